This design comes from an exercise in tuning for small area, a short achievable clock period and few clock cycles per item on the open sky130 flow, not from production work.
RTL that was checked went through simulation tests only; none was proved equivalent to the original.
Runs are listed by start time; runs that overlapped did not see each other's results, and the first one shown may already differ from the original design.
Some runs may be left out. An edit can pass the tests and still lose a function that they never use.
The RTL of runs 10 and 18 was laid out without a check of its function.
No activity file was given, so power comes from the tool's default toggle rates.

--- design/flow/constraint.sdc ---
create_clock -name core_clock -period 5.5 [get_ports {aclk}]
set_input_delay 1.1000 -clock core_clock [delete_from_list [all_inputs] [get_ports {aclk}]]
set_output_delay 1.1000 -clock core_clock [all_outputs]
set_load 0.01 [all_outputs]
--- design/flow/design.v ---
package bec_pkg;
    localparam int ROW_W    = 64;
    localparam int IDX_W    = 12;
    localparam int RCNT_W   = 13;
    localparam int CCNT_W   = 7;
    localparam int CFG_AW   = 1;
    localparam int MAX_COLS = 64;
    localparam int QDEPTH   = 4;
    localparam int MDATA_W  = 80;
    localparam logic [CFG_AW-1:0] REG_ROW_COUNT = 1'b0;
    localparam logic [CFG_AW-1:0] REG_COL_COUNT = 1'b1;
    localparam logic [RCNT_W-1:0] ROW_COUNT_RST = 13'd2;
    localparam logic [CCNT_W-1:0] COL_COUNT_RST = 7'd64;
    typedef logic [ROW_W-1:0] row_t;
    typedef struct packed {
        row_t mask;
        row_t top_bit;
    } col_cfg_t;
    typedef struct packed {
        row_t             r_up;
        row_t             r_mid;
        row_t             r_dn;
        logic [IDX_W-1:0] idx;
        logic             fin;
    } job_t;
    typedef struct packed {
        logic full;
        logic empty;
    } q_stat_t;
    typedef struct packed {
        logic second_pending;
    } back_stat_t;
endpackage
module bec_fifo (
    input  logic    aclk,
    input  logic    aresetn,
    input  logic    push,
    input  bec_pkg::job_t    wr_job,
    input  logic    pop,
    output bec_pkg::job_t    rd_job,
    output bec_pkg::q_stat_t stat
);
    localparam int PW = $clog2(bec_pkg::QDEPTH);
    localparam int JW = 3 * bec_pkg::ROW_W + bec_pkg::IDX_W + 1;
    logic [JW-1:0] mem [0:bec_pkg::QDEPTH-1];
    logic [PW-1:0] wr_ptr_reg, rd_ptr_reg;
    logic [PW:0]   count_reg;
    always_comb begin
        stat.full  = (count_reg == (PW+1)'(bec_pkg::QDEPTH));
        stat.empty = (count_reg == '0);
    end
    assign rd_job = mem[rd_ptr_reg];
    always_ff @(posedge aclk) begin
        if (push) begin
            mem[wr_ptr_reg] <= wr_job;
        end
    end
    always_ff @(posedge aclk) begin
        if (!aresetn) begin
            wr_ptr_reg <= '0;
            rd_ptr_reg <= '0;
            count_reg  <= '0;
        end else begin
            if (push) begin
                wr_ptr_reg <= wr_ptr_reg + PW'(1);
            end
            if (pop) begin
                rd_ptr_reg <= rd_ptr_reg + PW'(1);
            end
            case ({push, pop})
                2'b10:   count_reg <= count_reg + (PW+1)'(1);
                2'b01:   count_reg <= count_reg - (PW+1)'(1);
                default: count_reg <= count_reg;
            endcase
        end
    end
endmodule
module bec_front #(
    parameter int RW = 12
) (
    input  logic          aclk,
    input  logic          aresetn,
    input  logic          s_tvalid,
    input  logic          s_tready,
    input  bec_pkg::row_t          s_tdata,
    input  bec_pkg::col_cfg_t      col_cfg,
    input  logic [RW:0]   rows_eff,
    output logic          push,
    output bec_pkg::job_t          job
);
    bec_pkg::row_t          prev_row_reg, prev_row_next;
    bec_pkg::row_t          prev_prev_row_reg, prev_prev_row_next;
    logic [RW-1:0] rows_seen_reg, rows_seen_next;
    bec_pkg::row_t          cur;
    logic          accept;
    always_comb begin
        cur       = s_tdata & col_cfg.mask;
        accept    = s_tvalid & s_tready;
        job.r_up  = (rows_seen_reg == RW'(1)) ? '1 : prev_prev_row_reg;
        job.r_mid = prev_row_reg;
        job.r_dn  = cur;
        job.idx   = bec_pkg::IDX_W'(rows_seen_reg - RW'(1));
        job.fin   = ({1'b0, rows_seen_reg} + (RW+1)'(1)) >= rows_eff;
        push      = accept && (rows_seen_reg != '0);
        prev_row_next      = prev_row_reg;
        prev_prev_row_next = prev_prev_row_reg;
        rows_seen_next     = rows_seen_reg;
        if (accept) begin
            if (rows_seen_reg == '0) begin
                prev_row_next      = cur;
                prev_prev_row_next = '0;
                rows_seen_next     = RW'(1);
            end else if (job.fin) begin
                prev_row_next      = '0;
                prev_prev_row_next = '0;
                rows_seen_next     = '0;
            end else begin
                prev_row_next      = cur;
                prev_prev_row_next = prev_row_reg;
                rows_seen_next     = rows_seen_reg + RW'(1);
            end
        end
    end
    always_ff @(posedge aclk) begin
        if (!aresetn) begin
            prev_row_reg      <= '0;
            prev_prev_row_reg <= '0;
            rows_seen_reg     <= '0;
        end else begin
            prev_row_reg      <= prev_row_next;
            prev_prev_row_reg <= prev_prev_row_next;
            rows_seen_reg     <= rows_seen_next;
        end
    end
endmodule
module bec_back (
    input  logic               aclk,
    input  logic               aresetn,
    input  bec_pkg::job_t               head,
    input  logic               head_valid,
    input  bec_pkg::col_cfg_t           col_cfg,
    output logic               pop,
    output bec_pkg::back_stat_t         stat,
    output logic               m_tvalid,
    input  logic               m_tready,
    output logic [bec_pkg::MDATA_W-1:0] m_tdata,
    output logic               m_tlast
);
    typedef enum logic {PH_FIRST, PH_SECOND} phase_t;
    phase_t           phase_reg, phase_next;
    logic             valid_reg, valid_next;
    bec_pkg::row_t             row_reg, row_next;
    logic [bec_pkg::IDX_W-1:0] idx_reg, idx_next;
    logic             last_reg, last_next;
    logic             load;
    bec_pkg::row_t    ero_first, ero_second;
    assign ero_first  = head.r_mid & head.r_up & head.r_dn
                      & ((head.r_mid << 1) | bec_pkg::ROW_W'(1))
                      & ((head.r_mid >> 1) | col_cfg.top_bit) & col_cfg.mask;
    assign ero_second = head.r_dn & head.r_mid
                      & ((head.r_dn << 1) | bec_pkg::ROW_W'(1))
                      & ((head.r_dn >> 1) | col_cfg.top_bit) & col_cfg.mask;
    always_comb begin
        load       = head_valid && (!valid_reg || m_tready);
        pop        = 1'b0;
        phase_next = phase_reg;
        valid_next = valid_reg && !m_tready;
        row_next   = row_reg;
        idx_next   = idx_reg;
        last_next  = last_reg;
        if (load) begin
            valid_next = 1'b1;
            case (phase_reg)
                PH_FIRST: begin
                    row_next  = ero_first;
                    idx_next  = head.idx;
                    last_next = 1'b0;
                    if (head.fin) begin
                        phase_next = PH_SECOND;
                    end else begin
                        pop = 1'b1;
                    end
                end
                PH_SECOND: begin
                    row_next   = ero_second;
                    idx_next   = head.idx + bec_pkg::IDX_W'(1);
                    last_next  = 1'b1;
                    phase_next = PH_FIRST;
                    pop        = 1'b1;
                end
                default: begin
                    phase_next = PH_FIRST;
                end
            endcase
        end
    end
    always_ff @(posedge aclk) begin
        row_reg  <= row_next;
        idx_reg  <= idx_next;
        last_reg <= last_next;
        if (!aresetn) begin
            phase_reg <= PH_FIRST;
            valid_reg <= 1'b0;
        end else begin
            phase_reg <= phase_next;
            valid_reg <= valid_next;
        end
    end
    assign stat.second_pending = (phase_reg == PH_SECOND);
    assign m_tvalid = valid_reg;
    assign m_tdata  = bec_pkg::MDATA_W'({idx_reg, row_reg});
    assign m_tlast  = last_reg;
endmodule
module binary_erosion_cross_top #(
    parameter int MAX_ROWS = 4096
) (
    input  logic               aclk,
    input  logic               aresetn,
    input  logic               cfg_wr_en,
    input  logic [bec_pkg::CFG_AW-1:0]  cfg_addr,
    input  logic [bec_pkg::RCNT_W-1:0]  cfg_wdata,
    input  logic               s_tvalid,
    output logic               s_tready,
    input  logic [bec_pkg::ROW_W-1:0]   s_tdata,    
    output logic               m_tvalid,
    input  logic               m_tready,
    output logic [bec_pkg::MDATA_W-1:0] m_tdata,    
    output logic               m_tlast     
);
    localparam int RW = $clog2(MAX_ROWS);
    logic [bec_pkg::RCNT_W-1:0] row_count_reg;
    logic [bec_pkg::CCNT_W-1:0] col_count_reg;
    logic [RW:0]       rows_eff;
    logic [bec_pkg::CCNT_W-1:0] cols_eff;
    bec_pkg::col_cfg_t          col_cfg;
    logic              push;
    logic              pop;
    bec_pkg::job_t              wr_job;
    bec_pkg::job_t              head;
    bec_pkg::q_stat_t           q_stat;
    bec_pkg::back_stat_t        b_stat;
    always_ff @(posedge aclk) begin
        if (!aresetn) begin
            row_count_reg <= bec_pkg::ROW_COUNT_RST;
            col_count_reg <= bec_pkg::COL_COUNT_RST;
        end else if (cfg_wr_en) begin
            case (cfg_addr)
                bec_pkg::REG_ROW_COUNT: row_count_reg <= cfg_wdata;
                bec_pkg::REG_COL_COUNT: col_count_reg <= cfg_wdata[bec_pkg::CCNT_W-1:0];
                default: ;
            endcase
        end
    end
    always_comb begin
        if (row_count_reg < bec_pkg::RCNT_W'(2)) begin
            rows_eff = (RW+1)'(2);
        end else if (32'(row_count_reg) > MAX_ROWS) begin
            rows_eff = (RW+1)'(MAX_ROWS);
        end else begin
            rows_eff = (RW+1)'(row_count_reg);
        end
        if (col_count_reg < bec_pkg::CCNT_W'(2)) begin
            cols_eff = bec_pkg::CCNT_W'(2);
        end else if (col_count_reg > bec_pkg::CCNT_W'(bec_pkg::MAX_COLS)) begin
            cols_eff = bec_pkg::CCNT_W'(bec_pkg::MAX_COLS);
        end else begin
            cols_eff = col_count_reg;
        end
        col_cfg.mask    = (cols_eff >= bec_pkg::CCNT_W'(bec_pkg::ROW_W)) ? '1
                        : ((bec_pkg::ROW_W'(1) << cols_eff) - bec_pkg::ROW_W'(1));
        col_cfg.top_bit = bec_pkg::ROW_W'(1) << (cols_eff - bec_pkg::CCNT_W'(1));
    end
    assign s_tready = !q_stat.full;
    bec_front #(.RW(RW)) u_front (
        .aclk     (aclk),
        .aresetn  (aresetn),
        .s_tvalid (s_tvalid),
        .s_tready (s_tready),
        .s_tdata  (s_tdata),
        .col_cfg  (col_cfg),
        .rows_eff (rows_eff),
        .push     (push),
        .job      (wr_job)
    );
    bec_fifo u_fifo (
        .aclk    (aclk),
        .aresetn (aresetn),
        .push    (push),
        .wr_job  (wr_job),
        .pop     (pop),
        .rd_job  (head),
        .stat    (q_stat)
    );
    bec_back u_back (
        .aclk       (aclk),
        .aresetn    (aresetn),
        .head       (head),
        .head_valid (!q_stat.empty),
        .col_cfg    (col_cfg),
        .pop        (pop),
        .stat       (b_stat),
        .m_tvalid   (m_tvalid),
        .m_tready   (m_tready),
        .m_tdata    (m_tdata),
        .m_tlast    (m_tlast)
    );
endmodule
--- design/flow/config.mk ---
export PLATFORM = sky130hd
export DESIGN_NAME = binary_erosion_cross_top
export DESIGN_NICKNAME = binary_erosion_cross_top
export VERILOG_FILES = /design/flow/design.v
export SDC_FILE = /design/flow/constraint.sdc
export NUM_CORES = 4
export LEC_CHECK = 0
export CAP_MARGIN = 20
export CORE_MARGIN = 2
export CORE_UTILIZATION = 40
export SLEW_MARGIN = 20
--- design/flow/run.sh ---
#!/bin/bash
# synth_recipe.tcl (not shown) runs the flow's synth.tcl, then flattens the netlist and writes it again
# the make line also repeats each setting of config.mk as NAME=value (left out here)
make -C /OpenROAD-flow-scripts/flow DESIGN_CONFIG=/design/flow/config.mk WORK_HOME=/design/flow/orfs CLKGATE_MAP_FILE= SYNTH_SCRIPT=/design/flow/synth_recipe.tcl finish
==> impl_metrics.toml, run 1 <==
[power_and_ir_drop]
ir_drop_mv = 0.313
power_frac_seq = 0.467
total_power_uw = 21500
p_int_uw = 15600
combPwrFrac = 0.185
switchingPower_uw = 5860
p_leak_uw = 0.0170
p_per_area_nw_per_um2 = 410
switching_share = 0.273
p_clk_frac = 0.348

[hold_path]
hp-start = "row_count_reg[9]$_SDFFE_PN0P_"
worstHoldPathType = "reg2reg"

[synthesis]
synthCells = 2988
syn_area_um2 = 45200
ys_async_sr_fraction = 0
muxShareOfSynthArea = 0.104
ys.flop_type = "edfxtp_1"
ys_ff_latch = 1068
synth.distinct_cells = 85
postSynthAreaPerCell_um2 = 15.1
ys_seq_area_frac = 0.672
synth_compound_area_frac = 0.0786
synthSimpleGateAreaFrac = 0.107
synthXorXnorAreaFrac = 0.0112
synth_edf_count = 897
synth_comb_area_leader = "simple AND/OR/NAND/NOR gates"
yosys_warnings = 4
synthAdderAreaFrac = 0.00787

[status]
status = "timing/DRC/antenna clean"

[worst_setup_path]
end_kind = "flip-flop"
rrSetupSlack_ns = 0.73
critPathArrivalTime_ns = 5.17
cpLargestDelayFamily = "simple AND/OR/NAND/NOR gates"
crit_start = "col_count_reg[3]$_SDFFE_PN0P_"
timing.rr.start = "col_count_reg[3]$_SDFFE_PN0P_"
worstPathMaxFanout = 11
cp_cell_sequence = "or4_1 > buf_4 > nor2_1 > nor2_1 > ha_1 > nand2_1 > ha_1 > nand3b_2 > o21ai_4 > o2111ai_1 > or4_1 > nor2_1 > mux2_2 > a21oi_1 > nor2b_1"
critPathBufInv = 1
start_kind = "flip-flop"
timing.setup.critical_path_class = "reg2reg"
path_common_cell = "nor2_1"
cp_data_required_time_ns = 5.90
timing.critical_path.slowest_stage_cell = "or4_1"
critPathMaxStageDelay_ns = 0.73

[run]
maxCapViolCount = 0

[clock_network]
htreeDepth = 3
cts_setup_buffers = 0
numCtsBuffers = 108
tritoncts = "built"
postCtsHoldBufs = 0
clockBufferDepth = 3
cts_sinks = 1068
clk-insertion-delay-late_ns = 0.70
cts_resized = 0
root_buffer = "clkbuf_16"
clk_pin_slew_ns = 0.06

[finish]
largest_reg_flops = 820
drive_gt1_frac = 0.151
largest_register = "u_fifo.mem"
utilization = 0.467
area_delta_synth_final_pct = 16.1
fill_cells = 9585
nets = 3276
final_cell_area_um2 = 52400

[timing]
final_max_slew_viol_count = 0
relSlewSlack = 0.338
report.final.setup_viol = 0
tns_ns = 0
worst_slack_ns = 0.733
max_freq_mhz = 210
rsz0062_at_grt = "no"
worstMarginPinSlew_ns = 0.984
period_share = 0.867
finClkSkew_ns = 0.0256
hold_viol = 0
min_period_ns = 4.77

[grt]
overflow = 0
grt_pass1_vias = 26790
grt_pass1_wl_um = 183000
antenna_found_initial = 5
grt_max_degree = 74
grt.total_usage = 0.214

[floorplanning]
die_y_um = 340
num_rows = 123
pin_count = 166
fp.coreArea_um2 = 112000
die_area_um2 = 116000
die_x_um = 340
start_util = 0.403

[routing]
drt_wl_total_um = 126000
wl_per_cell_um = 26.4
ant_nets = 0
drtIter0Drc = 2922
firstDrtPassIters = 7
avgViaCountPerCell = 5.76
drc = 0
vias = 27461

[place]
hpwlAfterDp_um = 80200
pre_cts_ws_ns = 0.836
gp_congestion = 0.977
place_area_um2 = 48800
port-buffer-count = 161
==> cells in the final DEF, fill, tap and decap left out, drive strengths merged, types with 72 or more instances in the layout <==
cell | netlist | layout
edfxtp | 897 | 897
a21oi | 72 | 72
dfxtp | 171 | 171
nand2b | 73 | 73
nor2b | 125 | 125
nand2 | 241 | 241
buf | 59 | 78
and2 | 78 | 78
mux4 | 205 | 205
nand3 | 86 | 86
a22oi | 117 | 117
clkdlybuf4s50 | 0 | 160
nor2 | 141 | 141
clkbuf | 114 | 145
==> metrics by stage <==
step / std cells / hold WS, ns
6_report: 4764 / 0.486
3_3_place_gp: 4556 / 0.476
2_1_floorplan: 2991 / 0.428
4_1_cts: 4761 / 0.489
3_5_place_dp: 4556 / 0.480
5_1_grt: 4762 / 0.511
==> Yosys cell counts, types with 9 or more instances <==
cell type | instances | area, um^2
xor2_1 | 25 | 219
a32o_1 | 11 | 110
nand3_1 | 86 | 430
nand2b_1 | 73 | 457
nor4_1 | 9 | 56.3
nand2_1 | 241 | 905
and4_1 | 15 | 131
a31oi_1 | 15 | 93.8
a22oi_1 | 117 | 878
buf_2 | 33 | 165
nor3b_1 | 11 | 82.6
a22o_1 | 27 | 236
ha_1 | 26 | 325
xnor2_1 | 33 | 289
edfxtp_1 | 897 | 26900
dfxtp_1 | 171 | 3420
o2111ai_1 | 14 | 123
nand4_1 | 20 | 125
and2_1 | 77 | 482
inv_1 | 24 | 90.1
and3_1 | 47 | 294
nor3_1 | 35 | 175
buf_6 | 9 | 101
a211oi_1 | 12 | 90.1
o31ai_1 | 12 | 90.1
nor2b_1 | 125 | 782
buf_1 | 10 | 37.5
o21ai_0 | 62 | 310
o211ai_1 | 41 | 308
mux4_2 | 205 | 4620
a21oi_1 | 71 | 355
nor2_1 | 141 | 529
clkbuf_1 | 114 | 428
a21boi_0 | 41 | 308
==> final cells by class <==
type	instances	area [um^2]	share of cell area
Tap cell	1500	1880	0.0358
Clock buffer	145	3020	0.0576
Clock inverter	60	618	0.0118
Sequential cell	1068	30400	0.579
Antenna cell	3	7.51	0.000143
Inverter	25	96.3	0.00184
Timing Repair Buffer	238	2440	0.0465
Multi-Input combinational cell	1725	14000	0.267
==> routing by layer <==
metal,track usage,up-vias,part of all wire
met2,0.337,1131,0.47
li1,-,12064,-
met1,0.303,14074,0.43
met3,0.0377,186,0.073
met4,0.0691,6,0.028
met5,0,-,0.00037
==> cells by family (layout without fill, tap and decap cells) <==
logic type,Yosys count,in the layout
DFF,1068,1068
and+or+nand+nor,925,925
AOI/OAI and AO/OA,497,497
muxes,212,212
buffers and inverters,198,468
xor gates and xnor gates,58,58
adders and majority gates,28,28
other,2,8
==> worst min-delay path: cells and delay by family (launching register included) <==
family	cells	cell delay, ns
flops	1	0.32
compound gates	1	0.06
simple gates	1	0.05
==> final timing paths <==
check	end	depth (start not counted)
max	u_fifo.mem[0][65]$_DFFE_PP_	15
min reg2reg	row_count_reg[9]$_SDFFE_PN0P_	2
max reg2reg	u_fifo.mem[0][65]$_DFFE_PP_	15
min	row_count_reg[9]$_SDFFE_PN0P_	2
==> power groups by stage <==
stage          registers [uW]  clock network [uW]  logic [uW]
4_1_cts                 10100                7590        4000
2_1_floorplan           10200                   0        2110
6_report                10000                7470        3970
3_3_place_gp            10200                   0        3970
3_5_place_dp            10200                   0        3980
5_1_grt                 10100                7900        4240
Testbench counts, summed over its fixed seeds: cycles 8,046, results 7,566.
==> run 2: changes to the inputs <==
==> design/flow/design.v (replaced) <==
package bec_pkg;
    localparam int ROW_W    = 64;
    localparam int IDX_W    = 12;
    localparam int RCNT_W   = 13;
    localparam int CCNT_W   = 7;
    localparam int CFG_AW   = 1;
    localparam int MAX_COLS = 64;
    localparam int MDATA_W  = 80;
endpackage
module binary_erosion_cross_top #(
    parameter int MAX_ROWS = 4096
) (
    input  logic               aclk,
    input  logic               aresetn,
    input  logic               cfg_wr_en,
    input  logic [bec_pkg::CFG_AW-1:0]  cfg_addr,
    input  logic [bec_pkg::RCNT_W-1:0]  cfg_wdata,
    input  logic               s_tvalid,
    output logic               s_tready,
    input  logic [bec_pkg::ROW_W-1:0]   s_tdata,    
    output logic               m_tvalid,
    input  logic               m_tready,
    output logic [bec_pkg::MDATA_W-1:0] m_tdata,    
    output logic               m_tlast     
);
    localparam int ROW_W = bec_pkg::ROW_W;
    localparam int IDX_W = bec_pkg::IDX_W;
    logic [IDX_W-1:0] hm2_reg;       
    logic [5:0]       wm1_reg;       
    logic [ROW_W-1:0] cur_reg;
    logic [ROW_W-1:0] part_reg;
    logic [IDX_W-1:0] idx_reg;       
    logic             first_reg;     
    logic             fin_reg;       
    logic [ROW_W-1:0] mask;
    logic [ROW_W-1:0] east;
    logic [ROW_W-1:0] part_next;
    logic             take;
    logic             last_row;
    logic [12:0] cfg_rows;
    logic [6:0]  cfg_cols;
    always_comb begin
        cfg_rows = cfg_wdata;
        cfg_cols = cfg_wdata[6:0];
    end
    always_ff @(posedge aclk) begin
        if (!aresetn) begin
            hm2_reg <= '0;
            wm1_reg <= 6'd63;
        end else if (cfg_wr_en) begin
            if (cfg_addr == 1'b0) begin
                if (cfg_rows < 13'd2)         hm2_reg <= '0;
                else if (cfg_rows > 13'd4096) hm2_reg <= 12'd4094;
                else                          hm2_reg <= 12'(cfg_rows - 13'd2);
            end else begin
                if (cfg_cols < 7'd2)          wm1_reg <= 6'd1;
                else if (cfg_cols > 7'd64)    wm1_reg <= 6'd63;
                else                          wm1_reg <= 6'(cfg_cols - 7'd1);
            end
        end
    end
    always_comb begin
        for (int j = 0; j < ROW_W; j++) begin
            mask[j] = (6'(j) <= wm1_reg);
        end
        east = ({1'b0, s_tdata[ROW_W-1:1]}) | ~({1'b0, mask[ROW_W-1:1]});
        part_next = mask & s_tdata & {s_tdata[ROW_W-2:0], 1'b1} & east
                  & (cur_reg | {ROW_W{first_reg}});
    end
    assign take     = s_tvalid && s_tready;
    assign last_row = !first_reg && (idx_reg == hm2_reg);
    always_ff @(posedge aclk) begin
        if (take) begin
            cur_reg  <= s_tdata;
            part_reg <= part_next;
        end
    end
    always_ff @(posedge aclk) begin
        if (!aresetn) begin
            first_reg <= 1'b1;
            fin_reg   <= 1'b0;
        end else begin
            if (fin_reg && m_tready) begin
                fin_reg <= 1'b0;
            end
            if (take) begin
                first_reg <= last_row;
                if (last_row) begin
                    fin_reg <= 1'b1;
                end
            end
        end
    end
    always_ff @(posedge aclk) begin
        if (take) begin
            idx_reg <= first_reg ? '0 : idx_reg + IDX_W'(1);
        end
    end
    assign s_tready = m_tready || (first_reg && !fin_reg);
    assign m_tvalid = fin_reg || (s_tvalid && !first_reg);
    assign m_tdata  = {4'd0, idx_reg, part_reg & (s_tdata | {ROW_W{fin_reg}})};
    assign m_tlast  = fin_reg;
endmodule
==> run 2 against run 1 <==
- largest cell class unchanged
- still clean on timing, DRC and antenna
- die area down 82%
- clock power down 85%
- final area down 80%
- synthesized cell count down 76%
- clock-buffer cell count down 127
- critical path depth down 12
- non-clock buffer count down 70
- clock skew down 0.019 ns
- cell count down 76%
- first-iteration DRC count down 78%
- routed wire length down 82%
- sequential power down 86%
==> impl_metrics.toml, run 2 <==
[routing]
drt_wl_total_um = 22400
vias = 6449
dr_wl_met2_um = 10500
ant_nets = 0
avgViaCountPerCell = 5.75
wl_per_cell_um = 20.0
drc = 0
drtIter0Drc = 629
maxUsedRoutingLayer = "met4"
firstDrtPassIters = 5
wl_met1_um = 9980
wl_met3_um = 1540

[place]
port-buffer-count = 161
gp_congestion = 0.879
hpwlAfterDp_um = 15000

[timing]
relSlewSlack = 0.270
period_share = 0.649
worstMarginPinSlew_ns = 1.09
max_freq_mhz = 280
final_max_slew_viol_count = 0
tns_ns = 0
min_period_ns = 3.57
report.final.setup_viol = 0
finClkSkew_ns = 0.00654
rsz0062_at_grt = "no"
hold_viol = 0

[synthesis]
synthCells = 704
ys_async_sr_fraction = 0
synth.distinct_cells = 56
synthTopCellsByArea = "edfxtp_1 53%, o21a_1 6.5%, dfxtp_1 5.1%"
ys.flop_type = "edfxtp_1"
syn_area_um2 = 7910
synth_edf_count = 140
synth_common_cells = "140 x edfxtp_1, 68 x o21a_1, 62 x nor2_1"
yosysMostFrequentCell = "edfxtp_1"
yosysTopAreaCell = "edfxtp_1"
yosys_warnings = 1
yosysTopAreaCellShare = 0.532
ys_ff_latch = 160
ys_seq_area_frac = 0.582
postSynthAreaPerCell_um2 = 11.2

[floorplanning]
pin_count = 166
start_util = 0.408
num_rows = 51
die_area_um2 = 20900
die_x_um = 145
die_y_um = 145
fp.coreArea_um2 = 19400

[clock_network]
cts_sinks = 160
numCtsBuffers = 17
clk-insertion-delay-late_ns = 0.42
htreeDepth = 4
clockBufferDepth = 2
tritoncts = "built"
root_buffer = "clkbuf_16"
cts_resized = 0
postCtsHoldBufs = 0
cts_setup_buffers = 0
clk_pin_slew_ns = 0.06

[worst_setup_path]
timing.setup.critical_path_class = "in2out"
worstPathMaxFanout = 6
critPathArrivalTime_ns = 2.47
cp_cell_sequence = "clkdlybuf4s50_1 > o21a_1 > clkdlybuf4s50_1"
path_common_cell = "clkdlybuf4s50_1"
end_kind = "output pin"
critPathMaxStageDelay_ns = 0.64
timing.critical_path.slowest_stage_cell = "clkdlybuf4s50_1"
start_kind = "primary input"
cp_data_required_time_ns = 4.40

[finish]
fill_cells = 1770
utilization = 0.529
drive_gt1_frac = 0.0572
layout_commonest_cell = "clkdlybuf4s50_1"
area_delta_synth_final_pct = 29.8
num_antenna_cells = 0
nets = 930
final_cell_mix = "161 x clkdlybuf4s50_1, 140 x edfxtp_1, 68 x o21a_1"

[power_and_ir_drop]
ir_drop_mv = 0.237
combPwrFrac = 0.137
p_leak_uw = 0.00345
switchingPower_uw = 731
p_per_area_nw_per_um2 = 291
p_int_uw = 2250
p_clk_frac = 0.377
power_frac_seq = 0.487
switching_share = 0.245

[run]
maxCapViolCount = 0

[grt]
grt.total_usage = 0.214
grt_pass1_wl_um = 34300
grt_pass1_vias = 6127
overflow = 0
antenna_found_initial = 0
grt_max_degree = 82

[status]
status = "timing/DRC/antenna clean"

[hold_path]
worstHoldPathType = "reg2reg"
run 2: cell count changes in the layout (fill, tap and decap cells not counted), sizes merged, moves of 112 or more:
| cell | previous run | this run |
|---|---|---|
| dfxtp | 171 | 20 |
| clkbuf | 145 | 18 |
| edfxtp | 897 | 140 |
| nand2 | 241 | 33 |
| mux4 | 205 | 0 |
| nor2b | 125 | 3 |
| a22oi | 117 | 5 |
run 2: kinds of logic after synthesis:
group | count (synthesis) | share of synthesized area
flip-flops | 160 | 0.582
XOR/XNOR | 28 | 0.0310
AO/OA/AOI/OAI | 239 | 0.213
other | 1 | 0.000474
adder cells (fa/ha/maj) | 3 | 0.00475
AND/OR/NAND/NOR | 210 | 0.134
buffers and inverters | 63 | 0.0339
run 2: power by group through the flow:
stage | registers, uW | logic (uW) | clock network [uW]
floorplan | 1470 | 203 | 0
global placement | 1470 | 403 | 0
detailed placement | 1480 | 407 | 0
CTS | 1450 | 410 | 1140
global route | 1460 | 444 | 1190
finish | 1450 | 408 | 1120
run 2: cell type report:
type                       count  area (um^2)  area share
timing repair buffer         168         1680       0.163
tap                          265          332      0.0323
clock inverter                13          121      0.0118
sequential                   160         4610       0.449
inverter                      13         48.8     0.00476
clock buffer                  18          429      0.0418
multi-input combinational    484         3050       0.297
run 2: metrics by stage:
step	area [um^2]	total power [uW]	cells	setup WS [ns]	hold WS, ns
final	10300	2980	1121	1.93	0.477
after global routing	10300	3090	1121	1.83	0.502
after CTS	10300	3000	1121	1.91	0.477
after detailed placement	9710	1880	1090	1.93	0.466
after global placement	9710	1880	1090	1.93	0.459
after floorplan	7920	1670	707	0.437	0.444
run 2: path summary, 6_finish.rpt:
| path | from | endpoint | slack, ns | cells past startpoint |
|---|---|---|---|---|
| max | s_tdata[12] | m_tdata[12] | 1.93 | 3 |
| min | wm1_reg[2]$_SDFFE_PN1P_ | wm1_reg[2]$_SDFFE_PN1P_ | 0.48 | 2 |
| max reg2reg | first_reg$_SDFFE_PN1P_ | part_reg[32]$_DFFE_PP_ | 2.41 | 5 |
| min reg2reg | wm1_reg[2]$_SDFFE_PN1P_ | wm1_reg[2]$_SDFFE_PN1P_ | 0.48 | 2 |
run 2: metal layers:
metal / up-vias / track usage
li1: 3006 / -
met1: 3166 / 0.303
met2: 244 / 0.336
met3: 33 / 0.0437
met4: 0 / 0.0583
met5: - / 0
run 2: critical path: cells and delay by family:
kind                   cells  cell delay, ns
buffers and inverters      2            1.21
AOI/OAI and AO/OA          1            0.15
Testbench counts for the RTL of run 2, summed over its fixed seeds: cycles 7,854, results 7,566.
==> run 3: changes to the inputs <==
--- a/design/flow/config.mk
+++ b/design/flow/config.mk
@@ -10,2 +10,3 @@
 export CORE_UTILIZATION = 40
+export SETUP_SLACK_MARGIN = 3
 export SLEW_MARGIN = 20
==> run 3 against run 2 <==
- highest routed layer unchanged
- critical path type unchanged
- power is 5.0% higher
- hold slack better by 0.0055 ns
- register-to-register slack improved by 0.70 ns
- synthesized cell count is the same
- clock-buffer cell count down 1
==> impl_metrics.toml, run 3 <==
[routing]
drt_wl_total_um = 24700
vias = 6960
drc = 0
firstDrtPassIters = 5
ant_nets = 0
avgViaCountPerCell = 5.69
wl_per_cell_um = 20.2
drtIter0Drc = 657

[grt]
grt_pass1_vias = 6696
grt_pass1_wl_um = 37500
antenna_found_initial = 0
grt_max_degree = 74
overflow = 0
grt.total_usage = 0.237

[timing]
final_max_slew_viol_count = 0
min_period_ns = 2.63
relSlewSlack = 0.270
hold_viol = 0
rsz0062_at_grt = "yes"
report.final.setup_viol = 0
hold_slack_ns = 0.482
finClkSkew_ns = 0.00745
period_share = 0.478
tns_ns = 0
max_freq_mhz = 381
worstMarginPinSlew_ns = 1.09

[worst_setup_path]
crit_start = "s_tdata[11]"
start_kind = "primary input"
timing.setup.critical_path_class = "in2out"
critPathMaxStageDelay_ns = 0.18
critPathArrivalTime_ns = 1.53
rrSetupSlack_ns = 3.11
cp_data_required_time_ns = 4.40
r2r_end = "part_reg[23]$_DFFE_PP_"
timing.rr.start = "wm1_reg[1]$_SDFFE_PN1P_"
timing.critical_path.slowest_stage_cell = "o21a_1"
cp_cell_sequence = "buf_8 > o21a_1 > buf_2"
critPathBufInv = 2
cpLargestDelayFamily = "buffers and inverters"
end_kind = "output pin"
r2r_cells = 4
worstPathMaxFanout = 2

[finish]
fill_cells = 1655
drive_gt1_frac = 0.314
num_antenna_cells = 0
multi_input_area_um2 = 3120
nets = 1031
layout_commonest_cell = "edfxtp_1"
area_delta_synth_final_pct = 42.5
final-seq-area_um2 = 4610
final_cell_mix = "140 x edfxtp_1, 101 x buf_4, 68 x o21a_1"

[synthesis]
synthCells = 704
ys_seq_area_frac = 0.582
synthTopCellsByArea = "edfxtp_1 53%, o21a_1 6.5%, dfxtp_1 5.1%"
yosysMostFrequentCell = "edfxtp_1"
yosys_warnings = 1
ys_ff_latch = 160
postSynthAreaPerCell_um2 = 11.2
yosysTopAreaCellShare = 0.532
synth.distinct_cells = 56
ys_async_sr_fraction = 0
ys.flop_type = "edfxtp_1"
yosysTopAreaCell = "edfxtp_1"
synth_edf_count = 140
synth_common_cells = "140 x edfxtp_1, 68 x o21a_1, 62 x nor2_1"
syn_area_um2 = 7910

[floorplanning]
fp.coreArea_um2 = 19400
die_y_um = 145
num_rows = 51
die_area_um2 = 20900
die_x_um = 145
pin_count = 166
start_util = 0.408

[clock_network]
htreeDepth = 4
clk_pin_slew_ns = 0.06
clk-insertion-delay-late_ns = 0.43
tritoncts = "built"
postCtsHoldBufs = 0
clockBufferDepth = 2
cts_sinks = 160
root_buffer = "clkbuf_16"
numCtsBuffers = 17

[hold_path]
holdPathStages = 2
worstHoldPathType = "reg2reg"
holdPathEnd = "hm2_reg[0]$_SDFFE_PN0P_"
hp-start = "hm2_reg[0]$_SDFFE_PN0P_"

[run]
maxCapViolCount = 0

[status]
status = "timing/DRC/antenna clean"

[place]
gp_congestion = 0.837
port-buffer-count = 161
hpwlAfterDp_um = 15100

[power_and_ir_drop]
p_leak_uw = 0.00443
p_per_area_nw_per_um2 = 278
ir_drop_mv = 0.269
## run 3: cell counts after synthesis
Identical to the previous run, type by type.
## run 3: routing by layer
layer	GRT usage	vias to the layer above	wire length, um
li1	-	3215	-
met5	0	-	0
met4	0.0649	0	420
met2	0.394	329	11800
met3	0.0474	29	2010
met1	0.318	3387	10500
## run 3: power breakdown
| part | total [uW] | switching (uW) | internal, uW | leakage, uW |
|---|---|---|---|---|
| Sequential | 1450 | 41.2 | 1410 | 0.00155 |
| Clock | 1200 | 489 | 709 | 0.000274 |
| Combinational | 486 | 249 | 237 | 0.00261 |
## run 3: how the worst max path moves through the flow
| stage | endpoint | slack, ns | cells past startpoint |
|---|---|---|---|
| after floorplan | hm2_reg[6]$_SDFFE_PN0P_ | 2.72 | 7 |
| after global placement | m_tdata[10] | 1.94 | 3 |
| after detailed placement | hm2_reg[6]$_SDFFE_PN0P_ | 1.89 | 7 |
| final | m_tdata[11] | 2.87 | 3 |
| after global routing | m_tdata[10] | 2.86 | 3 |
| after CTS | m_tdata[26] | 2.86 | 4 |
## run 3: stage by stage
stage	setup slack [ns]	power, uW	area [um^2]	instances	utilization
2_1_floorplan	2.72	1670	7980	707	-
3_3_place_gp	1.94	1880	9760	1090	0.503
3_5_place_dp	1.89	1890	9760	1090	0.503
4_1_cts	2.86	3130	11100	1206	0.572
5_1_grt	2.86	3240	11300	1223	0.581
6_report	2.87	3130	11300	1223	0.581
## run 3: cell families (layout without fill, tap and decap cells)
kind of cell    Yosys count  count (layout)  share of synthesized area
compound gates          239             239                      0.213
other cells               1               4                   0.000474
buf+inv                  63             313                     0.0339
flops                   160             160                      0.582
xor+xnor                 28              28                     0.0310
simple gates            210             211                      0.134
fa+ha+maj                 3               3                    0.00475
## run 3: cell type report
type	instances	area share
Sequential cell	160	0.409
Multi-Input combinational cell	485	0.277
Timing Repair Buffer	268	0.226
Clock buffer	17	0.0378
Tap cell	265	0.0294
Clock inverter	15	0.0148
Inverter	13	0.00622
## run 3: what timing repair did
action                     CTS  global route
setup endpoints to repair  240           157
setup buffers               82            16
resized for setup          758            28
pin swaps                   59            33
cloned                       2             1
## run 3: worst reg2reg max path: cells and delay by family (launching register included)
kind	cells	cell delay, ns
AO/OA/AOI/OAI	2	0.55
flip-flops	1	0.86
AND/OR/NAND/NOR	2	0.85
==> run 4: changes to the inputs <==
--- a/design/flow/config.mk
+++ b/design/flow/config.mk
@@ -10,3 +10,3 @@
 export CORE_UTILIZATION = 40
-export SETUP_SLACK_MARGIN = 3
+export SETUP_SLACK_MARGIN = 2
 export SLEW_MARGIN = 20
==> run 4 against run 3 <==
- critical endpoint is now m_tdata[22]
- first-iteration DRC count decreased by 29%
- largest power group unchanged
- clock skew is 0.0016 ns higher
- critical path depth unchanged
- non-clock buffer count down 100
- routed wire length fell by 8.8%
- cell count down 8.3%
- highest routed layer unchanged
- register-to-register slack worse by 0.37 ns
- fmax decreased by 25%
==> impl_metrics.toml, run 4 <==
[worst_setup_path]
critPathMaxStageDelay_ns = 0.59
start_kind = "primary input"
cpLargestDelayFamily = "buffers and inverters"
crit_start = "s_tdata[22]"
r2r_end = "part_reg[56]$_DFFE_PP_"
timing.rr.start = "first_reg$_SDFFE_PN1P_"
worstPathMaxFanout = 5
cp_data_required_time_ns = 4.40
critPathBufInv = 2
critPathArrivalTime_ns = 2.38
r2r_cells = 5
end_kind = "output pin"
timing.setup.critical_path_class = "in2out"
cp_cell_sequence = "clkdlybuf4s50_1 > o21a_1 > clkdlybuf4s50_1"
path_common_cell = "clkdlybuf4s50_1"
rrSetupSlack_ns = 2.74
timing.critical_path.slowest_stage_cell = "clkdlybuf4s50_1"

[power_and_ir_drop]
p_per_area_nw_per_um2 = 293
p_leak_uw = 0.00363
ir_drop_mv = 0.217

[timing]
rsz0062_at_grt = "no"
final_max_slew_viol_count = 0
period_share = 0.633
report.final.setup_viol = 0
hold_slack_ns = 0.465
finClkSkew_ns = 0.00901
worstMarginPinSlew_ns = 1.06
hold_viol = 0
max_freq_mhz = 287
min_period_ns = 3.48
tns_ns = 0
relSlewSlack = 0.293
worst_slack_ns = 2.02

[grt]
grt_max_degree = 102
grt_pass1_wl_um = 34500
antenna_found_initial = 0
grt.total_usage = 0.216
overflow = 0
grt_pass1_vias = 6140

[floorplanning]
pin_count = 166
die_x_um = 145
start_util = 0.408
die_y_um = 145
num_rows = 51
die_area_um2 = 20900
fp.coreArea_um2 = 19400

[clock_network]
clk_pin_slew_ns = 0.06
numCtsBuffers = 17
root_buffer = "clkbuf_16"
clockBufferDepth = 2
cts_sinks = 160
htreeDepth = 4
clk-insertion-delay-late_ns = 0.42
postCtsHoldBufs = 0
cts_resized = 7
tritoncts = "built"
cts_setup_buffers = 0

[place]
gp_congestion = 0.862
hpwlAfterDp_um = 15000
pre_cts_ws_ns = 1.91
port-buffer-count = 161

[synthesis]
ys_seq_area_frac = 0.582
yosysTopAreaCell = "edfxtp_1"
yosysMostFrequentCell = "edfxtp_1"
synth_edf_count = 140
synth.distinct_cells = 56
postSynthAreaPerCell_um2 = 11.2
yosysTopAreaCellShare = 0.532
ys_async_sr_fraction = 0
synthCells = 704
synth_common_cells = "140 x edfxtp_1, 68 x o21a_1, 62 x nor2_1"
ys_ff_latch = 160
synthTopCellsByArea = "edfxtp_1 53%, o21a_1 6.5%, dfxtp_1 5.1%"
ys.flop_type = "edfxtp_1"
syn_area_um2 = 7910
yosys_warnings = 1

[hold_path]
worstHoldPathType = "reg2reg"
holdPathStages = 2
holdPathEnd = "hm2_reg[0]$_SDFFE_PN0P_"
hp-start = "hm2_reg[0]$_SDFFE_PN0P_"

[routing]
ant_nets = 0
wl_per_cell_um = 20.1
drc = 0
vias = 6436
drt_wl_total_um = 22600
avgViaCountPerCell = 5.74
drtIter0Drc = 466
firstDrtPassIters = 5

[finish]
drive_gt1_frac = 0.0596
area_delta_synth_final_pct = 30.8
num_antenna_cells = 0
nets = 930
final_cell_mix = "140 x edfxtp_1, 138 x clkdlybuf4s50_1, 68 x o21a_1"
layout_commonest_cell = "edfxtp_1"

[status]
status = "timing/DRC/antenna clean"

[run]
maxCapViolCount = 0
-- run 4: cell counts after synthesis --
No cell type changed its count.
-- run 4: kinds of logic (layout without fill, tap and decap cells) --
family	count (synthesis)	after routing	share of synthesized area
compound gates	239	239	0.213
flops	160	160	0.582
simple gates	210	210	0.134
fa+ha+maj	3	3	0.00475
buf+inv	63	212	0.0339
xor+xnor	28	28	0.0310
other cells	1	4	0.000474
-- run 4: how the worst max path moves through the flow --
stage	depth (start not counted)	slack (ns)	end
after floorplan	7	2.61	hm2_reg[6]$_SDFFE_PN0P_
after global placement	3	1.92	m_tdata[12]
after detailed placement	3	1.91	m_tdata[12]
after CTS	3	2.00	m_tdata[13]
after global routing	3	2.00	m_tdata[46]
final	3	2.02	m_tdata[22]
-- run 4: metal layers --
metal | part of all wire | track usage
met1 | 0.44 | 0.297
met4 | 0.013 | 0.0629
met2 | 0.48 | 0.347
met5 | 0 | 0
met3 | 0.071 | 0.0444
-- run 4: power breakdown --
| group | total (uW) | internal [uW] | switching [uW] |
|---|---|---|---|
| Clock | 1180 | 706 | 471 |
| Sequential | 1460 | 1410 | 48.5 |
| Combinational | 400 | 182 | 218 |
-- run 4: final cells by class --
type	count	area, um^2
clock inverter	12	144
inverter	13	48.8
sequential	160	4610
multi-input combinational	484	3050
tap	265	332
timing repair buffer	168	1720
fill	1693	9060
clock buffer	19	433
-- run 4: through the flow --
stage / power [uW] / cells / cell area (um^2) / utilization
floorplan: 1660 / 707 / 7920 / -
global placement: 1880 / 1090 / 9710 / 0.501
detailed placement: 1880 / 1090 / 9710 / 0.501
CTS: 3050 / 1121 / 10300 / 0.530
global route: 3140 / 1121 / 10300 / 0.533
finish: 3030 / 1121 / 10300 / 0.533
-- run 4: worst min-delay path: cells and delay by family (launching register included) --
family / cells / cell delay, ns
AO/OA/AOI/OAI: 1 / 0.05
AND/OR/NAND/NOR: 1 / 0.05
flip-flops: 1 / 0.32
==> run 5: changes to the inputs <==
--- a/design/flow/config.mk
+++ b/design/flow/config.mk
@@ -7,2 +7,3 @@
 export LEC_CHECK = 0
+export ABC_AREA = 1
 export CAP_MARGIN = 20
@@ -10,3 +11,3 @@
 export CORE_UTILIZATION = 40
-export SETUP_SLACK_MARGIN = 2
+export SETUP_SLACK_MARGIN = 3
 export SLEW_MARGIN = 20
==> run 5 against run 4 <==
- global-route usage increased by 0.72 points
- sequential share of layout area is 3.7 points lower
- clock power rose by 5%
- fmax is 33% higher
- synthesized cell count grew 15%
==> impl_metrics.toml, run 5 <==
[status]
status = "timing/DRC/antenna clean"

[synthesis]
ys_seq_area_frac = 0.580
synth_compound_area_frac = 0.195
yosysMostFrequentCell = "edfxtp_1"
synthTopCellsByArea = "edfxtp_1 53%, o21a_1 6.2%, nand2_1 5.2%"
syn_area_um2 = 7930
yosysTopAreaCellShare = 0.530
yosysTopAreaCell = "edfxtp_1"
yosys_warnings = 1
ys.flop_type = "edfxtp_1"
synthCells = 812
synth_comb_area_leader = "compound AO/OA/AOI/OAI gates"
muxShareOfSynthArea = 0
ys_ff_latch = 160
synthXorXnorAreaFrac = 0.00773
synth_edf_count = 140
synth_common_cells = "140 x edfxtp_1, 110 x nand2_1, 93 x nor2_1"
ys_async_sr_fraction = 0
synthSimpleGateAreaFrac = 0.151
synthAdderAreaFrac = 0.00473
postSynthAreaPerCell_um2 = 9.77
synth.distinct_cells = 38

[worst_setup_path]
start_kind = "primary input"
cp_data_required_time_ns = 4.40
timing.setup.critical_path_class = "in2out"
end_kind = "output pin"
critPathArrivalTime_ns = 1.51
worstPathMaxFanout = 2

[timing]
final_max_slew_viol_count = 0
max_freq_mhz = 383
period_share = 0.474
tns_ns = 0
relSlewSlack = 0.473
hold_viol = 0
hold_slack_ns = 0.475
min_period_ns = 2.61
worstMarginPinSlew_ns = 0.789
rsz0062_at_grt = "yes"
finClkSkew_ns = 0.0121
report.final.setup_viol = 0

[routing]
ant_nets = 0
avgViaCountPerCell = 5.22
wl_per_cell_um = 17.3
drc = 0
drtIter0Drc = 434
vias = 6989
drt_wl_total_um = 23200
firstDrtPassIters = 5

[finish]
nets = 1149
area_delta_synth_final_pct = 42.2
drive_gt1_frac = 0.272
fill_cells = 1702
num_antenna_cells = 0
final_cell_mix = "140 x edfxtp_1, 106 x nand2_1, 91 x buf_4"
layout_commonest_cell = "edfxtp_1"
finalNonFillerCells = 1340

[clock_network]
clockBufferDepth = 2
root_buffer = "clkbuf_16"
clk-insertion-delay-late_ns = 0.43
postCtsHoldBufs = 0
cts_sinks = 160
numCtsBuffers = 17
clk_pin_slew_ns = 0.06
htreeDepth = 4
tritoncts = "built"

[grt]
grt.total_usage = 0.223
antenna_found_initial = 0
grt_pass1_wl_um = 35500
grt_max_degree = 69
grt_pass1_vias = 6556
overflow = 0

[floorplanning]
die_y_um = 145
fp.coreArea_um2 = 19500
die_area_um2 = 21000
num_rows = 51
pin_count = 166
die_x_um = 145
start_util = 0.408

[power_and_ir_drop]
ir_drop_mv = 0.211
p_per_area_nw_per_um2 = 281
p_leak_uw = 0.00470

[run]
maxCapViolCount = 0

[place]
hpwlAfterDp_um = 15700
place_inst = 1216
gp_congestion = 0.899
port-buffer-count = 161

[hold_path]
worstHoldPathType = "reg2reg"
[run 5: cell count changes after synthesis, sizes merged, moves of 9 or more]
cell | before | now
nor4 | 15 | 5
nand2 | 33 | 111
inv | 12 | 92
nand3 | 17 | 26
o21ai | 30 | 49
nor2 | 62 | 97
clkbuf | 31 | 7
xor2 | 23 | 4
[run 5: final timing paths]
kind	startpoint	end	slack, ns	cells after the start
max	s_tdata[12]	m_tdata[12]	2.89	3
max reg2reg	fin_reg$_SDFF_PN0_	part_reg[17]$_DFFE_PP_	3.28	5
min reg2reg	hm2_reg[0]$_SDFFE_PN0P_	hm2_reg[0]$_SDFFE_PN0P_	0.47	2
min	hm2_reg[0]$_SDFFE_PN0P_	hm2_reg[0]$_SDFFE_PN0P_	0.47	2
[run 5: stage by stage]
stage               setup slack [ns]  utilization  cell area (um^2)  power (uW)
global placement                1.99        0.505              9830        1890
floorplan                       1.57            -              7970        1670
global route                    2.88        0.579             11300        3290
finish                          2.89        0.579             11300        3160
detailed placement              2.00        0.505              9830        1900
CTS                             2.84        0.565             11000        3160
[run 5: area by class of cell]
class	count	area [um^2]	share of cell area
multi-input cells	534	2920	0.258
clock inverters	13	188	0.0166
clock buffers	18	429	0.0381
inverters	92	358	0.0317
repair buffers	258	2450	0.217
well taps	265	332	0.0294
flip-flops and latches	160	4610	0.409
[run 5: timing repair]
action,4_1_cts,5_1_grt
gates cloned,0,0
pin swaps,55,38
setup buffers,71,22
gates resized for setup,720,30
setup endpoints to repair,214,80
[run 5: cells by family (layout without fill, tap and decap cells)]
family,Yosys count,count (layout)
AO/OA/AOI/OAI,234,234
XOR/XNOR,7,7
other,1,4
buffers and inverters,121,381
flip-flops,160,160
adder cells (fa/ha/maj),3,3
AND/OR/NAND/NOR,286,286
[run 5: power breakdown]
group | internal, uW | total [uW] | switching [uW]
combinational | 226 | 477 | 251
clock | 759 | 1240 | 483
sequential | 1410 | 1450 | 36.9
[run 5: routing by layer]
| metal | wire, um | GRT usage |
|---|---|---|
| met1 | 10300 | 0.308 |
| met3 | 1350 | 0.0355 |
| met2 | 11200 | 0.368 |
| met5 | 0 | 0 |
| met4 | 343 | 0.0593 |
[run 5: critical path, stage by stage]
cell	delay [ns]
buf_8	0.09
o21a_1	0.17
buf_2	0.14
==> run 6: changes to the inputs <==
--- a/design/flow/config.mk
+++ b/design/flow/config.mk
@@ -7,3 +7,2 @@
 export LEC_CHECK = 0
-export ABC_AREA = 1
 export CAP_MARGIN = 20
@@ -11,2 +10,3 @@
 export CORE_UTILIZATION = 40
+export CTS_BUF_LIST = sky130_fd_sc_hd__clkbuf_8
 export SETUP_SLACK_MARGIN = 3
==> run 6 against run 5 <==
- power down 11%
- still clean
- critical path depth stayed put
- first-iteration DRC count grew 32%
- clock-buffer cell count is 1 lower
- synthesized cell count fell by 13%
- sequential share of layout area up 0.94 points
- largest power group unchanged
- sequential power about the same
==> impl_metrics.toml, run 6 <==
[status]
status = "timing/DRC/antenna clean"

[grt]
grt_max_degree = 74
antenna_found_initial = 0
grt.total_usage = 0.237
grt_pass1_vias = 6687
overflow = 0
grt_pass1_wl_um = 37300

[timing]
final_max_slew_viol_count = 0
report.final.setup_viol = 0
worstMarginPinSlew_ns = 1.05
rsz0062_at_grt = "yes"
relSlewSlack = 0.294
finClkSkew_ns = 0.0126
min_period_ns = 2.63
period_share = 0.478
tns_ns = 0
max_freq_mhz = 381
hold_viol = 0

[worst_setup_path]
rrSetupSlack_ns = 3.15
timing.critical_path.slowest_stage_cell = "o21a_1"
worstPathMaxFanout = 2
worst-path-stages = 3
critPathBufInv = 2
start_kind = "primary input"
critPathMaxStageDelay_ns = 0.18
timing.rr.start = "wm1_reg[1]$_SDFFE_PN1P_"
r2r_end = "part_reg[23]$_DFFE_PP_"
cp_data_required_time_ns = 4.40
crit_start = "s_tdata[11]"
critPathArrivalTime_ns = 1.53
timing.setup.critical_path_class = "in2out"
cpLargestDelayFamily = "buffers and inverters"
cp_cell_sequence = "buf_8 > o21a_1 > buf_2"
r2r_cells = 4
end_kind = "output pin"
endpoint = "m_tdata[11]"

[place]
place_inst = 1090
hpwlAfterDp_um = 15100
gp_congestion = 0.837
port-buffer-count = 161

[clock_network]
htreeDepth = 4
clockBufferDepth = 2
numCtsBuffers = 17
clk-insertion-delay-late_ns = 0.47
cts_sinks = 160
tritoncts = "built"
clk_pin_slew_ns = 0.09
postCtsHoldBufs = 0
root_buffer = "clkbuf_8"

[synthesis]
yosysTopAreaCell = "edfxtp_1"
ys.flop_type = "edfxtp_1"
yosys_warnings = 1
synthCells = 704
ys_ff_latch = 160
synthTopCellsByArea = "edfxtp_1 53%, o21a_1 6.5%, dfxtp_1 5.1%"
yosysTopAreaCellShare = 0.532
yosysMostFrequentCell = "edfxtp_1"
synth_common_cells = "140 x edfxtp_1, 68 x o21a_1, 62 x nor2_1"
ys_async_sr_fraction = 0
synth.distinct_cells = 56
synth_edf_count = 140
ys_seq_area_frac = 0.582
postSynthAreaPerCell_um2 = 11.2
syn_area_um2 = 7910

[routing]
vias = 7015
drt_wl_total_um = 24700
firstDrtPassIters = 5
ant_nets = 0
drtIter0Drc = 575
avgViaCountPerCell = 5.75
wl_per_cell_um = 20.2
drc = 0

[floorplanning]
die_y_um = 145
die_area_um2 = 20900
start_util = 0.408
pin_count = 166
num_rows = 51
fp.coreArea_um2 = 19400
die_x_um = 145

[finish]
layout_commonest_cell = "edfxtp_1"
nets = 1029
final_cell_mix = "140 x edfxtp_1, 99 x buf_4, 68 x o21a_1"
num_antenna_cells = 0
drive_gt1_frac = 0.313
area_delta_synth_final_pct = 39.5
finalNonFillerCells = 1221

[power_and_ir_drop]
p_leak_uw = 0.00430
ir_drop_mv = 0.171
p_per_area_nw_per_um2 = 256

[hold_path]
worstHoldPathType = "reg2reg"

[run]
maxCapViolCount = 0
run 6: cell types whose count changed after synthesis, sizes merged, moves of 9 or more:
cell | before | now
inv | 92 | 12
nand2 | 111 | 33
nor2 | 97 | 62
clkbuf | 7 | 31
o21ai | 49 | 30
xor2 | 4 | 23
nor4 | 5 | 15
nand3 | 26 | 17
run 6: per-layer routing:
layer / up-vias / wire, um / part of all wire / track usage
li1: 3210 / - / - / -
met1: 3448 / 10400 / 0.42 / 0.317
met2: 323 / 11900 / 0.48 / 0.388
met3: 34 / 1990 / 0.080 / 0.0576
met4: 0 / 419 / 0.017 / 0.0623
met5: - / 0 / 0 / 0
run 6: worst min path at each step:
stage	from	endpoint	slack, ns	cells past startpoint
floorplan	hm2_reg[0]$_SDFFE_PN0P_	hm2_reg[0]$_SDFFE_PN0P_	0.44	2
global placement	hm2_reg[0]$_SDFFE_PN0P_	hm2_reg[0]$_SDFFE_PN0P_	0.46	2
CTS	hm2_reg[0]$_SDFFE_PN0P_	hm2_reg[0]$_SDFFE_PN0P_	0.48	2
detailed placement	hm2_reg[0]$_SDFFE_PN0P_	hm2_reg[0]$_SDFFE_PN0P_	0.47	2
global route	hm2_reg[0]$_SDFFE_PN0P_	hm2_reg[0]$_SDFFE_PN0P_	0.52	2
finish	hm2_reg[0]$_SDFFE_PN0P_	hm2_reg[0]$_SDFFE_PN0P_	0.48	2
run 6: logic make-up (layout without fill, tap and decap cells):
family | Yosys count | count (layout) | share of synthesized area
and+or+nand+nor | 210 | 211 | 0.134
other | 1 | 4 | 0.000474
buffers and inverters | 63 | 311 | 0.0339
adders and majority gates | 3 | 3 | 0.00475
DFF | 160 | 160 | 0.582
AOI/OAI and AO/OA | 239 | 239 | 0.213
xor gates and xnor gates | 28 | 28 | 0.0310
run 6: what timing repair did:
item	4_1_cts	5_1_grt
hold endpoints to repair	0	0
setup endpoints to repair	242	126
resized for setup	762	23
gates cloned	2	1
setup buffers	84	12
pin swaps	58	37
run 6: final cells by class:
| class | instances | area [um^2] |
|---|---|---|
| Multi-Input combinational cell | 485 | 3120 |
| Fill cell | 1694 | 8370 |
| Clock inverter | 15 | 166 |
| Clock buffer | 17 | 234 |
| Sequential cell | 160 | 4610 |
| Inverter | 13 | 72.6 |
| Tap cell | 265 | 332 |
| Timing Repair Buffer | 266 | 2490 |
run 6: power breakdown:
part	total (uW)	internal, uW	switching (uW)
sequential	1450	1410	41.2
combinational	482	233	249
clock	897	444	453
run 6: worst reg2reg max path, cell delays in order (launching register included):
cell,delay [ns]
dfxtp_1,0.84
nand3_1,0.68
o31ai_1,0.43
a22oi_1,0.11
nor2_1,0.15
run 6: through the flow:
step | cell area, um^2 | total power, uW | setup slack (ns) | hold slack, ns | util
6_report | 11000 | 2830 | 2.87 | 0.482 | 0.568
5_1_grt | 11000 | 2930 | 2.86 | 0.525 | 0.568
4_1_cts | 10900 | 2830 | 2.86 | 0.479 | 0.561
3_5_place_dp | 9760 | 1890 | 1.89 | 0.466 | 0.503
3_3_place_gp | 9760 | 1880 | 1.94 | 0.464 | 0.503
2_1_floorplan | 7980 | 1670 | 2.72 | 0.444 | -
==> run 7: changes to the inputs <==
--- a/design/flow/config.mk
+++ b/design/flow/config.mk
@@ -10,3 +10,4 @@
 export CORE_UTILIZATION = 40
-export CTS_BUF_LIST = sky130_fd_sc_hd__clkbuf_8
+export CTS_BUF_LIST = sky130_fd_sc_hd__clkbuf_4 sky130_fd_sc_hd__clkbuf_8
+export CTS_CLUSTER_SIZE = 20
 export SETUP_SLACK_MARGIN = 3
==> run 7 against run 6 <==
- clock skew unchanged
- via count unchanged
- sequential power is essentially flat
- register-to-register slack about the same
- clock power about the same
- routed wire length unchanged
- critical path depth stayed put
- flip-flop and latch count stayed put
- combinational power about the same
- die area unchanged
- critical path type unchanged
- largest cell class unchanged
==> impl_metrics.toml, run 7 <==
[power_and_ir_drop]
ir_drop_mv = 0.171
switching_share = 0.263
p_int_uw = 2080
p_clk_frac = 0.317
combPwrFrac = 0.171
p_per_area_nw_per_um2 = 256
switchingPower_uw = 743
power_frac_seq = 0.512
p_leak_uw = 0.00430

[synthesis]
synth_compound_area_frac = 0.213
synthTopCellsByArea = "edfxtp_1 53%, o21a_1 6.5%, dfxtp_1 5.1%"
yosysMostFrequentCell = "edfxtp_1"
synth_common_cells = "140 x edfxtp_1, 68 x o21a_1, 62 x nor2_1"
ys_async_sr_fraction = 0
synth.distinct_cells = 56
yosysTopAreaCellShare = 0.532
synthSimpleGateAreaFrac = 0.134
syn_area_um2 = 7910
synthXorXnorAreaFrac = 0.0310
muxShareOfSynthArea = 0
yosys_warnings = 1
synth_edf_count = 140
ys_ff_latch = 160
synth_comb_area_leader = "compound AO/OA/AOI/OAI gates"
synthAdderAreaFrac = 0.00475
synthCells = 704
yosysTopAreaCell = "edfxtp_1"
postSynthAreaPerCell_um2 = 11.2
ys_seq_area_frac = 0.582
ys.flop_type = "edfxtp_1"

[clock_network]
clk_pin_slew_ns = 0.09
root_buffer = "clkbuf_8"
numCtsBuffers = 17
clockBufferDepth = 2
tritoncts = "built"
cts_sinks = 160
clk-insertion-delay-late_ns = 0.47
htreeDepth = 4

[hold_path]
worstHoldPathType = "reg2reg"
hp-start = "hm2_reg[0]$_SDFFE_PN0P_"
holdPathEnd = "hm2_reg[0]$_SDFFE_PN0P_"
holdPathStages = 2

[floorplanning]
num_rows = 51
die_x_um = 145
start_util = 0.408
fp.coreArea_um2 = 19400
pin_count = 166
die_y_um = 145
die_area_um2 = 20900

[worst_setup_path]
r2r_end = "part_reg[23]$_DFFE_PP_"
timing.rr.start = "wm1_reg[1]$_SDFFE_PN1P_"
r2r_cells = 4
end_kind = "output pin"
rrSetupSlack_ns = 3.15
start_kind = "primary input"
critPathArrivalTime_ns = 1.53
timing.setup.critical_path_class = "in2out"
worstPathMaxFanout = 2
cp_data_required_time_ns = 4.40

[status]
status = "timing/DRC/antenna clean"

[grt]
antenna_found_initial = 0
grt_max_degree = 74
grt.total_usage = 0.237
overflow = 0
grt_pass1_vias = 6687
grt_pass1_wl_um = 37300

[place]
gp_congestion = 0.837
hpwlAfterDp_um = 15100
port-buffer-count = 161
place_inst = 1090

[finish]
fill_cells = 1694
nets = 1029
drive_gt1_frac = 0.313
area_delta_synth_final_pct = 39.5
layout_commonest_cell = "edfxtp_1"
finalNonFillerCells = 1221
multi_input_area_um2 = 3120
utilization = 0.568
num_antenna_cells = 0
final_cell_mix = "140 x edfxtp_1, 99 x buf_4, 68 x o21a_1"
final-seq-area_um2 = 4610

[routing]
firstDrtPassIters = 5
ant_nets = 0
vias = 7015
drc = 0
avgViaCountPerCell = 5.75
drtIter0Drc = 575
drt_wl_total_um = 24700
wl_per_cell_um = 20.2

[timing]
worstMarginPinSlew_ns = 1.05
report.final.setup_viol = 0
final_max_slew_viol_count = 0
hold_viol = 0
rsz0062_at_grt = "yes"
finClkSkew_ns = 0.0126
relSlewSlack = 0.294
tns_ns = 0
period_share = 0.478
min_period_ns = 2.63
max_freq_mhz = 381

[run]
maxCapViolCount = 0
run 7: cell counts in the layout (fill, tap and decap cells not counted):
No cell type changed its count.
run 7: layout make-up:
type / count / area share
clock buffers: 17 / 0.0212
clock inverters: 15 / 0.0151
inverters: 13 / 0.00658
multi-input cells: 485 / 0.283
flip-flops and latches: 160 / 0.418
well taps: 265 / 0.0301
repair buffers: 266 / 0.226
run 7: metal layers:
metal	vias up	wire (um)	track usage
li1	3210	-	-
met1	3448	10400	0.317
met2	323	11900	0.388
met3	34	1990	0.0576
met4	0	419	0.0623
met5	-	0	0
run 7: what timing repair did:
item / 4_1_cts / 5_1_grt
hold buffers: 0 / 0
cloned: 2 / 1
resized for setup: 762 / 23
setup buffers: 84 / 12
endpoints found under the setup margin: 242 / 126
pin swaps: 58 / 37
run 7: metrics by stage:
| stage | worst slack (ns) | area [um^2] | hold WS, ns | power (uW) |
|---|---|---|---|---|
| after floorplan | 2.72 | 7980 | 0.444 | 1670 |
| after global placement | 1.94 | 9760 | 0.464 | 1880 |
| after detailed placement | 1.89 | 9760 | 0.466 | 1890 |
| after CTS | 2.86 | 10900 | 0.479 | 2830 |
| after global routing | 2.86 | 11000 | 0.525 | 2930 |
| final | 2.87 | 11000 | 0.482 | 2830 |
run 7: power groups by stage:
stage / sequential, uW / combinational [uW] / clock, uW
after floorplan: 1460 / 207 / 0
after global placement: 1480 / 401 / 0
after detailed placement: 1480 / 406 / 0
after CTS: 1450 / 470 / 910
after global routing: 1460 / 521 / 958
final: 1450 / 482 / 897
run 7: critical path, cell delays in order:
cell and delay [ns]:
buf_8 0.10, o21a_1 0.18, buf_2 0.14
run 7: worst max-delay path by stage:
stage	start	end	cells past startpoint
finish	s_tdata[11]	m_tdata[11]	3
global route	s_tdata[10]	m_tdata[10]	3
CTS	s_tdata[62]	m_tdata[62]	3
detailed placement	cfg_wdata[2]	hm2_reg[6]$_SDFFE_PN0P_	7
global placement	s_tdata[10]	m_tdata[10]	3
floorplan	cfg_wdata[2]	hm2_reg[6]$_SDFFE_PN0P_	7
run 7: cell families after synthesis:
| family | count (synthesis) |
|---|---|
| AOI/OAI and AO/OA | 239 |
| xor gates and xnor gates | 28 |
| adders and majority gates | 3 |
| buffers and inverters | 63 |
| DFF | 160 |
| other | 1 |
| and+or+nand+nor | 210 |
==> run 8: changes to the inputs <==
==> design/flow/flow/run.sh (new file) <==
#!/bin/bash
# Standard layout, with the port buffers inserted as buf_2 cells instead of the default choice.
set -euo pipefail
export BUFFER_PORTS_ARGS="-buffer_cell sky130_fd_sc_hd__buf_2"
bash standard.sh finish > orfs_flow.log 2>&1
==> design/flow/standard.sh (new file) <==
#!/bin/bash
# synth_recipe.tcl (not shown) runs the flow's synth.tcl, then flattens the netlist and writes it again
# the make line also repeats each setting of config.mk as NAME=value (left out here)
make -C /OpenROAD-flow-scripts/flow DESIGN_CONFIG=/design/flow/config.mk WORK_HOME=/design/flow/orfs CLKGATE_MAP_FILE= SYNTH_SCRIPT=/design/flow/synth_recipe.tcl "${@:-finish}"
--- a/design/flow/config.mk
+++ b/design/flow/config.mk
@@ -10,4 +10,3 @@
 export CORE_UTILIZATION = 40
-export CTS_BUF_LIST = sky130_fd_sc_hd__clkbuf_4 sky130_fd_sc_hd__clkbuf_8
-export CTS_CLUSTER_SIZE = 20
+export CTS_BUF_LIST = sky130_fd_sc_hd__clkbuf_8
 export SETUP_SLACK_MARGIN = 3
removed: design/flow/run.sh
==> run 8 against run 7 <==
- still clean
- routed wire length shrank 0.82%
- global-route usage is 0.81 points lower
- via count is 2.5% lower
- utilization is 1.6 points lower
- synthesized area is the same
- clock power decreased by 8.2%
- register-to-register slack barely moved
- power down 3.3%
- sequential power hardly changed
- critical path depth is the same
- first-iteration DRC count down 4.9%
==> impl_metrics.toml, run 8 <==
[run]
maxCapViolCount = 0

[power_and_ir_drop]
p_leak_uw = 0.00413
switching_share = 0.263
combPwrFrac = 0.167
power_frac_seq = 0.532
p_clk_frac = 0.301
switchingPower_uw = 718
ir_drop_mv = 0.142
p_int_uw = 2020
total_power_uw = 2730
p_per_area_nw_per_um2 = 255

[synthesis]
yosysTopAreaCell = "edfxtp_1"
syn_area_um2 = 7910
yosysMostFrequentCell = "edfxtp_1"
ys_async_sr_fraction = 0
ys_ff_latch = 160
synth_common_cells = "140 x edfxtp_1, 68 x o21a_1, 62 x nor2_1"
yosysTopAreaCellShare = 0.532
synthTopCellsByArea = "edfxtp_1 53%, o21a_1 6.5%, dfxtp_1 5.1%"
ys.flop_type = "edfxtp_1"
ys_seq_area_frac = 0.582
synth_edf_count = 140
postSynthAreaPerCell_um2 = 11.2
yosys_warnings = 1
synth.distinct_cells = 56
synthCells = 704

[routing]
drt_wl_total_um = 24500
wl_per_cell_um = 20.3
vias = 6843
avgViaCountPerCell = 5.68
drtIter0Drc = 547
ant_nets = 0
firstDrtPassIters = 5
drc = 0

[timing]
final_max_slew_viol_count = 0
rsz0062_at_grt = "yes"
report.final.setup_viol = 0
finClkSkew_ns = 0.0176
max_freq_mhz = 380
min_period_ns = 2.63
relSlewSlack = 0.319
tns_ns = 0
worstMarginPinSlew_ns = 1.02
hold_viol = 0
period_share = 0.479

[floorplanning]
pin_count = 166
die_area_um2 = 20900
die_y_um = 145
fp.coreArea_um2 = 19400
num_rows = 51
die_x_um = 145
start_util = 0.408

[worst_setup_path]
worst-path-stages = 3
critPathMaxStageDelay_ns = 0.19
timing.critical_path.slowest_stage_cell = "o21a_1"
critPathBufInv = 2
worstPathMaxFanout = 2
start_kind = "primary input"
r2r_cells = 4
cp_data_required_time_ns = 4.40
cp_cell_sequence = "buf_8 > o21a_1 > buf_2"
critPathArrivalTime_ns = 1.53
cpLargestDelayFamily = "buffers and inverters"
end_kind = "output pin"
timing.setup.critical_path_class = "in2out"

[place]
port-buffer-count = 161
hpwlAfterDp_um = 14700
gp_congestion = 0.782

[clock_network]
clk_pin_slew_ns = 0.08
clk-insertion-delay-late_ns = 0.46
htreeDepth = 4
root_buffer = "clkbuf_8"
tritoncts = "built"
clockBufferDepth = 2
postCtsHoldBufs = 0
numCtsBuffers = 17
cts_sinks = 160

[grt]
grt.total_usage = 0.229
grt_max_degree = 76
antenna_found_initial = 0
grt_pass1_wl_um = 35700
grt_pass1_vias = 6454
overflow = 0

[status]
status = "timing/DRC/antenna clean"

[hold_path]
worstHoldPathType = "reg2reg"
holdPathStages = 2

[finish]
final_cell_mix = "140 x edfxtp_1, 91 x buf_2, 85 x buf_4"
drive_gt1_frac = 0.319
num_antenna_cells = 0
layout_commonest_cell = "edfxtp_1"
fill_cells = 1748
nets = 1015
area_delta_synth_final_pct = 35.5
==> run 8: cell counts after synthesis <==
No cell type changed its count.
==> run 8: worst reg2reg max path, cell delays in order, from the launching register on <==
cell,delay (ns)
dfxtp_1,0.87
nand3_1,0.66
o31ai_1,0.43
a22oi_1,0.10
nor2_1,0.12
==> run 8: metrics by stage <==
stage	hold WS (ns)	util	cell area, um^2	setup slack [ns]	std cells
floorplan	0.444	-	7980	2.72	707
global placement	0.460	0.462	8970	2.41	1091
detailed placement	0.462	0.462	8970	2.40	1091
CTS	0.482	0.540	10500	2.86	1180
global route	0.502	0.552	10700	2.85	1205
finish	0.478	0.552	10700	2.87	1205
==> run 8: kinds of logic after synthesis <==
group,synth area share
AO/OA/AOI/OAI,0.213
AND/OR/NAND/NOR,0.134
flip-flops,0.582
buffers and inverters,0.0339
XOR/XNOR,0.0310
adder cells (fa/ha/maj),0.00475
other,0.000474
==> run 8: final cells by class <==
type	instances	area (um^2)	share of cell area
flip-flops and latches	160	4610	0.430
multi-input cells	485	3100	0.289
repair buffers	252	2250	0.210
well taps	265	332	0.0309
clock buffers	17	234	0.0218
clock inverters	13	121	0.0113
inverters	13	68.8	0.00642
==> run 8: power groups by stage <==
stage / clock network [uW] / registers (uW) / logic, uW
2_1_floorplan: 0 / 1460 / 207
3_3_place_gp: 0 / 1480 / 345
3_5_place_dp: 0 / 1480 / 346
4_1_cts: 841 / 1450 / 436
5_1_grt: 895 / 1460 / 493
6_report: 823 / 1450 / 457
==> run 8: timing repair <==
action                                  4_1_cts  5_1_grt
cloned                                        3        1
endpoints found under the setup margin      214      138
resized for setup                           193        9
pin swaps                                    54       38
setup buffers                                56       24
==> run 8: path summary, 6_finish.rpt <==
check / end / slack (ns) / start
setup reg to reg: part_reg[23]$_DFFE_PP_ / 3.16 / wm1_reg[0]$_SDFFE_PN1P_
setup / recovery: m_tdata[10] / 2.87 / s_tdata[10]
hold reg to reg: wm1_reg[4]$_SDFFE_PN1P_ / 0.48 / wm1_reg[4]$_SDFFE_PN1P_
hold / removal: wm1_reg[4]$_SDFFE_PN1P_ / 0.48 / wm1_reg[4]$_SDFFE_PN1P_
==> run 8: metal layers <==
layer  share of wire  up-vias  global-route usage
li1                -     3172                   -
met1            0.43     3347               0.304
met2            0.49      294               0.377
met3           0.068       30              0.0434
met4           0.022        0              0.0797
met5               0        -                   0
==> run 9: changes to the inputs <==
==> design/flow/run.sh (new file) <==
#!/bin/bash
# synth_recipe.tcl (not shown) runs the flow's synth.tcl, then flattens the netlist and writes it again
# the make line also repeats each setting of config.mk as NAME=value (left out here)
make -C /OpenROAD-flow-scripts/flow DESIGN_CONFIG=/design/flow/config.mk WORK_HOME=/design/flow/orfs CLKGATE_MAP_FILE= SYNTH_SCRIPT=/design/flow/synth_recipe.tcl finish
--- a/design/flow/config.mk
+++ b/design/flow/config.mk
@@ -9,3 +9,3 @@
 export CORE_MARGIN = 2
-export CORE_UTILIZATION = 40
+export CORE_UTILIZATION = 50
 export CTS_BUF_LIST = sky130_fd_sc_hd__clkbuf_8
removed: design/flow/flow/run.sh
removed: design/flow/standard.sh
==> run 9 against run 8 <==
- combinational power grew 3%
- register-to-register slack better by 0.02 ns
- synthesized area unchanged
- sequential power hardly changed
- utilization increased by 16 points
- critical path depth stayed put
- clock-buffer cell count is the same
- first-iteration DRC count rose by 27%
- largest cell class unchanged
- highest routed layer unchanged
==> impl_metrics.toml, run 9 <==
[power_and_ir_drop]
ir_drop_mv = 0.181
power_frac_seq = 0.513
total_power_uw = 2820
combPwrFrac = 0.167
switchingPower_uw = 772
p_int_uw = 2050
p_clk_frac = 0.321
switching_share = 0.273
p_leak_uw = 0.00428
p_per_area_nw_per_um2 = 259

[floorplanning]
num_rows = 45
die_y_um = 130
die_x_um = 130
die_area_um2 = 16800
fp.coreArea_um2 = 15300
pin_count = 166
start_util = 0.516

[clock_network]
postCtsHoldBufs = 0
root_buffer = "clkbuf_8"
tritoncts = "built"
clockBufferDepth = 2
clk-insertion-delay-late_ns = 0.47
numCtsBuffers = 17
htreeDepth = 4
clk_pin_slew_ns = 0.09
cts_sinks = 160

[hold_path]
holdPathEnd = "hm2_reg[0]$_SDFFE_PN0P_"
holdPathStages = 2
hp-start = "hm2_reg[0]$_SDFFE_PN0P_"
worstHoldPathType = "reg2reg"

[grt]
grt_pass1_vias = 6318
grt.total_usage = 0.270
antenna_found_initial = 0
grt_pass1_wl_um = 35000
grt_max_degree = 79
overflow = 0

[synthesis]
yosysTopAreaCellShare = 0.532
postSynthAreaPerCell_um2 = 11.2
synthTopCellsByArea = "edfxtp_1 53%, o21a_1 6.5%, dfxtp_1 5.1%"
ys_seq_area_frac = 0.582
yosysMostFrequentCell = "edfxtp_1"
synthCells = 704
ys_async_sr_fraction = 0
synth_edf_count = 140
synth_common_cells = "140 x edfxtp_1, 68 x o21a_1, 62 x nor2_1"
yosysTopAreaCell = "edfxtp_1"
yosys_warnings = 1
synth.distinct_cells = 56
ys.flop_type = "edfxtp_1"
ys_ff_latch = 160
syn_area_um2 = 7910

[place]
port-buffer-count = 161
hpwlAfterDp_um = 14300
gp_congestion = 0.824

[timing]
report.final.setup_viol = 0
relSlewSlack = 0.296
worstMarginPinSlew_ns = 1.06
final_max_slew_viol_count = 0
min_period_ns = 2.63
period_share = 0.479
hold_viol = 0
tns_ns = 0
rsz0062_at_grt = "yes"
max_freq_mhz = 380
finClkSkew_ns = 0.0140
hold_slack_ns = 0.481

[routing]
drc = 0
firstDrtPassIters = 5
avgViaCountPerCell = 6.01
wl_per_cell_um = 19.8
drt_wl_total_um = 23300
drtIter0Drc = 695
ant_nets = 0
vias = 7051

[worst_setup_path]
rrSetupSlack_ns = 3.18
r2r_end = "part_reg[23]$_DFFE_PP_"
start_kind = "primary input"
cpLargestDelayFamily = "buffers and inverters"
timing.setup.critical_path_class = "in2out"
worstPathMaxFanout = 2
cp_data_required_time_ns = 4.40
critPathBufInv = 2
end_kind = "output pin"
timing.critical_path.slowest_stage_cell = "o21a_1"
critPathArrivalTime_ns = 1.53
r2r_cells = 4
timing.rr.start = "wm1_reg[1]$_SDFFE_PN1P_"
critPathMaxStageDelay_ns = 0.19
cp_cell_sequence = "buf_8 > o21a_1 > buf_2"

[finish]
layout_commonest_cell = "edfxtp_1"
nets = 1035
drive_gt1_frac = 0.321
final_cell_mix = "140 x edfxtp_1, 110 x buf_4, 68 x o21a_1"
area_delta_synth_final_pct = 38.0
fill_cells = 1118
num_antenna_cells = 0

[run]
maxCapViolCount = 0

[status]
status = "timing/DRC/antenna clean"
## run 9: cell types whose count changed in the layout (fill, tap and decap cells not counted), sizes merged
cell and change:
clkinvlp -2, clkdlybuf4s50 +7, clkinv -3, dlymetal6s2s +3
bufbuf -2, buf -5, inv +7, dlygate4sd2 +14
clkbuf +3
## run 9: cells by family after synthesis
family / Yosys count / share of synthesized area
AOI/OAI and AO/OA: 239 / 0.213
and+or+nand+nor: 210 / 0.134
DFF: 160 / 0.582
buffers and inverters: 63 / 0.0339
xor gates and xnor gates: 28 / 0.0310
adders and majority gates: 3 / 0.00475
other: 1 / 0.000474
## run 9: area by class of cell
| cell class | instances | area [um^2] | area share |
|---|---|---|---|
| clock buffers | 17 | 234 | 0.0214 |
| clock inverters | 15 | 173 | 0.0158 |
| inverters | 13 | 72.6 | 0.00665 |
| multi-input cells | 485 | 3120 | 0.286 |
| flip-flops and latches | 160 | 4610 | 0.423 |
| well taps | 211 | 264 | 0.0242 |
| repair buffers | 272 | 2430 | 0.223 |
## run 9: worst max path at each step
stage                      start                      end  slack, ns  cells after the start
floorplan           cfg_wdata[2]  hm2_reg[6]$_SDFFE_PN0P_       2.72                      7
global placement     s_tdata[15]              m_tdata[15]       1.95                      3
detailed placement  cfg_wdata[2]  hm2_reg[8]$_SDFFE_PN0P_       1.88                      7
CTS                  s_tdata[49]              m_tdata[49]       2.77                      3
global route         s_tdata[15]              m_tdata[15]       2.85                      3
finish               s_tdata[12]              m_tdata[12]       2.87                      3
## run 9: power groups by stage
stage	combinational, uW	clock, uW	sequential [uW]
after floorplan	207	0	1460
after global placement	397	0	1480
after detailed placement	403	0	1480
after CTS	450	911	1450
after global routing	506	958	1450
final	470	904	1450
## run 9: stage by stage
step | std cells | area [um^2] | util | setup WS, ns
finish | 1173 | 10900 | 0.712 | 2.87
global route | 1173 | 10900 | 0.712 | 2.85
CTS | 1148 | 10700 | 0.699 | 2.77
detailed placement | 1036 | 9700 | 0.633 | 1.88
global placement | 1036 | 9700 | 0.633 | 1.95
floorplan | 707 | 7980 | - | 2.72
## run 9: layer usage
layer  track usage  share of wire
met2         0.429           0.47
met5             0              0
met4        0.0860          0.015
met1         0.388           0.43
met3        0.0361          0.076
## run 9: timing repair
action                                  CTS  global route
setup buffers                            80            24
cloned                                    0             1
pin swaps                                51            30
resized for setup                       749            20
endpoints found under the setup margin  212           144
## run 9: worst min-delay path: stages (launching register included)
cell and delay [ns]:
dfxtp_1 0.33, nand2_1 0.06, a21oi_1 0.05
==> run 10: changes to the inputs <==
--- a/design/flow/design.v
+++ b/design/flow/design.v
@@ -29,4 +29,5 @@
     logic [5:0]       wm1_reg;       
-    logic [ROW_W-1:0] cur_reg;
-    logic [ROW_W-1:0] part_reg;
+    logic [ROW_W-1:0] cur_reg;       
+    logic [ROW_W-1:0] prev_reg;      
+    logic             top_reg;       
     logic [IDX_W-1:0] idx_reg;       
@@ -35,4 +36,4 @@
     logic [ROW_W-1:0] mask;
-    logic [ROW_W-1:0] east;
-    logic [ROW_W-1:0] part_next;
+    logic [ROW_W-1:0] cur_next;
+    logic [ROW_W-1:0] res;
     logic             take;
@@ -61,10 +62,16 @@
     end
-    always_comb begin
-        for (int j = 0; j < ROW_W; j++) begin
-            mask[j] = (6'(j) <= wm1_reg);
-        end
-        east = ({1'b0, s_tdata[ROW_W-1:1]}) | ~({1'b0, mask[ROW_W-1:1]});
-        part_next = mask & s_tdata & {s_tdata[ROW_W-2:0], 1'b1} & east
-                  & (cur_reg | {ROW_W{first_reg}});
-    end
+    logic [1:0]  th1;
+    logic [3:0]  th2;
+    logic [7:0]  th3;
+    logic [15:0] th4;
+    logic [31:0] th5;
+    assign th1  = {wm1_reg[0], 1'b1};
+    assign th2  = {th1 & {2{wm1_reg[1]}},  th1 | {2{wm1_reg[1]}}};
+    assign th3  = {th2 & {4{wm1_reg[2]}},  th2 | {4{wm1_reg[2]}}};
+    assign th4  = {th3 & {8{wm1_reg[3]}},  th3 | {8{wm1_reg[3]}}};
+    assign th5  = {th4 & {16{wm1_reg[4]}}, th4 | {16{wm1_reg[4]}}};
+    assign mask = {th5 & {32{wm1_reg[5]}}, th5 | {32{wm1_reg[5]}}};
+    assign cur_next = {mask[ROW_W-2:0], 1'b1} & (s_tdata | ~mask);
+    assign res = cur_reg & {cur_reg[ROW_W-2:0], 1'b1} & {mask[ROW_W-1], cur_reg[ROW_W-1:1]}
+               & (prev_reg | {ROW_W{top_reg}});
     assign take     = s_tvalid && s_tready;
@@ -73,4 +80,6 @@
         if (take) begin
-            cur_reg  <= s_tdata;
-            part_reg <= part_next;
+            cur_reg  <= cur_next;
+            prev_reg <= cur_reg;
+            top_reg  <= first_reg;
+            idx_reg  <= first_reg ? '0 : idx_reg + IDX_W'(1);
         end
@@ -93,10 +102,5 @@
     end
-    always_ff @(posedge aclk) begin
-        if (take) begin
-            idx_reg <= first_reg ? '0 : idx_reg + IDX_W'(1);
-        end
-    end
     assign s_tready = m_tready || (first_reg && !fin_reg);
     assign m_tvalid = fin_reg || (s_tvalid && !first_reg);
-    assign m_tdata  = {4'd0, idx_reg, part_reg & (s_tdata | {ROW_W{fin_reg}})};
+    assign m_tdata  = {4'd0, idx_reg, res & (s_tdata | {ROW_W{fin_reg}})};
     assign m_tlast  = fin_reg;
==> design/flow/flow/run.sh (new file) <==
#!/bin/bash
# Standard layout, with the port buffers inserted as buf_2 cells instead of the default choice.
set -euo pipefail
export BUFFER_PORTS_ARGS="-buffer_cell sky130_fd_sc_hd__buf_2"
bash standard.sh finish > orfs_flow.log 2>&1
==> design/flow/standard.sh (new file) <==
#!/bin/bash
# synth_recipe.tcl (not shown) runs the flow's synth.tcl, then flattens the netlist and writes it again
# the make line also repeats each setting of config.mk as NAME=value (left out here)
make -C /OpenROAD-flow-scripts/flow DESIGN_CONFIG=/design/flow/config.mk WORK_HOME=/design/flow/orfs CLKGATE_MAP_FILE= SYNTH_SCRIPT=/design/flow/synth_recipe.tcl "${@:-finish}"
--- a/design/flow/config.mk
+++ b/design/flow/config.mk
@@ -9,3 +9,3 @@
 export CORE_MARGIN = 2
-export CORE_UTILIZATION = 50
+export CORE_UTILIZATION = 40
 export CTS_BUF_LIST = sky130_fd_sc_hd__clkbuf_8
removed: design/flow/run.sh
==> run 10 against run 9 <==
- power decreased by 3.6%
- sequential power increased by 5%
- routed wire length increased by 6.6%
- setup slack got worse by 0.17 ns
- die area increased by 25%
- final area decreased by 5.7%
- first-iteration DRC count decreased by 17%
- register-to-register slack about the same
- largest power group unchanged
- fmax decreased by 6.1%
- largest cell class unchanged
- flip-flop and latch count increased by 1
- critical endpoint is now m_tdata[63]
==> impl_metrics.toml, run 10 <==
[status]
status = "timing/DRC/antenna clean"

[floorplanning]
start_util = 0.408
pin_count = 166
die_x_um = 145
fp.coreArea_um2 = 19500
num_rows = 51
die_area_um2 = 21000
die_y_um = 145

[synthesis]
ys_seq_area_frac = 0.584
synthTopCellsByArea = "edfxtp_1 53%, nor2_1 6.2%, dfxtp_1 5.0%"
synth_edf_count = 141
synth.distinct_cells = 61
postSynthAreaPerCell_um2 = 10.3
ys_async_sr_fraction = 0
ys.flop_type = "edfxtp_1"
yosysTopAreaCellShare = 0.534
synthCells = 769
ys_ff_latch = 161
yosysMostFrequentCell = "edfxtp_1"
yosys_warnings = 1
yosysTopAreaCell = "edfxtp_1"
synth_common_cells = "141 x edfxtp_1, 130 x nor2_1, 74 x nand3_1"
syn_area_um2 = 7930

[timing]
final_max_slew_viol_count = 0
hold_viol = 0
relSlewSlack = 0.444
tns_ns = 0
worstMarginPinSlew_ns = 0.834
rsz0062_at_grt = "yes"
finClkSkew_ns = 0.0117
max_freq_mhz = 356
report.final.setup_viol = 0
min_period_ns = 2.81
period_share = 0.510
worst_slack_ns = 2.69

[routing]
firstDrtPassIters = 5
drc = 0
drtIter0Drc = 579
wl_per_cell_um = 20.4
vias = 6956
ant_nets = 0
drt_wl_total_um = 24800
avgViaCountPerCell = 5.73

[worst_setup_path]
critPathBufInv = 3
r2r_cells = 5
critPathArrivalTime_ns = 1.71
cp_data_required_time_ns = 4.40
cp_cell_sequence = "buf_8 > buf_12 > o22ai_4 > nor4_4 > buf_2"
timing.critical_path.slowest_stage_cell = "edfxtp_1"
cpLargestDelayFamily = "buffers and inverters"
critPathMaxStageDelay_ns = 0.45
worst-path-stages = 5
worstPathMaxFanout = 5
end_kind = "output pin"
timing.setup.critical_path_class = "reg2out"
start_kind = "flip-flop"

[finish]
nets = 1021
fill_cells = 1732
drive_gt1_frac = 0.329
final_cell_mix = "144 x buf_2, 141 x edfxtp_1, 117 x nor2_1"
finalNonFillerCells = 1214
multi_input_area_um2 = 3520
area_delta_synth_final_pct = 29.6
final-seq-area_um2 = 4650
layout_commonest_cell = "buf_2"

[power_and_ir_drop]
p_leak_uw = 0.00400
p_per_area_nw_per_um2 = 264
ir_drop_mv = 0.165
total_power_uw = 2720

[grt]
grt.total_usage = 0.231
overflow = 0
grt_pass1_vias = 6384
antenna_found_initial = 1
grt_pass1_wl_um = 36300
grt_max_degree = 143

[clock_network]
cts_sinks = 161
numCtsBuffers = 17
clk_pin_slew_ns = 0.09
root_buffer = "clkbuf_8"
clockBufferDepth = 2
clk-insertion-delay-late_ns = 0.45
htreeDepth = 4
postCtsHoldBufs = 0
tritoncts = "built"

[place]
hpwlAfterDp_um = 15600
pre_cts_ws_ns = 2.24
port-buffer-count = 161
gp_congestion = 0.827
place_inst = 1156

[hold_path]
worstHoldPathType = "reg2reg"
holdPathStages = 0

[run]
maxCapViolCount = 0
run 10: cell count changes after synthesis, sizes merged, moves of 8 or more:
cell | before | now
nor2 | 62 | 130
o21a | 68 | 2
o22ai | 0 | 63
nand3 | 17 | 74
o211ai | 31 | 1
nand2 | 33 | 53
nor3 | 35 | 18
o2111ai | 16 | 0
a211oi | 12 | 2
a21oi | 44 | 34
o21ai | 30 | 38
run 10: per-stage QoR:
| stage | utilization | hold WS [ns] | instance area [um^2] |
|---|---|---|---|
| 2_1_floorplan | - | 0.427 | 7980 |
| 3_3_place_gp | 0.460 | 0.434 | 8960 |
| 3_5_place_dp | 0.460 | 0.440 | 8960 |
| 4_1_cts | 0.512 | 0.462 | 9970 |
| 5_1_grt | 0.528 | 0.473 | 10300 |
| 6_report | 0.528 | 0.459 | 10300 |
run 10: worst register-to-register path, stage by stage (launching register included):
cell      delay [ns]
dfxtp_1         0.37
buf_4           0.36
clkinv_1        0.58
nand3_1         0.41
nor2_1          0.08
mux2_2          0.28
run 10: layout make-up:
cell class | count | area share
sequential | 161 | 0.452
multi-input combinational | 550 | 0.342
timing repair buffer | 194 | 0.136
tap | 265 | 0.0322
clock buffer | 17 | 0.0228
clock inverter | 15 | 0.0102
inverter | 11 | 0.00402
antenna | 1 | 0.000243
run 10: cell families after synthesis:
group | count (synthesis) | synth area share
flip-flops | 161 | 0.584
buffers and inverters | 61 | 0.0342
AO/OA/AOI/OAI | 185 | 0.150
XOR/XNOR | 29 | 0.0320
AND/OR/NAND/NOR | 327 | 0.192
adder cells (fa/ha/maj) | 3 | 0.00473
multiplexers | 2 | 0.00268
other | 1 | 0.000473
run 10: final timing paths:
path         slack, ns                    start               endpoint
min               0.46     cur_reg[0]$_DFFE_PP_  prev_reg[0]$_DFFE_PP_
max               2.69        top_reg$_DFFE_PP_            m_tdata[63]
min reg2reg       0.46     cur_reg[0]$_DFFE_PP_  prev_reg[0]$_DFFE_PP_
max reg2reg       3.19  wm1_reg[5]$_SDFFE_PN1P_   cur_reg[2]$_DFFE_PP_
run 10: layer usage:
metal  vias to the layer above  track usage  share of wire
met5                         -            0              0
li1                       3197            -              -
met3                        30       0.0457          0.076
met1                      3400        0.318           0.43
met2                       329        0.374           0.48
met4                         0       0.0623          0.016
run 10: power by group:
group | leakage [uW] | switching (uW) | internal (uW) | total [uW]
registers | 0.00153 | 79.8 | 1440 | 1520
logic | 0.00229 | 239 | 176 | 415
clock network | 0.000178 | 440 | 345 | 785
total | 0.00400 | 759 | 1960 | 2720
run 10: what timing repair did:
action / 4_1_cts / 5_1_grt
endpoints found under the setup margin: 67 / 66
pin swaps: 36 / 36
setup buffers: 16 / 4
cloned: 3 / 2
resized for setup: 99 / 40
==> run 11: changes to the inputs <==
--- a/design/flow/design.v
+++ b/design/flow/design.v
@@ -29,5 +29,4 @@
     logic [5:0]       wm1_reg;       
-    logic [ROW_W-1:0] cur_reg;       
-    logic [ROW_W-1:0] prev_reg;      
-    logic             top_reg;       
+    logic [ROW_W-1:0] cur_reg;
+    logic [ROW_W-1:0] part_reg;
     logic [IDX_W-1:0] idx_reg;       
@@ -36,4 +35,4 @@
     logic [ROW_W-1:0] mask;
-    logic [ROW_W-1:0] cur_next;
-    logic [ROW_W-1:0] res;
+    logic [ROW_W-1:0] east;
+    logic [ROW_W-1:0] part_next;
     logic             take;
@@ -62,16 +61,10 @@
     end
-    logic [1:0]  th1;
-    logic [3:0]  th2;
-    logic [7:0]  th3;
-    logic [15:0] th4;
-    logic [31:0] th5;
-    assign th1  = {wm1_reg[0], 1'b1};
-    assign th2  = {th1 & {2{wm1_reg[1]}},  th1 | {2{wm1_reg[1]}}};
-    assign th3  = {th2 & {4{wm1_reg[2]}},  th2 | {4{wm1_reg[2]}}};
-    assign th4  = {th3 & {8{wm1_reg[3]}},  th3 | {8{wm1_reg[3]}}};
-    assign th5  = {th4 & {16{wm1_reg[4]}}, th4 | {16{wm1_reg[4]}}};
-    assign mask = {th5 & {32{wm1_reg[5]}}, th5 | {32{wm1_reg[5]}}};
-    assign cur_next = {mask[ROW_W-2:0], 1'b1} & (s_tdata | ~mask);
-    assign res = cur_reg & {cur_reg[ROW_W-2:0], 1'b1} & {mask[ROW_W-1], cur_reg[ROW_W-1:1]}
-               & (prev_reg | {ROW_W{top_reg}});
+    always_comb begin
+        for (int j = 0; j < ROW_W; j++) begin
+            mask[j] = (6'(j) <= wm1_reg);
+        end
+        east = ({1'b0, s_tdata[ROW_W-1:1]}) | ~({1'b0, mask[ROW_W-1:1]});
+        part_next = mask & s_tdata & {s_tdata[ROW_W-2:0], 1'b1} & east
+                  & (cur_reg | {ROW_W{first_reg}});
+    end
     assign take     = s_tvalid && s_tready;
@@ -80,6 +73,4 @@
         if (take) begin
-            cur_reg  <= cur_next;
-            prev_reg <= cur_reg;
-            top_reg  <= first_reg;
-            idx_reg  <= first_reg ? '0 : idx_reg + IDX_W'(1);
+            cur_reg  <= s_tdata;
+            part_reg <= part_next;
         end
@@ -102,5 +93,10 @@
     end
+    always_ff @(posedge aclk) begin
+        if (take) begin
+            idx_reg <= first_reg ? '0 : idx_reg + IDX_W'(1);
+        end
+    end
     assign s_tready = m_tready || (first_reg && !fin_reg);
     assign m_tvalid = fin_reg || (s_tvalid && !first_reg);
-    assign m_tdata  = {4'd0, idx_reg, res & (s_tdata | {ROW_W{fin_reg}})};
+    assign m_tdata  = {4'd0, idx_reg, part_reg & (s_tdata | {ROW_W{fin_reg}})};
     assign m_tlast  = fin_reg;
--- a/design/flow/config.mk
+++ b/design/flow/config.mk
@@ -11,2 +11,3 @@
 export CTS_BUF_LIST = sky130_fd_sc_hd__clkbuf_8
+export CTS_CLUSTER_SIZE = 40
 export SETUP_SLACK_MARGIN = 3
==> run 11 against run 10 <==
- synthesized cell count down 8.5%
- largest cell class unchanged
- synthesized area down 0.33%
- critical endpoint is now m_tdata[10]
- largest power group unchanged
- cell count down 0.74%
- hold slack better by 0.019 ns
- clock skew up 0.0059 ns
==> impl_metrics.toml, run 11 <==
[synthesis]
synthTopCellsByArea = "edfxtp_1 53%, o21a_1 6.5%, dfxtp_1 5.1%"
yosys_warnings = 1
yosysMostFrequentCell = "edfxtp_1"
ys.flop_type = "edfxtp_1"
yosysTopAreaCellShare = 0.532
syn_area_um2 = 7910
ys_ff_latch = 160
ys_async_sr_fraction = 0
synth.distinct_cells = 56
synth_edf_count = 140
synth_common_cells = "140 x edfxtp_1, 68 x o21a_1, 62 x nor2_1"
ys_seq_area_frac = 0.582
postSynthAreaPerCell_um2 = 11.2
synthCells = 704
yosysTopAreaCell = "edfxtp_1"

[run]
maxCapViolCount = 0

[grt]
grt.total_usage = 0.229
grt_pass1_wl_um = 35700
grt_max_degree = 76
overflow = 0
antenna_found_initial = 0
grt_pass1_vias = 6454

[worst_setup_path]
worstPathMaxFanout = 2
critPathArrivalTime_ns = 1.53
timing.setup.critical_path_class = "in2out"
r2r_cells = 4
end_kind = "output pin"
start_kind = "primary input"
rrSetupSlack_ns = 3.16
cp_data_required_time_ns = 4.40
timing.rr.start = "wm1_reg[0]$_SDFFE_PN1P_"
r2r_end = "part_reg[23]$_DFFE_PP_"

[routing]
vias = 6843
firstDrtPassIters = 5
avgViaCountPerCell = 5.68
wl_per_cell_um = 20.3
ant_nets = 0
drc = 0
drtIter0Drc = 547
drt_wl_total_um = 24500

[place]
place_inst = 1091
hpwlAfterDp_um = 14700
place_area_um2 = 8970
port-buffer-count = 161
gp_congestion = 0.782

[hold_path]
worstHoldPathType = "reg2reg"
hp-start = "wm1_reg[4]$_SDFFE_PN1P_"
holdPathStages = 2
holdPathEnd = "wm1_reg[4]$_SDFFE_PN1P_"

[clock_network]
clk_pin_slew_ns = 0.08
root_buffer = "clkbuf_8"
htreeDepth = 4
clk-insertion-delay-late_ns = 0.46
clockBufferDepth = 2
numCtsBuffers = 17
tritoncts = "built"
cts_sinks = 160

[timing]
hold_viol = 0
hold_slack_ns = 0.478
rsz0062_at_grt = "yes"
final_max_slew_viol_count = 0
period_share = 0.479
max_freq_mhz = 380
tns_ns = 0
report.final.setup_viol = 0
min_period_ns = 2.63
finClkSkew_ns = 0.0176
relSlewSlack = 0.319
worstMarginPinSlew_ns = 1.02

[floorplanning]
start_util = 0.408
die_y_um = 145
pin_count = 166
die_x_um = 145
num_rows = 51
die_area_um2 = 20900
fp.coreArea_um2 = 19400

[finish]
area_delta_synth_final_pct = 35.5
finalNonFillerCells = 1205
num_antenna_cells = 0
utilization = 0.552
nets = 1015
final_cell_mix = "140 x edfxtp_1, 91 x buf_2, 85 x buf_4"
final_cell_area_um2 = 10700
fill_cells = 1748
drive_gt1_frac = 0.319
layout_commonest_cell = "edfxtp_1"

[power_and_ir_drop]
switchingPower_uw = 718
p_int_uw = 2020
ir_drop_mv = 0.142
power_frac_seq = 0.532
switching_share = 0.263
p_per_area_nw_per_um2 = 255
p_leak_uw = 0.00413
combPwrFrac = 0.167
p_clk_frac = 0.301

[status]
status = "timing/DRC/antenna clean"
[run 11: changes by cell type in the layout (fill, tap and decap cells not counted), sizes merged, moves of 16 or more]
cell | previous run | this run
nand2 | 53 | 33
o2111ai | 0 | 16
nor3 | 18 | 35
nor2 | 130 | 62
o21a | 2 | 68
o22ai | 63 | 0
buf | 192 | 250
nand3 | 74 | 17
o211ai | 1 | 31
[run 11: how the worst max path moves through the flow]
stage                                      start                       to  slack, ns
after floorplan                     cfg_wdata[2]  hm2_reg[6]$_SDFFE_PN0P_       2.72
after global placement    first_reg$_SDFFE_PN1P_   part_reg[52]$_DFFE_PP_       2.41
after detailed placement            cfg_wdata[2]  hm2_reg[8]$_SDFFE_PN0P_       2.40
after CTS                             s_tdata[6]               m_tdata[6]       2.86
after global routing                 s_tdata[13]              m_tdata[13]       2.85
final                                s_tdata[10]              m_tdata[10]       2.87
[run 11: worst max-delay path, cell delays in order]
cell	delay, ns
buf_8	0.10
o21a_1	0.19
buf_2	0.15
[run 11: layer usage]
metal	vias up	track usage	share of wire
met3	30	0.0434	0.068
li1	3172	-	-
met4	0	0.0797	0.022
met5	-	0	0
met2	294	0.377	0.49
met1	3347	0.304	0.43
[run 11: area by class of cell]
cell class                      instances  area (um^2)  area share
Tap cell                              265          332      0.0309
Clock buffer                           17          234      0.0218
Timing Repair Buffer                  252         2250       0.210
Inverter                               13         68.8     0.00642
Multi-Input combinational cell        485         3100       0.289
Clock inverter                         13          121      0.0113
Sequential cell                       160         4610       0.430
[run 11: timing repair]
| action | in CTS | in global routing |
|---|---|---|
| setup buffers | 56 | 24 |
| pin swaps | 54 | 38 |
| resized for setup | 193 | 9 |
| cloned | 3 | 1 |
| endpoints found under the setup margin | 214 | 138 |
| hold buffers | 0 | 0 |
[run 11: per-stage QoR]
step | power [uW] | setup slack, ns
floorplan | 1670 | 2.72
global placement | 1830 | 2.41
detailed placement | 1830 | 2.40
CTS | 2730 | 2.86
global route | 2850 | 2.85
finish | 2730 | 2.87
[run 11: cells by family (layout without fill, tap and decap cells)]
family	count (synthesis)	count (layout)	share of synthesized area
compound gates	239	239	0.213
simple gates	210	211	0.134
flops	160	160	0.582
buf+inv	63	295	0.0339
xor+xnor	28	28	0.0310
fa+ha+maj	3	3	0.00475
other cells	1	4	0.000474
[run 11: power by group through the flow]
| stage | Clock, uW | Combinational (uW) | Sequential [uW] |
|---|---|---|---|
| after floorplan | 0 | 207 | 1460 |
| after detailed placement | 0 | 346 | 1480 |
| after CTS | 841 | 436 | 1450 |
| after global placement | 0 | 345 | 1480 |
| after global routing | 895 | 493 | 1460 |
| final | 823 | 457 | 1450 |
Testbench counts for the RTL of run 11, summed over its fixed seeds: cycles 7,854, results 7,566.
==> run 12: changes to the inputs <==
--- a/design/flow/config.mk
+++ b/design/flow/config.mk
@@ -11,4 +11,3 @@
 export CTS_BUF_LIST = sky130_fd_sc_hd__clkbuf_8
-export CTS_CLUSTER_SIZE = 40
-export SETUP_SLACK_MARGIN = 3
+export SETUP_SLACK_MARGIN = 2.85
 export SLEW_MARGIN = 20
==> run 12 against run 11 <==
- hold slack worse by 0.0052 ns
- synthesized cell count stayed put
- routed wire length is 11% lower
- first-iteration DRC count is 13% lower
- cell count is 6.7% lower
- critical path depth stayed put
- sequential power hardly changed
- largest power group unchanged
==> impl_metrics.toml, run 12 <==
[synthesis]
yosysMostFrequentCell = "edfxtp_1"
ys.flop_type = "edfxtp_1"
syn_area_um2 = 7910
synthCells = 704
synthTopCellsByArea = "edfxtp_1 53%, o21a_1 6.5%, dfxtp_1 5.1%"
ys_seq_area_frac = 0.582
synth.distinct_cells = 56
ys_ff_latch = 160
yosysTopAreaCell = "edfxtp_1"
postSynthAreaPerCell_um2 = 11.2
yosys_warnings = 1
ys_async_sr_fraction = 0
synth_common_cells = "140 x edfxtp_1, 68 x o21a_1, 62 x nor2_1"
synth_edf_count = 140
yosysTopAreaCellShare = 0.532

[clock_network]
root_buffer = "clkbuf_8"
cts_sinks = 160
numCtsBuffers = 17
htreeDepth = 4
tritoncts = "built"
clockBufferDepth = 2
cts_setup_buffers = 0
postCtsHoldBufs = 0
clk_pin_slew_ns = 0.08
clk-insertion-delay-late_ns = 0.45

[worst_setup_path]
critPathArrivalTime_ns = 1.54
cp_data_required_time_ns = 4.40
critPathBufInv = 2
timing.setup.critical_path_class = "in2out"
start_kind = "primary input"
cp_cell_sequence = "buf_6 > o21a_1 > buf_2"
critPathMaxStageDelay_ns = 0.19
cpLargestDelayFamily = "buffers and inverters"
worstPathMaxFanout = 5
timing.critical_path.slowest_stage_cell = "o21a_1"
end_kind = "output pin"

[finish]
final_cell_mix = "140 x edfxtp_1, 117 x buf_2, 68 x o21a_1"
drive_gt1_frac = 0.253
utilization = 0.493
multi_input_area_um2 = 3080
final-seq-area_um2 = 4610
fill_cells = 1866
layout_commonest_cell = "edfxtp_1"
area_delta_synth_final_pct = 21.1
num_antenna_cells = 0
nets = 932

[timing]
relSlewSlack = 0.291
tns_ns = 0
max_freq_mhz = 379
final_max_slew_viol_count = 0
finClkSkew_ns = 0.0150
hold_viol = 0
worstMarginPinSlew_ns = 1.06
min_period_ns = 2.64
period_share = 0.480
rsz0062_at_grt = "no"
report.final.setup_viol = 0

[routing]
wl_per_cell_um = 19.5
drc = 0
vias = 6335
avgViaCountPerCell = 5.64
firstDrtPassIters = 5
drt_wl_total_um = 21900
ant_nets = 0
drtIter0Drc = 475

[run]
maxCapViolCount = 0

[floorplanning]
die_y_um = 145
die_area_um2 = 20900
pin_count = 166
num_rows = 51
start_util = 0.408
die_x_um = 145
fp.coreArea_um2 = 19400

[grt]
grt_pass1_wl_um = 32600
antenna_found_initial = 0
overflow = 0
grt_pass1_vias = 5841
grt.total_usage = 0.206
grt_max_degree = 76

[power_and_ir_drop]
total_power_uw = 2660
p_leak_uw = 0.00357
ir_drop_mv = 0.148
p_per_area_nw_per_um2 = 278

[hold_path]
worstHoldPathType = "reg2reg"

[place]
hpwlAfterDp_um = 14400
port-buffer-count = 161
gp_congestion = 0.807

[status]
status = "timing/DRC/antenna clean"
==> run 12: cell counts after synthesis <==
Identical to the previous run, type by type.
==> run 12: report_power, final <==
part	internal, uW	switching (uW)	leakage, uW
combinational	141	219	0.00180
sequential	1410	44.2	0.00155
clock	429	422	0.000219
==> run 12: worst min-delay path: stages, from the launching register on <==
cell     delay, ns
dfxtp_1       0.33
nand2_1       0.06
a21oi_1       0.05
==> run 12: routing by layer <==
metal / wire length [um] / vias up / global-route usage
met1: 9880 / 3091 / 0.288
met2: 10400 / 217 / 0.334
met4: 157 / 0 / 0.0424
met5: 0 / - / 0
met3: 1450 / 12 / 0.0407
li1: - / 3015 / -
==> run 12: cell families (layout without fill, tap and decap cells) <==
family | count (synthesis) | count (layout) | synth area share
flip-flops | 160 | 160 | 0.582
XOR/XNOR | 28 | 28 | 0.0310
AND/OR/NAND/NOR | 210 | 210 | 0.134
AO/OA/AOI/OAI | 239 | 239 | 0.213
buffers and inverters | 63 | 215 | 0.0339
adder cells (fa/ha/maj) | 3 | 3 | 0.00475
other | 1 | 4 | 0.000474
==> run 12: cell type report <==
type | count | area share
well taps | 265 | 0.0346
inverters | 13 | 0.00719
flip-flops and latches | 160 | 0.482
multi-input cells | 484 | 0.321
repair buffers | 170 | 0.115
clock buffers | 20 | 0.0288
clock inverters | 12 | 0.0110
==> run 12: final timing paths <==
check / start / endpoint / slack, ns / depth (start not counted)
setup / recovery: s_tdata[6] / m_tdata[6] / 2.86 / 3
hold / removal: hm2_reg[0]$_SDFFE_PN0P_ / hm2_reg[0]$_SDFFE_PN0P_ / 0.47 / 2
setup reg to reg: wm1_reg[1]$_SDFFE_PN1P_ / part_reg[23]$_DFFE_PP_ / 3.21 / 4
hold reg to reg: hm2_reg[0]$_SDFFE_PN0P_ / hm2_reg[0]$_SDFFE_PN0P_ / 0.47 / 2
==> run 12: timing repair <==
action | in CTS | in global routing
gates cloned | 0 | 1
resized for setup | 28 | 46
endpoints found under the setup margin | 65 | 69
pin swaps | 7 | 26
==> run 12: stage by stage <==
step	setup slack [ns]	cells	hold slack [ns]	area, um^2
4_1_cts	2.84	1123	0.477	9420
2_1_floorplan	2.72	707	0.444	7970
6_report	2.86	1124	0.473	9570
5_1_grt	2.85	1124	0.508	9570
3_5_place_dp	2.40	1091	0.466	8960
3_3_place_gp	2.43	1091	0.459	8960
==> run 13: changes to the inputs <==
--- a/design/flow/config.mk
+++ b/design/flow/config.mk
@@ -11,3 +11,3 @@
 export CTS_BUF_LIST = sky130_fd_sc_hd__clkbuf_8
-export SETUP_SLACK_MARGIN = 2.85
+export SETUP_SLACK_MARGIN = 2.75
 export SLEW_MARGIN = 20
==> run 13 against run 12 <==
- still clean on timing, DRC and antenna
- register-to-register slack improved by 0.07 ns
- cell count barely moved
- setup slack got worse by 0.062 ns
- global-route usage rose by 0.52 points
- die area did not move
- utilization fell by 0.90 points
- critical path depth did not move
==> impl_metrics.toml, run 13 <==
[power_and_ir_drop]
ir_drop_mv = 0.177
total_power_uw = 2680
p_per_area_nw_per_um2 = 285
p_leak_uw = 0.00351

[worst_setup_path]
cpLargestDelayFamily = "buffers and inverters"
critPathBufInv = 2
cp_data_required_time_ns = 4.40
r2r_end = "part_reg[20]$_DFFE_PP_"
critPathArrivalTime_ns = 1.60
r2r_cells = 4
end_kind = "output pin"
rrSetupSlack_ns = 3.28
path_common_cell = "buf_2"
start_kind = "primary input"
cp_cell_sequence = "buf_2 > o21a_1 > buf_2"
critPathMaxStageDelay_ns = 0.21
worst-path-stages = 3
timing.critical_path.slowest_stage_cell = "o21a_1"
timing.rr.start = "wm1_reg[1]$_SDFFE_PN1P_"
worstPathMaxFanout = 6
timing.setup.critical_path_class = "in2out"

[finish]
final-seq-area_um2 = 4610
area_delta_synth_final_pct = 18.9
fill_cells = 1846
multi_input_area_um2 = 3060
final_cell_mix = "161 x buf_2, 140 x edfxtp_1, 68 x o21a_1"
nets = 932
drive_gt1_frac = 0.249
layout_commonest_cell = "buf_2"

[clock_network]
clockBufferDepth = 2
clk-insertion-delay-late_ns = 0.46
root_buffer = "clkbuf_8"
cts_sinks = 160
cts_setup_buffers = 0
numCtsBuffers = 17
clk_pin_slew_ns = 0.07
htreeDepth = 4
tritoncts = "built"

[synthesis]
yosysMostFrequentCell = "edfxtp_1"
ys_ff_latch = 160
yosys_warnings = 1
ys_async_sr_fraction = 0
synth_edf_count = 140
postSynthAreaPerCell_um2 = 11.2
yosysTopAreaCellShare = 0.532
synth.distinct_cells = 56
ys.flop_type = "edfxtp_1"
yosysTopAreaCell = "edfxtp_1"
synth_common_cells = "140 x edfxtp_1, 68 x o21a_1, 62 x nor2_1"
syn_area_um2 = 7910
ys_seq_area_frac = 0.582
synthCells = 704
synthTopCellsByArea = "edfxtp_1 53%, o21a_1 6.5%, dfxtp_1 5.1%"

[grt]
use_met3 = 0.0457
busiest_layer = "met2"
grt_pass1_wl_um = 33500
grt_use_met1 = 0.299
overflow = 0
grt_pass1_vias = 5884
antenna_found_initial = 2
met2_usage = 0.326
grt.total_usage = 0.211
grt_max_degree = 142

[hold_path]
hp-start = "hm2_reg[0]$_SDFFE_PN0P_"
holdPathStages = 2
holdPathEnd = "hm2_reg[0]$_SDFFE_PN0P_"
worstHoldPathType = "reg2reg"

[floorplanning]
die_x_um = 145
pin_count = 166
fp.coreArea_um2 = 19400
die_y_um = 145
num_rows = 51
die_area_um2 = 20900
start_util = 0.408

[routing]
drc = 0
drt_wl_total_um = 22300
avgViaCountPerCell = 5.68
vias = 6391
drtIter0Drc = 519
wl_per_cell_um = 19.8
ant_nets = 0
firstDrtPassIters = 5

[run]
maxCapViolCount = 0

[place]
gp_congestion = 0.828
port-buffer-count = 161
hpwlAfterDp_um = 14600

[timing]
worstMarginPinSlew_ns = 1.05
finClkSkew_ns = 0.0120
min_period_ns = 2.70
rsz0062_at_grt = "yes"
tns_ns = 0
max_freq_mhz = 370
relSlewSlack = 0.299
hold_viol = 0
final_max_slew_viol_count = 0
report.final.setup_viol = 0
period_share = 0.491

[status]
status = "timing/DRC/antenna clean"
## run 13: cell type report
| type | count | share of cell area |
|---|---|---|
| Sequential cell | 160 | 0.490 |
| Timing Repair Buffer | 170 | 0.0996 |
| Tap cell | 265 | 0.0353 |
| Multi-Input combinational cell | 484 | 0.326 |
| Antenna cell | 1 | 0.000266 |
| Clock inverter | 15 | 0.0164 |
| Inverter | 13 | 0.00732 |
| Clock buffer | 17 | 0.0249 |
## run 13: routing by layer
layer  part of all wire  routed length, um
met5            0.00058                 13
met4              0.019                430
met3              0.057               1260
met2               0.46              10300
met1               0.46              10200
## run 13: report_power, final
part	switching, uW	leakage (uW)	total (uW)	internal, uW
clock network	434	0.000208	873	439
registers	43.4	0.00155	1450	1410
logic	224	0.00175	355	131
## run 13: logic make-up after synthesis
logic type | Yosys count | share of synthesized area
compound gates | 239 | 0.213
xor+xnor | 28 | 0.0310
fa+ha+maj | 3 | 0.00475
buf+inv | 63 | 0.0339
flops | 160 | 0.582
other cells | 1 | 0.000474
simple gates | 210 | 0.134
## run 13: stage by stage
step | cell area [um^2] | instances | util | setup slack (ns) | hold slack [ns]
final | 9400 | 1125 | 0.484 | 2.80 | 0.487
after global routing | 9400 | 1125 | 0.484 | 2.75 | 0.514
after detailed placement | 8950 | 1091 | 0.461 | 2.38 | 0.472
after floorplan | 7960 | 707 | - | 2.72 | 0.444
after global placement | 8950 | 1091 | 0.461 | 2.44 | 0.464
after CTS | 9360 | 1123 | 0.482 | 2.75 | 0.486
## run 13: worst register-to-register path: stages (launching register included)
cell and delay [ns]:
dfxtp_1 0.56, o21ai_1 0.87, nor2b_1 0.38, a21oi_1 0.12
nor3_1 0.15
## run 13: worst max-delay path by stage
stage                                start                 endpoint  slack (ns)
floorplan                     cfg_wdata[2]  hm2_reg[6]$_SDFFE_PN0P_        2.72
global placement              cfg_wdata[2]  hm2_reg[7]$_SDFFE_PN0P_        2.44
detailed placement            cfg_wdata[2]  hm2_reg[8]$_SDFFE_PN0P_        2.38
CTS                 first_reg$_SDFFE_PN1P_                 s_tready        2.75
global route        first_reg$_SDFFE_PN1P_                 s_tready        2.75
finish                         s_tdata[12]              m_tdata[12]        2.80
## run 13: timing repair
action	4_1_cts	5_1_grt
cloned	0	1
hold buffers	0	0
resized for setup	5	2
setup endpoints to repair	67	3
==> run 14: changes to the inputs <==
--- a/design/flow/config.mk
+++ b/design/flow/config.mk
@@ -11,3 +11,3 @@
 export CTS_BUF_LIST = sky130_fd_sc_hd__clkbuf_8
-export SETUP_SLACK_MARGIN = 2.75
+export SETUP_SLACK_MARGIN = 2.9
 export SLEW_MARGIN = 20
==> run 14 against run 13 <==
- cell count rose by 4.9%
- flip-flop and latch count did not move
- via count rose by 5.0%
- power rose by 0.97%
- combinational power rose by about 20%
- fmax rose by 2.6%
- die area did not move
- highest routed layer is now met4
==> impl_metrics.toml, run 14 <==
[synthesis]
yosys_warnings = 1
ys_ff_latch = 160
yosysTopAreaCell = "edfxtp_1"
syn_area_um2 = 7910
synth.distinct_cells = 56
synthTopCellsByArea = "edfxtp_1 53%, o21a_1 6.5%, dfxtp_1 5.1%"
yosysMostFrequentCell = "edfxtp_1"
ys.flop_type = "edfxtp_1"
synthAdderAreaFrac = 0.00475
ys_seq_area_frac = 0.582
postSynthAreaPerCell_um2 = 11.2
ys_async_sr_fraction = 0
muxShareOfSynthArea = 0
yosysTopAreaCellShare = 0.532
synth_common_cells = "140 x edfxtp_1, 68 x o21a_1, 62 x nor2_1"
synthCells = 704
synthXorXnorAreaFrac = 0.0310
synth_compound_area_frac = 0.213
synthSimpleGateAreaFrac = 0.134
synth_edf_count = 140
synth_comb_area_leader = "compound AO/OA/AOI/OAI gates"

[power_and_ir_drop]
ir_drop_mv = 0.145
p_leak_uw = 0.00397
p_per_area_nw_per_um2 = 259

[floorplanning]
pin_count = 166
die_x_um = 145
die_area_um2 = 20900
fp.coreArea_um2 = 19400
start_util = 0.408
die_y_um = 145
num_rows = 51

[grt]
overflow = 0
grt.total_usage = 0.220
grt_pass1_wl_um = 34500
antenna_found_initial = 0
grt_pass1_vias = 6076
grt_max_degree = 76

[routing]
vias = 6709
wl_per_cell_um = 20.4
ant_nets = 0
drc = 0
firstDrtPassIters = 5
avgViaCountPerCell = 5.69
drtIter0Drc = 552
drt_wl_total_um = 24100

[run]
maxCapViolCount = 0

[worst_setup_path]
timing.setup.critical_path_class = "in2out"
cp_cell_sequence = "buf_8 > o21a_1 > buf_2"
timing.critical_path.slowest_stage_cell = "o21a_1"
start_kind = "primary input"
critPathBufInv = 2
end_kind = "output pin"
cpLargestDelayFamily = "buffers and inverters"
critPathArrivalTime_ns = 1.53
worstPathMaxFanout = 2
critPathMaxStageDelay_ns = 0.19
cp_data_required_time_ns = 4.40

[place]
gp_congestion = 0.808
hpwlAfterDp_um = 14800
port-buffer-count = 161

[finish]
area_delta_synth_final_pct = 32.0
num_antenna_cells = 0
nets = 990
drive_gt1_frac = 0.302
layout_commonest_cell = "edfxtp_1"
final_cell_mix = "140 x edfxtp_1, 93 x buf_2, 68 x o21a_1"

[timing]
worstMarginPinSlew_ns = 1.03
final_max_slew_viol_count = 0
relSlewSlack = 0.314
tns_ns = 0
hold_viol = 0
hold_slack_ns = 0.476
min_period_ns = 2.63
rsz0062_at_grt = "yes"
finClkSkew_ns = 0.00946
max_freq_mhz = 380
period_share = 0.479
report.final.setup_viol = 0

[clock_network]
postCtsHoldBufs = 0
clk_pin_slew_ns = 0.08
clk-insertion-delay-late_ns = 0.46
htreeDepth = 4
root_buffer = "clkbuf_8"
cts_sinks = 160
clockBufferDepth = 2
tritoncts = "built"
numCtsBuffers = 17

[hold_path]
worstHoldPathType = "reg2reg"

[status]
status = "timing/DRC/antenna clean"
## run 14: cell type report
cell class	count	area, um^2
Fill cell	1758	8970
Sequential cell	160	4610
Multi-Input combinational cell	485	3090
Timing Repair Buffer	227	1980
Tap cell	265	332
Clock buffer	17	234
Clock inverter	13	124
Inverter	13	68.8
## run 14: metal layers
| layer | track usage | vias up | wire length, um |
|---|---|---|---|
| li1 | - | 3135 | - |
| met1 | 0.309 | 3288 | 10800 |
| met2 | 0.351 | 263 | 11600 |
| met3 | 0.0387 | 23 | 1410 |
| met4 | 0.0618 | 0 | 347 |
| met5 | 0 | - | 0 |
## run 14: cells by family (layout without fill, tap and decap cells)
kind of cell    after synthesis  count (layout)
xor+xnor                     28              28
buf+inv                      63             270
fa+ha+maj                     3               3
other cells                   1               4
flops                       160             160
simple gates                210             211
compound gates              239             239
## run 14: path summary, 6_finish.rpt
check / startpoint / to / slack (ns) / cells after the start
setup / recovery: s_tdata[12] / m_tdata[12] / 2.87 / 3
hold / removal: hm2_reg[0]$_SDFFE_PN0P_ / hm2_reg[0]$_SDFFE_PN0P_ / 0.48 / 2
setup reg to reg: fin_reg$_SDFF_PN0_ / part_reg[35]$_DFFE_PP_ / 3.17 / 5
hold reg to reg: hm2_reg[0]$_SDFFE_PN0P_ / hm2_reg[0]$_SDFFE_PN0P_ / 0.48 / 2
## run 14: repair_timing
item,4_1_cts,5_1_grt
setup buffers,14,40
resized for setup,152,39
gates cloned,1,3
endpoints found under the setup margin,141,63
pin swaps,26,38
## run 14: where the power goes
| group | internal, uW | switching (uW) |
|---|---|---|
| registers | 1410 | 44.8 |
| logic | 195 | 232 |
| clock network | 391 | 435 |
| total | 1990 | 712 |
## run 14: worst register-to-register path, delay by kind of cell, from the launching register on
family / cells / cell delay, ns
AO/OA/AOI/OAI: 1 / 0.17
buffers and inverters: 3 / 0.89
flip-flops: 1 / 0.41
AND/OR/NAND/NOR: 1 / 0.49
## run 14: through the flow
| step | setup WS, ns | cell area [um^2] | total power, uW | cells | util |
|---|---|---|---|---|---|
| floorplan | 2.72 | 7980 | 1670 | 707 | - |
| global route | 2.86 | 10400 | 2820 | 1180 | 0.538 |
| CTS | 2.85 | 9930 | 2690 | 1137 | 0.512 |
| global placement | 2.39 | 8960 | 1820 | 1092 | 0.462 |
| detailed placement | 2.38 | 8960 | 1830 | 1092 | 0.462 |
| finish | 2.87 | 10400 | 2710 | 1180 | 0.538 |
==> run 15: changes to the inputs <==
--- a/design/flow/design.v
+++ b/design/flow/design.v
@@ -61,8 +61,16 @@
     end
+    logic [1:0]  th1;
+    logic [3:0]  th2;
+    logic [7:0]  th3;
+    logic [15:0] th4;
+    logic [31:0] th5;
+    assign th1  = {wm1_reg[0], 1'b1};
+    assign th2  = {th1 & {2{wm1_reg[1]}},  th1 | {2{wm1_reg[1]}}};
+    assign th3  = {th2 & {4{wm1_reg[2]}},  th2 | {4{wm1_reg[2]}}};
+    assign th4  = {th3 & {8{wm1_reg[3]}},  th3 | {8{wm1_reg[3]}}};
+    assign th5  = {th4 & {16{wm1_reg[4]}}, th4 | {16{wm1_reg[4]}}};
+    assign mask = {th5 & {32{wm1_reg[5]}}, th5 | {32{wm1_reg[5]}}};
     always_comb begin
-        for (int j = 0; j < ROW_W; j++) begin
-            mask[j] = (6'(j) <= wm1_reg);
-        end
-        east = ({1'b0, s_tdata[ROW_W-1:1]}) | ~({1'b0, mask[ROW_W-1:1]});
-        part_next = mask & s_tdata & {s_tdata[ROW_W-2:0], 1'b1} & east
+        east = ({1'b0, s_tdata[ROW_W-1:1]} & mask) | (mask & ~{1'b0, mask[ROW_W-1:1]});
+        part_next = east & s_tdata & {s_tdata[ROW_W-2:0], 1'b1}
                   & (cur_reg | {ROW_W{first_reg}});
--- a/design/flow/config.mk
+++ b/design/flow/config.mk
@@ -11,3 +11,3 @@
 export CTS_BUF_LIST = sky130_fd_sc_hd__clkbuf_8
-export SETUP_SLACK_MARGIN = 2.9
+export SETUP_SLACK_MARGIN = 2.85
 export SLEW_MARGIN = 20
==> run 15 against run 14 <==
- still clean
- non-clock buffer count down 55
- flip-flop and latch count is the same
- power rose by 0.47%
- sequential power is essentially flat
- critical path depth stayed put
- register-to-register slack improved by 0.04 ns
- critical endpoint is now m_tdata[37]
- largest cell class unchanged
==> impl_metrics.toml, run 15 <==
[timing]
report.final.setup_viol = 0
finClkSkew_ns = 0.00960
final_max_slew_viol_count = 0
worstMarginPinSlew_ns = 0.920
min_period_ns = 2.64
tns_ns = 0
period_share = 0.480
rsz0062_at_grt = "no"
relSlewSlack = 0.385
hold_viol = 0
max_freq_mhz = 379

[clock_network]
root_buffer = "clkbuf_8"
htreeDepth = 4
cts_sinks = 160
clk-insertion-delay-late_ns = 0.47
tritoncts = "built"
clockBufferDepth = 2
numCtsBuffers = 17
clk_pin_slew_ns = 0.08

[synthesis]
synth.distinct_cells = 58
yosys_warnings = 1
synthAdderAreaFrac = 0.00643
ys.flop_type = "edfxtp_1"
syn_area_um2 = 7790
synthTopCellsByArea = "edfxtp_1 54%, o21a_1 6.4%, dfxtp_1 5.1%"
synthCells = 697
synth_compound_area_frac = 0.194
postSynthAreaPerCell_um2 = 11.2
synthSimpleGateAreaFrac = 0.145
ys_ff_latch = 160
synth_edf_count = 140
muxShareOfSynthArea = 0.00514
synth_common_cells = "140 x edfxtp_1, 66 x nor2_1, 66 x o21a_1"
yosysMostFrequentCell = "edfxtp_1"
synthXorXnorAreaFrac = 0.0304
yosysTopAreaCell = "edfxtp_1"
ys_seq_area_frac = 0.591
synth_comb_area_leader = "compound AO/OA/AOI/OAI gates"
yosysTopAreaCellShare = 0.540
ys_async_sr_fraction = 0

[floorplanning]
die_x_um = 144
fp.coreArea_um2 = 19300
start_util = 0.404
die_area_um2 = 20600
die_y_um = 144
pin_count = 166
num_rows = 51

[grt]
overflow = 0
antenna_found_initial = 0
grt_pass1_wl_um = 33100
grt.total_usage = 0.211
grt_max_degree = 79
grt_pass1_vias = 5790

[worst_setup_path]
timing.rr.start = "wm1_reg[1]$_SDFFE_PN1P_"
timing.setup.critical_path_class = "in2out"
critPathArrivalTime_ns = 1.54
cp_data_required_time_ns = 4.40
end_kind = "output pin"
crit_start = "s_tdata[37]"
worstPathMaxFanout = 5
start_kind = "primary input"

[finish]
layout_commonest_cell = "edfxtp_1"
finalNonFillerCells = 1129
area_delta_synth_final_pct = 21.5
fill_cells = 1862
drive_gt1_frac = 0.248
final_cell_mix = "140 x edfxtp_1, 124 x buf_2, 66 x o21a_1, 66 x nor2_1"
nets = 938
num_antenna_cells = 0

[routing]
drtIter0Drc = 549
vias = 6348
wl_per_cell_um = 19.2
drt_wl_total_um = 21700
drc = 0
firstDrtPassIters = 5
ant_nets = 0
avgViaCountPerCell = 5.62

[hold_path]
hp-start = "hm2_reg[7]$_SDFFE_PN0P_"
worstHoldPathType = "reg2reg"

[place]
hpwlAfterDp_um = 14700
place_inst = 1094
gp_congestion = 0.838
port-buffer-count = 161

[power_and_ir_drop]
p_per_area_nw_per_um2 = 287
ir_drop_mv = 0.150
p_leak_uw = 0.00359

[run]
maxCapViolCount = 0

[status]
status = "timing/DRC/antenna clean"
-- run 15: cell count changes in the layout (fill, tap and decap cells not counted), sizes merged, moves of 5 or more --
cell / change
o221ai: +7
buf: -53
o21ai: +10
a32o: -6
a211oi: -5
nor3: +6
o211ai: -8
nand2: +8
a21oi: -8
nor4: +7
-- run 15: layer usage --
| metal | global-route usage | share of wire | up-vias |
|---|---|---|---|
| li1 | - | - | 2988 |
| met1 | 0.309 | 0.47 | 3114 |
| met2 | 0.316 | 0.46 | 222 |
| met3 | 0.0450 | 0.056 | 24 |
| met4 | 0.0650 | 0.018 | 0 |
| met5 | 0 | 0 | - |
-- run 15: repair_timing --
action,in CTS,in global routing
endpoints found under the hold margin,0,0
hold buffers,0,0
endpoints found under the setup margin,66,35
pin swaps,4,14
setup buffers,3,0
resized for setup,13,57
-- run 15: metrics by stage --
stage / worst slack [ns] / hold slack [ns] / power [uW] / util / area [um^2]
6_report: 2.86 / 0.482 / 2720 / 0.491 / 9460
5_1_grt: 2.85 / 0.520 / 2820 / 0.491 / 9460
4_1_cts: 2.85 / 0.489 / 2730 / 0.484 / 9330
3_5_place_dp: 2.56 / 0.476 / 1810 / 0.459 / 8850
3_3_place_gp: 2.58 / 0.462 / 1810 / 0.459 / 8850
2_1_floorplan: 2.81 / 0.444 / 1660 / - / 7810
-- run 15: cell type report --
| type | instances | area, um^2 | area share |
|---|---|---|---|
| clock buffers | 17 | 234 | 0.0247 |
| repair buffers | 172 | 1080 | 0.114 |
| well taps | 265 | 332 | 0.0350 |
| inverters | 11 | 41.3 | 0.00436 |
| multi-input cells | 489 | 2990 | 0.316 |
| clock inverters | 15 | 176 | 0.0186 |
| flip-flops and latches | 160 | 4610 | 0.487 |
-- run 15: kinds of logic after synthesis --
logic type,Yosys count
buf+inv,51
flops,160
mux,4
compound gates,220
other cells,1
simple gates,230
xor+xnor,27
fa+ha+maj,4
-- run 15: where the power goes --
group          switching (uW)  internal, uW
Combinational             216           136
Sequential               39.5          1410
Clock                     434           485
Total                     690          2030
-- run 15: worst paths after layout --
check	end	slack, ns	cells past startpoint
max	m_tdata[37]	2.86	3
min	hm2_reg[7]$_SDFFE_PN0P_	0.48	2
max reg2reg	part_reg[34]$_DFFE_PP_	3.21	4
min reg2reg	hm2_reg[7]$_SDFFE_PN0P_	0.48	2
-- run 15: critical path, stage by stage --
cell	delay, ns
buf_4	0.14
o21a_1	0.17
buf_2	0.13
Testbench counts for the RTL of run 15, summed over its fixed seeds: cycles 7,854, results 7,566.
==> run 16: changes to the inputs <==
--- a/design/flow/config.mk
+++ b/design/flow/config.mk
@@ -11,2 +11,3 @@
 export CTS_BUF_LIST = sky130_fd_sc_hd__clkbuf_8
+export PLACE_DENSITY = 0.75
 export SETUP_SLACK_MARGIN = 2.85
==> run 16 against run 15 <==
- hold slack worse by 0.0039 ns
- routed wire length down 0.87%
- synthesized cell count unchanged
- clock skew up 0.0023 ns
- final area down 0.12%
- largest cell class unchanged
==> impl_metrics.toml, run 16 <==
[finish]
finalNonFillerCells = 1135
multi_input_area_um2 = 3000
layout_commonest_cell = "edfxtp_1"
nets = 944
num_antenna_cells = 0
area_delta_synth_final_pct = 21.4
final_cell_area_um2 = 9450
final_cell_mix = "140 x edfxtp_1, 134 x buf_2, 66 x nor2_1"
fill_cells = 1770
utilization = 0.490
final-seq-area_um2 = 4610
drive_gt1_frac = 0.252

[routing]
avgViaCountPerCell = 5.65
drtIter0Drc = 679
drc = 0
wl_per_cell_um = 18.9
vias = 6417
firstDrtPassIters = 5
drt_wl_total_um = 21500
ant_nets = 0

[timing]
finClkSkew_ns = 0.0119
report.final.setup_viol = 0
relSlewSlack = 0.293
period_share = 0.482
rsz0062_at_grt = "yes"
tns_ns = 0
worstMarginPinSlew_ns = 1.06
final_max_slew_viol_count = 0
max_freq_mhz = 377
min_period_ns = 2.65
hold_viol = 0

[synthesis]
ys.flop_type = "edfxtp_1"
synthSimpleGateAreaFrac = 0.145
yosys_warnings = 1
yosysTopAreaCell = "edfxtp_1"
muxShareOfSynthArea = 0.00514
ys_ff_latch = 160
synthCells = 697
yosysMostFrequentCell = "edfxtp_1"
synth_compound_area_frac = 0.194
synth_edf_count = 140
postSynthAreaPerCell_um2 = 11.2
synth.distinct_cells = 58
synth_comb_area_leader = "compound AO/OA/AOI/OAI gates"
ys_seq_area_frac = 0.591
synthTopCellsByArea = "edfxtp_1 54%, o21a_1 6.4%, dfxtp_1 5.1%"
synthAdderAreaFrac = 0.00643
synthXorXnorAreaFrac = 0.0304
ys_async_sr_fraction = 0
yosysTopAreaCellShare = 0.540
syn_area_um2 = 7790
synth_common_cells = "140 x edfxtp_1, 66 x nor2_1, 66 x o21a_1"

[clock_network]
clk_pin_slew_ns = 0.08
cts_sinks = 160
clockBufferDepth = 2
htreeDepth = 4
clk-insertion-delay-late_ns = 0.47
root_buffer = "clkbuf_8"
tritoncts = "built"
numCtsBuffers = 17

[power_and_ir_drop]
p_per_area_nw_per_um2 = 274
ir_drop_mv = 0.142
p_leak_uw = 0.00360

[worst_setup_path]
critPathArrivalTime_ns = 1.55
cp_data_required_time_ns = 4.40
timing.setup.critical_path_class = "in2out"
worstPathMaxFanout = 4
start_kind = "primary input"
end_kind = "output pin"

[floorplanning]
start_util = 0.404
die_y_um = 144
fp.coreArea_um2 = 19300
die_area_um2 = 20600
die_x_um = 144
num_rows = 51
pin_count = 166

[grt]
grt_max_degree = 77
antenna_found_initial = 0
overflow = 0
grt_pass1_wl_um = 32500
grt.total_usage = 0.207
grt_pass1_vias = 5851

[hold_path]
worstHoldPathType = "reg2reg"

[status]
status = "timing/DRC/antenna clean"

[run]
maxCapViolCount = 0

[place]
gp_congestion = 0.824
place_inst = 1096
port-buffer-count = 161
place_area_um2 = 8860
hpwlAfterDp_um = 14700
run 16: path summary, 6_finish.rpt:
path	startpoint	to	slack [ns]	cells after the start
max	s_tdata[57]	m_tdata[57]	2.85	3
min	wm1_reg[2]$_SDFFE_PN1P_	wm1_reg[2]$_SDFFE_PN1P_	0.48	2
max reg2reg	wm1_reg[0]$_SDFFE_PN1P_	part_reg[19]$_DFFE_PP_	3.05	3
min reg2reg	wm1_reg[2]$_SDFFE_PN1P_	wm1_reg[2]$_SDFFE_PN1P_	0.48	2
run 16: logic make-up (layout without fill, tap and decap cells):
kind of cell               Yosys count  in the layout
AOI/OAI and AO/OA                  220            220
and+or+nand+nor                    230            230
buffers and inverters               51            221
DFF                                160            160
other                                1              4
muxes                                4              4
xor gates and xnor gates            27             27
adders and majority gates            4              4
run 16: final cells by class:
cell class,instances,area share
sequential,160,0.488
multi-input combinational,489,0.317
timing repair buffer,178,0.118
tap,265,0.0351
clock buffer,18,0.0262
clock inverter,14,0.0107
inverter,11,0.00437
run 16: metal layers:
metal	part of all wire	vias to the layer above	track usage
li1	-	2997	-
met1	0.43	3116	0.284
met2	0.48	267	0.330
met3	0.070	37	0.0457
met4	0.018	0	0.0619
met5	0	-	0
run 16: power by group:
group	switching, uW	total [uW]	internal, uW	leakage, uW
clock	431	792	361	0.000200
combinational	218	356	137	0.00185
sequential	38.4	1450	1410	0.00155
total	688	2590	1910	0.00360
run 16: per-stage QoR:
step	hold slack [ns]	setup WS, ns	power (uW)
finish	0.478	2.85	2590
global placement	0.452	2.56	1810
global route	0.499	2.84	2690
detailed placement	0.460	2.54	1810
CTS	0.483	2.83	2590
floorplan	0.444	2.81	1660
run 16: critical path, stage by stage:
cell	delay (ns)
buf_2	0.13
o21a_1	0.18
buf_2	0.14
run 16: what timing repair did:
item                                    4_1_cts  5_1_grt
gates resized for setup                      23       34
endpoints found under the setup margin      133       23
setup buffers                                 4        3
pin swaps                                     7       15
hold buffers                                  0        0
==> run 17: changes to the inputs <==
--- a/design/flow/config.mk
+++ b/design/flow/config.mk
@@ -11,3 +11,4 @@
 export CTS_BUF_LIST = sky130_fd_sc_hd__clkbuf_8
-export PLACE_DENSITY = 0.75
+export CTS_CLUSTER_DIAMETER = 80
+export CTS_CLUSTER_SIZE = 30
 export SETUP_SLACK_MARGIN = 2.85
==> run 17 against run 16 <==
- fmax is 0.33% higher
- utilization is 0.058 points higher
- global-route usage is 0.46 points higher
- sequential power hardly changed
- critical endpoint is now m_tdata[37]
- register-to-register slack better by 0.16 ns
- setup slack better by 0.0087 ns
- clock skew is 0.0023 ns lower
- non-clock buffer count is 6 lower
- sequential share of layout area is 0.058 points lower
- die area stayed put
- synthesized cell count stayed put
- combinational power is 1% lower
- largest power group unchanged
==> impl_metrics.toml, run 17 <==
[status]
status = "timing/DRC/antenna clean"

[clock_network]
clk-insertion-delay-late_ns = 0.47
clk_pin_slew_ns = 0.08
root_buffer = "clkbuf_8"
cts_sinks = 160
tritoncts = "built"
htreeDepth = 4
postCtsHoldBufs = 0
clockBufferDepth = 2
numCtsBuffers = 17

[worst_setup_path]
cp_data_required_time_ns = 4.40
r2r_cells = 4
critPathArrivalTime_ns = 1.54
critPathBufInv = 2
critPathMaxStageDelay_ns = 0.17
worst-path-stages = 3
end_kind = "output pin"
timing.setup.critical_path_class = "in2out"
start_kind = "primary input"
cpLargestDelayFamily = "buffers and inverters"
cp_cell_sequence = "buf_4 > o21a_1 > buf_2"
worstPathMaxFanout = 5
timing.critical_path.slowest_stage_cell = "o21a_1"

[floorplanning]
fp.coreArea_um2 = 19300
die_x_um = 144
num_rows = 51
die_area_um2 = 20600
die_y_um = 144
pin_count = 166
start_util = 0.404

[finish]
num_antenna_cells = 0
nets = 938
layout_commonest_cell = "edfxtp_1"
area_delta_synth_final_pct = 21.5
final_cell_mix = "140 x edfxtp_1, 124 x buf_2, 66 x o21a_1, 66 x nor2_1"
final_cell_area_um2 = 9460
drive_gt1_frac = 0.248

[grt]
grt.total_usage = 0.211
antenna_found_initial = 0
grt_max_degree = 79
grt_pass1_vias = 5790
grt_pass1_wl_um = 33100
overflow = 0

[synthesis]
ys_ff_latch = 160
syn_area_um2 = 7790
ys_async_sr_fraction = 0
yosysMostFrequentCell = "edfxtp_1"
yosysTopAreaCell = "edfxtp_1"
yosys_warnings = 1
ys_seq_area_frac = 0.591
synth_common_cells = "140 x edfxtp_1, 66 x nor2_1, 66 x o21a_1"
ys.flop_type = "edfxtp_1"
synthTopCellsByArea = "edfxtp_1 54%, o21a_1 6.4%, dfxtp_1 5.1%"
synthCells = 697
synth.distinct_cells = 58
postSynthAreaPerCell_um2 = 11.2
yosysTopAreaCellShare = 0.540
synth_edf_count = 140

[place]
place_area_um2 = 8850
port-buffer-count = 161
hpwlAfterDp_um = 14700
gp_congestion = 0.838

[timing]
worstMarginPinSlew_ns = 0.920
rsz0062_at_grt = "no"
report.final.setup_viol = 0
tns_ns = 0
max_freq_mhz = 379
period_share = 0.480
relSlewSlack = 0.385
hold_viol = 0
final_max_slew_viol_count = 0
min_period_ns = 2.64
finClkSkew_ns = 0.00960

[run]
maxCapViolCount = 0

[routing]
vias = 6348
firstDrtPassIters = 5
ant_nets = 0
drc = 0
avgViaCountPerCell = 5.62
drtIter0Drc = 549
wl_per_cell_um = 19.2
drt_wl_total_um = 21700

[power_and_ir_drop]
combPwrFrac = 0.130
ir_drop_mv = 0.150
switching_share = 0.254
p_per_area_nw_per_um2 = 287
power_frac_seq = 0.532
p_leak_uw = 0.00359
p_int_uw = 2030
p_clk_frac = 0.338
switchingPower_uw = 690

[hold_path]
holdPathStages = 2
worstHoldPathType = "reg2reg"
run 17: cell counts after synthesis:
No cell type changed its count.
run 17: worst paths after layout:
| check | startpoint | slack (ns) | endpoint |
|---|---|---|---|
| setup / recovery | s_tdata[37] | 2.86 | m_tdata[37] |
| setup reg to reg | wm1_reg[1]$_SDFFE_PN1P_ | 3.21 | part_reg[34]$_DFFE_PP_ |
| hold reg to reg | hm2_reg[7]$_SDFFE_PN0P_ | 0.48 | hm2_reg[7]$_SDFFE_PN0P_ |
| hold / removal | hm2_reg[7]$_SDFFE_PN0P_ | 0.48 | hm2_reg[7]$_SDFFE_PN0P_ |
run 17: layout make-up:
cell class | count | area [um^2]
multi-input cells | 489 | 2990
clock buffers | 17 | 234
repair buffers | 172 | 1080
inverters | 11 | 41.3
flip-flops and latches | 160 | 4610
fillers | 1862 | 9810
well taps | 265 | 332
clock inverters | 15 | 176
run 17: power groups by stage:
| stage | clock network (uW) | registers, uW | logic [uW] |
|---|---|---|---|
| 2_1_floorplan | 0 | 1460 | 196 |
| 3_3_place_gp | 0 | 1470 | 337 |
| 3_5_place_dp | 0 | 1470 | 339 |
| 4_1_cts | 935 | 1450 | 344 |
| 5_1_grt | 978 | 1450 | 388 |
| 6_report | 919 | 1450 | 352 |
run 17: cells by family after synthesis:
group,after synthesis,synth area share
compound gates,220,0.194
xor+xnor,27,0.0304
fa+ha+maj,4,0.00643
buf+inv,51,0.0276
flops,160,0.591
mux,4,0.00514
other cells,1,0.000482
simple gates,230,0.145
run 17: what timing repair did:
item | in CTS | in global routing
endpoints found under the setup margin | 66 | 35
resized for setup | 13 | 57
pin swaps | 4 | 14
setup buffers | 3 | 0
run 17: per-stage QoR:
step	setup slack (ns)	instances	power, uW	utilization	hold WS, ns
2_1_floorplan	2.81	700	1660	-	0.444
3_3_place_gp	2.58	1094	1810	0.459	0.462
3_5_place_dp	2.56	1094	1810	0.459	0.476
4_1_cts	2.85	1129	2730	0.484	0.489
5_1_grt	2.85	1129	2820	0.491	0.520
6_report	2.86	1129	2720	0.491	0.482
run 17: worst min-delay path: stages (launching register included):
cell and delay [ns]:
dfxtp_1 0.33, nand2_1 0.05, o21ai_0 0.06
run 17: metal layers:
| layer | GRT usage | routed length (um) | share of wire | vias up |
|---|---|---|---|---|
| li1 | - | - | - | 2988 |
| met3 | 0.0450 | 1200 | 0.056 | 24 |
| met4 | 0.0650 | 396 | 0.018 | 0 |
| met2 | 0.316 | 9930 | 0.46 | 222 |
| met5 | 0 | 0 | 0 | - |
| met1 | 0.309 | 10100 | 0.47 | 3114 |
==> run 18: changes to the inputs <==
--- a/design/flow/design.v
+++ b/design/flow/design.v
@@ -38,2 +38,8 @@
     logic             take;
+    logic             beat_valid;
+    logic             beat_ready;
+    logic [ROW_W-1:0] out_row_reg;
+    logic [IDX_W-1:0] out_idx_reg;
+    logic             out_last_reg;
+    logic             out_valid_reg;
     logic             last_row;
@@ -90,3 +96,3 @@
         end else begin
-            if (fin_reg && m_tready) begin
+            if (fin_reg && beat_ready) begin
                 fin_reg <= 1'b0;
@@ -106,6 +112,22 @@
     end
-    assign s_tready = m_tready || (first_reg && !fin_reg);
-    assign m_tvalid = fin_reg || (s_tvalid && !first_reg);
-    assign m_tdata  = {4'd0, idx_reg, part_reg & (s_tdata | {ROW_W{fin_reg}})};
-    assign m_tlast  = fin_reg;
+    assign beat_valid = fin_reg || (s_tvalid && !first_reg);
+    assign beat_ready = !out_valid_reg || m_tready;
+    always_ff @(posedge aclk) begin
+        if (beat_ready) begin
+            out_row_reg  <= part_reg & (s_tdata | {ROW_W{fin_reg}});
+            out_idx_reg  <= idx_reg;
+            out_last_reg <= fin_reg;
+        end
+    end
+    always_ff @(posedge aclk) begin
+        if (!aresetn) begin
+            out_valid_reg <= 1'b0;
+        end else if (beat_ready) begin
+            out_valid_reg <= beat_valid;
+        end
+    end
+    assign s_tready = beat_ready || (first_reg && !fin_reg);
+    assign m_tvalid = out_valid_reg;
+    assign m_tdata  = {4'd0, out_idx_reg, out_row_reg};
+    assign m_tlast  = out_last_reg;
 endmodule
--- a/design/flow/config.mk
+++ b/design/flow/config.mk
@@ -11,5 +11,3 @@
 export CTS_BUF_LIST = sky130_fd_sc_hd__clkbuf_8
-export CTS_CLUSTER_DIAMETER = 80
-export CTS_CLUSTER_SIZE = 30
-export SETUP_SLACK_MARGIN = 2.85
+export SETUP_SLACK_MARGIN = 2.9
 export SLEW_MARGIN = 20
==> run 18 against run 17 <==
- still clean on timing, DRC and antenna
- first-iteration DRC count up 19%
- critical path depth grew 1
- die area grew 29%
- routed wire length grew 17%
- setup slack better by 0.030 ns
- sequential power grew 48%
- clock-buffer cell count up 24
- synthesized cell count increased by 13%
- clock power is 47% higher
- hold slack worse by 0.012 ns
- largest power group unchanged
- highest routed layer is now met5
==> impl_metrics.toml, run 18 <==
[grt]
overflow = 0
grt_max_degree = 84
grt_use_met1 = 0.266
met2_usage = 0.300
grt.total_usage = 0.188
antenna_found_initial = 2
grt_pass1_vias = 6832
busiest_layer = "met2"
grt_pass1_wl_um = 38900
use_met3 = 0.0343

[routing]
avgViaCountPerCell = 5.47
drt_wl_total_um = 25300
firstDrtPassIters = 6
ant_nets = 0
wl_per_cell_um = 19.3
drtIter0Drc = 651
drc = 0
vias = 7179

[place]
gp_congestion = 0.833
port-buffer-count = 161
place_inst = 1246
hpwlAfterDp_um = 16600

[synthesis]
yosysTopAreaCellShare = 0.643
synthAdderAreaFrac = 0.00494
synthXorXnorAreaFrac = 0.0233
ys.flop_type = "edfxtp_1"
synth.distinct_cells = 54
synth_compound_area_frac = 0.150
synthSimpleGateAreaFrac = 0.112
synth_common_cells = "217 x edfxtp_1, 79 x nor2_1, 68 x o21a_1"
syn_area_um2 = 10100
synthTopCellsByArea = "edfxtp_1 64%, o21a_1 5.0%, dfxtp_1 4.1%"
yosys_warnings = 1
synth_edf_count = 217
synthCells = 786
ys_ff_latch = 238
ys_async_sr_fraction = 0
muxShareOfSynthArea = 0.00296
postSynthAreaPerCell_um2 = 12.9
yosysMostFrequentCell = "edfxtp_1"
yosysTopAreaCell = "edfxtp_1"
synth_comb_area_leader = "compound AO/OA/AOI/OAI gates"
ys_seq_area_frac = 0.684

[floorplanning]
num_rows = 58
die_x_um = 163
die_area_um2 = 26600
fp.coreArea_um2 = 25000
die_y_um = 163
pin_count = 166
start_util = 0.405

[timing]
relSlewSlack = 0.345
min_period_ns = 2.61
rsz0062_at_grt = "yes"
worstMarginPinSlew_ns = 0.978
hold_viol = 0
report.final.setup_viol = 0
period_share = 0.475
finClkSkew_ns = 0.0182
tns_ns = 0
max_freq_mhz = 383
final_max_slew_viol_count = 0

[finish]
finalNonFillerCells = 1312
final-seq-area_um2 = 6940
num_antenna_cells = 0
drive_gt1_frac = 0.234
layout_commonest_cell = "edfxtp_1"
multi_input_area_um2 = 3000
fill_cells = 2282
nets = 1044
final_cell_mix = "217 x edfxtp_1, 160 x buf_2, 79 x nor2_1"
area_delta_synth_final_pct = 18.2

[run]
maxCapViolCount = 0

[clock_network]
clk-insertion-delay-late_ns = 0.54
cts_sinks = 238
numCtsBuffers = 38
tritoncts = "built"
clockBufferDepth = 3
htreeDepth = 2
clk_pin_slew_ns = 0.06
root_buffer = "clkbuf_8"

[worst_setup_path]
critPathMaxStageDelay_ns = 0.15
worstPathMaxFanout = 2
cpLargestDelayFamily = "buffers and inverters"
critPathBufInv = 2
start_kind = "primary input"
critPathArrivalTime_ns = 1.51
cp_data_required_time_ns = 4.40
timing.setup.critical_path_class = "in2out"
end_kind = "output pin"
cp_cell_sequence = "buf_6 > nor2b_4 > o21ai_2 > buf_2"
timing.critical_path.slowest_stage_cell = "buf_2"

[hold_path]
worstHoldPathType = "reg2reg"

[power_and_ir_drop]
ir_drop_mv = 0.149
p_leak_uw = 0.00455
p_per_area_nw_per_um2 = 322

[status]
status = "timing/DRC/antenna clean"
[run 18: final timing paths]
kind / from / to / slack (ns) / cells past startpoint
hold reg to reg: hm2_reg[0]$_SDFFE_PN0P_ / hm2_reg[0]$_SDFFE_PN0P_ / 0.47 / 2
setup / recovery: m_tready / s_tready / 2.89 / 4
hold / removal: hm2_reg[0]$_SDFFE_PN0P_ / hm2_reg[0]$_SDFFE_PN0P_ / 0.47 / 2
setup reg to reg: fin_reg$_SDFF_PN0_ / cur_reg[14]$_DFFE_PP_ / 3.21 / 4
[run 18: worst min-delay path, delay by kind of cell, from the launching register on]
| kind | cells | cell delay, ns |
|---|---|---|
| flops | 1 | 0.32 |
| simple gates | 1 | 0.06 |
| compound gates | 1 | 0.05 |
[run 18: cell families after synthesis]
kind of cell | Yosys count
buffers and inverters | 56
other | 1
DFF | 238
adders and majority gates | 4
AOI/OAI and AO/OA | 220
muxes | 3
xor gates and xnor gates | 27
and+or+nand+nor | 237
[run 18: power breakdown]
group	switching, uW	total, uW	internal, uW
Combinational	225	356	131
Sequential	48.4	2150	2100
Clock	673	1350	682
[run 18: layout make-up]
class / count / share of cell area
sequential: 238 / 0.579
timing repair buffer: 171 / 0.0767
inverter: 13 / 0.00439
multi-input combinational: 495 / 0.250
clock inverter: 24 / 0.00804
tap: 330 / 0.0345
clock buffer: 41 / 0.0471
[run 18: stage by stage]
| stage | hold WS (ns) | instance area [um^2] | utilization | worst slack, ns | power, uW |
|---|---|---|---|---|---|
| finish | 0.470 | 12000 | 0.479 | 2.89 | 3860 |
| CTS | 0.477 | 12000 | 0.478 | 2.79 | 3910 |
| floorplan | 0.424 | 10200 | - | 2.60 | 2370 |
| detailed placement | 0.468 | 11300 | 0.451 | 2.28 | 2540 |
| global route | 0.504 | 12000 | 0.479 | 2.87 | 4020 |
| global placement | 0.459 | 11300 | 0.451 | 2.34 | 2540 |
[run 18: repair_timing]
| item | CTS | global route |
|---|---|---|
| pin swaps | 0 | 0 |
| setup endpoints to repair | 29 | 2 |
| gates resized for setup | 6 | 4 |
| setup buffers | 0 | 1 |
| hold buffers | 0 | 0 |
[run 18: layer usage]
layer  up-vias  wire length [um]
met2       228             11900
li1       3375                 -
met4         4               479
met3        47              1490
met5         -                27
met1      3525             11400
==> run 19: changes to the inputs <==
--- a/design/flow/design.v
+++ b/design/flow/design.v
@@ -38,8 +38,2 @@
     logic             take;
-    logic             beat_valid;
-    logic             beat_ready;
-    logic [ROW_W-1:0] out_row_reg;
-    logic [IDX_W-1:0] out_idx_reg;
-    logic             out_last_reg;
-    logic             out_valid_reg;
     logic             last_row;
@@ -96,3 +90,3 @@
         end else begin
-            if (fin_reg && beat_ready) begin
+            if (fin_reg && m_tready) begin
                 fin_reg <= 1'b0;
@@ -112,22 +106,6 @@
     end
-    assign beat_valid = fin_reg || (s_tvalid && !first_reg);
-    assign beat_ready = !out_valid_reg || m_tready;
-    always_ff @(posedge aclk) begin
-        if (beat_ready) begin
-            out_row_reg  <= part_reg & (s_tdata | {ROW_W{fin_reg}});
-            out_idx_reg  <= idx_reg;
-            out_last_reg <= fin_reg;
-        end
-    end
-    always_ff @(posedge aclk) begin
-        if (!aresetn) begin
-            out_valid_reg <= 1'b0;
-        end else if (beat_ready) begin
-            out_valid_reg <= beat_valid;
-        end
-    end
-    assign s_tready = beat_ready || (first_reg && !fin_reg);
-    assign m_tvalid = out_valid_reg;
-    assign m_tdata  = {4'd0, out_idx_reg, out_row_reg};
-    assign m_tlast  = out_last_reg;
+    assign s_tready = m_tready || (first_reg && !fin_reg);
+    assign m_tvalid = fin_reg || (s_tvalid && !first_reg);
+    assign m_tdata  = {4'd0, idx_reg, part_reg & (s_tdata | {ROW_W{fin_reg}})};
+    assign m_tlast  = fin_reg;
 endmodule
==> design/flow/flow/run.sh (replaced) <==
#!/bin/bash
# Standard layout, with the port buffers inserted as buf_2 cells instead of the default
# choice, and clock tree synthesis without dummy loads and with larger sink clusters.
set -euo pipefail
export BUFFER_PORTS_ARGS="-buffer_cell sky130_fd_sc_hd__buf_2"
export CTS_ARGS="-sink_clustering_enable -repair_clock_nets -buf_list sky130_fd_sc_hd__clkbuf_8 -dont_use_dummy_load -sink_clustering_size 30 -sink_clustering_max_diameter 150"
bash standard.sh finish > orfs_flow.log 2>&1
--- a/design/flow/config.mk
+++ b/design/flow/config.mk
@@ -11,3 +11,3 @@
 export CTS_BUF_LIST = sky130_fd_sc_hd__clkbuf_8
-export SETUP_SLACK_MARGIN = 2.9
+export SETUP_SLACK_MARGIN = 2.85
 export SLEW_MARGIN = 20
==> run 19 against run 18 <==
- clock power fell by 52%
- critical path depth fell by 1
- synthesized cell count fell by 11%
- clock skew fell by 0.0017 ns
- sequential share of layout area fell by 8.3 points
- synthesized area fell by 23%
- largest power group unchanged
- final area fell by 23%
- fmax fell by 1.1%
- flip-flop and latch count fell by 78
- utilization rose by 0.30 points
- combinational power fell by 1%
- clock-buffer cell count fell by 24
- critical endpoint is now m_tdata[38]
==> impl_metrics.toml, run 19 <==
[floorplanning]
start_util = 0.404
die_area_um2 = 20600
die_x_um = 144
num_rows = 51
pin_count = 166
die_y_um = 144
fp.coreArea_um2 = 19300

[grt]
grt_max_degree = 79
grt_pass1_vias = 5790
grt_pass1_wl_um = 32900
grt.total_usage = 0.210
overflow = 0
antenna_found_initial = 0

[hold_path]
hp-start = "hm2_reg[7]$_SDFFE_PN0P_"
worstHoldPathType = "reg2reg"
holdPathEnd = "hm2_reg[7]$_SDFFE_PN0P_"
holdPathStages = 2

[status]
status = "timing/DRC/antenna clean"

[run]
maxCapViolCount = 0

[synthesis]
ys_ff_latch = 160
synth.distinct_cells = 58
synth_common_cells = "140 x edfxtp_1, 66 x nor2_1, 66 x o21a_1"
postSynthAreaPerCell_um2 = 11.2
synthCells = 697
synthTopCellsByArea = "edfxtp_1 54%, o21a_1 6.4%, dfxtp_1 5.1%"
ys.flop_type = "edfxtp_1"
yosysTopAreaCell = "edfxtp_1"
synth_edf_count = 140
yosysTopAreaCellShare = 0.540
yosys_warnings = 1
syn_area_um2 = 7790
ys_async_sr_fraction = 0
ys_seq_area_frac = 0.591
yosysMostFrequentCell = "edfxtp_1"

[worst_setup_path]
worstPathMaxFanout = 2
critPathBufInv = 2
end_kind = "output pin"
r2r_cells = 4
r2r_end = "part_reg[8]$_DFFE_PP_"
cp_data_required_time_ns = 4.40
timing.critical_path.slowest_stage_cell = "o21a_1"
cp_cell_sequence = "buf_8 > o21a_1 > buf_2"
timing.setup.critical_path_class = "in2out"
start_kind = "primary input"
critPathArrivalTime_ns = 1.54
critPathMaxStageDelay_ns = 0.19
timing.rr.start = "fin_reg$_SDFF_PN0_"
cpLargestDelayFamily = "buffers and inverters"
rrSetupSlack_ns = 3.21

[clock_network]
root_buffer = "clkbuf_8"
numCtsBuffers = 17
htreeDepth = 4
tritoncts = "built"
clockBufferDepth = 2
clk-insertion-delay-late_ns = 0.45
clk_pin_slew_ns = 0.08
cts_sinks = 160
postCtsHoldBufs = 0

[routing]
vias = 6274
drc = 0
avgViaCountPerCell = 5.63
ant_nets = 0
wl_per_cell_um = 19.3
firstDrtPassIters = 6
drt_wl_total_um = 21500
drtIter0Drc = 580

[timing]
max_freq_mhz = 379
finClkSkew_ns = 0.0164
period_share = 0.480
tns_ns = 0
final_max_slew_viol_count = 0
worstMarginPinSlew_ns = 0.931
relSlewSlack = 0.377
rsz0062_at_grt = "no"
hold_viol = 0
report.final.setup_viol = 0
hold_slack_ns = 0.481
min_period_ns = 2.64

[power_and_ir_drop]
p_leak_uw = 0.00349
p_per_area_nw_per_um2 = 263
ir_drop_mv = 0.146

[finish]
layout_commonest_cell = "edfxtp_1"
num_antenna_cells = 0
fill_cells = 1876
nets = 938
area_delta_synth_final_pct = 19.2
drive_gt1_frac = 0.238
final_cell_mix = "140 x edfxtp_1, 124 x buf_2, 66 x o21a_1, 66 x nor2_1"

[place]
gp_congestion = 0.838
hpwlAfterDp_um = 14700
port-buffer-count = 161
[run 19: cell count changes after synthesis, moves of 3 or more]
cell       delta
xor2_1       +11
inv_1         -3
clkbuf_1      -5
o2111ai_1     -3
xnor2_1      -11
nor4_1        +6
edfxtp_1     -77
o211ai_1      +5
nor2_1       -13
[run 19: where the power goes]
group	switching [uW]	internal [uW]
Combinational	216	135
Sequential	39.5	1410
Clock	374	273
Total	629	1820
[run 19: worst max path at each step]
stage,cells after the start,slack [ns],endpoint,from
finish,3,2.86,m_tdata[38],s_tdata[38]
floorplan,2,2.81,cur_reg[0]$_DFFE_PP_,m_tready
global route,3,2.85,m_tdata[26],s_tdata[26]
CTS,3,2.85,m_tdata[61],s_tdata[61]
global placement,4,2.58,part_reg[5]$_DFFE_PP_,m_tready
detailed placement,4,2.56,part_reg[5]$_DFFE_PP_,m_tready
[run 19: final cells by class]
class | instances | area, um^2 | share of cell area
Clock buffer | 17 | 234 | 0.0252
Inverter | 11 | 41.3 | 0.00445
Multi-Input combinational cell | 489 | 2990 | 0.322
Sequential cell | 160 | 4610 | 0.497
Tap cell | 265 | 332 | 0.0357
Timing Repair Buffer | 172 | 1070 | 0.116
[run 19: cells by family (layout without fill, tap and decap cells)]
group,Yosys count,in the layout,synth area share
xor gates and xnor gates,27,27,0.0304
muxes,4,4,0.00514
DFF,160,160,0.591
adders and majority gates,4,4,0.00643
buffers and inverters,51,200,0.0276
other,1,4,0.000482
AOI/OAI and AO/OA,220,220,0.194
and+or+nand+nor,230,230,0.145
[run 19: repair_timing]
item                                    in CTS  in global routing
pin swaps                                    4                 13
gates resized for setup                     13                 56
endpoints found under the hold margin        0                  0
endpoints found under the setup margin      64                 35
setup buffers                                3                  0
[run 19: worst reg2reg max path, delay by kind of cell (launching register included)]
kind / cells / cell delay, ns
compound gates: 1 / 0.11
buf+inv: 2 / 0.60
flops: 1 / 0.39
simple gates: 1 / 0.72
[run 19: metrics by stage]
stage	power (uW)	worst slack, ns	area (um^2)	std cells	util
finish	2450	2.86	9280	1114	0.482
floorplan	1660	2.81	7810	700	-
global route	2540	2.85	9280	1114	0.482
CTS	2450	2.85	9160	1114	0.475
global placement	1810	2.58	8850	1094	0.459
detailed placement	1810	2.56	8850	1094	0.459
[run 19: per-layer routing]
layer  up-vias  track usage  part of all wire
met4         0       0.0624             0.016
met3        21       0.0420             0.059
met1      3038        0.308              0.47
li1       2974            -                 -
met5         -            0                 0
met2       241        0.317              0.46
Testbench counts for the RTL of run 19, summed over its fixed seeds: cycles 7,854, results 7,566.
==> run 20: changes to the inputs <==
--- a/design/flow/design.v
+++ b/design/flow/design.v
@@ -38,2 +38,8 @@
     logic             take;
+    logic             beat_valid;
+    logic             beat_ready;
+    logic [ROW_W-1:0] out_row_reg;
+    logic [IDX_W-1:0] out_idx_reg;
+    logic             out_last_reg;
+    logic             out_valid_reg;
     logic             last_row;
@@ -90,3 +96,3 @@
         end else begin
-            if (fin_reg && m_tready) begin
+            if (fin_reg && beat_ready) begin
                 fin_reg <= 1'b0;
@@ -106,6 +112,22 @@
     end
-    assign s_tready = m_tready || (first_reg && !fin_reg);
-    assign m_tvalid = fin_reg || (s_tvalid && !first_reg);
-    assign m_tdata  = {4'd0, idx_reg, part_reg & (s_tdata | {ROW_W{fin_reg}})};
-    assign m_tlast  = fin_reg;
+    assign beat_valid = fin_reg || (take && !first_reg);
+    assign beat_ready = !out_valid_reg || m_tready;
+    always_ff @(posedge aclk) begin
+        if (beat_ready) begin
+            out_row_reg  <= part_reg & (s_tdata | {ROW_W{fin_reg}});
+            out_idx_reg  <= idx_reg;
+            out_last_reg <= fin_reg;
+        end
+    end
+    always_ff @(posedge aclk) begin
+        if (!aresetn) begin
+            out_valid_reg <= 1'b0;
+        end else if (beat_ready) begin
+            out_valid_reg <= beat_valid;
+        end
+    end
+    assign s_tready = m_tready;
+    assign m_tvalid = out_valid_reg;
+    assign m_tdata  = {4'd0, out_idx_reg, out_row_reg};
+    assign m_tlast  = out_last_reg;
 endmodule
==> design/flow/flow/run.sh (replaced) <==
#!/bin/bash
# Standard layout, with the port buffers inserted as buf_2 cells instead of the default choice.
set -euo pipefail
export BUFFER_PORTS_ARGS="-buffer_cell sky130_fd_sc_hd__buf_2"
bash standard.sh finish > orfs_flow.log 2>&1
--- a/design/flow/config.mk
+++ b/design/flow/config.mk
@@ -11,3 +11,3 @@
 export CTS_BUF_LIST = sky130_fd_sc_hd__clkbuf_8
-export SETUP_SLACK_MARGIN = 2.85
+export SETUP_SLACK_MARGIN = 3.05
 export SLEW_MARGIN = 20
==> run 20 against run 19 <==
- still clean on timing, DRC and antenna
- first-iteration DRC count increased by 8.3%
- routed wire length increased by 19%
- hold slack got worse by 0.0065 ns
- non-clock buffer count decreased by 1
- utilization increased by 0.18 points
- synthesized area increased by 31%
- global-route usage decreased by 1.8 points
- clock skew decreased by 0.0026 ns
- critical path depth decreased by 1
- largest cell class unchanged
==> impl_metrics.toml, run 20 <==
[floorplanning]
num_rows = 58
pin_count = 166
die_area_um2 = 26700
start_util = 0.406
die_y_um = 163
fp.coreArea_um2 = 25000
die_x_um = 163

[power_and_ir_drop]
power_frac_seq = 0.534
p_int_uw = 3040
switching_share = 0.237
p_clk_frac = 0.384
combPwrFrac = 0.081
p_leak_uw = 0.00458
switchingPower_uw = 941
p_per_area_nw_per_um2 = 329
ir_drop_mv = 0.129

[finish]
fill_cells = 2258
finalNonFillerCells = 1319
nets = 1046
layout_commonest_cell = "edfxtp_1"
drive_gt1_frac = 0.240
final_cell_mix = "217 x edfxtp_1, 159 x buf_2, 68 x nor2_1"
num_antenna_cells = 0
area_delta_synth_final_pct = 19.1

[routing]
avgViaCountPerCell = 5.53
wl_per_cell_um = 19.5
vias = 7296
drt_wl_total_um = 25700
drtIter0Drc = 628
firstDrtPassIters = 5
drc = 0
ant_nets = 0

[hold_path]
worstHoldPathType = "reg2reg"
holdPathStages = 2
hp-start = "hm2_reg[7]$_SDFFE_PN0P_"
holdPathEnd = "hm2_reg[7]$_SDFFE_PN0P_"

[synthesis]
postSynthAreaPerCell_um2 = 12.9
yosysTopAreaCellShare = 0.641
synth.distinct_cells = 55
yosys_warnings = 1
ys_ff_latch = 238
ys_seq_area_frac = 0.682
synth_edf_count = 217
synthCells = 788
yosysTopAreaCell = "edfxtp_1"
yosysMostFrequentCell = "edfxtp_1"
synthTopCellsByArea = "edfxtp_1 64%, o21a_1 4.9%, dfxtp_1 4.1%"
syn_area_um2 = 10200
ys.flop_type = "edfxtp_1"
ys_async_sr_fraction = 0
synth_common_cells = "217 x edfxtp_1, 68 x nor2_1, 66 x o21a_1"

[place]
hpwlAfterDp_um = 16700
place_inst = 1246
pre_cts_ws_ns = 2.35
gp_congestion = 0.834
port-buffer-count = 161

[clock_network]
tritoncts = "built"
clk_pin_slew_ns = 0.06
root_buffer = "clkbuf_8"
clk-insertion-delay-late_ns = 0.53
numCtsBuffers = 40
cts_setup_buffers = 0
clockBufferDepth = 3
postCtsHoldBufs = 0
cts_sinks = 238
htreeDepth = 2

[worst_setup_path]
critPathMaxStageDelay_ns = 0.12
critPathArrivalTime_ns = 1.34
timing.setup.critical_path_class = "in2out"
cp_cell_sequence = "buf_6 > buf_6"
cp_data_required_time_ns = 4.40
timing.critical_path.slowest_stage_cell = "buf_6"
worstPathMaxFanout = 3
critPathBufInv = 2
timing.rr.start = "first_reg$_SDFFE_PN1P_"
end_kind = "output pin"
r2r_end = "part_reg[10]$_DFFE_PP_"
rrSetupSlack_ns = 3.33
cpLargestDelayFamily = "buffers and inverters"
start_kind = "primary input"
path_common_cell = "buf_6"
r2r_cells = 3

[grt]
grt_pass1_vias = 7179
antenna_found_initial = 1
grt_max_degree = 78
grt_pass1_wl_um = 39700
grt.total_usage = 0.192
overflow = 0

[run]
maxCapViolCount = 0

[timing]
max_freq_mhz = 410
worst_slack_ns = 3.06
relSlewSlack = 0.319
worstMarginPinSlew_ns = 1.02
hold_viol = 0
report.final.setup_viol = 0
final_max_slew_viol_count = 0
rsz0062_at_grt = "no"
tns_ns = 0
finClkSkew_ns = 0.0138
min_period_ns = 2.44
period_share = 0.444

[status]
status = "timing/DRC/antenna clean"
-- run 20: layout make-up --
type                    count  area, um^2  area share
flip-flops and latches    238        6940       0.573
clock buffers              45         619      0.0512
multi-input cells         496        3030       0.250
repair inverters            1        5.00    0.000413
well taps                 330         413      0.0341
repair buffers            171         897      0.0741
clock inverters            27         156      0.0129
inverters                  11        48.8     0.00403
-- run 20: worst max-delay path by stage --
| stage | slack, ns | end | from | cells past startpoint |
|---|---|---|---|---|
| after floorplan | 1.89 | cur_reg[0]$_DFFE_PP_ | s_tvalid | 2 |
| after global placement | 2.40 | cur_reg[33]$_DFFE_PP_ | m_tready | 4 |
| after detailed placement | 2.35 | cur_reg[35]$_DFFE_PP_ | m_tready | 4 |
| after CTS | 3.05 | s_tready | m_tready | 2 |
| after global routing | 3.05 | s_tready | m_tready | 2 |
| final | 3.06 | s_tready | m_tready | 2 |
-- run 20: cells by family after synthesis --
| group | after synthesis | share of synthesized area |
|---|---|---|
| buf+inv | 57 | 0.0238 |
| compound gates | 223 | 0.150 |
| xor+xnor | 27 | 0.0233 |
| mux | 3 | 0.00295 |
| other cells | 1 | 0.000369 |
| fa+ha+maj | 4 | 0.00492 |
| flops | 238 | 0.682 |
| simple gates | 235 | 0.113 |
-- run 20: power by group through the flow --
stage | Clock, uW | Sequential (uW) | Combinational (uW)
floorplan | 0 | 2160 | 170
global placement | 0 | 2160 | 318
detailed placement | 0 | 2160 | 320
CTS | 1570 | 2130 | 324
global route | 1640 | 2130 | 358
finish | 1530 | 2130 | 324
-- run 20: repair_timing --
action                     CTS  global route
pin swaps                    0             0
gates cloned                 1             0
gates resized for setup      5             1
setup endpoints to repair  102             1
-- run 20: metal layers --
layer | up-vias | track usage | share of wire
met5 | - | 0 | 0.00043
met4 | 2 | 0.0740 | 0.032
met3 | 60 | 0.0338 | 0.067
met2 | 295 | 0.295 | 0.45
met1 | 3543 | 0.271 | 0.45
li1 | 3396 | - | -
-- run 20: metrics by stage --
step | instance area (um^2) | hold slack, ns | power [uW] | utilization
floorplan | 10200 | 0.424 | 2330 | -
global placement | 11300 | 0.456 | 2480 | 0.451
detailed placement | 11300 | 0.466 | 2480 | 0.451
CTS | 12100 | 0.475 | 4020 | 0.483
global route | 12100 | 0.504 | 4130 | 0.483
finish | 12100 | 0.475 | 3980 | 0.483
-- run 20: worst register-to-register path: cells and delay by family, from the launching register on --
kind | cells | cell delay, ns
AND/OR/NAND/NOR | 1 | 0.37
buffers and inverters | 1 | 0.55
flip-flops | 1 | 0.86
AO/OA/AOI/OAI | 1 | 0.17
Testbench counts for the RTL of run 20, summed over its fixed seeds: cycles 7,950, results 7,566.
==> run 21: changes to the inputs <==
--- a/design/flow/design.v
+++ b/design/flow/design.v
@@ -38,8 +38,2 @@
     logic             take;
-    logic             beat_valid;
-    logic             beat_ready;
-    logic [ROW_W-1:0] out_row_reg;
-    logic [IDX_W-1:0] out_idx_reg;
-    logic             out_last_reg;
-    logic             out_valid_reg;
     logic             last_row;
@@ -96,3 +90,3 @@
         end else begin
-            if (fin_reg && beat_ready) begin
+            if (fin_reg && m_tready) begin
                 fin_reg <= 1'b0;
@@ -112,22 +106,6 @@
     end
-    assign beat_valid = fin_reg || (take && !first_reg);
-    assign beat_ready = !out_valid_reg || m_tready;
-    always_ff @(posedge aclk) begin
-        if (beat_ready) begin
-            out_row_reg  <= part_reg & (s_tdata | {ROW_W{fin_reg}});
-            out_idx_reg  <= idx_reg;
-            out_last_reg <= fin_reg;
-        end
-    end
-    always_ff @(posedge aclk) begin
-        if (!aresetn) begin
-            out_valid_reg <= 1'b0;
-        end else if (beat_ready) begin
-            out_valid_reg <= beat_valid;
-        end
-    end
-    assign s_tready = m_tready;
-    assign m_tvalid = out_valid_reg;
-    assign m_tdata  = {4'd0, out_idx_reg, out_row_reg};
-    assign m_tlast  = out_last_reg;
+    assign s_tready = m_tready || (first_reg && !fin_reg);
+    assign m_tvalid = fin_reg || (s_tvalid && !first_reg);
+    assign m_tdata  = {4'd0, idx_reg, part_reg & (s_tdata | {ROW_W{fin_reg}})};
+    assign m_tlast  = fin_reg;
 endmodule
==> design/flow/flow/run.sh (replaced) <==
#!/bin/bash
# Standard layout, with the port buffers inserted as buf_2 cells instead of the default
# choice, clock tree synthesis without dummy loads and with larger sink clusters, and
# timing repair trying to split loads before sizing gates up.
set -euo pipefail
export BUFFER_PORTS_ARGS="-buffer_cell sky130_fd_sc_hd__buf_2"
export SETUP_MOVE_SEQUENCE="unbuffer,split,sizeup,swap,buffer,clone"
export CTS_ARGS="-sink_clustering_enable -repair_clock_nets -buf_list sky130_fd_sc_hd__clkbuf_8 -dont_use_dummy_load -sink_clustering_size 30 -sink_clustering_max_diameter 150"
bash standard.sh finish > orfs_flow.log 2>&1
--- a/design/flow/config.mk
+++ b/design/flow/config.mk
@@ -11,3 +11,3 @@
 export CTS_BUF_LIST = sky130_fd_sc_hd__clkbuf_8
-export SETUP_SLACK_MARGIN = 3.05
+export SETUP_SLACK_MARGIN = 2.85
 export SLEW_MARGIN = 20
==> run 21 against run 20 <==
- still clean
- clock-buffer cell count shrank 28
- utilization shrank 0.20 points
- highest routed layer is now met4
- largest cell class unchanged
- sequential share of layout area shrank 7.6 points
- critical path depth increased by 1
- global-route usage is 2.7 points higher
==> impl_metrics.toml, run 21 <==
[status]
status = "timing/DRC/antenna clean"

[synthesis]
synth_common_cells = "140 x edfxtp_1, 66 x nor2_1, 66 x o21a_1"
syn_area_um2 = 7790
synthTopCellsByArea = "edfxtp_1 54%, o21a_1 6.4%, dfxtp_1 5.1%"
ys.flop_type = "edfxtp_1"
ys_ff_latch = 160
synth_edf_count = 140
yosysTopAreaCell = "edfxtp_1"
ys_async_sr_fraction = 0
postSynthAreaPerCell_um2 = 11.2
yosysTopAreaCellShare = 0.540
ys_seq_area_frac = 0.591
synthCells = 697
synth.distinct_cells = 58
yosysMostFrequentCell = "edfxtp_1"
yosys_warnings = 1

[timing]
min_period_ns = 2.64
worstMarginPinSlew_ns = 0.919
final_max_slew_viol_count = 0
max_freq_mhz = 378
tns_ns = 0
hold_viol = 0
relSlewSlack = 0.385
finClkSkew_ns = 0.0169
report.final.setup_viol = 0
rsz0062_at_grt = "yes"
period_share = 0.481

[hold_path]
holdPathStages = 2
worstHoldPathType = "reg2reg"

[worst_setup_path]
cp_data_required_time_ns = 4.40
r2r_end = "part_reg[62]$_DFFE_PP_"
start_kind = "primary input"
endpoint = "m_tdata[37]"
end_kind = "output pin"
timing.setup.critical_path_class = "in2out"
critPathArrivalTime_ns = 1.54
r2r_cells = 5
cp_cell_sequence = "buf_4 > o21a_1 > buf_2"
crit_start = "s_tdata[37]"
critPathMaxStageDelay_ns = 0.17
worstPathMaxFanout = 5
rrSetupSlack_ns = 3.09
timing.critical_path.slowest_stage_cell = "o21a_1"
timing.rr.start = "fin_reg$_SDFF_PN0_"

[clock_network]
clk_pin_slew_ns = 0.08
postCtsHoldBufs = 0
root_buffer = "clkbuf_8"
cts_sinks = 160
clk-insertion-delay-late_ns = 0.46
clockBufferDepth = 2
numCtsBuffers = 17
htreeDepth = 4
tritoncts = "built"

[routing]
wl_per_cell_um = 20.0
avgViaCountPerCell = 5.61
drtIter0Drc = 592
firstDrtPassIters = 5
drc = 0
drt_wl_total_um = 22400
vias = 6276
ant_nets = 0

[finish]
final_cell_mix = "140 x edfxtp_1, 133 x buf_2, 66 x o21a_1, 66 x nor2_1"
nets = 943
layout_commonest_cell = "edfxtp_1"
area_delta_synth_final_pct = 19.2
drive_gt1_frac = 0.242
num_antenna_cells = 0
finalNonFillerCells = 1119

[place]
gp_congestion = 0.838
port-buffer-count = 161
place_inst = 1094
hpwlAfterDp_um = 14700

[power_and_ir_drop]
p_per_area_nw_per_um2 = 263
switchingPower_uw = 631
p_clk_frac = 0.265
ir_drop_mv = 0.146
p_int_uw = 1810
power_frac_seq = 0.593
combPwrFrac = 0.142
p_leak_uw = 0.00350
switching_share = 0.258

[floorplanning]
start_util = 0.404
fp.coreArea_um2 = 19300
num_rows = 51
pin_count = 166
die_area_um2 = 20600
die_x_um = 144
die_y_um = 144

[grt]
grt_pass1_wl_um = 34000
grt_pass1_vias = 5837
grt_max_degree = 79
grt.total_usage = 0.219
antenna_found_initial = 0
overflow = 0

[run]
maxCapViolCount = 0
[run 21: cell count changes after synthesis, sizes merged, moves of 3 or more]
cell,delta
nor3,+3
edfxtp,-77
o21ai,-5
nand2,-5
o2111ai,-3
o211ai,+7
buf,-6
[run 21: what timing repair did]
action,CTS,global route
gates resized for setup,8,40
setup endpoints to repair,64,38
setup buffers,8,0
pin swaps,3,6
[run 21: layout make-up]
class | count | area [um^2]
fill | 1876 | 9990
multi-input combinational | 489 | 2990
inverter | 11 | 41.3
clock buffer | 17 | 234
sequential | 160 | 4610
timing repair buffer | 177 | 1070
tap | 265 | 332
[run 21: through the flow]
stage / total power [uW] / cell area, um^2 / hold WS (ns) / utilization / setup slack (ns)
floorplan: 1660 / 7810 / 0.444 / - / 2.81
global placement: 1810 / 8850 / 0.462 / 0.459 / 2.58
detailed placement: 1810 / 8850 / 0.476 / 0.459 / 2.56
global route: 2540 / 9280 / 0.520 / 0.481 / 2.83
CTS: 2450 / 9200 / 0.489 / 0.477 / 2.83
finish: 2440 / 9280 / 0.481 / 0.481 / 2.86
[run 21: metal layers]
metal	global-route usage	part of all wire
met2	0.330	0.46
met3	0.0410	0.059
met5	0	0
met4	0.0593	0.012
met1	0.325	0.47
[run 21: power groups by stage]
stage	clock network (uW)	registers, uW	logic [uW]
floorplan	0	1460	196
global placement	0	1470	337
detailed placement	0	1470	339
CTS	662	1450	343
global route	701	1460	384
finish	648	1450	348
[run 21: logic make-up (layout without fill, tap and decap cells)]
kind of cell / count (synthesis) / count (layout) / share of synthesized area
other cells: 1 / 4 / 0.000482
simple gates: 230 / 230 / 0.145
mux: 4 / 4 / 0.00514
xor+xnor: 27 / 27 / 0.0304
compound gates: 220 / 220 / 0.194
buf+inv: 51 / 205 / 0.0276
flops: 160 / 160 / 0.591
fa+ha+maj: 4 / 4 / 0.00643
[run 21: worst min path at each step]
stage / start / to
2_1_floorplan: hm2_reg[0]$_SDFFE_PN0P_ / hm2_reg[0]$_SDFFE_PN0P_
3_3_place_gp: hm2_reg[7]$_SDFFE_PN0P_ / hm2_reg[7]$_SDFFE_PN0P_
3_5_place_dp: hm2_reg[7]$_SDFFE_PN0P_ / hm2_reg[7]$_SDFFE_PN0P_
4_1_cts: hm2_reg[7]$_SDFFE_PN0P_ / hm2_reg[7]$_SDFFE_PN0P_
5_1_grt: hm2_reg[0]$_SDFFE_PN0P_ / hm2_reg[0]$_SDFFE_PN0P_
6_report: hm2_reg[7]$_SDFFE_PN0P_ / hm2_reg[7]$_SDFFE_PN0P_
[run 21: worst max-delay path, delay by kind of cell]
family          cells  cell delay (ns)
compound gates      1             0.17
buf+inv             2             0.27
Testbench counts for the RTL of run 21, summed over its fixed seeds: cycles 7,854, results 7,566.
==> run 22: changes to the inputs <==
==> design/flow/flow/run.sh (replaced) <==
#!/bin/bash
# Standard layout, with the port buffers inserted as buf_2 cells instead of the default
# choice, and clock tree synthesis without dummy loads and with larger sink clusters.
set -euo pipefail
export BUFFER_PORTS_ARGS="-buffer_cell sky130_fd_sc_hd__buf_2"
export CTS_ARGS="-sink_clustering_enable -repair_clock_nets -buf_list sky130_fd_sc_hd__clkbuf_8 -dont_use_dummy_load -sink_clustering_size 30 -sink_clustering_max_diameter 150"
bash standard.sh finish > orfs_flow.log 2>&1
--- a/design/flow/config.mk
+++ b/design/flow/config.mk
@@ -11,2 +11,3 @@
 export CTS_BUF_LIST = sky130_fd_sc_hd__clkbuf_8
+export GPL_TIMING_DRIVEN = 0
 export SETUP_SLACK_MARGIN = 2.85
==> run 22 against run 21 <==
- still clean
- synthesized cell count unchanged
- fmax decreased by 0.53%
- global-route usage increased by 0.90 points
- utilization increased by 0.90 points
- setup slack got worse by 0.014 ns
- critical path type unchanged
==> impl_metrics.toml, run 22 <==
[status]
status = "timing/DRC/antenna clean"

[timing]
min_period_ns = 2.66
rsz0062_at_grt = "yes"
finClkSkew_ns = 0.0203
report.final.setup_viol = 0
relSlewSlack = 0.328
final_max_slew_viol_count = 0
max_freq_mhz = 376
hold_viol = 0
period_share = 0.483
hold_slack_ns = 0.475
worstMarginPinSlew_ns = 1.00
tns_ns = 0

[place]
place_area_um2 = 8980
port-buffer-count = 158
hpwlAfterDp_um = 16700
gp_congestion = 0.874
place_inst = 1125

[synthesis]
synth.distinct_cells = 58
ys_seq_area_frac = 0.591
yosysTopAreaCell = "edfxtp_1"
ys_async_sr_fraction = 0
synthTopCellsByArea = "edfxtp_1 54%, o21a_1 6.4%, dfxtp_1 5.1%"
synthCells = 697
ys.flop_type = "edfxtp_1"
postSynthAreaPerCell_um2 = 11.2
yosys_warnings = 1
yosysMostFrequentCell = "edfxtp_1"
synth_common_cells = "140 x edfxtp_1, 66 x nor2_1, 66 x o21a_1"
synth_edf_count = 140
syn_area_um2 = 7790
ys_ff_latch = 160
yosysTopAreaCellShare = 0.540

[worst_setup_path]
r2r_end = "idx_reg[2]$_SDFFCE_PP0P_"
cpLargestDelayFamily = "buffers and inverters"
critPathMaxStageDelay_ns = 0.20
end_kind = "output pin"
critPathBufInv = 2
cp_cell_sequence = "buf_8 > o21a_1 > buf_2"
timing.rr.start = "first_reg$_SDFFE_PN1P_"
timing.setup.critical_path_class = "in2out"
worstPathMaxFanout = 2
critPathArrivalTime_ns = 1.56
cp_data_required_time_ns = 4.40
timing.critical_path.slowest_stage_cell = "o21a_1"
r2r_cells = 4
start_kind = "primary input"
rrSetupSlack_ns = 3.15

[finish]
num_antenna_cells = 0
layout_commonest_cell = "edfxtp_1"
final_cell_area_um2 = 9450
nets = 970
final_cell_mix = "140 x edfxtp_1, 131 x buf_2, 66 x o21a_1, 66 x nor2_1"
drive_gt1_frac = 0.235
utilization = 0.490
area_delta_synth_final_pct = 21.4
finalNonFillerCells = 1146

[floorplanning]
fp.coreArea_um2 = 19300
pin_count = 166
num_rows = 51
die_area_um2 = 20600
start_util = 0.404
die_x_um = 144
die_y_um = 144

[power_and_ir_drop]
ir_drop_mv = 0.155
p_leak_uw = 0.00356
p_per_area_nw_per_um2 = 261

[clock_network]
clk_pin_slew_ns = 0.06
root_buffer = "clkbuf_8"
tritoncts = "built"
cts_sinks = 160
clockBufferDepth = 2
clk-insertion-delay-late_ns = 0.46
numCtsBuffers = 17
htreeDepth = 4

[hold_path]
holdPathEnd = "hm2_reg[0]$_SDFFE_PN0P_"
holdPathStages = 2
hp-start = "hm2_reg[0]$_SDFFE_PN0P_"
worstHoldPathType = "reg2reg"

[grt]
grt_pass1_wl_um = 35000
antenna_found_initial = 0
grt_max_degree = 56
grt.total_usage = 0.228
grt_pass1_vias = 6103
overflow = 0

[routing]
drtIter0Drc = 682
drt_wl_total_um = 23300
firstDrtPassIters = 5
drc = 0
avgViaCountPerCell = 5.74
ant_nets = 0
vias = 6576
wl_per_cell_um = 20.4

[run]
maxCapViolCount = 0
[run 22: area by class of cell]
class	count	area (um^2)
repair buffers	164	1010
inverters	11	41.3
flip-flops and latches	160	4610
plain buffers	40	238
clock buffers	17	234
well taps	265	332
fillers	1853	9820
multi-input cells	489	2990
[run 22: how the worst max path moves through the flow]
stage / depth (start not counted) / end / from
2_1_floorplan: 2 / cur_reg[0]$_DFFE_PP_ / m_tready
3_3_place_gp: 3 / part_reg[0]$_DFFE_PP_ / m_tready
3_5_place_dp: 4 / m_tdata[43] / fin_reg$_SDFF_PN0_
4_1_cts: 3 / m_tdata[43] / s_tdata[43]
5_1_grt: 3 / m_tdata[13] / s_tdata[13]
6_report: 3 / m_tdata[43] / s_tdata[43]
[run 22: kinds of logic (layout without fill, tap and decap cells)]
group / after synthesis / count (layout) / share of synthesized area
DFF: 160 / 160 / 0.591
adders and majority gates: 4 / 4 / 0.00643
AOI/OAI and AO/OA: 220 / 220 / 0.194
other: 1 / 4 / 0.000482
muxes: 4 / 4 / 0.00514
buffers and inverters: 51 / 232 / 0.0276
and+or+nand+nor: 230 / 230 / 0.145
xor gates and xnor gates: 27 / 27 / 0.0304
[run 22: metal layers]
metal	vias up	part of all wire	global-route usage
met5	-	0	0
met4	0	0.022	0.0826
met3	30	0.075	0.0526
met2	303	0.46	0.352
met1	3192	0.44	0.316
li1	3051	-	-
[run 22: power by group]
group / internal [uW] / switching [uW]
clock: 273 / 377
combinational: 141 / 234
sequential: 1410 / 33.9
total: 1820 / 645
[run 22: per-stage QoR]
stage	worst slack (ns)	total power, uW
5_1_grt	2.83	2560
3_5_place_dp	2.44	1830
2_1_floorplan	2.81	1660
6_report	2.84	2470
3_3_place_gp	2.27	1820
4_1_cts	2.83	2470
[run 22: timing repair]
item                                    4_1_cts  5_1_grt
setup buffers                                 3        1
pin swaps                                     6        7
gates resized for setup                      37       42
gates cloned                                  0        0
endpoints found under the setup margin       65       41
hold buffers                                  0        0
[run 22: worst min-delay path, delay by kind of cell (launching register included)]
family          cells  cell delay [ns]
flops               1             0.32
simple gates        1             0.06
compound gates      1             0.05
==> run 23: changes to the inputs <==
--- a/design/flow/config.mk
+++ b/design/flow/config.mk
@@ -9,5 +9,5 @@
 export CORE_MARGIN = 2
-export CORE_UTILIZATION = 40
+export CORE_UTILIZATION = 55
 export CTS_BUF_LIST = sky130_fd_sc_hd__clkbuf_8
-export GPL_TIMING_DRIVEN = 0
+export PLACE_DENSITY = 0.7
 export SETUP_SLACK_MARGIN = 2.85
==> run 23 against run 22 <==
- utilization up 17 points
- power fell by 1.4%
- die area decreased by 27%
- sequential power about the same
- critical endpoint is now m_tdata[42]
- clock power fell by 2%
- clock skew is essentially flat
- still clean on timing, DRC and antenna
- fmax up 0.56%
- setup slack better by 0.015 ns
==> impl_metrics.toml, run 23 <==
[status]
status = "timing/DRC/antenna clean"

[synthesis]
synthTopCellsByArea = "edfxtp_1 54%, o21a_1 6.4%, dfxtp_1 5.1%"
synthCells = 697
yosysTopAreaCell = "edfxtp_1"
yosysMostFrequentCell = "edfxtp_1"
yosys_warnings = 1
syn_area_um2 = 7790
ys_async_sr_fraction = 0
ys_ff_latch = 160
ys_seq_area_frac = 0.591
yosysTopAreaCellShare = 0.540
postSynthAreaPerCell_um2 = 11.2
ys.flop_type = "edfxtp_1"
synth_edf_count = 140
synth_common_cells = "140 x edfxtp_1, 66 x nor2_1, 66 x o21a_1"
synth.distinct_cells = 58

[routing]
avgViaCountPerCell = 6.27
ant_nets = 0
vias = 6438
drt_wl_total_um = 20900
wl_per_cell_um = 20.3
drtIter0Drc = 796
drc = 0
firstDrtPassIters = 5

[clock_network]
numCtsBuffers = 17
root_buffer = "clkbuf_8"
clockBufferDepth = 2
clk-insertion-delay-late_ns = 0.45
cts_sinks = 160
tritoncts = "built"
htreeDepth = 4
clk_pin_slew_ns = 0.07

[hold_path]
worstHoldPathType = "reg2reg"

[grt]
grt_pass1_wl_um = 32400
grt_max_degree = 83
grt_pass1_vias = 6005
overflow = 0
antenna_found_initial = 0
grt.total_usage = 0.279

[timing]
rsz0062_at_grt = "yes"
hold_viol = 0
max_freq_mhz = 378
worst_slack_ns = 2.86
finClkSkew_ns = 0.0204
worstMarginPinSlew_ns = 1.04
period_share = 0.481
min_period_ns = 2.64
hold_slack_ns = 0.472
relSlewSlack = 0.307
tns_ns = 0
report.final.setup_viol = 0
final_max_slew_viol_count = 0

[run]
maxCapViolCount = 0

[place]
pre_cts_ws_ns = 2.61
place_inst = 1008
gp_congestion = 0.904
hpwlAfterDp_um = 14000
port-buffer-count = 161

[floorplanning]
fp.coreArea_um2 = 13900
num_rows = 43
die_area_um2 = 15100
die_y_um = 123
die_x_um = 123
pin_count = 166
start_util = 0.561

[finish]
finalNonFillerCells = 1027
layout_commonest_cell = "edfxtp_1"
num_antenna_cells = 0
area_delta_synth_final_pct = 17.5
fill_cells = 1137
final_cell_mix = "140 x edfxtp_1, 131 x buf_2, 66 x o21a_1, 66 x nor2_1"
drive_gt1_frac = 0.236
nets = 936

[worst_setup_path]
timing.critical_path.slowest_stage_cell = "o21a_1"
cp_cell_sequence = "buf_6 > o21a_1 > buf_2"
end_kind = "output pin"
timing.setup.critical_path_class = "in2out"
start_kind = "primary input"
cpLargestDelayFamily = "buffers and inverters"
critPathMaxStageDelay_ns = 0.20
critPathBufInv = 2
critPathArrivalTime_ns = 1.54
cp_data_required_time_ns = 4.40
worstPathMaxFanout = 4

[power_and_ir_drop]
combPwrFrac = 0.141
switchingPower_uw = 618
power_frac_seq = 0.598
p_clk_frac = 0.262
ir_drop_mv = 0.164
p_int_uw = 1810
total_power_uw = 2430
p_leak_uw = 0.00348
p_per_area_nw_per_um2 = 266
switching_share = 0.254
run 23: worst paths after layout:
kind,startpoint,end,slack [ns],cells past startpoint
min reg2reg,hm2_reg[0]$_SDFFE_PN0P_,hm2_reg[0]$_SDFFE_PN0P_,0.47,2
max reg2reg,wm1_reg[0]$_SDFFE_PN1P_,part_reg[19]$_DFFE_PP_,3.06,3
min,hm2_reg[0]$_SDFFE_PN0P_,hm2_reg[0]$_SDFFE_PN0P_,0.47,2
max,s_tdata[42],m_tdata[42],2.86,3
run 23: layer usage:
metal | track usage | up-vias | wire length, um
met5 | 0 | - | 0
met4 | 0.0959 | 0 | 473
met3 | 0.0604 | 41 | 1690
met2 | 0.411 | 349 | 9400
met1 | 0.412 | 3079 | 9290
li1 | - | 2969 | -
run 23: repair_timing:
action / CTS / global route
gates resized for setup: 11 / 40
setup buffers: 1 / 0
cloned: 1 / 0
hold buffers: 0 / 0
endpoints found under the setup margin: 55 / 30
pin swaps: 2 / 11
run 23: tightest hold or removal path, cell delays in order (launching register included):
cell and delay (ns):
dfxtp_1 0.32, nand2_1 0.06, a21oi_1 0.05
run 23: layout make-up:
class                      count  area [um^2]  share of cell area
inverter                      11         41.3             0.00451
multi-input combinational    489         2990               0.327
tap                          180          225              0.0246
clock buffer                  17          234              0.0256
sequential                   160         4610               0.504
timing repair buffer         170         1050               0.115
run 23: power by group through the flow:
stage,Sequential (uW),Combinational [uW],Clock [uW]
floorplan,1460,196,0
global placement,1480,324,0
detailed placement,1480,330,0
CTS,1450,332,643
global route,1460,376,691
finish,1450,342,636
run 23: cell families (layout without fill, tap and decap cells):
logic type,Yosys count,after routing,synth area share
mux,4,4,0.00514
fa+ha+maj,4,4,0.00643
flops,160,160,0.591
simple gates,230,230,0.145
buf+inv,51,198,0.0276
other cells,1,4,0.000482
xor+xnor,27,27,0.0304
compound gates,220,220,0.194
run 23: metrics by stage:
stage	util	area (um^2)
floorplan	-	7810
global placement	0.629	8740
detailed placement	0.629	8740
CTS	0.652	9050
global route	0.659	9150
finish	0.659	9150

afterwards: timing with drivers on the ports:
The results above use ideal ports. As a check the final layouts listed here were re-extracted and re-timed, cells and wires unchanged.
Step 1 (the two cells are an assumption about what drives the block):
set clk [get_ports {aclk}]
set_driving_cell -lib_cell sky130_fd_sc_hd__clkbuf_16 $clk
set_driving_cell -lib_cell sky130_fd_sc_hd__buf_2 [delete_from_list [all_inputs] $clk]
Step 2 moves the port delays by t, midway between the first and last clock arrival at a register: inputs arrive t later, outputs are due t later. That takes back most of the time a late clock gives input paths.
a / b / c = ideal / step 1 / step 2; a / b = the first two.
run | t (ns) | setup WS [ns] | worst hold slack (ns) | latest minus earliest clock arrival (ns) | cell pins on the clock port's net
run 1 | 0.754 | 0.733 / 0.733 / 0.733 | 0.486 / 0.486 / 0.486 | 0.030 / 0.030 | 1
run 2 | 0.458 | 1.928 / 1.903 / 1.903 | 0.477 / 0.477 / 0.477 | 0.011 / 0.011 | 1
run 3 | 0.468 | 2.873 / 2.830 / 2.628 | 0.482 / 0.482 / 0.482 | 0.009 / 0.008 | 1
run 4 | 0.465 | 2.021 / 1.994 / 1.921 | 0.465 / 0.465 / 0.465 | 0.009 / 0.009 | 1
run 5 | 0.467 | 2.890 / 2.833 / 2.627 | 0.475 / 0.475 / 0.475 | 0.014 / 0.013 | 1
run 6 | 0.502 | 2.872 / 2.830 / 2.542 | 0.482 / 0.482 / 0.482 | 0.012 / 0.013 | 1
run 7 | 0.502 | 2.872 / 2.830 / 2.542 | 0.482 / 0.482 / 0.482 | 0.012 / 0.013 | 1
run 8 | 0.491 | 2.865 / 2.808 / 2.579 | 0.478 / 0.478 / 0.478 | 0.018 / 0.018 | 1
run 9 | 0.500 | 2.866 / 2.806 / 2.557 | 0.481 / 0.481 / 0.481 | 0.017 / 0.016 | 1
run 10 | 0.486 | 2.695 / 2.641 / 2.641 | 0.459 / 0.459 / 0.459 | 0.011 / 0.011 | 1
run 11 | 0.491 | 2.865 / 2.808 / 2.579 | 0.478 / 0.478 / 0.478 | 0.018 / 0.018 | 1
run 12 | 0.480 | 2.861 / 2.825 / 2.528 | 0.473 / 0.473 / 0.473 | 0.015 / 0.015 | 1
run 13 | 0.489 | 2.799 / 2.751 / 2.410 | 0.487 / 0.487 / 0.487 | 0.013 / 0.013 | 1
run 14 | 0.493 | 2.868 / 2.809 / 2.572 | 0.476 / 0.476 / 0.476 | 0.011 / 0.010 | 1
run 15 | 0.501 | 2.859 / 2.817 / 2.574 | 0.482 / 0.482 / 0.482 | 0.010 / 0.010 | 1
run 16 | 0.504 | 2.850 / 2.806 / 2.490 | 0.478 / 0.478 / 0.478 | 0.017 / 0.018 | 1
run 17 | 0.501 | 2.859 / 2.817 / 2.574 | 0.482 / 0.482 / 0.482 | 0.010 / 0.010 | 1
run 18 | 0.567 | 2.889 / 2.856 / 2.468 | 0.470 / 0.470 / 0.470 | 0.022 / 0.022 | 1
run 19 | 0.484 | 2.860 / 2.818 / 2.554 | 0.481 / 0.481 / 0.481 | 0.018 / 0.018 | 1
run 20 | 0.564 | 3.060 / 3.029 / 2.763 | 0.475 / 0.475 / 0.475 | 0.014 / 0.015 | 1
run 21 | 0.486 | 2.856 / 2.811 / 2.550 | 0.481 / 0.481 / 0.481 | 0.017 / 0.017 | 1
run 22 | 0.486 | 2.842 / 2.803 / 2.600 | 0.475 / 0.475 / 0.475 | 0.028 / 0.028 | 1
run 23 | 0.473 | 2.857 / 2.800 / 2.570 | 0.472 / 0.472 / 0.472 | 0.024 / 0.023 | 1
After both steps every run listed still meets setup and hold. For run 18, which loses most, drivers alone change the setup slack by -0.033 ns; drivers and shift together by -0.421 ns.
